From an optimization exercise on the open Yosys and OpenROAD flow, aimed at small area; shortcuts taken in it are not production practice.
RTL that was checked went through simulation tests only; none was proved equivalent to the original.
Runs are listed by start time; runs that overlapped did not see each other's results, and the first one shown may already differ from the original design.
Not every run is shown, and edits may drop behaviour that the tests do not exercise.
Function not checked in run 3: the RTL went through the layout flow alone.
Power is estimated from default activity; no workload was simulated. The flow treats the clock pin as an ideal source, which a real chip does not have.

===== flow/config.mk =====
export PLATFORM = sky130hd
export DESIGN_NAME = wb_subsystem_top
export DESIGN_NICKNAME = wb_subsystem_top
export VERILOG_FILES = /design/flow/design.v
export SDC_FILE = /design/flow/constraint.sdc
export NUM_CORES = 4
export LEC_CHECK = 0
export CAP_MARGIN = 20
export CORE_MARGIN = 2
export CORE_UTILIZATION = 40
export SLEW_MARGIN = 20

===== flow/constraint.sdc =====
create_clock -name core_clock -period 6.0 [get_ports {wb_clk_i}]
set_input_delay 1.2000 -clock core_clock [delete_from_list [all_inputs] [get_ports {wb_clk_i}]]
set_output_delay 1.2000 -clock core_clock [all_outputs]
set_load 0.01 [all_outputs]

===== flow/design.v =====
`timescale 1ns/1ps
package wb_mux_pkg;
    typedef logic [31:0] wb_addr_t;
    typedef logic [31:0] wb_data_t;
    typedef logic [15:0] reg_offset_t;
    typedef logic [7:0] team_sel_t;
    typedef logic [16-1:0] gpio_vec_t;
    typedef enum logic {
        BUS_IDLE = 1'b0,
        BUS_ACK  = 1'b1
    } bus_state_t;
endpackage
`timescale 1ns/1ps
module wb_interconnect (
    input  logic                                wbs_stb_i,
    input  wb_mux_pkg::wb_addr_t                wbs_adr_i,
    output logic                                wbs_ack_o,
    output wb_mux_pkg::wb_data_t                wbs_dat_o,
    output logic [4:0]                 designs_stb_o,
    output logic                                la_control_stb_o,
    output logic                                gpio_control_stb_o,
    output wb_mux_pkg::wb_addr_t                adr_truncated_o,
    input  logic [32*(4+1)-1:0]        designs_wbs_dat_o_flat,
    input  wb_mux_pkg::wb_data_t                la_control_dat_i,
    input  wb_mux_pkg::wb_data_t                gpio_control_dat_i,
    input  logic [4:0]                 designs_ack_i,
    input  logic                                la_control_ack_i,
    input  logic                                gpio_control_ack_i
);
    wb_mux_pkg::team_sel_t team_sel;
    wb_mux_pkg::wb_data_t  designs_dat [4:0];
    logic                  in_designs;
    logic                  in_la;
    logic                  in_gpio;
    assign team_sel   = wbs_adr_i[23:16];
    assign in_designs = (wbs_adr_i[31:24] == 8'h30);
    assign in_la      = (wbs_adr_i[31:16] == 16'h3100);
    assign in_gpio    = (wbs_adr_i[31:16] == 16'h3200);
    assign adr_truncated_o = {16'h0000, wbs_adr_i[15:0]};
    always_comb begin
        for (int i = 0; i <= 4; i++) begin
            designs_dat[i] = designs_wbs_dat_o_flat[i*32 +: 32];
        end
    end
    assign la_control_stb_o   = in_la & wbs_stb_i;
    assign gpio_control_stb_o = in_gpio & wbs_stb_i;
    always_comb begin
        designs_stb_o = '0;
        for (int i = 1; i <= 4; i++) begin
            if (in_designs && team_sel == wb_mux_pkg::team_sel_t'(i)) begin
                designs_stb_o[i] = wbs_stb_i;
            end
        end
    end
    always_comb begin
        wbs_dat_o = '0;
        wbs_ack_o = 1'b0;
        if (in_designs) begin
            for (int i = 0; i <= 4; i++) begin
                if (team_sel == wb_mux_pkg::team_sel_t'(i)) begin
                    wbs_dat_o = designs_dat[i];
                    wbs_ack_o = designs_ack_i[i];
                end
            end
        end else if (in_la) begin
            wbs_dat_o = la_control_dat_i;
            wbs_ack_o = la_control_ack_i;
        end else if (in_gpio) begin
            wbs_dat_o = gpio_control_dat_i;
            wbs_ack_o = gpio_control_ack_i;
        end
    end
endmodule
`timescale 1ns/1ps
module la_control (
    input  logic                 wb_clk_i,
    input  logic                 rst_n_i,
    input  logic                 stb_i,
    input  logic                 we_i,
    input  wb_mux_pkg::wb_addr_t adr_i,
    input  wb_mux_pkg::wb_data_t dat_i,
    output logic                 ack_o,
    output wb_mux_pkg::wb_data_t dat_o,
    input  wb_mux_pkg::wb_data_t la_data_i,
    output wb_mux_pkg::wb_data_t la_data_o,
    output wb_mux_pkg::wb_data_t la_oen_o
);
    wb_mux_pkg::bus_state_t  state_q;
    wb_mux_pkg::reg_offset_t offset;
    wb_mux_pkg::wb_data_t    la_data_q;
    wb_mux_pkg::wb_data_t    la_oen_q;
    wb_mux_pkg::wb_data_t    rd_word;
    wb_mux_pkg::wb_data_t    rd_q;
    logic                    access;
    assign offset = adr_i[15:0];
    assign access = (state_q == wb_mux_pkg::BUS_IDLE) && stb_i;
    always_ff @(posedge wb_clk_i or negedge rst_n_i) begin
        if (!rst_n_i) begin
            state_q <= wb_mux_pkg::BUS_IDLE;
        end else if (state_q == wb_mux_pkg::BUS_ACK) begin
            state_q <= wb_mux_pkg::BUS_IDLE;
        end else if (stb_i) begin
            state_q <= wb_mux_pkg::BUS_ACK;
        end
    end
    always_comb begin
        case (offset)
            16'h0000: rd_word = la_data_q;
            16'h0004:  rd_word = la_oen_q;
            16'h0008:   rd_word = la_data_i;
            default:   rd_word = '0;
        endcase
    end
    always_ff @(posedge wb_clk_i or negedge rst_n_i) begin
        if (!rst_n_i) begin
            la_data_q <= '0;
            la_oen_q  <= '0;
            rd_q      <= '0;
        end else if (access) begin
            if (we_i) begin
                if (offset == 16'h0000) la_data_q <= dat_i;
                if (offset == 16'h0004) la_oen_q <= dat_i;
            end else begin
                rd_q <= rd_word;
            end
        end
    end
    assign ack_o     = (state_q == wb_mux_pkg::BUS_ACK);
    assign dat_o     = rd_q;
    assign la_data_o = la_data_q;
    assign la_oen_o  = la_oen_q;
endmodule
`timescale 1ns/1ps
module gpio_control (
    input  logic                  wb_clk_i,
    input  logic                  rst_n_i,
    input  logic                  stb_i,
    input  logic                  we_i,
    input  wb_mux_pkg::wb_addr_t  adr_i,
    input  wb_mux_pkg::wb_data_t  dat_i,
    output logic                  ack_o,
    output wb_mux_pkg::wb_data_t  dat_o,
    input  wb_mux_pkg::gpio_vec_t gpio_in_i,
    output wb_mux_pkg::gpio_vec_t gpio_out_o,
    output wb_mux_pkg::gpio_vec_t gpio_oe_o
);
    wb_mux_pkg::bus_state_t  state_q;
    wb_mux_pkg::reg_offset_t offset;
    wb_mux_pkg::gpio_vec_t   gpio_out_q;
    wb_mux_pkg::gpio_vec_t   gpio_oe_q;
    wb_mux_pkg::gpio_vec_t   gpio_meta_q;
    wb_mux_pkg::gpio_vec_t   gpio_sync_q;
    wb_mux_pkg::wb_data_t    rd_word;
    wb_mux_pkg::wb_data_t    rd_q;
    logic                    access;
    assign offset = adr_i[15:0];
    assign access = (state_q == wb_mux_pkg::BUS_IDLE) && stb_i;
    always_ff @(posedge wb_clk_i or negedge rst_n_i) begin
        if (!rst_n_i) begin
            state_q <= wb_mux_pkg::BUS_IDLE;
        end else if (state_q == wb_mux_pkg::BUS_ACK) begin
            state_q <= wb_mux_pkg::BUS_IDLE;
        end else if (stb_i) begin
            state_q <= wb_mux_pkg::BUS_ACK;
        end
    end
    always_ff @(posedge wb_clk_i or negedge rst_n_i) begin
        if (!rst_n_i) begin
            gpio_meta_q <= '0;
            gpio_sync_q <= '0;
        end else begin
            gpio_meta_q <= gpio_in_i;
            gpio_sync_q <= gpio_meta_q;
        end
    end
    always_comb begin
        case (offset)
            16'h0000: rd_word = wb_mux_pkg::wb_data_t'(gpio_out_q);
            16'h0004:  rd_word = wb_mux_pkg::wb_data_t'(gpio_oe_q);
            16'h0008:   rd_word = wb_mux_pkg::wb_data_t'(gpio_sync_q);
            default:   rd_word = '0;
        endcase
    end
    always_ff @(posedge wb_clk_i or negedge rst_n_i) begin
        if (!rst_n_i) begin
            gpio_out_q <= '0;
            gpio_oe_q  <= '0;
            rd_q       <= '0;
        end else if (access) begin
            if (we_i) begin
                if (offset == 16'h0000) gpio_out_q <= dat_i[16-1:0];
                if (offset == 16'h0004) gpio_oe_q <= dat_i[16-1:0];
            end else begin
                rd_q <= rd_word;
            end
        end
    end
    assign ack_o      = (state_q == wb_mux_pkg::BUS_ACK);
    assign dat_o      = rd_q;
    assign gpio_out_o = gpio_out_q;
    assign gpio_oe_o  = gpio_oe_q;
endmodule
`timescale 1ns/1ps
module team_slot #(
    parameter int TEAM_ID = 1
) (
    input  logic                 wb_clk_i,
    input  logic                 rst_n_i,
    input  logic                 stb_i,
    input  logic                 we_i,
    input  wb_mux_pkg::wb_addr_t adr_i,
    input  wb_mux_pkg::wb_data_t dat_i,
    output logic                 ack_o,
    output wb_mux_pkg::wb_data_t dat_o
);
    wb_mux_pkg::bus_state_t  state_q;
    wb_mux_pkg::reg_offset_t offset;
    wb_mux_pkg::wb_data_t    scratch_q;
    wb_mux_pkg::wb_data_t    count_q;
    wb_mux_pkg::wb_data_t    rd_word;
    wb_mux_pkg::wb_data_t    rd_q;
    logic                    access;
    assign offset = adr_i[15:0];
    assign access = (state_q == wb_mux_pkg::BUS_IDLE) && stb_i;
    always_ff @(posedge wb_clk_i or negedge rst_n_i) begin
        if (!rst_n_i) begin
            state_q <= wb_mux_pkg::BUS_IDLE;
        end else if (state_q == wb_mux_pkg::BUS_ACK) begin
            state_q <= wb_mux_pkg::BUS_IDLE;
        end else if (stb_i) begin
            state_q <= wb_mux_pkg::BUS_ACK;
        end
    end
    always_comb begin
        case (offset)
            16'h0000: rd_word = scratch_q;
            16'h0004:      rd_word = wb_mux_pkg::wb_data_t'(TEAM_ID);
            16'h0008:   rd_word = count_q;
            default:      rd_word = '0;
        endcase
    end
    always_ff @(posedge wb_clk_i or negedge rst_n_i) begin
        if (!rst_n_i) begin
            scratch_q <= '0;
            count_q   <= '0;
            rd_q      <= '0;
        end else if (access) begin
            if (we_i && offset == 16'h0008) count_q <= dat_i;
            else count_q <= count_q + 1'b1;
            if (we_i) begin
                if (offset == 16'h0000) scratch_q <= dat_i;
            end else begin
                rd_q <= rd_word;
            end
        end
    end
    assign ack_o = (state_q == wb_mux_pkg::BUS_ACK);
    assign dat_o = rd_q;
endmodule
`timescale 1ns/1ps
module wb_subsystem_top (
    input  logic                  wb_clk_i,
    input  logic                  rst_n_i,
    input  logic                  wbs_stb_i,
    input  logic                  wbs_we_i,
    input  wb_mux_pkg::wb_addr_t  wbs_adr_i,
    input  wb_mux_pkg::wb_data_t  wbs_dat_i,
    output logic                  wbs_ack_o,
    output wb_mux_pkg::wb_data_t  wbs_dat_o,
    input  wb_mux_pkg::wb_data_t  la_data_i,
    output wb_mux_pkg::wb_data_t  la_data_o,
    output wb_mux_pkg::wb_data_t  la_oen_o,
    input  wb_mux_pkg::gpio_vec_t gpio_in_i,
    output wb_mux_pkg::gpio_vec_t gpio_out_o,
    output wb_mux_pkg::gpio_vec_t gpio_oe_o
);
    logic [4:0]          designs_stb;
    logic                         la_control_stb;
    logic                         gpio_control_stb;
    wb_mux_pkg::wb_addr_t         adr_truncated;
    wire [32*(4+1)-1:0]  designs_dat_flat;
    wire [4:0]           designs_ack;
    wb_mux_pkg::wb_data_t         la_control_dat;
    wb_mux_pkg::wb_data_t         gpio_control_dat;
    logic                         la_control_ack;
    logic                         gpio_control_ack;
    assign designs_dat_flat[31:0] = '0;
    assign designs_ack[0]         = 1'b0;
    wb_interconnect u_interconnect (
        .wbs_stb_i              (wbs_stb_i),
        .wbs_adr_i              (wbs_adr_i),
        .wbs_ack_o              (wbs_ack_o),
        .wbs_dat_o              (wbs_dat_o),
        .designs_stb_o          (designs_stb),
        .la_control_stb_o       (la_control_stb),
        .gpio_control_stb_o     (gpio_control_stb),
        .adr_truncated_o        (adr_truncated),
        .designs_wbs_dat_o_flat (designs_dat_flat),
        .la_control_dat_i       (la_control_dat),
        .gpio_control_dat_i     (gpio_control_dat),
        .designs_ack_i          (designs_ack),
        .la_control_ack_i       (la_control_ack),
        .gpio_control_ack_i     (gpio_control_ack)
    );
    la_control u_la_control (
        .wb_clk_i  (wb_clk_i),
        .rst_n_i   (rst_n_i),
        .stb_i     (la_control_stb),
        .we_i      (wbs_we_i),
        .adr_i     (adr_truncated),
        .dat_i     (wbs_dat_i),
        .ack_o     (la_control_ack),
        .dat_o     (la_control_dat),
        .la_data_i (la_data_i),
        .la_data_o (la_data_o),
        .la_oen_o  (la_oen_o)
    );
    gpio_control u_gpio_control (
        .wb_clk_i   (wb_clk_i),
        .rst_n_i    (rst_n_i),
        .stb_i      (gpio_control_stb),
        .we_i       (wbs_we_i),
        .adr_i      (adr_truncated),
        .dat_i      (wbs_dat_i),
        .ack_o      (gpio_control_ack),
        .dat_o      (gpio_control_dat),
        .gpio_in_i  (gpio_in_i),
        .gpio_out_o (gpio_out_o),
        .gpio_oe_o  (gpio_oe_o)
    );
    for (genvar t = 1; t <= 4; t++) begin : g_team
        team_slot #(
            .TEAM_ID(t)
        ) u_team_slot (
            .wb_clk_i (wb_clk_i),
            .rst_n_i  (rst_n_i),
            .stb_i    (designs_stb[t]),
            .we_i     (wbs_we_i),
            .adr_i    (adr_truncated),
            .dat_i    (wbs_dat_i),
            .ack_o    (designs_ack[t]),
            .dat_o    (designs_dat_flat[t*32 +: 32])
        );
    end
endmodule

===== flow/run.sh =====
#!/bin/bash
# synth_recipe.tcl (not shown) runs the flow's synth.tcl, then flattens the netlist and writes it again
# the make line also repeats each setting of config.mk as NAME=value (left out here)
make -C /OpenROAD-flow-scripts/flow DESIGN_CONFIG=/design/flow/config.mk WORK_HOME=/design/flow/orfs CLKGATE_MAP_FILE= SYNTH_SCRIPT=/design/flow/synth_recipe.tcl finish

==> results of run 1 <==
stage by stage:
stage               power (mW)  util [%]  instances  setup slack [ns]
finish                    8.27      48.1       3690             0.687
global route              8.51      48.1       3689             0.612
CTS                       8.33      48.1       3687             0.715
detailed placement        4.24      44.9       3577             0.720
global placement          4.23      44.9       3577             0.763
floorplan                 3.98         -       2616              1.87
worst paths after layout:
path / from / endpoint / slack (ns)
max: wbs_adr_i[21] / wbs_dat_o[0] / 0.69
min: u_gpio_control.gpio_meta_q[1] / u_gpio_control.gpio_sync_q[1] / 0.35
max reg2reg: g_team[2].u_team_slot.count_q[0] / g_team[2].u_team_slot.count_q[22] / 2.92
min reg2reg: u_gpio_control.gpio_meta_q[1] / u_gpio_control.gpio_sync_q[1] / 0.35
max in group asynchronous: rst_n_i / g_team[4].u_team_slot.rd_q[23] / 4.04
min in group asynchronous: rst_n_i / g_team[3].u_team_slot.count_q[4] / 0.56
placed cells by master, fill, tap and decap left out, types with 25 or more instances in the layout:
cell             netlist  layout
a21oi_1              229     229
a22o_1                54      54
a22oi_1              173     173
a2bb2oi_1             41      41
a31oi_1               34      34
and3_1                25      25
buf_4                 15      56
clkbuf_16              0      61
clkdlybuf4s50_1        0     240
dfrtp_1              566     566
inv_1                 36      35
mux2_1                35      35
mux2_2               214     214
mux2i_1               58      58
nand2_1              164     162
nand3_1               50      49
nand4_1               40      40
nor2_1               169     165
nor3_1                49      49
o21ai_0              160     160
o22a_1                45      45
o22ai_1               41      41
area by class of cell:
class                      instances  area, um^2
antenna                            2        5.00
timing repair buffer             306        3000
sequential                       566       14200
inverter                          39         146
clock buffer                      87        1760
clock inverter                    23         403
fill                            6229       35400
tap                              882        1100
multi-input combinational       1785       12300
flip-flops by register name, summed over array words and instances, names as in the netlist:
signal,count
g_team.u_team_slot.count_q,128
g_team.u_team_slot.rd_q,128
g_team.u_team_slot.scratch_q,128
g_team.u_team_slot.state_q,4
u_gpio_control.gpio_meta_q,16
u_gpio_control.gpio_oe_q,16
u_gpio_control.gpio_out_q,16
u_gpio_control.gpio_sync_q,16
u_gpio_control.rd_q,16
u_gpio_control.state_q,1
u_la_control.la_data_q,32
u_la_control.la_oen_q,32
u_la_control.rd_q,32
u_la_control.state_q,1
cells by family after synthesis:
family / count (synthesis) / share of synthesized area, %
flip-flops: 566 / 51.6
multiplexers: 307 / 12.3
adder cells (fa/ha/maj): 4 / 0.182
buffers and inverters: 265 / 4.06
AND/OR/NAND/NOR: 606 / 11.0
AO/OA/AOI/OAI: 868 / 20.8
layer usage:
layer / wire (um) / share of wire (%) / track usage [%] / vias to the layer above
li1: - / - / - / 10101
met1: 40900 / 41 / 36.9 / 11920
met2: 46900 / 47 / 44.1 / 1060
met3: 6730 / 6.8 / 4.35 / 250
met4: 4620 / 4.7 / 12.2 / 0
met5: 0 / 0 / 0 / -
where the power goes:
group          internal [mW]  switching [mW]
logic                  0.102           0.232
clock network           2.47            1.64
registers               3.83         0.00294
worst register-to-register path, cell delays in order (launching register included):
cell       delay (ns)
dfrtp_1          0.44
ha_1             0.28
nand4_1          0.32
nor4_1           0.84
o21ai_0          0.53
o32ai_1          0.39
a2bb2oi_1        0.10
==> run notes, run 1 <==
- The initial antenna violation count is 1.
- The maximum number of buffers from clock root to sink is 3.
- Summing all non-filler instances in the final layout gives an area of 32800 um^2.
- The area of the core is 68200 um^2.
- The most frequent cell after synthesis is dfrtp_1.
- The tightest hold margin is 0.349 ns.
- After synthesis, the cell types taking the most area are dfrtp_1 (52%), mux2_2 (8.8%), a22oi_1 (4.7%).
- The maximum clock frequency is 188 MHz.
- The number of detailed-routing iterations run before antenna repair is 5.
- The worst setup path is launched from an input pin.
- The clock net in this run drives a total of 566 sinks.
- The tool flagged a number of max-cap violations equal to 0.
- The cell family contributing the most delay on the critical path is buffers and inverters.
- In this run the post-CTS setup repair buffer count came out at 0.
- The horizontal die dimension is 266 um.
- STA classifies the critical path endpoint as an output pin.
- The startpoint-to-endpoint class of the critical path is input pin to output pin.
- In the synthesized netlist the async set-or-reset flop fraction comes to 100%.
- Summed over its instances, the top area cell type makes up 51.6% of the synthesized netlist area.
- Yosys printed 8 warnings.
- The top fanout value on the critical path is 33.
- The first global-routing pass estimated 148000 um of wire.
- Counting every net in the synthesized netlist gives 2736.
- Data on the critical path is required at its endpoint by 4.80 ns.
- The share of the clock period used by the worst path after layout is 88.6%.
- The analysis attributes to cell leakage a power of 13.8 nW.
- In the routed layout, each cell is associated on average with a via count of 6.32.
- Summed over all layers, the routed wires come to 99200 um.
- Entering global routing, the biggest net connects 163 pins.
- Measured against its own limit, the worst slew margin works out to 19.9%.
- At the pin with the least slew margin, the transition time is 1.19 ns.
- The later pin in the worst-skew pair is clocked with a latency of 0.66 ns.
- The number of buffers added to fix hold violations after cts is 0.
- The number of instances on the worst hold path is 0.
- dfrtp_1 takes more of the synthesized area than any other cell.
- The power per unit of standard cell area is 252 nW/um^2.
- The quantity of gates resized following cts is 0.
- The clock skew is 0.0306 ns.
- The post-CTS clock slew at the launch and capture registers of the worst setup and hold paths is 0.06 ns.
- VDD sags by at most 286 uV.
- In this run, CTS created clock tree buffers numbering 61.
- The cell count after synthesis is 2616.
- The cell area after placement is 30600 um^2.
- The flow ran to the end and the layout has no timing, DRC or antenna violations.
- The critical path runs through a total of 9 cells.
- The share of synthesized area occupied by flip-flops and latches is 51.6%.
- The number of cell rows is 96.
- The H-tree depth is 2.
- After legalization and detailed placement, the total HPWL measured 66800 um.
- Routability-driven placement finished with a final weighted congestion of 0.911.
- On the critical path, the stage with the largest delay is an instance of clkdlybuf4s50_1.
- After synthesis the netlist holds a flip-flop and latch count of 566.
- The number of global-route vias before repair is 22753.
- Data arrives at the worst endpoint at 4.11 ns.
- The post-synthesis area per instance is 10.5 um^2.
- Ranked by instance count, the synthesized netlist is headed by dfrtp_1 (566), a21oi_1 (229), mux2_2 (214).
- Counting I/O delays and the setup requirement, the final critical path takes 5.31 ns.
- Yosys mapped the design onto 75 distinct sky130hd cell types.
- The count of flip-flops with a built-in enable after synthesis is 0.
- The final global-route overflow total is 0.
- Setup repair after global routing left no endpoint under its margin.
- The count of input and output buffers is 244.
- The most used flip-flop cell after synthesis is dfrtp_1.
- The floorplan step defined a die boundary enclosing 70700 um^2.
- The post-detailed-route count of antenna-violating nets is 0.
- The cell chosen for the clock root is clkbuf_16.
- In the final timing run, aggregate negative setup slack is 0 ns.
- The routed length per instance is 26.9 um.
- Together, buffers and inverters on the worst path number 4.
- The synthesis-to-layout area growth is 19.6%.
- The die is 266 um tall.
- The cell area that synthesis handed to floorplanning was 27500 um^2.
- The initial utilization of the core area, before any placement, comes to 40.2%.
- The final max-slew violation count is 0.
- After the last flow step, the layout net total stands at 2879.
- Global routing used 27.5% of the available tracks across all layers.
- Of the cells placed in the final design, the portion with a size suffix greater than 1 is 14.9%.
- In this run, the number of DRC markers left after iteration 0 of detailed routing was 2322.
- The number of endpoints with negative hold slack in the final report was 0.
- Pin placement for this block handled 245 I/O pins.
- The clock tree from TritonCTS is done.
- The worst register-to-register path has a depth of 6.
- The residual DRC count is 0.
- The final route contains 23331 vias.
- Setup violations remaining at the end of the flow were counted as 0.
- Walking the worst path, the cells encountered are clkdlybuf4s50_1, nor4_4, nand4_2, buf_4, nor2_2, buf_4, a22oi_1, o21ai_0, clkdlybuf4s50_1.
- The worst min-delay path class is flip-flop to flip-flop.
- In this design, the stage delay of the slowest critical-path cell is 0.62 ns.
==> run 2, diff against run 1 <==
==> flow/design.v (replaced) <==
`timescale 1ns/1ps
package wb_mux_pkg;
    typedef logic [31:0] wb_addr_t;
    typedef logic [31:0] wb_data_t;
    typedef logic [15:0] reg_offset_t;
    typedef logic [7:0] team_sel_t;
    typedef logic [16-1:0] gpio_vec_t;
    typedef enum logic {
        BUS_IDLE = 1'b0,
        BUS_ACK  = 1'b1
    } bus_state_t;
endpackage
`timescale 1ns/1ps
`timescale 1ns/1ps
`timescale 1ns/1ps
`timescale 1ns/1ps
`timescale 1ns/1ps
module wb_subsystem_top (
    input  logic                  wb_clk_i,
    input  logic                  rst_n_i,
    input  logic                  wbs_stb_i,
    input  logic                  wbs_we_i,
    input  wb_mux_pkg::wb_addr_t  wbs_adr_i,
    input  wb_mux_pkg::wb_data_t  wbs_dat_i,
    output logic                  wbs_ack_o,
    output wb_mux_pkg::wb_data_t  wbs_dat_o,
    input  wb_mux_pkg::wb_data_t  la_data_i,
    output wb_mux_pkg::wb_data_t  la_data_o,
    output wb_mux_pkg::wb_data_t  la_oen_o,
    input  wb_mux_pkg::gpio_vec_t gpio_in_i,
    output wb_mux_pkg::gpio_vec_t gpio_out_o,
    output wb_mux_pkg::gpio_vec_t gpio_oe_o
);
    logic [7:0]  team_sel;
    logic        in_designs, in_la, in_gpio;
    logic [4:1]  in_team;
    logic        mapped;
    logic        ofs_z, ofs0, ofs4, ofs8;
    assign team_sel   = wbs_adr_i[23:16];
    assign in_designs = (wbs_adr_i[31:24] == 8'h30);
    assign in_la      = (wbs_adr_i[31:16] == 16'h3100);
    assign in_gpio    = (wbs_adr_i[31:16] == 16'h3200);
    assign in_team[1] = in_designs && team_sel == 8'd1;
    assign in_team[2] = in_designs && team_sel == 8'd2;
    assign in_team[3] = in_designs && team_sel == 8'd3;
    assign in_team[4] = in_designs && team_sel == 8'd4;
    assign mapped     = in_la | in_gpio | (|in_team);
    assign ofs_z = (wbs_adr_i[15:4] == 12'h000) && (wbs_adr_i[1:0] == 2'b00);
    assign ofs0  = ofs_z && (wbs_adr_i[3:2] == 2'b00);
    assign ofs4  = ofs_z && (wbs_adr_i[3:2] == 2'b01);
    assign ofs8  = ofs_z && (wbs_adr_i[3:2] == 2'b10);
    logic        r_team, r_la, r_gpio;
    logic [1:0]  slot;
    logic [3:0]  slot_hit;    
    assign r_team = ~wbs_adr_i[25] & ~wbs_adr_i[24];
    assign r_la   = wbs_adr_i[24];
    assign r_gpio = wbs_adr_i[25];
    assign slot   = wbs_adr_i[17:16];
    assign slot_hit[0] = (slot == 2'd0);
    assign slot_hit[1] = (slot == 2'd1);
    assign slot_hit[2] = (slot == 2'd2);
    assign slot_hit[3] = (slot == 2'd3);
    logic ack_q;
    logic access;
    assign access = wbs_stb_i & mapped & ~ack_q;
    always_ff @(posedge wb_clk_i or negedge rst_n_i) begin
        if (!rst_n_i) ack_q <= 1'b0;
        else          ack_q <= access;
    end
    assign wbs_ack_o = ack_q;
    logic wr;
    assign wr = access & wbs_we_i;
    logic [31:0] la_data_q, la_oen_q;
    always_ff @(posedge wb_clk_i or negedge rst_n_i) begin
        if (!rst_n_i) begin
            la_data_q <= '0;
            la_oen_q  <= '0;
        end else begin
            if (wr && r_la && ofs0) la_data_q <= wbs_dat_i;
            if (wr && r_la && ofs4) la_oen_q  <= wbs_dat_i;
        end
    end
    assign la_data_o = la_data_q;
    assign la_oen_o  = la_oen_q;
    logic [15:0] gpio_out_q, gpio_oe_q;
    logic [15:0] gpio_meta_q, gpio_sync_q;
    logic [1:0]  sync_live_q;    
    always_ff @(posedge wb_clk_i or negedge rst_n_i) begin
        if (!rst_n_i) begin
            gpio_out_q <= '0;
            gpio_oe_q  <= '0;
        end else begin
            if (wr && r_gpio && ofs0) gpio_out_q <= wbs_dat_i[15:0];
            if (wr && r_gpio && ofs4) gpio_oe_q  <= wbs_dat_i[15:0];
        end
    end
    always_ff @(posedge wb_clk_i) begin
        gpio_meta_q <= gpio_in_i;
        gpio_sync_q <= gpio_meta_q;
    end
    always_ff @(posedge wb_clk_i or negedge rst_n_i) begin
        if (!rst_n_i) sync_live_q <= 2'b00;
        else          sync_live_q <= {sync_live_q[0], 1'b1};
    end
    assign gpio_out_o = gpio_out_q;
    assign gpio_oe_o  = gpio_oe_q;
    logic [31:0] scratch_q [4];
    logic [31:0] count_q   [4];
    logic [3:0]  scratch_live_q, count_live_q;
    logic [3:0]  scr_rd, cnt_rd;
    logic [31:0] scratch_sel, count_sel, count_next;
    for (genvar i = 0; i < 4; i++) begin : g_sel
        assign scr_rd[i] = slot_hit[i] & scratch_live_q[i];
        assign cnt_rd[i] = slot_hit[i] & count_live_q[i];
    end
    always_comb begin
        scratch_sel = '0;
        count_sel   = '0;
        for (int i = 0; i < 4; i++) begin
            scratch_sel = scratch_sel | (scratch_q[i] & {32{scr_rd[i]}});
            count_sel   = count_sel   | (count_q[i]   & {32{cnt_rd[i]}});
        end
    end
    assign count_next = (wbs_we_i && ofs8) ? wbs_dat_i : count_sel + 32'd1;
    for (genvar i = 0; i < 4; i++) begin : g_team
        logic hit;
        assign hit = access & r_team & slot_hit[i];
        always_ff @(posedge wb_clk_i) begin
            if (hit && wbs_we_i && ofs0) scratch_q[i] <= wbs_dat_i;
            if (hit)                     count_q[i]   <= count_next;
        end
        always_ff @(posedge wb_clk_i or negedge rst_n_i) begin
            if (!rst_n_i) begin
                scratch_live_q[i] <= 1'b0;
                count_live_q[i]   <= 1'b0;
            end else begin
                if (hit && wbs_we_i && ofs0) scratch_live_q[i] <= 1'b1;
                if (hit)                     count_live_q[i]   <= 1'b1;
            end
        end
    end
    logic [31:0] rd_word, rd_q;
    logic [31:0] team_id;
    assign team_id = {29'd0, slot_hit[0], slot[1], slot[0]};
    logic [3:0] sel_scr;
    logic       sel_cnt, sel_id, sel_lad, sel_lao, sel_lai, sel_go, sel_goe, sel_gi;
    for (genvar i = 0; i < 4; i++) begin : g_rsel
        assign sel_scr[i] = r_team & ofs0 & scr_rd[i];
    end
    assign sel_cnt = r_team & ofs8;
    assign sel_id  = r_team & ofs4;
    assign sel_lad = r_la & ofs0;
    assign sel_lao = r_la & ofs4;
    assign sel_lai = r_la & ofs8;
    assign sel_go  = r_gpio & ofs0;
    assign sel_goe = r_gpio & ofs4;
    assign sel_gi  = r_gpio & ofs8 & sync_live_q[1];
    always_comb begin
        rd_word = (count_sel & {32{sel_cnt}})
                | (team_id   & {32{sel_id}})
                | (la_data_q & {32{sel_lad}})
                | (la_oen_q  & {32{sel_lao}})
                | (la_data_i & {32{sel_lai}})
                | ({16'd0, gpio_out_q}  & {32{sel_go}})
                | ({16'd0, gpio_oe_q}   & {32{sel_goe}})
                | ({16'd0, gpio_sync_q} & {32{sel_gi}});
        for (int i = 0; i < 4; i++)
            rd_word = rd_word | (scratch_q[i] & {32{sel_scr[i]}});
    end
    always_ff @(posedge wb_clk_i) begin
        rd_q <= rd_word;
    end
    assign wbs_dat_o = rd_q;
endmodule
==> run 2 against run 1 <==
  * Count of clock-buffer cells in the layout shrank 34
  * Core utilization grew 3.0 points
  * Clock power shrank 37%
  * Critical path depth up 1
  * Critical path type is now input pin to flip-flop
  * Non-clock buffer count decreased by 27
  * Setup slack improved by 0.87 ns
==> run notes, run 2 <==
- The worst slew margin relative to its limit came to 30.2% (+10 points).
- Broken down by cell family, the worst path's largest delay share belongs to buffers and inverters.
- The height of the die was 211 um (-21%).
- The aggregate global-route resource usage is 24.0% (-3.5 points).
- STA classifies the critical path endpoint as a flip-flop.
- The signal on the critical path passes through clkdlybuf4s50_1, buf_4, and3_1, a22o_1, o22ai_1, nor4_4, buf_4, nand3_1, or3_1, a31oi_1.
- The horizontal die dimension was 211 um (-21%).
- The I/O pin count is 245 (unchanged).
- The number of synthesized register bits is 427 (-25%).
- The largest incremental delay on the critical path is 0.94 ns (+0.32 ns).
- The detailed-route via count is 11818 (-49%).
- The commonest non-fill, non-tap cell in the layout is edfxtp_1.
- The post-synthesis simple-gate area fraction is 9.00% (-2.0 points).
- The depth of the worst register-to-register path is 7 (+1).
- The maximum number of buffers from clock root to sink is 3 (unchanged).
- The post-CTS clock slew at the launch and capture registers of the worst setup and hold paths is 0.06 ns (about the same).
- The multiplexer fraction of the synthesized cell area came to 6.82% (-5.5 points).
- The final RePlAce weighted congestion is 0.876 (-3.8%).
- The slew at the pin with the worst max-slew slack is 1.05 ns (-0.145 ns).
- The count of input and output buffers was 244 (unchanged).
- The share of synthesized area occupied by flip-flops and latches is 68.0% (+16 points).
- The routed length per instance is 26.1 um (-2.9%).
- The post-detailed-route count of antenna-violating nets is 0 (unchanged).
- The share of the core filled with cells in the final layout is 51.1% (+3.0 points).
- The H-tree depth is 2 (unchanged).
- The worst setup path is of the input pin to flip-flop kind.
- The xor and xnor fraction of the mapped netlist area was 1.02% (+1.0 points).
- The number of cell rows is 75 (-22%).
- The number of cells after detailed placement came to 1962 (-45%).
- The proportion of register bits with asynchronous set or reset after synthesis is 25.1% (-75 points).
- Among all cell types in the netlist, the one instantiated most often is edfxtp_1.
- The netlist area before placement is 17100 um^2 (-38%).
- The share of the clock period used by the worst path after layout is 74.1% (-14 points).
- The number of post-CTS setup repair buffers came to 0 (unchanged).
- The adder and majority cell fraction of the synthesized area is 0.0731% (-0.11 points).
- The register-to-register path setup slack is 2.33 ns (-0.59 ns).
- The fraction of final layout cells with drive strength greater than 1 is 16.2% (+1.3 points).
- The post-place setup slack was 1.01 ns (+0.290 ns).
- By area the synthesized netlist is led by edfxtp_1 (45%), dfrtp_1 (16%), dfxtp_1 (7.5%).
- The insertion delay to the later sink of the worst-skew pair is 0.58 ns (-0.08 ns).
- The power per unit of standard cell area was 275 nW/um^2 (+9.1%).
- The final max-slew violation count is 0 (unchanged).
- In this run the clock root is driven by a clkbuf_16.
- The net count of the mapped netlist is 1339 (-51%).
- The quantity of gates resized following cts is 0 (unchanged).
- The initial cell density of the core is 40.6% (+0.40 points).
- The number of vias per cell is 5.77 (-8.7%).
- The number of buffers added to fix hold violations after cts came to 0 (unchanged).
- The final HPWL from detailed placement is 36200 um (-46%).
- The number of maximum-capacitance constraint violations is 0 (unchanged).
- The min-delay analysis places its worst path in the category flip-flop to flip-flop.
- The cell count after synthesis came to 1222 (-53%).
- The cell count along the critical path was 10 (+1).
- The clock skew is 0.0162 ns (-0.0144 ns).
- On the critical path, the stage with the largest delay is an instance of clkdlybuf4s50_1.
- The area of the core was 42100 um^2 (-38%).
- The minimum clock period is 4.45 ns (-0.867 ns).
- The count of flip-flops with a built-in enable after synthesis is 256 (+256).
- The peak ir drop on the vdd network is 180 uV (-37%).
- The share of the synthesized area in compound gates (AO/OA/AOI/OAI) is 12.7% (-8.1 points).
- The worst endpoint data arrival time is 4.78 ns (+0.67 ns).
- The share of Yosys cell area claimed by the top area cell type came to 44.9% (-6.7 points).
- After synthesis, the largest family of logic cells by area is compound AO/OA/AOI/OAI gates.
- In the final layout, the registers with the most flip-flops are count_q x128, scratch_q x128.
- The maximum clock frequency was 225 MHz (+20%).
- The total wire length after detailed routing is 53400 um (-46%).
- The initial antenna violation count is 3 (+2).
- The capturing point of the worst reg2reg path is count_q[0][28].
- The largest total area in the synthesized netlist belongs to edfxtp_1.
- The final critical-path setup slack is 1.55 ns (+0.867 ns).
- The count of buffering cells on the critical path with inverters included came to 3 (-1).
- The critical path data required time is 6.34 ns (+1.54 ns).
- The top fanout value on the critical path came to 15 (-55%).
- In the synthesized netlist, the cells that appear most often are edfxtp_1 (256), dfrtp_1 (107), nand2_1 (101).
- The number of endpoints with negative hold slack in the final report came to 0 (unchanged).
- The library cells used most frequently in the layout, excluding fill and tap cells, are edfxtp_1 (256), clkdlybuf4s50_1 (243), dfrtp_1 (107), nand2_1 (100), mux2_2 (92).
- The setup total negative slack was 0 ns (unchanged).
- The largest net degree at the start of global routing was 60 (-63%).
- Among all flip-flop cells after synthesis, the most frequent one is edfxtp_1.
- From synthesis to final layout, the design area changed by 25.8%.
- The end point of the critical path is count_q[0][28].
- The final standard cell count with taps included and fillers excluded is 2047 (-45%).
- The floorplan die area is 44500 um^2 (-37%).
- The final global-route overflow total is 0 (unchanged).
- TritonCTS built the clock tree.
- The type of origin of the critical path is an input pin.
- The number of distinct standard cells referenced by the synthesized netlist is 69 (-8.0%).
- The total clock sinks was 427 (-25%).
- The total number of yosys warnings is 3 (-5).
- The filler cell count was 3578 (-43%).
- The number of buffers created by CTS is 44 (-28%).
- The wire length of the first global-routing pass is 78100 um (-47%).
- The cell seen most often among critical-path stages is buf_4.
- The critical path starts at wbs_adr_i[17].
- The number of global-route vias before repair is 11530 (-49%).
- Setup repair after global routing left no endpoint under its margin.
- The initial DRC count is 1262 (-46%).
- The worst register-to-register path begins at count_live_q[0].
- The run finished with no timing, DRC or antenna violations.
- The post-synthesis area per instance is 14.0 um^2 (+34%).
- The number of endpoints failing setup at the final stage is 0 (unchanged).
- The residual DRC count was 0 (unchanged).
- The number of detailed-routing iterations run before antenna repair is 9 (+4).
- The leakage power is 8.11 nW (-41%).
- The total chip power is 5.92 mW (-28%).
- The net total in the final layout is 1588 (-45%).
run 2: final cells by class:
class	count	area, um^2	area share (%)
Sequential cell	427	11600	54.1
Tap cell	539	674	3.13
Clock inverter	29	196	0.912
Timing Repair Buffer	279	2700	12.5
Multi-Input combinational cell	711	5120	23.8
Inverter	8	30.0	0.139
Antenna cell	1	2.50	0.0116
Clock buffer	53	1180	5.46
run 2: how the worst min path moves through the flow:
stage / start / endpoint / slack, ns / cells past startpoint
2_1_floorplan: gpio_meta_q[0] / gpio_sync_q[0] / 0.31 / 0
3_3_place_gp: gpio_meta_q[0] / gpio_sync_q[0] / 0.31 / 0
3_5_place_dp: gpio_meta_q[13] / gpio_sync_q[13] / 0.31 / 0
4_1_cts: gpio_meta_q[13] / gpio_sync_q[13] / 0.33 / 0
5_1_grt: gpio_meta_q[11] / gpio_sync_q[11] / 0.33 / 0
6_report: gpio_meta_q[12] / gpio_sync_q[12] / 0.32 / 0
run 2: cells by family (layout without fill, tap and decap cells):
kind of cell	Yosys count	count (layout)
muxes	102	102
adders and majority gates	1	1
and+or+nand+nor	294	294
buffers and inverters	84	369
AOI/OAI and AO/OA	293	293
DFF	427	427
xor gates and xnor gates	20	20
other	1	2
run 2: metal layers:
| metal | vias to the layer above | track usage (%) | part of all wire [%] |
|---|---|---|---|
| met2 | 446 | 37.4 | 47 |
| met3 | 65 | 5.28 | 7.6 |
| li1 | 5252 | - | - |
| met1 | 6055 | 33.8 | 43 |
| met5 | - | 0 | 0 |
| met4 | 0 | 6.95 | 1.9 |
run 2: stage by stage:
step | hold slack, ns | area, um^2
2_1_floorplan | 0.310 | 17100
3_3_place_gp | 0.310 | 20200
5_1_grt | 0.331 | 21500
4_1_cts | 0.326 | 21500
6_report | 0.324 | 21500
3_5_place_dp | 0.312 | 20200
run 2: power by group:
part           total, mW  internal [mW]  switching (mW)  leakage (nW)
clock               2.60           1.45            1.15         0.687
sequential          3.12           3.11         0.00324          4.50
combinational      0.202         0.0852           0.116          2.92
total               5.92           4.65            1.27          8.11
==> run 3, diff against run 2 <==
--- a/flow/design.v
+++ b/flow/design.v
@@ -123,3 +123,10 @@
     end
-    assign count_next = (wbs_we_i && ofs8) ? wbs_dat_i : count_sel + 32'd1;
+    logic [32:0] inc_carry;
+    logic [31:0] count_inc;
+    assign inc_carry[0] = 1'b1;
+    for (genvar b = 0; b < 32; b++) begin : g_inc
+        assign count_inc[b]     = count_sel[b] ^ inc_carry[b];
+        assign inc_carry[b + 1] = count_sel[b] & inc_carry[b];
+    end
+    assign count_next = (wbs_we_i && ofs8) ? wbs_dat_i : count_inc;
     for (genvar i = 0; i < 4; i++) begin : g_team
==> flow/flow/run.sh (new file) <==
#!/bin/bash
# The standard ORFS layout with three changes:
#  - synthesis maps logic with an area-oriented ABC script (flow/area.abc);
#  - ports are buffered with the smallest buffer;
#  - clock tree synthesis uses small clock buffers and no dummy loads.
set -euo pipefail
export AREA_ABC_SCRIPT=$PWD/flow/area.abc
bash standard.sh \
  "SYNTH_SCRIPT=$PWD/flow/synth.tcl" \
  "BUFFER_PORTS_ARGS=-buffer_cell sky130_fd_sc_hd__buf_1" \
  "CTS_ARGS=-sink_clustering_enable -repair_clock_nets -dont_use_dummy_load -buf_list sky130_fd_sc_hd__clkbuf_8 -sink_clustering_size 20 -sink_clustering_max_diameter 50" \
  finish > layout.log 2>&1
==> flow/flow/area.abc (new file) <==
strash
dc2
dc2
dch -f
amap
topo
==> flow/flow/synth.tcl (new file) <==
# synth_recipe.tcl with one change: ABC maps the combinational logic with
# the area-oriented script in area.abc (flip-flops are mapped before ABC
# runs and keep their names and cell types).
proc synth {args} { yosys synth -nofsm -noshare {*}$args }
proc abc {args} {
  set i [lsearch -exact $args -script]
  if { $i >= 0 } { lset args [expr {$i + 1}] $::env(AREA_ABC_SCRIPT) }
  yosys abc {*}$args
}
source $::env(SCRIPTS_DIR)/synth.tcl
# left out here: clear keep_hierarchy, flatten, clean up, hide names made inside functions, write 1_2_yosys.v
==> flow/standard.sh (new file) <==
#!/bin/bash
# synth_recipe.tcl (not shown) runs the flow's synth.tcl, then flattens the netlist and writes it again
# the make line also repeats each setting of config.mk as NAME=value (left out here)
make -C /OpenROAD-flow-scripts/flow DESIGN_CONFIG=/design/flow/config.mk WORK_HOME=/design/flow/orfs CLKGATE_MAP_FILE= SYNTH_SCRIPT=/design/flow/synth_recipe.tcl "${@:-finish}"
--- a/flow/config.mk
+++ b/flow/config.mk
@@ -9,3 +9,3 @@
 export CORE_MARGIN = 2
-export CORE_UTILIZATION = 40
+export CORE_UTILIZATION = 65
 export SLEW_MARGIN = 20
removed: flow/run.sh
==> run 3 against run 2 <==
  * Now fails the layout checks on negative setup slack
  * Cell area shrank 10%
  * Sequential share of layout area grew 6.2 points
  * Via count shrank 2.2%
  * Core utilization grew 31 points
  * Critical path type unchanged
  * Routed wire length shrank 11%
  * Power shrank 22%
  * Count of clock-buffer cells in the layout shrank 17
==> run notes, run 3 <==
- The total clock sinks is 427 (unchanged).
- In the layout the commonest cells are edfxtp_1 (256), buf_1 (241), o22a_1 (125), buf_4 (109), dfrtp_1 (107).
- The number of cells after detailed placement is 1564 (-20%).
- The power per unit of standard cell area is 239 nW/um^2 (-13%).
- The leakage power was 7.53 nW (-7.1%).
- The share of the clock period used by the worst path after layout is 118% (+44 points).
- The count of input and output buffers came to 244 (unchanged).
- The final global-route overflow total is 0 (unchanged).
- In this design, the critical path's most frequently occurring cell is ha_4.
- The post-synthesis area per instance came to 16.6 um^2 (+19%).
- Among all cell types in the netlist, the one instantiated most often is edfxtp_1.
- The clock skew is 0.0455 ns (+0.0293 ns).
- The top fanout value on the critical path was 4 (-11).
- Summed over all instances, the cell type with the most area after synthesis is edfxtp_1.
- The reasons given for failing layout checks are negative setup slack.
- The commonest non-fill, non-tap cell in the layout is edfxtp_1.
- The count of flip-flops with a built-in enable after synthesis is 256 (unchanged).
- The insertion delay to the later sink of the worst-skew pair came to 0.57 ns (about the same).
- The cell with the largest stage delay on the worst path is a222oi_1.
- The flip-flop cell with the highest count after synthesis is edfxtp_1.
- The largest incremental delay on the critical path is 0.51 ns (-0.43 ns).
- The residual DRC count is 0 (unchanged).
- The initial DRC count is 1743 (+38%).
- The net total in the final layout is 1514 (-4.7%).
- The worst setup path is captured at a flip-flop.
- The number of endpoints failing setup at the final stage came to 38 (+38).
- The worst setup path is of the input pin to flip-flop kind.
- The area of the core was 23500 um^2 (-44%).
- The number of buffers created by CTS is 36 (-18%).
- The flow ran to the end, but the layout failed its checks.
- The worst slew margin relative to its limit is 22.5% (-7.7 points).
- The worst endpoint data arrival time was 7.41 ns (+2.63 ns).
- The post-place setup slack is -1.55 ns (-2.56 ns).
- The tightest min-delay check is of the flip-flop to flip-flop type.
- The minimum clock period came to 7.09 ns (+2.64 ns).
- The number of detailed-routing iterations run before antenna repair is 9 (unchanged).
- The floorplan die area was 25300 um^2 (-43%).
- The post-CTS clock slew at the launch and capture registers of the worst setup and hold paths came to 0.10 ns (+0.04 ns).
- The cell count after synthesis is 941 (-23%).
- The final max-slew violation count is 0 (unchanged).
- The number of global-route vias before repair was 11791 (+2.3%).
- CTS placed an instance of clkbuf_8 at the clock tree root.
- The peak ir drop on the vdd network is 219 uV (+21%).
- The horizontal die dimension is 159 um (-25%).
- The largest net degree at the start of global routing is 58 (-3.3%).
- In the synthesized netlist, the cells that appear most often are edfxtp_1 (256), o22a_1 (126), dfrtp_1 (107).
- The net count of the mapped netlist is 1087 (-19%).
- The clock tree from TritonCTS is done.
- The number of distinct standard cells referenced by the synthesized netlist came to 33 (-52%).
- The aggregate global-route resource usage is 37.5% (+14 points).
- The share of synthesized area occupied by flip-flops and latches is 74.5% (+6.5 points).
- The total wire length after detailed routing is 47600 um (-11%).
- The H-tree depth is 2 (unchanged).
- Setup repair after global routing could not meet its margin everywhere.
- The final cell area excluding filler cells is 19300 um^2 (-10%).
- The number of inserted diodes is 0 (-1).
- The wire length of the first global-routing pass is 70900 um (-9.2%).
- The fraction of final layout cells with drive strength greater than 1 came to 18.2% (+2.0 points).
- The netlist area before placement is 15600 um^2 (-8.7%).
- The slew at the pin with the worst max-slew slack is 1.16 ns (+0.115 ns).
- The synthesis-to-layout area growth is 23.6%.
- The number of cell rows is 56 (-25%).
- The setup total negative slack was -25.29 ns (-25.29 ns).
- The initial cell density of the core is 66.4% (+26 points).
- The initial antenna violation count is 0 (-3).
- The total number of yosys warnings was 3 (unchanged).
- The number of synthesized register bits is 427 (unchanged).
- The cell area after placement is 17900 um^2 (-11%).
- The proportion of register bits with asynchronous set or reset after synthesis is 25.1% (unchanged).
- The routed length per instance is 28.2 um (+8.2%).
- The maximum clock frequency was 141 MHz (-37%).
- The final RePlAce weighted congestion is 0.862 (-1.6%).
- The type of origin of the critical path is an input pin.
- The register-to-register path setup slack is -0.68 ns (-3.01 ns).
- The share of Yosys cell area claimed by the top area cell type is 49.2% (+4.3 points).
- The final HPWL from detailed placement is 27100 um (-25%).
- The post-detailed-route count of antenna-violating nets is 0 (unchanged).
- The maximum number of buffers from clock root to sink came to 3 (unchanged).
- By area the synthesized netlist is led by edfxtp_1 (49%), dfrtp_1 (17%), dfxtp_1 (8.2%).
- The final critical-path setup slack is -1.09 ns (-2.64 ns).
- The final standard cell count with taps included and fillers excluded came to 1685 (-18%).
- The number of maximum-capacitance constraint violations is 0 (unchanged).
- In the final layout, the registers with the most flip-flops are count_q x128, scratch_q x128.
- The detailed-route via count is 11553 (-2.2%).
- The I/O pin count is 245 (unchanged).
- The critical path data required time is 6.32 ns (-0.02 ns).
- The height of the die is 159 um (-25%).
- The number of endpoints with negative hold slack in the final report was 0 (unchanged).
- The number of vias per cell is 6.86 (+19%).
[run 3: cell count changes in the layout (fill, tap and decap cells not counted), sizes merged, moves of 45 or more]
| cell | delta |
|---|---|
| buf | +354 |
| clkdlybuf4s50 | -243 |
| o22a | +125 |
| mux2 | -97 |
| a22oi | -75 |
| a21oi | -69 |
| a22o | +60 |
| nor2 | -48 |
| a222oi | +45 |
[run 3: what timing repair did]
item	in CTS	in global routing
setup buffers	83	3
hold buffers	0	0
pin swaps	13	9
gates cloned	0	0
setup endpoints to repair	28	38
gates resized for setup	37	12
hold endpoints to repair	0	0
[run 3: report_power, final]
part,switching [mW],internal (mW)
Combinational,0.0646,0.0297
Clock,0.870,0.540
Sequential,0.00329,3.11
[run 3: layer usage]
metal  part of all wire, %  GRT usage [%]  vias up
li1                      -              -     4798
met1                    35           48.1     5724
met2                    49           61.4      860
met3                    11           8.93      171
met4                   5.0           17.9        0
met5                     0              0        -
[run 3: kinds of logic after synthesis]
| logic type | synth area share, % |
|---|---|
| buffers and inverters | 0.672 |
| DFF | 74.5 |
| and+or+nand+nor | 4.64 |
| AOI/OAI and AO/OA | 17.7 |
| adders and majority gates | 2.40 |
| other | 0.0240 |
[run 3: final timing paths]
| path | start | to | cells past startpoint |
|---|---|---|---|
| hold / removal | gpio_meta_q[15] | gpio_sync_q[15] | 0 |
| min in group asynchronous | rst_n_i | la_oen_q[20] | 1 |
| setup / recovery | wbs_adr_i[16] | count_q[2][30] | 37 |
| max in group asynchronous | rst_n_i | la_data_q[11] | 2 |
| hold reg to reg | gpio_meta_q[15] | gpio_sync_q[15] | 0 |
| setup reg to reg | count_live_q[1] | count_q[2][30] | 34 |
[run 3: critical path, delay by kind of cell]
| family | cells | cell delay [ns] |
|---|---|---|
| AO/OA/AOI/OAI | 2 | 0.75 |
| adder cells (fa/ha/maj) | 30 | 4.89 |
| AND/OR/NAND/NOR | 3 | 0.40 |
| buffers and inverters | 2 | 0.15 |
[run 3: area by class of cell]
cell class | count | area [um^2]
clock buffers | 36 | 495
fillers | 1318 | 4220
inverters | 28 | 119
multi-input cells | 486 | 4440
flip-flops and latches | 427 | 11600
well taps | 319 | 399
repair buffers | 389 | 2220
[run 3: per-stage QoR]
step / total power, mW / util, % / hold WS, ns
after floorplan: 3.18 / - / 0.310
after global placement: 3.26 / 76.1 / 0.310
after detailed placement: 3.26 / 76.1 / 0.312
after CTS: 4.60 / 81.5 / 0.326
after global routing: 4.73 / 82.1 / 0.326
final: 4.61 / 82.1 / 0.324
==> run 4, diff against run 3 <==
--- a/flow/design.v
+++ b/flow/design.v
@@ -123,10 +123,3 @@
     end
-    logic [32:0] inc_carry;
-    logic [31:0] count_inc;
-    assign inc_carry[0] = 1'b1;
-    for (genvar b = 0; b < 32; b++) begin : g_inc
-        assign count_inc[b]     = count_sel[b] ^ inc_carry[b];
-        assign inc_carry[b + 1] = count_sel[b] & inc_carry[b];
-    end
-    assign count_next = (wbs_we_i && ofs8) ? wbs_dat_i : count_inc;
+    assign count_next = (wbs_we_i && ofs8) ? wbs_dat_i : count_sel + 32'd1;
     for (genvar i = 0; i < 4; i++) begin : g_team
==> flow/flow/run.sh (replaced) <==
#!/bin/bash
# The standard ORFS layout with two changes:
#  - ports are buffered with the smallest buffer;
#  - clock tree synthesis uses clkbuf_8 clock buffers and no dummy loads.
set -euo pipefail
bash standard.sh \
  "BUFFER_PORTS_ARGS=-buffer_cell sky130_fd_sc_hd__buf_1" \
  "CTS_ARGS=-sink_clustering_enable -repair_clock_nets -dont_use_dummy_load -buf_list sky130_fd_sc_hd__clkbuf_8 -sink_clustering_size 20 -sink_clustering_max_diameter 50" \
  finish > layout.log 2>&1
removed: flow/flow/area.abc
removed: flow/flow/synth.tcl
==> run 4 against run 3 <==
  * The run now finishes clean
  * Combinational power grew 57%
  * Die area increased by 9.3%
  * Critical path type unchanged
  * Final cell count up 6.2%
  * Power increased by 0.53%
  * First-iteration DRC count is 9.4% lower
  * Clock power hardly changed
  * Worst hold slack better by 0.0098 ns
  * Largest power group unchanged
==> run notes, run 4 <==
- The residual DRC count came to 0 (unchanged).
- The post-CTS clock slew at the launch and capture registers of the worst setup and hold paths is 0.10 ns (about the same).
- The power per unit of standard cell area was 246 nW/um^2 (+3.1%).
- The count of input and output buffers was 244 (unchanged).
- The number of endpoints failing setup at the final stage is 0 (-100%).
- The initial antenna violation count is 1 (+1).
- The proportion of register bits with asynchronous set or reset after synthesis came to 25.1% (unchanged).
- The number of synthesized register bits was 427 (unchanged).
- The final global-route overflow total came to 0 (unchanged).
- The clock skew came to 0.0476 ns (+0.00210 ns).
- The number of vias per cell came to 6.69 (-2.4%).
- The setup total negative slack is 0 ns (+25.29 ns).
- The height of the die is 166 um (+4.6%).
- The fraction of final layout cells with drive strength greater than 1 was 14.3% (-3.8 points).
- In the synthesized netlist, the cells that appear most often are edfxtp_1 (256), dfrtp_1 (107), nand2_1 (101).
- The final max-slew violation count is 0 (unchanged).
- The aggregate global-route resource usage came to 34.1% (-3.4 points).
- The type of origin of the critical path is an input pin.
- The final standard cell count with taps included and fillers excluded is 1790 (+6.2%).
- The total wire length after detailed routing came to 47500 um (-0.18%).
- The worst slew margin relative to its limit came to 30.4% (+8.0 points).
- The floorplan die area is 27700 um^2 (+9.3%).
- The cell count after synthesis is 1222 (+30%).
- Setup repair after global routing left no endpoint under its margin.
- The number of cell rows is 59 (+5.4%).
- The minimum clock period was 4.35 ns (-2.74 ns).
- The worst endpoint data arrival time is 4.65 ns (-2.76 ns).
- Sorting the synthesized cells by area gives the leading types as edfxtp_1 (45%), dfrtp_1 (16%), dfxtp_1 (7.5%).
- The post-place setup slack is 1.14 ns (+2.69 ns).
- The number of endpoints with negative hold slack in the final report is 0 (unchanged).
- The library cell used most frequently in the layout, excluding fill and tap cells, is edfxtp_1.
- The filler cell count is 1774 (+35%).
- The total number of yosys warnings is 3 (unchanged).
- The share of Yosys cell area claimed by the top area cell type is 44.9% (-4.3 points).
- The final RePlAce weighted congestion is 0.970 (+12%).
- The quantity of gates resized following cts is 0 (-100%).
- The insertion delay to the later sink of the worst-skew pair was 0.56 ns (about the same).
- The worst setup path is of the input pin to flip-flop kind.
- The clock tree from TritonCTS is done.
- The final cell area excluding filler cells is 18800 um^2 (-2.5%).
- The most common cell in the synthesized netlist is edfxtp_1.
- The cell area after placement is 18400 um^2 (+2.4%).
- The share of the core filled with cells in the final layout came to 72.5% (-9.6 points).
- The flip-flop cell with the highest count after synthesis is edfxtp_1.
- The min-delay analysis places its worst path in the category flip-flop to flip-flop.
- The cell chosen for the clock root is clkbuf_8.
- The top fanout value on the critical path was 17 (+13).
- The largest net degree at the start of global routing is 61 (+5.2%).
- The number of buffers created by CTS is 35 (-2.8%).
- The number of cells after detailed placement is 1754 (+12%).
- The number of buffers added to fix hold violations after cts was 0 (unchanged).
- The largest registers in the layout are count_q x128, scratch_q x128.
- The horizontal die dimension is 166 um (+4.6%).
- The number of detailed-routing iterations run before antenna repair is 6 (-3).
- In the layout the commonest cells are edfxtp_1 (256), buf_1 (242), dfrtp_1 (107), nand2_1 (100), mux2_2 (92).
- The final HPWL from detailed placement is 32700 um (+21%).
- The post-synthesis area per instance is 14.0 um^2 (-16%).
- The worst setup path is captured at a flip-flop.
- The tightest hold margin is 0.334 ns (+0.00983 ns).
- The net count of the mapped netlist is 1339 (+23%).
- The peak ir drop on the vdd network is 220 uV (+0.67%).
- The total clock sinks is 427 (unchanged).
- The maximum clock frequency is 230 MHz (+63%).
- The number of post-CTS setup repair buffers is 0 (-100%).
- The synthesis-to-layout area growth is 10.0%.
- The slew at the pin with the worst max-slew slack came to 1.04 ns (-0.117 ns).
- The final critical-path setup slack came to 1.65 ns (+2.74 ns).
- The post-detailed-route count of antenna-violating nets is 0 (unchanged).
- The count of flip-flops with a built-in enable after synthesis is 256 (unchanged).
- The share of the clock period used by the worst path after layout is 72.5% (-46 points).
- The routed length per instance is 26.5 um (-6.0%).
- The number of maximum-capacitance constraint violations is 0 (unchanged).
- The netlist area before placement came to 17100 um^2 (+9.6%).
- The number of global-route vias before repair is 11436 (-3.0%).
- The leakage power is 7.05 nW (-6.4%).
- The detailed-route via count is 11973 (+3.6%).
- The total chip power was 4.64 mW (+0.53%).
- The cell taking the most area after synthesis is edfxtp_1.
- The share of synthesized area occupied by flip-flops and latches is 68.0% (-6.5 points).
- The maximum number of buffers from clock root to sink is 3 (unchanged).
- The area of the core is 26000 um^2 (+10%).
- The number of distinct standard cells referenced by the synthesized netlist is 69 (+110%).
- The critical path data required time was 6.30 ns (-0.02 ns).
- The I/O pin count is 245 (unchanged).
- The wire length of the first global-routing pass is 71200 um (+0.32%).
- The initial cell density of the core is 65.9% (-0.50 points).
- The run finished with no timing, DRC or antenna violations.
- The initial DRC count is 1580 (-9.4%).
- The H-tree depth came to 2 (unchanged).
- The net total in the final layout is 1573 (+3.9%).
## run 4: cell types whose count changed after synthesis, moves of 18 or more
cell,delta
nand2_1,+30
clkinv_1,-28
buf_2,+18
a22oi_1,+75
mux2_2,+92
clkbuf_1,+43
o22ai_1,+19
o22a_1,-125
a21oi_1,+69
ha_1,-29
a222oi_1,-45
nor2_1,+47
a22o_1,-61
## run 4: final timing paths
kind,slack [ns],endpoint,cells after the start,from
setup / recovery,1.65,count_q[1][31],9,wbs_adr_i[16]
hold / removal,0.33,gpio_sync_q[10],0,gpio_meta_q[10]
setup reg to reg,2.22,count_q[1][31],7,count_live_q[3]
hold reg to reg,0.33,gpio_sync_q[10],0,gpio_meta_q[10]
max in group asynchronous,3.95,la_oen_q[3],2,rst_n_i
min in group asynchronous,0.76,la_data_q[17],1,rst_n_i
## run 4: layer usage
layer / GRT usage, % / share of wire, % / vias up
met2: 52.0 / 46 / 691
met4: 8.92 / 2.4 / 0
met1: 51.7 / 41 / 6048
li1: - / - / 5151
met5: 0 / 0 / -
met3: 6.22 / 10 / 83
## run 4: logic make-up (layout without fill, tap and decap cells)
kind of cell,after synthesis,in the layout,share of synthesized area (%)
other,1,2,0.0219
DFF,427,427,68.0
and+or+nand+nor,294,294,9.00
muxes,102,102,6.82
buffers and inverters,84,316,2.39
adders and majority gates,1,1,0.0731
AOI/OAI and AO/OA,293,293,12.7
xor gates and xnor gates,20,20,1.02
## run 4: layout make-up
| type | instances | area [um^2] | area share (%) |
|---|---|---|---|
| flip-flops and latches | 427 | 11600 | 61.8 |
| inverters | 8 | 30.0 | 0.159 |
| repair buffers | 273 | 1140 | 6.04 |
| clock buffers | 35 | 482 | 2.56 |
| multi-input cells | 711 | 5120 | 27.2 |
| diodes | 1 | 2.50 | 0.0133 |
| well taps | 335 | 419 | 2.23 |
## run 4: worst max-delay path, cell delays in order
cell and delay [ns]:
buf_1 0.43, buf_4 0.31, and3_1 0.59, a22o_1 0.24
o22ai_1 0.17, nor4_4 0.79, nand4_2 0.30, and3_1 0.27
nor3_1 0.33
## run 4: report_power, final
| group | internal (mW) | total [mW] | switching, mW |
|---|---|---|---|
| logic | 0.0367 | 0.148 | 0.112 |
| clock network | 0.525 | 1.38 | 0.852 |
| registers | 3.11 | 3.11 | 0.00419 |
==> run 5, diff against run 4 <==
--- a/flow/flow/run.sh
+++ b/flow/flow/run.sh
@@ -1,7 +1,10 @@
 #!/bin/bash
-# The standard ORFS layout with two changes:
+# The standard ORFS layout with three changes:
+#  - synthesis maps logic with an area-oriented ABC script (flow/area.abc);
 #  - ports are buffered with the smallest buffer;
-#  - clock tree synthesis uses clkbuf_8 clock buffers and no dummy loads.
+#  - clock tree synthesis uses small clock buffers and no dummy loads.
 set -euo pipefail
+export AREA_ABC_SCRIPT=$PWD/flow/area.abc
 bash standard.sh \
+  "SYNTH_SCRIPT=$PWD/flow/synth.tcl" \
   "BUFFER_PORTS_ARGS=-buffer_cell sky130_fd_sc_hd__buf_1" \
==> flow/flow/area.abc (new file) <==
strash
dc2
dc2
dch -f
amap
topo
==> flow/flow/synth.tcl (new file) <==
# synth_recipe.tcl with one change: ABC maps the combinational logic with
# the area-oriented script in area.abc (flip-flops are mapped before ABC
# runs and keep their names and cell types).
proc synth {args} { yosys synth -nofsm -noshare {*}$args }
proc abc {args} {
  set i [lsearch -exact $args -script]
  if { $i >= 0 } { lset args [expr {$i + 1}] $::env(AREA_ABC_SCRIPT) }
  yosys abc {*}$args
}
source $::env(SCRIPTS_DIR)/synth.tcl
# left out here: clear keep_hierarchy, flatten, clean up, hide names made inside functions, write 1_2_yosys.v
==> run 5 against run 4 <==
  * Still clean
  * Cell area shrank 2.8%
  * Clock power barely moved
  * Core utilization grew 5.3 points
  * Non-clock buffer count is 54 higher
  * Worst hold slack worse by 0.030 ns
  * Global-route usage up 2.6 points
  * Critical path depth rose by 29
  * Sequential share of layout area rose by 1.8 points
  * Power down 0.96%
  * Combinational power is 35% lower
  * Critical path type unchanged
  * Largest power group unchanged
==> run notes, run 5 <==
- The fraction of final layout cells with drive strength greater than 1 came to 12.7% (-1.6 points).
- The floorplan die area is 25300 um^2 (-8.4%).
- The post-synthesis simple-gate area fraction is 5.24% (-3.8 points).
- The number of detailed-routing iterations run before antenna repair came to 9 (+3).
- The netlist area before placement came to 15600 um^2 (-8.6%).
- The flow ran to the end and the layout has no timing, DRC or antenna violations.
- The area of the core came to 23500 um^2 (-9.4%).
- The most numerous cell type found on the critical path is nand2_1.
- By area the synthesized netlist is led by edfxtp_1 (49%), dfrtp_1 (17%), dfxtp_1 (8.2%).
- The total wire length after detailed routing was 46800 um (-1.4%).
- The number of distinct standard cells referenced by the synthesized netlist was 31 (-55%).
- The final max-slew violation count was 0 (unchanged).
- The top fanout value on the critical path is 4 (-13).
- The worst endpoint data arrival time came to 5.98 ns (+1.33 ns).
- The final RePlAce weighted congestion is 0.945 (-2.5%).
- The count of input and output buffers is 244 (unchanged).
- The initial DRC count is 1743 (+10%).
- The number of buffers created by CTS is 36 (+2.9%).
- The post-synthesis area per instance is 15.2 um^2 (+8.7%).
- The number of inserted diodes is 0 (-1).
- The initial antenna violation count came to 1 (unchanged).
- The critical path data required time is 6.28 ns (-0.02 ns).
- The number of buffers added to fix hold violations after cts was 0 (unchanged).
- The slew at the pin with the worst max-slew slack is 0.987 ns (-0.0571 ns).
- The clock skew is 0.0609 ns (+0.0133 ns).
- For this design, the slowest cell found on the critical path is o22a_1.
- The height of the die came to 159 um (-4.3%).
- The type of origin of the critical path is an input pin.
- The worst register-to-register path begins at count_live_q[1].
- The net count of the mapped netlist is 1144 (-15%).
- The final standard cell count with taps included and fillers excluded is 1709 (-4.5%).
- The final HPWL from detailed placement was 30000 um (-8.4%).
- The post-CTS clock slew at the launch and capture registers of the worst setup and hold paths was 0.11 ns (about the same).
- The depth of the worst register-to-register path was 34 (+27).
- edfxtp_1 takes more of the synthesized area than any other cell.
- The number of cell rows is 56 (-5.1%).
- In this run the critical register-to-register path is captured at count_q[2][30].
- The cell count after synthesis came to 1027 (-16%).
- The share of the synthesized area in compound gates (AO/OA/AOI/OAI) came to 19.1% (+6.5 points).
- The path with the worst hold slack has its endpoint at gpio_sync_q[5].
- The detailed-route via count is 11754 (-1.8%).
- The share of synthesized area occupied by flip-flops and latches is 74.4% (+6.4 points).
- The commonest cells after synthesis are edfxtp_1 (256), nand2_1 (108), dfrtp_1 (107).
- The number of instances on the worst hold path is 0 (unchanged).
- The startpoint identified for the worst hold timing path is gpio_meta_q[5].
- The power per unit of standard cell area is 251 nW/um^2 (+1.9%).
- The number of endpoints with negative hold slack in the final report is 0 (unchanged).
- The cell chosen for the clock root is clkbuf_8.
- The H-tree depth is 2 (unchanged).
- The leakage power is 6.69 nW (-5.0%).
- The number of vias per cell came to 6.88 (+2.8%).
- The number of cells after detailed placement is 1665 (-5.1%).
- The synthesis-to-layout area growth is 17.1%.
- The share of the clock period used by the worst path after layout was 94.9% (+22 points).
- The horizontal die dimension was 159 um (-4.3%).
- The number of endpoints failing setup at the final stage is 0 (unchanged).
- The maximum clock frequency came to 176 MHz (-24%).
- The residual DRC count is 0 (unchanged).
- The adder and majority cell fraction of the synthesized area is 0.0800% (+0.0069 points).
- The number of global-route vias before repair is 11541 (+0.92%).
- The commonest non-fill, non-tap cell in the layout is edfxtp_1.
- The multiplexer fraction of the synthesized cell area is 0% (-6.8 points).
- The final global-route overflow total is 0 (unchanged).
- The maximum number of buffers from clock root to sink is 3 (unchanged).
- The peak ir drop on the vdd network was 191 uV (-13%).
- The count of flip-flops with a built-in enable after synthesis is 256 (unchanged).
- In this run the worst hold path is classified as flip-flop to flip-flop.
- The aggregate global-route resource usage is 36.7% (+2.6 points).
- The minimum clock period is 5.69 ns (+1.35 ns).
- The register-to-register path setup slack was 0.97 ns (-1.25 ns).
- The wire length of the first global-routing pass came to 69100 um (-2.9%).
- The number of synthesized register bits was 427 (unchanged).
- In the layout the commonest cells are edfxtp_1 (256), buf_1 (243), nand2_1 (107), dfrtp_1 (107), o22a_1 (102).
- The largest incremental delay on the critical path is 0.24 ns (-0.55 ns).
- The I/O pin count came to 245 (unchanged).
- The worst setup path is captured at a flip-flop.
- The proportion of register bits with asynchronous set or reset after synthesis is 25.1% (unchanged).
- The clock tree from TritonCTS is done.
- The initial cell density of the core is 66.4% (+0.56 points).
- The xor and xnor fraction of the mapped netlist area is 0% (-1.0 points).
- The share of Yosys cell area claimed by the top area cell type is 49.1% (+4.2 points).
- The worst slew margin relative to its limit was 33.9% (+3.4 points).
- The largest registers in the layout are count_q x128, scratch_q x128.
- edfxtp_1 is the most common cell in the netlist.
- The net total in the final layout was 1509 (-4.1%).
- The share of the core filled with cells in the final layout is 77.8% (+5.3 points).
- The critical path is of the input pin to flip-flop type.
- The post-detailed-route count of antenna-violating nets came to 0 (unchanged).
- The largest net degree at the start of global routing is 67 (+9.8%).
- The beginning of the critical path is wbs_adr_i[17].
- By area, the combinational part of the netlist is dominated by compound AO/OA/AOI/OAI gates.
- The insertion delay to the later sink of the worst-skew pair is 0.57 ns (about the same).
- The routed length per instance is 27.4 um (+3.2%).
- The total number of yosys warnings is 3 (unchanged).
- The number of maximum-capacitance constraint violations is 0 (unchanged).
- The flip-flop cell with the highest count after synthesis is edfxtp_1.
- The total clock sinks is 427 (unchanged).
-- run 5: area by class of cell --
cell class	instances	area (um^2)
sequential	427	11600
fill	1519	5230
multi-input combinational	554	4040
timing repair buffer	327	1560
clock buffer	36	495
tap	319	399
inverter	46	174
-- run 5: critical path: cells and delay by family --
family,cells,cell delay (ns)
adder cells (fa/ha/maj),1,0.20
AND/OR/NAND/NOR,17,1.81
buffers and inverters,3,0.34
AO/OA/AOI/OAI,17,2.44
-- run 5: kinds of logic (layout without fill, tap and decap cells) --
kind of cell,Yosys count,in the layout
flip-flops,427,427
AO/OA/AOI/OAI,365,365
AND/OR/NAND/NOR,187,187
buffers and inverters,46,409
adder cells (fa/ha/maj),1,1
other,1,1
-- run 5: how the worst max path moves through the flow --
stage                      to
2_1_floorplan  count_q[0][31]
5_1_grt        count_q[1][30]
4_1_cts        count_q[0][30]
6_report       count_q[2][30]
3_3_place_gp   count_q[1][30]
3_5_place_dp   count_q[3][30]
-- run 5: metrics by stage --
stage          total power [mW]  area [um^2]  setup TNS (ns)  hold slack (ns)  worst slack [ns]
6_report                   4.59        18300               0            0.304             0.305
2_1_floorplan              3.18        15700               0            0.310           0.00160
3_3_place_gp               3.27        17600           -2.25            0.310            -0.250
3_5_place_dp               3.27        17600           -6.47            0.312            -0.514
5_1_grt                    4.72        18300          -0.674            0.311            -0.157
4_1_cts                    4.60        18100               0            0.304            0.0369
-- run 5: what timing repair did --
item,in CTS,in global routing
gates resized for setup,0,34
setup buffers,0,8
setup endpoints to repair,0,24
endpoints found under the hold margin,0,0
-- run 5: layer usage --
| metal | share of wire [%] | track usage, % | wire length, um |
|---|---|---|---|
| met2 | 49 | 62.0 | 23200 |
| met1 | 35 | 46.5 | 16400 |
| met3 | 11 | 7.71 | 5080 |
| met4 | 4.6 | 15.8 | 2140 |
| met5 | 0.034 | 0 | 16 |
-- run 5: power breakdown --
part	total (mW)	internal, mW	switching (mW)
combinational	0.0955	0.0259	0.0696
clock	1.39	0.539	0.849
sequential	3.11	3.11	0.00369
total	4.59	3.67	0.922
==> run 6, diff against run 5 <==
--- a/flow/design.v
+++ b/flow/design.v
@@ -123,3 +123,22 @@
     end
-    assign count_next = (wbs_we_i && ofs8) ? wbs_dat_i : count_sel + 32'd1;
+    logic [7:0]  grp_ones;
+    logic [7:0]  grp_cin;
+    logic [31:0] inc_carry, count_inc;
+    for (genvar g = 0; g < 8; g++) begin : g_grp
+        assign grp_ones[g] = &count_sel[4*g +: 4];
+        if (g == 0) begin : g_first
+            assign grp_cin[g] = 1'b1;
+        end else begin : g_rest
+            assign grp_cin[g] = &grp_ones[g-1:0];
+        end
+        for (genvar b = 0; b < 4; b++) begin : g_bit
+            if (b == 0) begin : g_b0
+                assign inc_carry[4*g+b] = grp_cin[g];
+            end else begin : g_bn
+                assign inc_carry[4*g+b] = grp_cin[g] & (&count_sel[4*g +: b]);
+            end
+        end
+    end
+    assign count_inc  = count_sel ^ inc_carry;
+    assign count_next = (wbs_we_i && ofs8) ? wbs_dat_i : count_inc;
     for (genvar i = 0; i < 4; i++) begin : g_team
==> run 6 against run 5 <==
  * Still clean
  * Global-route usage is 3.4 points lower
  * Routed wire length decreased by 10%
  * Via count shrank 6.0%
  * Clock skew up 0.0019 ns
  * Register-to-register slack worse by 0.07 ns
  * Cell area shrank 2.0%
  * Area after synthesis fell by 0.43%
  * Core utilization fell by 1.3 points
  * Sequential power about the same
  * Non-clock buffer count down 33
  * Sequential share of layout area up 1.3 points
  * Largest cell class unchanged
  * Largest power group unchanged
==> run notes, run 6 <==
- The number of cell rows is 56 (unchanged).
- The count of flip-flops with a built-in enable after synthesis is 256 (unchanged).
- The family with the most delay on the worst path is simple AND/OR/NAND/NOR gates.
- The critical path data required time is 6.28 ns (about the same).
- The final standard cell count with taps included and fillers excluded came to 1657 (-3.0%).
- The run finished with no timing, DRC or antenna violations.
- The final critical-path setup slack came to 0.352 ns (+0.0471 ns).
- The initial antenna violation count came to 0 (-1).
- The total number of yosys warnings was 3 (unchanged).
- In the post-synthesis netlist, the cell with the most instances is edfxtp_1.
- The final HPWL from detailed placement is 26800 um (-11%).
- The number of cells after detailed placement came to 1616 (-2.9%).
- The aggregate global-route resource usage came to 33.3% (-3.4 points).
- The reg-to-reg critical path startpoint is count_live_q[0].
- The number of vias per cell was 6.66 (-3.1%).
- The maximum number of buffers from clock root to sink is 3 (unchanged).
- The initial DRC count was 1416 (-19%).
- The final global-route overflow total came to 0 (unchanged).
- The number of synthesized register bits was 427 (unchanged).
- The minimum clock period is 5.65 ns (-0.0471 ns).
- The clock skew is 0.0628 ns (+0.00192 ns).
- The routed length per instance is 25.4 um (-7.3%).
- In the final layout, the registers with the most flip-flops are count_q x128, scratch_q x128.
- The share of synthesized area occupied by flip-flops and latches was 74.8% (+0.32 points).
- The final cell area excluding filler cells is 18000 um^2 (-2.0%).
- The number of maximum-capacitance constraint violations came to 0 (unchanged).
- The number of instances on the worst hold path came to 0 (unchanged).
- The flip-flop cell with the highest count after synthesis is edfxtp_1.
- The count of buffering cells on the critical path with inverters included is 3 (unchanged).
- The cell count along the critical path is 28 (-26%).
- The height of the die is 159 um (-0.21%).
- The I/O pin count was 245 (unchanged).
- The tree is rooted in a clkbuf_8.
- The clock tree from TritonCTS is done.
- The wire length of the first global-routing pass is 63700 um (-7.9%).
- The share of the clock period used by the worst path after layout came to 94.1% (-0.79 points).
- The setup total negative slack is 0 ns (unchanged).
- The initial cell density of the core is 66.4% (-0.089 points).
- By area the synthesized netlist is led by edfxtp_1 (49%), dfrtp_1 (17%), dfxtp_1 (8.2%).
- The number of post-CTS setup repair buffers is 0 (unchanged).
- The final RePlAce weighted congestion is 0.895 (-5.3%).
- The largest incremental delay on the critical path is 0.47 ns (+0.23 ns).
- The slew at the pin with the worst max-slew slack is 1.20 ns (+0.213 ns).
- Setup repair after global routing left no endpoint under its margin.
- The net count of the mapped netlist is 1133 (-0.96%).
- The leakage power is 6.67 nW (-0.43%).
- The share of Yosys cell area claimed by the top area cell type came to 49.4% (+0.21 points).
- The count of input and output buffers is 244 (unchanged).
- Leaving out fill and tap cells, the most frequent cells in the layout are edfxtp_1 (256), buf_1 (243), dfrtp_1 (107), nand2_1 (98), o22a_1 (98).
- The detailed-route via count came to 11043 (-6.0%).
- The insertion delay to the later sink of the worst-skew pair was 0.56 ns (about the same).
- The number of distinct standard cells referenced by the synthesized netlist is 33 (+6.5%).
- The net total in the final layout came to 1465 (-2.9%).
- The register-to-register path setup slack is 0.90 ns (-0.07 ns).
- The number of endpoints failing setup at the final stage is 0 (unchanged).
- The proportion of register bits with asynchronous set or reset after synthesis is 25.1% (unchanged).
- The cell count after synthesis is 1008 (-1.9%).
- The fraction of final layout cells with drive strength greater than 1 is 8.07% (-4.7 points).
- Among the stages of the critical path, the cell type that occurs most often is and3_1.
- The H-tree depth is 2 (unchanged).
- The filler cell count is 1521 (+0.13%).
- The post-place setup slack is -0.150 ns (+0.365 ns).
- In the synthesized netlist, the cells that appear most often are edfxtp_1 (256), dfrtp_1 (107), nand2_1 (98), o22a_1 (98), a222oi_1 (80).
- The startpoint-to-endpoint class of the critical path is input pin to flip-flop.
- The number of detailed-routing iterations run before antenna repair is 6 (-3).
- The post-CTS clock slew at the launch and capture registers of the worst setup and hold paths is 0.09 ns (-0.02 ns).
- The number of endpoints with negative hold slack in the final report is 0 (unchanged).
- The total chip power is 4.58 mW (-0.39%).
- The netlist area before placement was 15600 um^2 (-0.43%).
- The worst min-delay path class is flip-flop to flip-flop.
- The largest individual stage delay along the critical path comes from the cell o31ai_1.
- The number of global-route vias before repair was 11190 (-3.0%).
- The cell area after placement is 17300 um^2 (-1.7%).
- The area of the core is 23500 um^2 (-0.30%).
- The largest net degree at the start of global routing is 62 (-7.5%).
- The synthesis-to-layout area growth is 15.3%.
- The final max-slew violation count is 0 (unchanged).
- The top fanout value on the critical path is 15 (+11).
- The residual DRC count is 0 (unchanged).
- The worst endpoint data arrival time came to 5.93 ns (-0.05 ns).
- The number of inserted diodes came to 0 (unchanged).
- The power per unit of standard cell area is 255 nW/um^2 (+1.6%).
- The maximum clock frequency is 177 MHz (+0.83%).
- The quantity of gates resized following cts is 0 (unchanged).
- The number of buffers created by CTS is 36 (unchanged).
- The floorplan die area is 25200 um^2 (-0.42%).
- The capturing point of the worst reg2reg path is count_q[1][30].
- The type of origin of the critical path is an input pin.
- The worst slew margin relative to its limit came to 19.9% (-14 points).
- The post-detailed-route count of antenna-violating nets was 0 (unchanged).
- Leaving out fill and tap cells, the most frequent cell in the layout is edfxtp_1.
- The peak ir drop on the vdd network is 211 uV (+10%).
- The total clock sinks was 427 (unchanged).
- The end of the worst hold path is gpio_sync_q[2].
- The worst setup path is captured at a flip-flop.
- The source of the worst hold timing path is gpio_meta_q[2].
- The horizontal die dimension is 159 um (-0.21%).
- The post-synthesis area per instance is 15.5 um^2 (+1.4%).
- The number of buffers added to fix hold violations after cts was 0 (unchanged).
- The total wire length after detailed routing is 42100 um (-10%).
- The depth of the worst register-to-register path is 27 (-21%).
- The synthesized design spends more area on one cell type than any other, namely edfxtp_1.
-- run 6: changes by cell type after synthesis, moves of 8 or more --
cell and delta:
o21a_1 -13, a21oi_1 -22, and3_1 +8, ha_1 +8, nand2_1 -10, clkinv_1 +8
-- run 6: routing by layer --
metal / routed length (um) / global-route usage, % / share of wire, % / up-vias
met1: 16100 / 45.7 / 38 / 5455
met5: 0 / 0 / 0 / -
met2: 20400 / 54.2 / 48 / 710
met3: 4460 / 6.43 / 11 / 88
li1: - / - / - / 4790
met4: 1120 / 11.4 / 2.7 / 0
-- run 6: where the power goes --
| group | total (mW) | switching, mW | internal, mW |
|---|---|---|---|
| Combinational | 0.0858 | 0.0616 | 0.0242 |
| Sequential | 3.11 | 0.00344 | 3.11 |
| Clock | 1.38 | 0.841 | 0.539 |
-- run 6: logic make-up (layout without fill, tap and decap cells) --
logic type      count (synthesis)  after routing  share of synthesized area (%)
compound gates                329            329                           17.8
simple gates                  188            188                           5.37
flops                         427            427                           74.8
other cells                     1              1                         0.0241
buf+inv                        54            384                           1.30
fa+ha+maj                       9              9                          0.723
-- run 6: stage by stage --
| stage | utilization (%) | hold slack [ns] |
|---|---|---|
| CTS | 75.9 | 0.313 |
| global route | 76.5 | 0.309 |
| floorplan | - | 0.310 |
| finish | 76.5 | 0.314 |
| detailed placement | 73.8 | 0.312 |
| global placement | 73.8 | 0.310 |
-- run 6: area by class of cell --
type	instances	area (um^2)	area share, %
clock buffer	36	495	2.76
inverter	54	203	1.13
multi-input combinational	527	3830	21.3
sequential	427	11600	64.9
tap	319	399	2.22
timing repair buffer	294	1380	7.70
-- run 6: how the worst max path moves through the flow --
stage | to | from | slack (ns)
3_3_place_gp | count_q[1][31] | wbs_adr_i[16] | 0.23
5_1_grt | count_q[3][31] | wbs_adr_i[16] | 0.02
6_report | count_q[1][30] | wbs_adr_i[16] | 0.35
2_1_floorplan | la_data_q[0] | wbs_adr_i[6] | 0.17
3_5_place_dp | count_q[1][30] | wbs_adr_i[16] | -0.15
4_1_cts | count_q[1][30] | wbs_adr_i[16] | 0.41
==> run 7, diff against run 6 <==
--- a/flow/config.mk
+++ b/flow/config.mk
@@ -7,5 +7,5 @@
 export LEC_CHECK = 0
-export CAP_MARGIN = 20
+export CAP_MARGIN = 0
 export CORE_MARGIN = 2
 export CORE_UTILIZATION = 65
-export SLEW_MARGIN = 20
+export SLEW_MARGIN = 0
==> run 7 against run 6 <==
  * Still clean
  * Clock skew increased by 0.0058 ns
  * First-iteration DRC count up 11%
  * Count of clock-buffer cells in the layout did not move
  * Largest cell class unchanged
==> run notes, run 7 <==
- The cell area after placement is 17300 um^2 (unchanged).
- The largest registers in the layout are count_q x128, scratch_q x128.
- The fraction of final layout cells with drive strength greater than 1 came to 7.73% (-0.34 points).
- The worst hold path belongs to the class flip-flop to flip-flop.
- The floorplan die area was 25200 um^2 (unchanged).
- The residual DRC count is 0 (unchanged).
- The number of buffers created by CTS came to 36 (unchanged).
- The worst register-to-register path begins at count_live_q[1].
- The number of endpoints failing setup at the final stage came to 0 (unchanged).
- The source of the worst hold timing path is gpio_meta_q[2].
- The number of maximum-capacitance constraint violations is 0 (unchanged).
- The post-CTS clock slew at the launch and capture registers of the worst setup and hold paths is 0.09 ns (about the same).
- The horizontal die dimension is 159 um (unchanged).
- TritonCTS built the clock tree.
- The critical path data required time is 6.28 ns (about the same).
- The worst endpoint data arrival time is 5.95 ns (+0.02 ns).
- The detailed-route via count came to 10960 (-0.75%).
- The initial antenna violation count is 0 (unchanged).
- The aggregate global-route resource usage is 33.3% (unchanged).
- The largest individual stage delay along the critical path comes from the cell o31ai_1.
- The minimum clock period is 5.67 ns (+0.0234 ns).
- The maximum number of buffers from clock root to sink is 3 (unchanged).
- The initial cell density of the core is 66.4% (unchanged).
- The post-detailed-route count of antenna-violating nets is 0 (unchanged).
- The number of cell rows is 56 (unchanged).
- The number of inserted diodes is 0 (unchanged).
- The initial DRC count is 1572 (+11%).
- The most frequent cell after synthesis is edfxtp_1.
- The leakage power is 6.61 nW (-0.80%).
- The cell taking the most area after synthesis is edfxtp_1.
- The filler cell count is 1541 (+1.3%).
- Leaving out fill and tap cells, the most frequent cells in the layout are edfxtp_1 (256), buf_1 (243), dfrtp_1 (107), nand2_1 (98), o22a_1 (98).
- The share of the core filled with cells in the final layout is 75.9% (-0.55 points).
- The count of input and output buffers was 244 (unchanged).
- The worst slew margin relative to its limit is 21.1% (+1.2 points).
- The final max-slew violation count came to 0 (unchanged).
- The depth of the worst register-to-register path is 27 (unchanged).
- The most numerous cell type found on the critical path is and3_1.
- The number of synthesized register bits came to 427 (unchanged).
- The proportion of register bits with asynchronous set or reset after synthesis was 25.1% (unchanged).
- The peak ir drop on the vdd network is 189 uV (-10%).
- The number of distinct standard cells referenced by the synthesized netlist came to 33 (unchanged).
- The height of the die was 159 um (unchanged).
- The synthesis-to-layout area growth is 14.4%.
- The top fanout value on the critical path came to 15 (unchanged).
- The largest net degree at the start of global routing came to 62 (unchanged).
- The register-to-register path setup slack is 0.88 ns (-0.02 ns).
- STA classifies the critical path endpoint as a flip-flop.
- The I/O pin count is 245 (unchanged).
- The cell count after synthesis is 1008 (unchanged).
- The number of vias per cell came to 6.63 (-0.45%).
- The area of the core is 23500 um^2 (unchanged).
- Ranked by total cell area, the synthesized netlist is headed by edfxtp_1 (49%), dfrtp_1 (17%), dfxtp_1 (8.2%).
- Clock tree synthesis selected as its root buffer the cell clkbuf_8.
- The total number of yosys warnings is 3 (unchanged).
- The netlist area before placement was 15600 um^2 (unchanged).
- The share of synthesized area occupied by flip-flops and latches is 74.8% (unchanged).
- The largest incremental delay on the critical path is 0.48 ns (about the same).
- The insertion delay to the later sink of the worst-skew pair is 0.57 ns (about the same).
- The final RePlAce weighted congestion is 0.895 (unchanged).
- The net count of the mapped netlist is 1133 (unchanged).
- The startpoint-to-endpoint class of the critical path is input pin to flip-flop.
- The maximum clock frequency was 176 MHz (-0.41%).
- The type of origin of the critical path is an input pin.
- Setup repair after global routing left no endpoint under its margin.
- The routed length per instance is 25.3 um (-0.28%).
- The commonest cells after synthesis are edfxtp_1 (256), dfrtp_1 (107), nand2_1 (98), o22a_1 (98), a222oi_1 (80).
- The H-tree depth came to 2 (unchanged).
- The final cell area excluding filler cells is 17800 um^2 (-0.73%).
- The count of flip-flops with a built-in enable after synthesis was 256 (unchanged).
- The power per unit of standard cell area is 257 nW/um^2 (+0.78%).
- In the synthesized netlist the dominant register cell turns out to be edfxtp_1.
- The post-synthesis area per instance came to 15.5 um^2 (unchanged).
- The number of detailed-routing iterations run before antenna repair is 6 (unchanged).
- The number of instances on the worst hold path is 0 (unchanged).
- The wire length of the first global-routing pass was 63700 um (unchanged).
- The final global-route overflow total came to 0 (unchanged).
- The clock skew is 0.0686 ns (+0.00578 ns).
- The net total in the final layout was 1460 (-0.34%).
- The share of Yosys cell area claimed by the top area cell type is 49.4% (unchanged).
- The total clock sinks came to 427 (unchanged).
- The number of endpoints with negative hold slack in the final report is 0 (unchanged).
- The flow ran to the end and the layout has no timing, DRC or antenna violations.
- The slew at the pin with the worst max-slew slack is 1.18 ns (-0.0203 ns).
- The number of global-route vias before repair is 11190 (unchanged).
- The share of the clock period used by the worst path after layout is 94.5% (+0.39 points).
- For hold timing, the worst endpoint is gpio_sync_q[2].
- The final HPWL from detailed placement was 26800 um (unchanged).
- The number of post-CTS setup repair buffers is 0 (unchanged).
- The commonest non-fill, non-tap cell in the layout is edfxtp_1.
- The total wire length after detailed routing is 41800 um (-0.58%).
- The endpoint identified for the worst register-to-register timing path is count_q[1][30].
==> run 7: report_power, final <==
| part | internal [mW] | leakage, nW | total [mW] | switching, mW |
|---|---|---|---|---|
| Sequential | 3.11 | 4.57 | 3.11 | 0.00336 |
| Combinational | 0.0242 | 1.78 | 0.0855 | 0.0613 |
| Clock | 0.539 | 0.259 | 1.38 | 0.844 |
==> run 7: kinds of logic (layout without fill, tap and decap cells) <==
group | after synthesis | in the layout | share of synthesized area, %
AO/OA/AOI/OAI | 329 | 329 | 17.8
other | 1 | 1 | 0.0241
AND/OR/NAND/NOR | 188 | 188 | 5.37
flip-flops | 427 | 427 | 74.8
adder cells (fa/ha/maj) | 9 | 9 | 0.723
buffers and inverters | 54 | 379 | 1.30
==> run 7: per-layer routing <==
metal / vias up / GRT usage (%) / share of wire, %
li1: 4779 / - / -
met1: 5405 / 45.7 / 38
met2: 683 / 54.2 / 48
met3: 93 / 6.43 / 11
met5: - / 0 / 0
met4: 0 / 11.4 / 2.7
==> run 7: what timing repair did <==
action	in CTS	in global routing
hold buffers	0	0
endpoints found under the setup margin	0	9
resized for setup	0	2
==> run 7: worst max path at each step <==
stage / from / to / slack, ns / cells after the start
6_report: wbs_adr_i[16] / count_q[1][30] / 0.33 / 28
5_1_grt: wbs_adr_i[16] / count_q[3][31] / 0.02 / 30
4_1_cts: wbs_adr_i[16] / count_q[1][30] / 0.41 / 29
3_5_place_dp: wbs_adr_i[16] / count_q[1][30] / -0.15 / 29
3_3_place_gp: wbs_adr_i[16] / count_q[1][31] / 0.23 / 30
2_1_floorplan: wbs_adr_i[6] / la_data_q[0] / 0.17 / 8
==> run 7: cell type report <==
class | count | area (um^2) | area share [%]
inverter | 54 | 203 | 1.14
clock buffer | 36 | 495 | 2.78
timing repair buffer | 289 | 1260 | 7.06
sequential | 427 | 11600 | 65.3
tap | 319 | 399 | 2.24
multi-input combinational | 527 | 3820 | 21.4
==> run 7: critical path, delay by kind of cell <==
kind | cells | cell delay (ns)
compound gates | 3 | 0.81
buf+inv | 3 | 0.51
simple gates | 22 | 3.42
==> run 7: per-stage QoR <==
step	power, mW	hold slack (ns)	setup WS, ns	setup TNS [ns]	std cells
after global placement	3.26	0.310	0.227	0	1616
final	4.58	0.305	0.329	0	1652
after detailed placement	3.26	0.312	-0.150	-1.11	1616
after global routing	4.71	0.307	0.0244	0	1652
after floorplan	3.18	0.310	0.165	0	1008
after CTS	4.59	0.313	0.409	0	1652
==> run 8, diff against run 7 <==
--- a/flow/config.mk
+++ b/flow/config.mk
@@ -7,5 +7,6 @@
 export LEC_CHECK = 0
-export CAP_MARGIN = 0
+export CAP_MARGIN = 20
 export CORE_MARGIN = 2
 export CORE_UTILIZATION = 65
-export SLEW_MARGIN = 0
+export GPL_TIMING_DRIVEN = 0
+export SLEW_MARGIN = 20
==> run 8 against run 7 <==
  * Still clean on timing, DRC and antenna
  * Routed wire length grew 2.5%
  * Worst hold slack lost 0.014 ns
  * Synthesized cell count is the same
  * Sequential share of layout area shrank 2.5 points
  * Sequential power is essentially flat
  * Clock skew shrank 0.010 ns
  * Die area is the same
  * Critical endpoint is now count_q[2][30]
==> run notes, run 8 <==
- The residual DRC count is 0 (unchanged).
- The slew at the pin with the worst max-slew slack is 1.10 ns (-0.0842 ns).
- In the synthesized netlist, the cells that appear most often are edfxtp_1 (256), dfrtp_1 (107), nand2_1 (98), o22a_1 (98), a222oi_1 (80).
- The height of the die came to 159 um (unchanged).
- The number of buffers created by CTS is 36 (unchanged).
- The I/O pin count was 245 (unchanged).
- The routed length per instance is 25.6 um (+0.99%).
- The number of buffers added to fix hold violations after cts was 0 (unchanged).
- The total clock sinks came to 427 (unchanged).
- The number of vias per cell is 6.69 (+0.85%).
- The largest registers in the layout are count_q x128, scratch_q x128.
- The final cell area excluding filler cells is 18500 um^2 (+3.9%).
- The initial DRC count was 1615 (+2.7%).
- The maximum clock frequency is 173 MHz (-1.9%).
- The final global-route overflow total is 0 (unchanged).
- The share of synthesized area occupied by flip-flops and latches is 74.8% (unchanged).
- The final RePlAce weighted congestion is 0.782 (-13%).
- The final critical-path setup slack is 0.216 ns (-0.112 ns).
- The number of global-route vias before repair came to 11185 (-0.045%).
- The H-tree depth was 2 (unchanged).
- The number of endpoints failing setup at the final stage is 0 (unchanged).
- The total number of yosys warnings is 3 (unchanged).
- The cell with the largest stage delay on the worst path is o31ai_1.
- The filler cell count is 1454 (-5.6%).
- The cell area after placement is 17700 um^2 (+2.3%).
- The minimum clock period was 5.78 ns (+0.112 ns).
- The worst endpoint data arrival time is 6.07 ns (+0.12 ns).
- By area the synthesized netlist is led by edfxtp_1 (49%), dfrtp_1 (17%), dfxtp_1 (8.2%).
- The total wire length after detailed routing was 42900 um (+2.5%).
- The critical path in this run is classified as input pin to flip-flop.
- The most frequent cell after synthesis is edfxtp_1.
- The number of maximum-capacitance constraint violations was 0 (unchanged).
- The area of the core was 23500 um^2 (unchanged).
- The count of input and output buffers is 244 (unchanged).
- The initial antenna violation count is 3 (+3).
- The netlist area before placement is 15600 um^2 (unchanged).
- The tightest hold margin is 0.291 ns (-0.0136 ns).
- The final standard cell count with taps included and fillers excluded was 1677 (+1.5%).
- The critical path endpoint category is a flip-flop.
- The clock tree from TritonCTS is done.
- The share of Yosys cell area claimed by the top area cell type was 49.4% (unchanged).
- The proportion of register bits with asynchronous set or reset after synthesis is 25.1% (unchanged).
- In this run the critical register-to-register path is launched from count_live_q[2].
- The horizontal die dimension was 159 um (unchanged).
- The aggregate global-route resource usage is 33.6% (+0.35 points).
- The flip-flop cell with the highest count after synthesis is edfxtp_1.
- The number of cell rows was 56 (unchanged).
- The clock skew is 0.0585 ns (-0.0101 ns).
- The cell count after synthesis is 1008 (unchanged).
- The number of distinct standard cells referenced by the synthesized netlist came to 33 (unchanged).
- The number of endpoints with negative hold slack in the final report is 0 (unchanged).
- The largest net degree at the start of global routing is 37 (-40%).
- The count of flip-flops with a built-in enable after synthesis is 256 (unchanged).
- The area growth from synthesis to layout is 18.9%.
- The post-synthesis area per instance was 15.5 um^2 (unchanged).
- Leaving out fill and tap cells, the most frequent cells in the layout are edfxtp_1 (256), buf_1 (241), dfrtp_1 (107), o22a_1 (98), nand2_1 (95).
- The commonest non-fill, non-tap cell in the layout is edfxtp_1.
- The post-CTS clock slew at the launch and capture registers of the worst setup and hold paths is 0.11 ns (+0.02 ns).
- The worst setup path is launched from an input pin.
- Among the stages of the critical path, the cell type that occurs most often is and3_4.
- The source of the worst hold timing path is gpio_meta_q[6].
- The share of the core filled with cells in the final layout was 78.9% (+3.0 points).
- The detailed-route via count was 11220 (+2.4%).
- The final HPWL from detailed placement is 28700 um (+7.2%).
- The post-detailed-route count of antenna-violating nets is 0 (unchanged).
- The tree is rooted in a clkbuf_8.
- The cell taking the most area after synthesis is edfxtp_1.
- The path class of the tightest hold or removal check is flip-flop to flip-flop.
- The wire length of the first global-routing pass is 64200 um (+0.79%).
- The insertion delay to the later sink of the worst-skew pair is 0.58 ns (about the same).
- The maximum number of buffers from clock root to sink is 3 (unchanged).
- The peak ir drop on the vdd network came to 181 uV (-4.7%).
- The fraction of final layout cells with drive strength greater than 1 was 11.5% (+3.8 points).
- The floorplan die area is 25200 um^2 (unchanged).
- The run finished with no timing, DRC or antenna violations.
- The final max-slew violation count is 0 (unchanged).
- The post-place setup slack is -1.41 ns (-1.26 ns).
- The beginning of the critical path is wbs_adr_i[17].
- The initial cell density of the core is 66.4% (unchanged).
- The net count of the mapped netlist is 1133 (unchanged).
- The largest incremental delay on the critical path was 0.43 ns (-0.05 ns).
- The critical path data required time is 6.29 ns (about the same).
- The number of detailed-routing iterations run before antenna repair was 6 (unchanged).
- The worst slew margin relative to its limit is 26.8% (+5.6 points).
- The net total in the final layout came to 1484 (+1.6%).
- The leakage power is 6.84 nW (+3.5%).
- The share of the clock period used by the worst path after layout is 96.4% (+1.9 points).
- The power per unit of standard cell area is 248 nW/um^2 (-3.4%).
- The number of synthesized register bits is 427 (unchanged).
- The top fanout value on the critical path is 7 (-8).
- The number of cells after detailed placement is 1621 (+0.31%).
[run 8: cell count changes in the layout (fill, tap and decap cells not counted), moves of 3 or more]
cell      delta
and3_1       -9
and3_4       +9
buf_12       +9
buf_16       +8
buf_4        -4
buf_6        +6
clkinv_1     -4
clkinv_2     +3
nand2_1      -3
nand2_2      +3
nor2_1       -8
nor2_2       -4
nor2_4      +12
[run 8: cell type report]
class	instances	area, um^2	share of cell area [%]
flip-flops and latches	427	11600	62.9
inverters	54	210	1.13
diodes	1	2.50	0.0135
repair buffers	312	1790	9.68
well taps	319	399	2.16
clock buffers	36	495	2.68
multi-input cells	528	3970	21.5
[run 8: logic make-up (layout without fill, tap and decap cells)]
logic type                 count (synthesis)  in the layout  synth area share (%)
AOI/OAI and AO/OA                        329            329                  17.8
buffers and inverters                     54            402                  1.30
DFF                                      427            427                  74.8
other                                      1              2                0.0241
and+or+nand+nor                          188            189                  5.37
adders and majority gates                  9              9                 0.723
[run 8: critical path: cells and delay by family]
kind | cells | cell delay [ns]
fa+ha+maj | 1 | 0.22
compound gates | 3 | 0.73
buf+inv | 4 | 0.56
simple gates | 22 | 3.34
[run 8: what timing repair did]
action,in CTS,in global routing
setup buffers,0,16
pin swaps,2,6
endpoints found under the setup margin,32,16
gates cloned,3,0
resized for setup,15,15
[run 8: path summary, 6_finish.rpt]
| kind | slack (ns) | cells after the start | end |
|---|---|---|---|
| hold / removal | 0.29 | 0 | gpio_sync_q[6] |
| setup / recovery | 0.22 | 30 | count_q[2][30] |
| min in group asynchronous | 0.63 | 1 | la_data_q[31] |
| hold reg to reg | 0.29 | 0 | gpio_sync_q[6] |
| setup reg to reg | 0.67 | 27 | count_q[2][30] |
| max in group asynchronous | 4.50 | 3 | gpio_out_q[6] |
[run 8: through the flow]
stage | power, mW | TNS, ns
2_1_floorplan | 3.18 | 0
3_3_place_gp | 3.25 | -888.70
3_5_place_dp | 3.26 | -38.51
4_1_cts | 4.60 | 0
5_1_grt | 4.72 | -0.0852
6_report | 4.59 | 0
[run 8: power breakdown]
group	internal [mW]	leakage (nW)	switching, mW
Combinational	0.0276	2.01	0.0636
Sequential	3.11	4.57	0.00307
Clock	0.540	0.259	0.853
[run 8: routing by layer]
layer / track usage [%] / share of wire, % / wire (um) / up-vias
met4: 13.6 / 3.3 / 1410 / 2
met1: 44.9 / 37 / 15800 / 5522
met5: 0 / 0.030 / 13 / -
met3: 6.37 / 11 / 4610 / 111
met2: 55.3 / 49 / 21100 / 736
li1: - / - / - / 4849
==> run 9, diff against run 8 <==
--- a/flow/config.mk
+++ b/flow/config.mk
@@ -7,6 +7,5 @@
 export LEC_CHECK = 0
-export CAP_MARGIN = 20
+export CAP_MARGIN = 0
 export CORE_MARGIN = 2
-export CORE_UTILIZATION = 65
-export GPL_TIMING_DRIVEN = 0
-export SLEW_MARGIN = 20
+export CORE_UTILIZATION = 75
+export SLEW_MARGIN = 0
==> run 9 against run 8 <==
  * Power fell by 1.2%
  * Register-to-register slack better by 0.30 ns
  * Count of clock-buffer cells in the layout decreased by 2
  * Critical endpoint is now count_q[2][29]
  * Largest power group unchanged
==> run notes, run 9 <==
- The flow ran to the end and the layout has no timing, DRC or antenna violations.
- The power per unit of standard cell area is 256 nW/um^2 (+3.0%).
- The worst hold path terminates at gpio_sync_q[13].
- The aggregate global-route resource usage is 40.3% (+6.7 points).
- The library cell used most frequently in the layout, excluding fill and tap cells, is edfxtp_1.
- The number of cells after detailed placement is 1568 (-3.3%).
- After synthesis, the most frequently instantiated cells are edfxtp_1 (256), dfrtp_1 (107), nand2_1 (98), o22a_1 (98), a222oi_1 (80).
- The number of instances on the worst hold path came to 0 (unchanged).
- The final standard cell count with taps included and fillers excluded is 1602 (-4.5%).
- The type of origin of the critical path is an input pin.
- The total wire length after detailed routing is 44000 um (+2.7%).
- The top fanout value on the critical path came to 6 (-1).
- The leakage power is 6.61 nW (-3.4%).
- The number of maximum-capacitance constraint violations was 0 (unchanged).
- The cell count after synthesis is 1008 (unchanged).
- The synthesis-to-layout area growth is 14.0%.
- The critical path endpoint category is a flip-flop.
- The wire length of the first global-routing pass is 65500 um (+2.0%).
- The critical path data required time was 6.29 ns (about the same).
- The count of flip-flops with a built-in enable after synthesis came to 256 (unchanged).
- The number of cell rows is 52 (-7.1%).
- The flip-flop cell with the highest count after synthesis is edfxtp_1.
- The filler cell count is 943 (-35%).
- The clock tree from TritonCTS is done.
- The maximum number of buffers from clock root to sink is 3 (unchanged).
- The initial cell density of the core is 76.7% (+10 points).
- The number of global-route vias before repair is 11542 (+3.2%).
- The maximum clock frequency is 179 MHz (+3.6%).
- The number of distinct standard cells referenced by the synthesized netlist is 33 (unchanged).
- The largest registers in the layout are count_q x128, scratch_q x128.
- The residual DRC count is 0 (unchanged).
- The total clock sinks is 427 (unchanged).
- The initial DRC count came to 1792 (+11%).
- The total number of yosys warnings is 3 (unchanged).
- The routed length per instance is 27.5 um (+7.5%).
- The min-delay analysis places its worst path in the category flip-flop to flip-flop.
- The number of endpoints with negative hold slack in the final report is 0 (unchanged).
- The final RePlAce weighted congestion is 0.947 (+21%).
- The detailed-route via count is 11580 (+3.2%).
- By area the synthesized netlist is led by edfxtp_1 (49%), dfrtp_1 (17%), dfxtp_1 (8.2%).
- The register-to-register path setup slack is 0.97 ns (+0.30 ns).
- The cell area after placement is 17300 um^2 (-2.5%).
- The floorplan die area is 21900 um^2 (-13%).
- The depth of the worst register-to-register path is 27 (unchanged).
- The fraction of final layout cells with drive strength greater than 1 came to 7.88% (-3.6 points).
- The reg-to-reg critical path startpoint is count_live_q[2].
- The number of vias per cell is 7.23 (+8.0%).
- The post-CTS clock slew at the launch and capture registers of the worst setup and hold paths is 0.11 ns (about the same).
- The horizontal die dimension is 148 um (-6.7%).
- The number of post-CTS setup repair buffers is 0 (unchanged).
- Among all cell types in the netlist, the one instantiated most often is edfxtp_1.
- The share of synthesized area occupied by flip-flops and latches came to 74.8% (unchanged).
- The number of detailed-routing iterations run before antenna repair is 10 (+4).
- Summed over all instances, the cell type with the most area after synthesis is edfxtp_1.
- The number of buffers added to fix hold violations after cts is 0 (unchanged).
- The insertion delay to the later sink of the worst-skew pair is 0.56 ns (-0.02 ns).
- The I/O pin count is 245 (unchanged).
- The count of input and output buffers is 244 (unchanged).
- The final max-slew violation count was 0 (unchanged).
- The footprint of the multi-input gates is 3830 um^2 (-3.5%).
- The peak ir drop on the vdd network is 249 uV (+38%).
- The share of the clock period used by the worst path after layout is 93.0% (-3.4 points).
- The number of endpoints failing setup at the final stage is 0 (unchanged).
- In this design, the largest share of critical-path delay is due to simple AND/OR/NAND/NOR gates.
- The minimum clock period is 5.58 ns (-0.202 ns).
- The clock skew is 0.0622 ns (+0.00368 ns).
- The quantity of gates resized following cts is 0 (-15).
- The count of buffering cells on the critical path with inverters included is 2 (-2).
- The H-tree depth is 2 (unchanged).
- The post-synthesis area per instance came to 15.5 um^2 (unchanged).
- The worst endpoint data arrival time is 5.87 ns (-0.20 ns).
- The area of the core is 20300 um^2 (-14%).
- The final global-route overflow total is 0 (unchanged).
- The slew at the pin with the worst max-slew slack was 1.29 ns (+0.197 ns).
- The source of the worst hold timing path is gpio_meta_q[13].
- The number of buffers created by CTS came to 34 (-5.6%).
- The cell with the largest stage delay on the worst path is o21ai_0.
- The tree is rooted in a clkbuf_8.
- The height of the die is 148 um (-6.7%).
- The netlist area before placement is 15600 um^2 (unchanged).
- The net count of the mapped netlist is 1133 (unchanged).
- The number of inserted diodes is 0 (-1).
- The share of Yosys cell area claimed by the top area cell type is 49.4% (unchanged).
- The cell seen most often among critical-path stages is nand2_1.
- The largest incremental delay on the critical path is 0.37 ns (-0.06 ns).
- In this run the critical register-to-register path is captured at count_q[2][29].
- The net total in the final layout was 1459 (-1.7%).
- The number of synthesized register bits was 427 (unchanged).
- The final HPWL from detailed placement is 27800 um (-3.1%).
- The proportion of register bits with asynchronous set or reset after synthesis is 25.1% (unchanged).
- The cell count along the critical path is 28 (-6.7%).
- The final cell area excluding filler cells was 17800 um^2 (-4.1%).
- The worst setup path is of the input pin to flip-flop kind.
- The post-detailed-route count of antenna-violating nets was 0 (unchanged).
- In the layout the commonest cells are edfxtp_1 (256), buf_1 (243), dfrtp_1 (107), nand2_1 (98), o22a_1 (98).
- The initial antenna violation count is 0 (-3).
- The worst slew margin relative to its limit is 13.8% (-13 points).
- The largest net degree at the start of global routing came to 56 (+51%).
- The storage element area is 11600 um^2 (unchanged).
run 9: cell count changes in the layout (fill, tap and decap cells not counted), sizes merged:
cell / previous run / this run
clkinv: 53 / 54
clkinvlp: 1 / 0
clkbuf: 37 / 35
and3: 12 / 11
diode: 1 / 0
buf: 309 / 289
bufbuf: 2 / 0
run 9: cells by family (layout without fill, tap and decap cells):
| logic type | after synthesis | count (layout) | synth area share, % |
|---|---|---|---|
| AND/OR/NAND/NOR | 188 | 188 | 5.37 |
| AO/OA/AOI/OAI | 329 | 329 | 17.8 |
| adder cells (fa/ha/maj) | 9 | 9 | 0.723 |
| buffers and inverters | 54 | 378 | 1.30 |
| other | 1 | 1 | 0.0241 |
| flip-flops | 427 | 427 | 74.8 |
run 9: metrics by stage:
stage	setup TNS, ns	util [%]	hold slack (ns)	power [mW]	setup WS, ns
6_report	0	87.5	0.328	4.54	0.418
5_1_grt	-0.146	87.5	0.346	4.66	-0.0342
4_1_cts	0	87.4	0.330	4.54	0.423
3_5_place_dp	-1.15	85.1	0.312	3.26	-0.127
3_3_place_gp	0	85.1	0.311	3.26	0.193
2_1_floorplan	0	-	0.310	3.18	0.165
run 9: worst register-to-register path, cell delays in order (launching register included):
cell and delay (ns):
dfrtp_1 0.36, and3_2 0.28, a222oi_1 0.09, nand2_1 0.12, ha_1 0.19, and3_1 0.19
and3_1 0.24, nand2_1 0.10, a21oi_1 0.21, nand3_1 0.13, nor2_1 0.16, nand2_1 0.09
clkinv_1 0.07, and3_1 0.21, nand2_1 0.11, nor2_1 0.13, and3_1 0.19, nand2_1 0.09
nor2_1 0.19, and3_1 0.21, nand2_1 0.09, nor2_1 0.18, and3_1 0.24, nand2_1 0.12
nor2_2 0.16, ha_1 0.19, o21ai_0 0.09, o21ai_0 0.37
run 9: worst max path at each step:
stage	start	to	slack (ns)
after CTS	wbs_adr_i[17]	count_q[2][30]	0.42
after floorplan	wbs_adr_i[6]	la_data_q[0]	0.17
after detailed placement	wbs_adr_i[17]	count_q[3][30]	-0.13
final	wbs_adr_i[17]	count_q[2][29]	0.42
after global placement	wbs_adr_i[17]	count_q[0][31]	0.19
after global routing	wbs_adr_i[17]	count_q[1][31]	-0.03
run 9: power by group:
group	total, mW	internal (mW)	switching [mW]
Sequential	3.11	3.11	0.00447
Combinational	0.0871	0.0242	0.0630
Clock	1.34	0.511	0.829
Total	4.54	3.64	0.897
run 9: layout make-up:
class,count,area share [%]
clock buffer,34,2.63
tap,270,1.90
multi-input combinational,527,21.6
sequential,427,65.6
inverter,54,1.14
timing repair buffer,290,7.16
run 9: layer usage:
metal  GRT usage, %  share of wire, %  up-vias
li1               -                 -     4790
met1           51.9                33     5595
met2           66.5                49     1010
met3           10.1                13      185
met4           17.6               4.8        0
met5              0                 0        -
==> run 10, diff against run 9 <==
--- a/flow/flow/run.sh
+++ b/flow/flow/run.sh
@@ -10,3 +10,3 @@
   "BUFFER_PORTS_ARGS=-buffer_cell sky130_fd_sc_hd__buf_1" \
-  "CTS_ARGS=-sink_clustering_enable -repair_clock_nets -dont_use_dummy_load -buf_list sky130_fd_sc_hd__clkbuf_8 -sink_clustering_size 20 -sink_clustering_max_diameter 50" \
+  "CTS_ARGS=-sink_clustering_enable -repair_clock_nets -dont_use_dummy_load -buf_list sky130_fd_sc_hd__clkbuf_16 -sink_clustering_size 30 -sink_clustering_max_diameter 70" \
   finish > layout.log 2>&1
--- a/flow/config.mk
+++ b/flow/config.mk
@@ -9,3 +9,3 @@
 export CORE_MARGIN = 2
-export CORE_UTILIZATION = 75
+export CORE_UTILIZATION = 65
 export SLEW_MARGIN = 0
==> run 10 against run 9 <==
  * Still clean on timing, DRC and antenna
  * Clock skew shrank 0.0059 ns
  * Area after synthesis is the same
  * Non-clock buffer count shrank 1
  * Combinational power shrank 2%
  * Count of clock-buffer cells in the layout shrank 16
  * Final cell count grew 2.0%
  * Worst hold slack gained 0.0051 ns
  * Register-to-register slack gained 0.07 ns
  * Global-route usage shrank 7.4 points
  * Sequential share of layout area shrank 0.11 points
  * Sequential power is essentially flat
  * Largest power group unchanged
  * Highest routed layer unchanged
==> run notes, run 10 <==
- The residual DRC count is 0 (unchanged).
- The net total in the final layout is 1442 (-1.2%).
- The top fanout value on the critical path is 14 (+8).
- The largest incremental delay on the critical path is 0.28 ns (-0.09 ns).
- STA classifies the critical path endpoint as a flip-flop.
- The final global-route overflow total is 0 (unchanged).
- The aggregate global-route resource usage came to 32.8% (-7.4 points).
- The slew at the pin with the worst max-slew slack is 1.18 ns (-0.114 ns).
- The power per unit of standard cell area was 256 nW/um^2 (about the same).
- The I/O pin count is 245 (unchanged).
- The peak ir drop on the vdd network is 236 uV (-5.2%).
- The insertion delay to the later sink of the worst-skew pair is 0.54 ns (-0.02 ns).
- The count of input and output buffers is 244 (unchanged).
- The number of synthesized register bits is 427 (unchanged).
- The total wire length after detailed routing is 41500 um (-5.6%).
- The total chip power is 4.55 mW (+0.22%).
- The floorplan die area is 25200 um^2 (+15%).
- The post-detailed-route count of antenna-violating nets is 0 (unchanged).
- Leaving out fill and tap cells, the most frequent cell in the layout is edfxtp_1.
- The number of endpoints with negative hold slack in the final report was 0 (unchanged).
- The number of post-CTS setup repair buffers is 0 (unchanged).
- The maximum number of buffers from clock root to sink is 3 (unchanged).
- The largest net degree at the start of global routing is 62 (+11%).
- The final HPWL from detailed placement is 26800 um (-3.7%).
- The area of the core is 23500 um^2 (+16%).
- The leakage power is 6.58 nW (-0.39%).
- The proportion of register bits with asynchronous set or reset after synthesis came to 25.1% (unchanged).
- The top cell types in the final layout, fill and taps aside, are edfxtp_1 (256), buf_1 (243), dfrtp_1 (107), nand2_1 (98), o22a_1 (98).
- The fraction of final layout cells with drive strength greater than 1 is 6.54% (-1.3 points).
- The detailed-route via count is 10926 (-5.6%).
- The number of buffers added to fix hold violations after cts is 0 (unchanged).
- The total clock sinks is 427 (unchanged).
- The maximum clock frequency is 181 MHz (+0.94%).
- The number of global-route vias before repair was 11013 (-4.6%).
- The final standard cell count with taps included and fillers excluded is 1634 (+2.0%).
- The critical path data required time was 6.26 ns (-0.03 ns).
- The number of inserted diodes is 0 (unchanged).
- The height of the die is 159 um (+7.2%).
- The setup total negative slack is 0 ns (unchanged).
- The number of endpoints failing setup at the final stage is 0 (unchanged).
- The register-to-register path setup slack is 1.04 ns (+0.07 ns).
- The worst endpoint data arrival time is 5.79 ns (-0.08 ns).
- The tightest hold margin was 0.333 ns (+0.00513 ns).
- After synthesis, the cell types taking the most area are edfxtp_1 (49%), dfrtp_1 (17%), dfxtp_1 (8.2%).
- The initial DRC count came to 1426 (-20%).
- The flow ran to the end and the layout has no timing, DRC or antenna violations.
- Among all flip-flop cells after synthesis, the most frequent one is edfxtp_1.
- The post-place setup slack came to -0.150 ns (-0.0224 ns).
- The number of cells after detailed placement is 1616 (+3.1%).
- The final max-slew violation count came to 0 (unchanged).
- edfxtp_1 is the most common cell in the netlist.
- The post-CTS clock slew at the launch and capture registers of the worst setup and hold paths is 0.11 ns (about the same).
- The post-synthesis area per instance is 15.5 um^2 (unchanged).
- The cell taking the most area after synthesis is edfxtp_1.
- In this run the worst hold path is classified as flip-flop to flip-flop.
- The clock tree from TritonCTS is done.
- Setup repair after global routing left no endpoint under its margin.
- The final cell area excluding filler cells came to 17800 um^2 (+0.16%).
- In the final layout, the registers with the most flip-flops are count_q x128, scratch_q x128.
- The share of Yosys cell area claimed by the top area cell type was 49.4% (unchanged).
- The count of flip-flops with a built-in enable after synthesis was 256 (unchanged).
- The final critical-path setup slack came to 0.470 ns (+0.0519 ns).
- The worst setup path is of the input pin to flip-flop kind.
- The netlist area before placement is 15600 um^2 (unchanged).
- The number of buffers created by CTS is 18 (-47%).
- The quantity of gates resized following cts is 0 (unchanged).
- The worst setup path is launched from an input pin.
- The number of maximum-capacitance constraint violations is 0 (unchanged).
- The total number of yosys warnings was 3 (unchanged).
- The final RePlAce weighted congestion is 0.895 (-5.4%).
- By count the netlist is led by edfxtp_1 (256), dfrtp_1 (107), nand2_1 (98), o22a_1 (98), a222oi_1 (80).
- The initial antenna violation count is 0 (unchanged).
- The routed length per instance came to 25.4 um (-7.5%).
- The cell count after synthesis came to 1008 (unchanged).
- The minimum clock period is 5.53 ns (-0.0519 ns).
- The share of the core filled with cells in the final layout is 75.8% (-12 points).
- Relative to the synthesized area, the layout overhead comes to 14.2%.
- The net count of the mapped netlist came to 1133 (unchanged).
- The number of detailed-routing iterations run before antenna repair came to 6 (-4).
- The wire length of the first global-routing pass is 62900 um (-3.9%).
- The number of vias per cell is 6.69 (-7.5%).
- The number of distinct standard cells referenced by the synthesized netlist is 33 (unchanged).
- The initial cell density of the core came to 66.4% (-10 points).
- The cell area after placement came to 17300 um^2 (+0.31%).
- Clock tree synthesis selected as its root buffer the cell clkbuf_16.
- The number of cell rows is 56 (+7.7%).
- The cell with the largest stage delay on the worst path is and3_1.
- The clock skew is 0.0563 ns (-0.00586 ns).
- The share of the clock period used by the worst path after layout is 92.2% (-0.86 points).
- The share of synthesized area occupied by flip-flops and latches came to 74.8% (unchanged).
- The worst slew margin relative to its limit is 21.3% (+7.5 points).
- The horizontal die dimension is 159 um (+7.2%).
- The H-tree depth came to 1 (-1).
run 10: cell count changes in the layout (fill, tap and decap cells not counted), sizes merged:
cell,delta
clkbuf,-16
buf,-1
run 10: cells by family (layout without fill, tap and decap cells):
kind of cell | after synthesis | count (layout) | share of synthesized area (%)
buffers and inverters | 54 | 361 | 1.30
and+or+nand+nor | 188 | 188 | 5.37
other | 1 | 1 | 0.0241
DFF | 427 | 427 | 74.8
AOI/OAI and AO/OA | 329 | 329 | 17.8
adders and majority gates | 9 | 9 | 0.723
run 10: cell type report:
cell class	instances	area [um^2]
Sequential cell	427	11600
Inverter	54	203
Clock buffer	18	450
Multi-Input combinational cell	527	3830
Tap cell	319	399
Fill cell	1536	5680
Timing Repair Buffer	289	1260
run 10: power breakdown:
part / internal, mW / switching (mW) / total [mW]
combinational: 0.0242 / 0.0614 / 0.0856
sequential: 3.11 / 0.00335 / 3.11
clock: 0.544 / 0.809 / 1.35
total: 3.67 / 0.874 / 4.55
run 10: worst paths after layout:
path / from / endpoint / depth (start not counted)
min: gpio_meta_q[8] / gpio_sync_q[8] / 0
min in group asynchronous: rst_n_i / la_oen_q[31] / 1
max: wbs_adr_i[16] / count_q[2][31] / 30
max in group asynchronous: rst_n_i / gpio_out_q[14] / 2
max reg2reg: count_live_q[0] / count_q[2][31] / 29
min reg2reg: gpio_meta_q[8] / gpio_sync_q[8] / 0
run 10: worst max-delay path, delay by kind of cell:
kind	cells	cell delay, ns
simple gates	22	3.45
compound gates	5	0.62
buf+inv	3	0.51
run 10: routing by layer:
layer | global-route usage, % | share of wire (%)
met5 | 0 | 0
met4 | 11.1 | 2.7
met3 | 7.63 | 11
met2 | 53.5 | 48
met1 | 44.3 | 38
==> run 11, diff against run 10 <==
--- a/flow/flow/run.sh
+++ b/flow/flow/run.sh
@@ -10,3 +10,3 @@
   "BUFFER_PORTS_ARGS=-buffer_cell sky130_fd_sc_hd__buf_1" \
-  "CTS_ARGS=-sink_clustering_enable -repair_clock_nets -dont_use_dummy_load -buf_list sky130_fd_sc_hd__clkbuf_16 -sink_clustering_size 30 -sink_clustering_max_diameter 70" \
+  "CTS_ARGS=-sink_clustering_enable -repair_clock_nets -dont_use_dummy_load -buf_list sky130_fd_sc_hd__clkbuf_16 -sink_clustering_size 35 -sink_clustering_max_diameter 70" \
   finish > layout.log 2>&1
==> run 11 against run 10 <==
  * Count of clock-buffer cells in the layout did not move
  * Routed wire length barely moved
  * Maximum frequency fell by 0.71%
  * Core utilization did not move
  * Still clean
  * Largest power group unchanged
  * Combinational power barely moved
==> run notes, run 11 <==
- The worst min-delay path class is flip-flop to flip-flop.
- The end of the worst hold path is gpio_sync_q[9].
- The post-CTS clock slew at the launch and capture registers of the worst setup and hold paths came to 0.12 ns (about the same).
- The wire length of the first global-routing pass is 62900 um (about the same).
- The netlist area before placement is 15600 um^2 (unchanged).
- After synthesis, the largest family of logic cells by area is compound AO/OA/AOI/OAI gates.
- The number of distinct standard cells referenced by the synthesized netlist is 33 (unchanged).
- The critical path endpoint category is a flip-flop.
- The number of synthesized register bits is 427 (unchanged).
- The total number of yosys warnings came to 3 (unchanged).
- The quantity of gates resized following cts was 0 (unchanged).
- The net total in the final layout is 1442 (unchanged).
- The post-detailed-route count of antenna-violating nets is 0 (unchanged).
- The number of cell rows is 56 (unchanged).
- The xor and xnor fraction of the mapped netlist area is 0% (unchanged).
- The share of the synthesized area in compound gates (AO/OA/AOI/OAI) is 17.8% (unchanged).
- The worst slew margin relative to its limit was 20.3% (-0.97 points).
- The cell taking the most area after synthesis is edfxtp_1.
- Leaving out fill and tap cells, the most frequent cell in the layout is edfxtp_1.
- The I/O pin count is 245 (unchanged).
- The final standard cell count with taps included and fillers excluded is 1634 (unchanged).
- The flow ran to the end and the layout has no timing, DRC or antenna violations.
- The number of endpoints failing setup at the final stage came to 0 (unchanged).
- The maximum clock frequency came to 180 MHz (-0.71%).
- The height of the die is 159 um (unchanged).
- The number of global-route vias before repair was 11015 (+0.018%).
- The number of vias per cell is 6.66 (-0.44%).
- The slew at the pin with the worst max-slew slack is 1.19 ns (+0.0161 ns).
- The tightest hold margin is 0.307 ns (-0.0256 ns).
- The final RePlAce weighted congestion was 0.895 (unchanged).
- The peak ir drop on the vdd network is 254 uV (+7.7%).
- The largest registers in the layout are count_q x128, scratch_q x128.
- The final cell area excluding filler cells is 17800 um^2 (unchanged).
- The residual DRC count is 0 (unchanged).
- The total clock sinks came to 427 (unchanged).
- The adder and majority cell fraction of the synthesized area is 0.723% (unchanged).
- The proportion of register bits with asynchronous set or reset after synthesis is 25.1% (unchanged).
- edfxtp_1 is the most common cell in the netlist.
- The total wire length after detailed routing is 41600 um (about the same).
- The share of the clock period used by the worst path after layout is 92.8% (+0.66 points).
- The maximum number of buffers from clock root to sink is 3 (unchanged).
- The insertion delay to the later sink of the worst-skew pair is 0.53 ns (about the same).
- The horizontal die dimension came to 159 um (unchanged).
- The cell chosen for the clock root is clkbuf_16.
- The number of detailed-routing iterations run before antenna repair was 8 (+2).
- The synthesis-to-layout area growth was 14.2% (unchanged).
- The clock skew was 0.0354 ns (-0.0209 ns).
- The setup path with the least slack is of type input pin to flip-flop.
- The cell area after placement is 17300 um^2 (unchanged).
- The routed length per instance is 25.4 um (about the same).
- The detailed-route via count came to 10878 (-0.44%).
- The largest incremental delay on the critical path came to 0.30 ns (+0.02 ns).
- In this run the critical register-to-register path is captured at count_q[3][31].
- The final critical-path setup slack was 0.430 ns (-0.0396 ns).
- The share of synthesized area occupied by flip-flops and latches is 74.8% (unchanged).
- Setup repair after global routing left no endpoint under its margin.
- The number of maximum-capacitance constraint violations is 0 (unchanged).
- The number of cells after detailed placement is 1616 (unchanged).
- The aggregate global-route resource usage came to 32.9% (about the same).
- The critical path data required time was 6.27 ns (about the same).
- The flip-flop cell with the highest count after synthesis is edfxtp_1.
- The final HPWL from detailed placement was 26800 um (unchanged).
- The minimum clock period is 5.57 ns (+0.0396 ns).
- The initial DRC count came to 1479 (+3.7%).
- The number of instances on the worst hold path is 0 (unchanged).
- The final global-route overflow total came to 0 (unchanged).
- The net count of the mapped netlist is 1133 (unchanged).
- The post-place setup slack is -0.150 ns (unchanged).
- The number of buffers added to fix hold violations after cts was 0 (unchanged).
- The floorplan die area came to 25200 um^2 (unchanged).
- The initial antenna violation count came to 0 (unchanged).
- The post-synthesis area per instance is 15.5 um^2 (unchanged).
- The cell with the largest stage delay on the worst path is and3_1.
- The multiplexer fraction of the synthesized cell area came to 0% (unchanged).
- The total chip power is 4.55 mW (about the same).
- Counting instances in the post-synthesis netlist gives the leading cell types as edfxtp_1 (256), dfrtp_1 (107), nand2_1 (98), o22a_1 (98), a222oi_1 (80).
- The initial cell density of the core is 66.4% (unchanged).
- The share of Yosys cell area claimed by the top area cell type is 49.4% (unchanged).
- The number of endpoints with negative hold slack in the final report is 0 (unchanged).
- STA classifies the critical path startpoint as an input pin.
- The post-synthesis simple-gate area fraction is 5.37% (unchanged).
- The number of post-CTS setup repair buffers is 0 (unchanged).
- The largest net degree at the start of global routing is 62 (unchanged).
- The depth of the worst register-to-register path is 29 (unchanged).
- The startpoint identified for the worst register-to-register timing path is count_live_q[1].
- The H-tree depth is 1 (unchanged).
- The share of the core filled with cells in the final layout is 75.8% (unchanged).
- The top fanout value on the critical path came to 14 (unchanged).
- The worst endpoint data arrival time is 5.84 ns (+0.05 ns).
- The cell count after synthesis is 1008 (unchanged).
- The area of the core is 23500 um^2 (unchanged).
- The setup total negative slack came to 0 ns (unchanged).
- The count of buffering cells on the critical path with inverters included is 3 (unchanged).
- The final max-slew violation count is 0 (unchanged).
- The clock tree from TritonCTS is done.
- The number of inserted diodes is 0 (unchanged).
- The register-to-register path setup slack is 1.02 ns (-0.02 ns).
- The power per unit of standard cell area is 256 nW/um^2 (about the same).
- The top cell types in the final layout, fill and taps aside, are edfxtp_1 (256), buf_1 (243), dfrtp_1 (107), nand2_1 (98), o22a_1 (98).
- The count of input and output buffers was 244 (unchanged).
- The fraction of final layout cells with drive strength greater than 1 is 6.54% (unchanged).
- The source of the worst hold timing path is gpio_meta_q[9].
- The leakage power is 6.58 nW (unchanged).
- The family with the most delay on the worst path is simple AND/OR/NAND/NOR gates.
- The count of flip-flops with a built-in enable after synthesis is 256 (unchanged).
- The number of buffers created by CTS is 18 (unchanged).
- By area the synthesized netlist is led by edfxtp_1 (49%), dfrtp_1 (17%), dfxtp_1 (8.2%).
-- run 11: cell counts in the layout (fill, tap and decap cells not counted) --
No cell type changed its count.
-- run 11: cell families after synthesis --
kind of cell | Yosys count
other | 1
buffers and inverters | 54
and+or+nand+nor | 188
DFF | 427
adders and majority gates | 9
AOI/OAI and AO/OA | 329
-- run 11: metal layers --
layer  vias to the layer above  wire (um)  global-route usage [%]
met5                         -          0                       0
met3                        84       4590                    7.18
met4                         0       1180                    11.3
met1                      5384      15800                    44.6
li1                       4754          -                       -
met2                       656      20000                    53.4
-- run 11: area by class of cell --
cell class              count  area, um^2
flip-flops and latches    427       11600
fillers                  1536        5680
multi-input cells         527        3830
repair buffers            289        1260
clock buffers              18         450
well taps                 319         399
inverters                  54         203
-- run 11: report_power, final --
| part | internal (mW) | total, mW | switching (mW) |
|---|---|---|---|
| logic | 0.0242 | 0.0856 | 0.0614 |
| registers | 3.11 | 3.11 | 0.00339 |
| clock network | 0.544 | 1.35 | 0.810 |
| total | 3.67 | 4.55 | 0.875 |
-- run 11: worst max path at each step --
stage | from | end | cells after the start
after CTS | wbs_adr_i[16] | count_q[1][30] | 29
after global placement | wbs_adr_i[16] | count_q[1][31] | 30
after detailed placement | wbs_adr_i[16] | count_q[1][30] | 29
after floorplan | wbs_adr_i[6] | la_data_q[0] | 8
final | wbs_adr_i[16] | count_q[3][31] | 30
after global routing | wbs_adr_i[16] | count_q[3][31] | 31
==> run 12, diff against run 11 <==
==> flow/flow/run.sh (replaced) <==
#!/bin/bash
# The standard ORFS layout (standard.sh) with these changes:
#  - synthesis maps the logic with the area-oriented ABC script in
#    flow/area.abc (flow/synth.tcl; flip-flops are mapped before ABC runs,
#    so their names and cell types are the standard synthesis's);
#  - ports are buffered with the smallest buffer, buf_1;
#  - clock tree synthesis uses clkbuf_16 buffers in clusters of up to 30
#    sinks and inserts no dummy loads.
# The whole make output goes to layout.log; ORFS keeps each step's log
# under orfs/logs/.
set -euo pipefail
export AREA_ABC_SCRIPT=$PWD/flow/area.abc
bash standard.sh \
  "SYNTH_SCRIPT=$PWD/flow/synth.tcl" \
  "BUFFER_PORTS_ARGS=-buffer_cell sky130_fd_sc_hd__buf_1" \
  "CTS_ARGS=-sink_clustering_enable -repair_clock_nets -dont_use_dummy_load -buf_list sky130_fd_sc_hd__clkbuf_16 -sink_clustering_size 30 -sink_clustering_max_diameter 70" \
  finish > layout.log 2>&1
==> run 12 against run 11 <==
  * Still clean
  * First-iteration DRC count fell by 3.6%
  * Global-route usage barely moved
  * Cell area did not move
  * Non-clock buffer count did not move
  * Sequential share of layout area did not move
  * Sequential power barely moved
  * Maximum frequency rose by 0.72%
  * Largest cell class unchanged
  * Largest power group unchanged
  * Highest routed layer unchanged
==> run notes, run 12 <==
- The switching share of total power is 19.2% (about the same).
- The tightest hold margin is 0.333 ns (+0.0256 ns).
- The cell with the largest stage delay on the worst path is and3_1.
- The total number of yosys warnings is 3 (unchanged).
- The number of endpoints with negative hold slack in the final report is 0 (unchanged).
- The type of origin of the critical path is an input pin.
- The count of input and output buffers is 244 (unchanged).
- The startpoint-to-endpoint class of the critical path is input pin to flip-flop.
- The total wire length after detailed routing is 41500 um (about the same).
- The worst endpoint data arrival time is 5.79 ns (-0.05 ns).
- The share of power burned in the clock network was 29.8% (about the same).
- The H-tree depth was 1 (unchanged).
- The area of the core was 23500 um^2 (unchanged).
- After synthesis, the cell types taking the most area are edfxtp_1 (49%), dfrtp_1 (17%), dfxtp_1 (8.2%).
- The count of buffering cells on the critical path with inverters included is 3 (unchanged).
- The largest registers in the layout are count_q x128, scratch_q x128.
- Of all cell types, the one taking the most synthesized area is edfxtp_1.
- The maximum clock frequency came to 181 MHz (+0.72%).
- The clock tree from TritonCTS is done.
- Grouping stages by cell kind, the critical path spends the most delay in simple AND/OR/NAND/NOR gates.
- The residual DRC count came to 0 (unchanged).
- The cell area after placement is 17300 um^2 (unchanged).
- The post-synthesis area per instance is 15.5 um^2 (unchanged).
- The peak ir drop on the vdd network was 236 uV (-7.1%).
- The number of global-route vias before repair is 11013 (-0.018%).
- The I/O pin count was 245 (unchanged).
- The final max-slew violation count is 0 (unchanged).
- The slew at the pin with the worst max-slew slack was 1.18 ns (-0.0161 ns).
- The initial cell density of the core is 66.4% (unchanged).
- Setup repair after global routing left no endpoint under its margin.
- The wire length of the first global-routing pass came to 62900 um (about the same).
- The number of maximum-capacitance constraint violations is 0 (unchanged).
- The depth of the worst register-to-register path is 29 (unchanged).
- The most frequent cell after synthesis is edfxtp_1.
- The share of synthesized area occupied by flip-flops and latches came to 74.8% (unchanged).
- The aggregate global-route resource usage came to 32.8% (about the same).
- The number of post-CTS setup repair buffers was 0 (unchanged).
- The synthesis-to-layout area growth is 14.2% (unchanged).
- The post-CTS clock slew at the launch and capture registers of the worst setup and hold paths came to 0.11 ns (about the same).
- The library cell used most frequently in the layout, excluding fill and tap cells, is edfxtp_1.
- The netlist area before placement came to 15600 um^2 (unchanged).
- The proportion of register bits with asynchronous set or reset after synthesis came to 25.1% (unchanged).
- The floorplan die area came to 25200 um^2 (unchanged).
- The total chip power is 4.55 mW (about the same).
- The number of inserted diodes came to 0 (unchanged).
- The final cell area excluding filler cells is 17800 um^2 (unchanged).
- The top fanout value on the critical path is 14 (unchanged).
- The final RePlAce weighted congestion is 0.895 (unchanged).
- The register-to-register path setup slack is 1.04 ns (+0.02 ns).
- The number of vias per cell is 6.69 (+0.44%).
- The initial antenna violation count is 0 (unchanged).
- The worst slew margin relative to its limit is 21.3% (+0.97 points).
- The minimum clock period came to 5.53 ns (-0.0396 ns).
- The run finished with no timing, DRC or antenna violations.
- The number of detailed-routing iterations run before antenna repair is 6 (-2).
- The post-place setup slack is -0.150 ns (unchanged).
- The cell count after synthesis was 1008 (unchanged).
- The number of distinct standard cells referenced by the synthesized netlist is 33 (unchanged).
- The critical path data required time is 6.26 ns (about the same).
- The net total in the final layout is 1442 (unchanged).
- The detailed-route via count is 10926 (+0.44%).
- The net count of the mapped netlist is 1133 (unchanged).
- The power per unit of standard cell area is 256 nW/um^2 (about the same).
- The largest net degree at the start of global routing came to 62 (unchanged).
- The leakage power came to 6.58 nW (unchanged).
- The proportion of power drawn by combinational gates is 1.9% (about the same).
- The number of buffers added to fix hold violations after cts is 0 (unchanged).
- The final global-route overflow total came to 0 (unchanged).
- The maximum number of buffers from clock root to sink was 3 (unchanged).
- The number of synthesized register bits is 427 (unchanged).
- The number of buffers created by CTS is 18 (unchanged).
- The top cell types in the final layout, fill and taps aside, are edfxtp_1 (256), buf_1 (243), dfrtp_1 (107), nand2_1 (98), o22a_1 (98).
- The total clock sinks came to 427 (unchanged).
- The post-detailed-route count of antenna-violating nets is 0 (unchanged).
- The number of cell rows is 56 (unchanged).
- The cell count along the critical path is 30 (unchanged).
- The critical path endpoint category is a flip-flop.
- The number of endpoints failing setup at the final stage came to 0 (unchanged).
- The share of Yosys cell area claimed by the top area cell type is 49.4% (unchanged).
- The share of the clock period used by the worst path after layout is 92.2% (-0.66 points).
- The height of the die is 159 um (unchanged).
- The clock skew is 0.0563 ns (+0.0209 ns).
- The endpoint identified for the worst register-to-register timing path is count_q[2][31].
- The insertion delay to the later sink of the worst-skew pair is 0.54 ns (about the same).
- The routed length per instance is 25.4 um (about the same).
- The end point of the critical path is count_q[2][31].
- The net switching power was 874 uW (about the same).
- The fraction of final layout cells with drive strength greater than 1 is 6.54% (unchanged).
- The worst register-to-register path begins at count_live_q[0].
- The root buffer cell chosen for the clock tree is clkbuf_16.
- The final HPWL from detailed placement is 26800 um (unchanged).
- The final critical-path setup slack came to 0.470 ns (+0.0396 ns).
- The beginning of the critical path is wbs_adr_i[16].
- The commonest cells after synthesis are edfxtp_1 (256), dfrtp_1 (107), nand2_1 (98), o22a_1 (98), a222oi_1 (80).
- The count of flip-flops with a built-in enable after synthesis came to 256 (unchanged).
- The worst min-delay path class is flip-flop to flip-flop.
- The design internal power came to 3.67 mW (about the same).
- The most used flip-flop cell after synthesis is edfxtp_1.
- The horizontal die dimension was 159 um (unchanged).
- The initial DRC count is 1426 (-3.6%).
- The largest incremental delay on the critical path is 0.28 ns (-0.02 ns).
- The power share of the sequential group came to 68.4% (about the same).
[run 12: cell counts after synthesis]
No cell type changed its count.
[run 12: layout make-up]
class | count | area [um^2]
clock buffers | 18 | 450
inverters | 54 | 203
repair buffers | 289 | 1260
flip-flops and latches | 427 | 11600
multi-input cells | 527 | 3830
well taps | 319 | 399
fillers | 1536 | 5680
[run 12: worst reg2reg max path: cells and delay by family, from the launching register on]
| kind | cells | cell delay [ns] |
|---|---|---|
| simple gates | 22 | 3.43 |
| compound gates | 5 | 0.66 |
| flops | 1 | 0.36 |
| fa+ha+maj | 1 | 0.18 |
| buf+inv | 1 | 0.06 |
[run 12: repair_timing]
item / in CTS / in global routing
resized for setup: 0 / 5
endpoints found under the hold margin: 0 / 0
endpoints found under the setup margin: 0 / 12
[run 12: worst min-delay path by stage]
stage | from | to | cells after the start | slack, ns
after detailed placement | gpio_meta_q[5] | gpio_sync_q[5] | 0 | 0.31
after global routing | gpio_meta_q[15] | gpio_sync_q[15] | 0 | 0.34
after floorplan | gpio_meta_q[0] | gpio_sync_q[0] | 0 | 0.31
after CTS | gpio_meta_q[8] | gpio_sync_q[8] | 0 | 0.33
after global placement | gpio_meta_q[0] | gpio_sync_q[0] | 0 | 0.31
final | gpio_meta_q[8] | gpio_sync_q[8] | 0 | 0.33
[run 12: per-stage QoR]
step	setup TNS (ns)	utilization [%]	instances
2_1_floorplan	0	-	1008
3_3_place_gp	0	73.8	1616
3_5_place_dp	-1.11	73.8	1616
4_1_cts	0	75.7	1634
5_1_grt	0	75.8	1634
6_report	0	75.8	1634
[run 12: kinds of logic after synthesis]
kind of cell | share of synthesized area, %
flip-flops | 74.8
AO/OA/AOI/OAI | 17.8
AND/OR/NAND/NOR | 5.37
buffers and inverters | 1.30
adder cells (fa/ha/maj) | 0.723
other | 0.0241
[run 12: metal layers]
layer / global-route usage [%] / share of wire (%)
met1: 44.3 / 38
met2: 53.5 / 48
met3: 7.63 / 11
met4: 11.1 / 2.7
met5: 0 / 0
[run 12: power by group through the flow]
stage,registers [mW],logic (mW),clock network [mW]
after floorplan,3.17,0.00879,0
after global placement,3.17,0.0838,0
after detailed placement,3.17,0.0850,0
after CTS,3.11,0.0854,1.36
after global routing,3.11,0.0948,1.47
final,3.11,0.0856,1.35
==> run 13, diff against run 12 <==
--- a/flow/flow/run.sh
+++ b/flow/flow/run.sh
@@ -6,2 +6,3 @@
 #  - ports are buffered with the smallest buffer, buf_1;
+#  - data buffers larger than buf_2 are not used;
 #  - clock tree synthesis uses clkbuf_16 buffers in clusters of up to 30
@@ -12,2 +13,4 @@
 export AREA_ABC_SCRIPT=$PWD/flow/area.abc
+# The platform's config.mk appends its own list to this one
+export DONT_USE_CELLS="sky130_fd_sc_hd__buf_4 sky130_fd_sc_hd__buf_6 sky130_fd_sc_hd__buf_8 sky130_fd_sc_hd__buf_12 sky130_fd_sc_hd__buf_16 sky130_fd_sc_hd__bufbuf_8 sky130_fd_sc_hd__bufbuf_16"
 bash standard.sh \
==> run 13 against run 12 <==
  * Register-to-register slack barely moved
  * Clock skew stayed put
  * Largest power group unchanged
  * Via count did not move
  * Power did not move
  * Critical path depth did not move
  * Sequential power is essentially flat
  * Cell area did not move
  * Sequential share of layout area is the same
  * Synthesized cell count unchanged
  * Combinational power about the same
  * Still clean
==> run notes, run 13 <==
- The run finished with no timing, DRC or antenna violations.
- The clock tree from TritonCTS is done.
- The switching share of total power came to 19.2% (unchanged).
- The library cell used most frequently in the layout, excluding fill and tap cells, is edfxtp_1.
- The floorplan die area is 25200 um^2 (unchanged).
- The wire length of the first global-routing pass is 62900 um (unchanged).
- Of all cell types, the one taking the most synthesized area is edfxtp_1.
- The number of endpoints with negative hold slack in the final report is 0 (unchanged).
- The most frequent cell after synthesis is edfxtp_1.
- The final critical-path setup slack was 0.470 ns (unchanged).
- The design internal power came to 3.67 mW (unchanged).
- The peak ir drop on the vdd network is 236 uV (unchanged).
- The type of origin of the critical path is an input pin.
- The number of distinct standard cells referenced by the synthesized netlist is 33 (unchanged).
- The net total in the final layout is 1442 (unchanged).
- The final standard cell count with taps included and fillers excluded is 1634 (unchanged).
- The final cell area excluding filler cells came to 17800 um^2 (unchanged).
- CTS placed an instance of clkbuf_16 at the clock tree root.
- The worst endpoint data arrival time is 5.79 ns (about the same).
- The minimum clock period came to 5.53 ns (unchanged).
- The maximum clock frequency came to 181 MHz (unchanged).
- The proportion of register bits with asynchronous set or reset after synthesis came to 25.1% (unchanged).
- The post-synthesis area per instance came to 15.5 um^2 (unchanged).
- The worst setup path is captured at a flip-flop.
- Setup repair after global routing left no endpoint under its margin.
- The cell count after synthesis is 1008 (unchanged).
- The tightest hold margin is 0.333 ns (unchanged).
- The share of the clock period used by the worst path after layout is 92.2% (unchanged).
- The area of the core is 23500 um^2 (unchanged).
- The post-CTS clock slew at the launch and capture registers of the worst setup and hold paths is 0.11 ns (about the same).
- The initial cell density of the core is 66.4% (unchanged).
- The tightest min-delay check is of the flip-flop to flip-flop type.
- The number of buffers created by CTS is 18 (unchanged).
- The H-tree depth is 1 (unchanged).
- The maximum number of buffers from clock root to sink is 3 (unchanged).
- The number of global-route vias before repair is 11013 (unchanged).
- The clock skew was 0.0563 ns (unchanged).
- The power share of the sequential group came to 68.4% (about the same).
- The height of the die is 159 um (unchanged).
- The share of power burned in the clock network is 29.8% (about the same).
- In the final layout, the registers with the most flip-flops are count_q x128, scratch_q x128.
- The proportion of power drawn by combinational gates is 1.9% (about the same).
- The slew at the pin with the worst max-slew slack came to 1.18 ns (unchanged).
- The horizontal die dimension was 159 um (unchanged).
- The share of Yosys cell area claimed by the top area cell type is 49.4% (unchanged).
- The initial antenna violation count was 0 (unchanged).
- The total wire length after detailed routing is 41500 um (unchanged).
- The synthesis-to-layout area growth came to 14.2% (unchanged).
- The count of input and output buffers is 244 (unchanged).
- The top fanout value on the critical path came to 14 (unchanged).
- The number of detailed-routing iterations run before antenna repair was 6 (unchanged).
- The worst setup path is of the input pin to flip-flop kind.
- The routed length per instance is 25.4 um (unchanged).
- The worst slew margin relative to its limit is 21.3% (unchanged).
- The cell area after placement is 17300 um^2 (unchanged).
- The number of endpoints failing setup at the final stage was 0 (unchanged).
- The number of maximum-capacitance constraint violations came to 0 (unchanged).
- The cell with the largest stage delay on the worst path is and3_1.
- The number of inserted diodes is 0 (unchanged).
- The largest net degree at the start of global routing is 62 (unchanged).
- The number of synthesized register bits was 427 (unchanged).
- The net count of the mapped netlist came to 1133 (unchanged).
- Yosys attributes the largest share of cell area to edfxtp_1 (49%), dfrtp_1 (17%), dfxtp_1 (8.2%).
- The critical path data required time came to 6.26 ns (about the same).
- The number of vias per cell was 6.69 (unchanged).
- The number of buffers added to fix hold violations after cts came to 0 (unchanged).
- The total number of yosys warnings is 3 (unchanged).
- The leakage power is 6.58 nW (unchanged).
- The number of cell rows is 56 (unchanged).
- The final RePlAce weighted congestion was 0.895 (unchanged).
- The count of flip-flops with a built-in enable after synthesis came to 256 (unchanged).
- The initial DRC count is 1426 (unchanged).
- The final max-slew violation count is 0 (unchanged).
- The final HPWL from detailed placement is 26800 um (unchanged).
- The post-place setup slack is -0.150 ns (unchanged).
- The number of post-CTS setup repair buffers is 0 (unchanged).
- The aggregate global-route resource usage came to 32.8% (unchanged).
- The final global-route overflow total is 0 (unchanged).
- The net switching power is 874 uW (unchanged).
- The detailed-route via count was 10926 (unchanged).
- The fraction of final layout cells with drive strength greater than 1 was 6.54% (unchanged).
- For this run, the leading register cell type out of synthesis is edfxtp_1.
- The share of synthesized area occupied by flip-flops and latches is 74.8% (unchanged).
- The largest incremental delay on the critical path came to 0.28 ns (about the same).
- The post-detailed-route count of antenna-violating nets is 0 (unchanged).
- The number of cells after detailed placement is 1616 (unchanged).
- The power per unit of standard cell area is 256 nW/um^2 (unchanged).
- The residual DRC count is 0 (unchanged).
- The netlist area before placement is 15600 um^2 (unchanged).
- The insertion delay to the later sink of the worst-skew pair is 0.54 ns (about the same).
- The commonest cells after synthesis are edfxtp_1 (256), dfrtp_1 (107), nand2_1 (98), o22a_1 (98), a222oi_1 (80).
- The total clock sinks is 427 (unchanged).
- The library cells used most frequently in the layout, excluding fill and tap cells, are edfxtp_1 (256), buf_1 (243), dfrtp_1 (107), nand2_1 (98), o22a_1 (98).
- The I/O pin count was 245 (unchanged).
## run 13: power groups by stage
stage          registers, mW  clock network [mW]  logic (mW)
2_1_floorplan           3.17                   0     0.00879
3_3_place_gp            3.17                   0      0.0838
3_5_place_dp            3.17                   0      0.0850
4_1_cts                 3.11                1.36      0.0854
5_1_grt                 3.11                1.47      0.0948
6_report                3.11                1.35      0.0856
## run 13: critical path, delay by kind of cell
| family | cells | cell delay (ns) |
|---|---|---|
| AOI/OAI and AO/OA | 5 | 0.62 |
| buffers and inverters | 3 | 0.51 |
| and+or+nand+nor | 22 | 3.45 |
## run 13: metal layers
| layer | routed length (um) | track usage [%] |
|---|---|---|
| met1 | 15700 | 44.3 |
| met2 | 20100 | 53.5 |
| met3 | 4570 | 7.63 |
| met4 | 1110 | 11.1 |
| met5 | 0 | 0 |
## run 13: stage by stage
stage / total power [mW] / utilization [%] / setup TNS [ns]
CTS: 4.56 / 75.7 / 0
floorplan: 3.18 / - / 0
global placement: 3.26 / 73.8 / 0
finish: 4.55 / 75.8 / 0
global route: 4.67 / 75.8 / 0
detailed placement: 3.26 / 73.8 / -1.11
## run 13: cell type report
type | instances | area [um^2]
Sequential cell | 427 | 11600
Clock buffer | 18 | 450
Tap cell | 319 | 399
Multi-Input combinational cell | 527 | 3830
Inverter | 54 | 203
Timing Repair Buffer | 289 | 1260
Fill cell | 1536 | 5680
## run 13: cells by family after synthesis
logic type | Yosys count | share of synthesized area, %
flops | 427 | 74.8
simple gates | 188 | 5.37
fa+ha+maj | 9 | 0.723
compound gates | 329 | 17.8
buf+inv | 54 | 1.30
other cells | 1 | 0.0241
## run 13: worst paths after layout
kind	from	to	slack, ns	cells past startpoint
min in group asynchronous	rst_n_i	la_oen_q[31]	0.78	1
max in group asynchronous	rst_n_i	gpio_out_q[14]	4.06	2
worst min register to register	gpio_meta_q[8]	gpio_sync_q[8]	0.33	0
worst max-delay path	wbs_adr_i[16]	count_q[2][31]	0.47	30
worst max register to register	count_live_q[0]	count_q[2][31]	1.04	29
worst min-delay path	gpio_meta_q[8]	gpio_sync_q[8]	0.33	0
## run 13: what timing repair did
| item | 4_1_cts | 5_1_grt |
|---|---|---|
| resized for setup | 0 | 5 |
| hold endpoints to repair | 0 | 0 |
| endpoints found under the setup margin | 0 | 12 |
==> run 14, diff against run 13 <==
--- a/flow/flow/run.sh
+++ b/flow/flow/run.sh
@@ -13,5 +13,6 @@
 export AREA_ABC_SCRIPT=$PWD/flow/area.abc
-# The platform's config.mk appends its own list to this one
-export DONT_USE_CELLS="sky130_fd_sc_hd__buf_4 sky130_fd_sc_hd__buf_6 sky130_fd_sc_hd__buf_8 sky130_fd_sc_hd__buf_12 sky130_fd_sc_hd__buf_16 sky130_fd_sc_hd__bufbuf_8 sky130_fd_sc_hd__bufbuf_16"
+# The platform's don't-use list, then the larger data buffers
+DONT_USE="sky130_fd_sc_hd__probe_p_8 sky130_fd_sc_hd__probec_p_8 sky130_fd_sc_hd__lpflow_bleeder_1 sky130_fd_sc_hd__lpflow_clkbufkapwr_1 sky130_fd_sc_hd__lpflow_clkbufkapwr_16 sky130_fd_sc_hd__lpflow_clkbufkapwr_2 sky130_fd_sc_hd__lpflow_clkbufkapwr_4 sky130_fd_sc_hd__lpflow_clkbufkapwr_8 sky130_fd_sc_hd__lpflow_clkinvkapwr_1 sky130_fd_sc_hd__lpflow_clkinvkapwr_16 sky130_fd_sc_hd__lpflow_clkinvkapwr_2 sky130_fd_sc_hd__lpflow_clkinvkapwr_4 sky130_fd_sc_hd__lpflow_clkinvkapwr_8 sky130_fd_sc_hd__lpflow_decapkapwr_12 sky130_fd_sc_hd__lpflow_decapkapwr_3 sky130_fd_sc_hd__lpflow_decapkapwr_4 sky130_fd_sc_hd__lpflow_decapkapwr_6 sky130_fd_sc_hd__lpflow_decapkapwr_8 sky130_fd_sc_hd__lpflow_inputiso0n_1 sky130_fd_sc_hd__lpflow_inputiso0p_1 sky130_fd_sc_hd__lpflow_inputiso1n_1 sky130_fd_sc_hd__lpflow_inputiso1p_1 sky130_fd_sc_hd__lpflow_inputisolatch_1 sky130_fd_sc_hd__lpflow_isobufsrc_1 sky130_fd_sc_hd__lpflow_isobufsrc_16 sky130_fd_sc_hd__lpflow_isobufsrc_2 sky130_fd_sc_hd__lpflow_isobufsrc_4 sky130_fd_sc_hd__lpflow_isobufsrc_8 sky130_fd_sc_hd__lpflow_isobufsrckapwr_16 sky130_fd_sc_hd__lpflow_lsbuf_lh_hl_isowell_tap_1 sky130_fd_sc_hd__lpflow_lsbuf_lh_hl_isowell_tap_2 sky130_fd_sc_hd__lpflow_lsbuf_lh_hl_isowell_tap_4 sky130_fd_sc_hd__lpflow_lsbuf_lh_isowell_4 sky130_fd_sc_hd__lpflow_lsbuf_lh_isowell_tap_1 sky130_fd_sc_hd__lpflow_lsbuf_lh_isowell_tap_2 sky130_fd_sc_hd__lpflow_lsbuf_lh_isowell_tap_4 sky130_fd_sc_hd__buf_4 sky130_fd_sc_hd__buf_6 sky130_fd_sc_hd__buf_8 sky130_fd_sc_hd__buf_12 sky130_fd_sc_hd__buf_16 sky130_fd_sc_hd__bufbuf_8 sky130_fd_sc_hd__bufbuf_16"
 bash standard.sh \
+  "DONT_USE_CELLS=$DONT_USE" \
   "SYNTH_SCRIPT=$PWD/flow/synth.tcl" \
==> run 14 against run 13 <==
  * Register-to-register slack gained 0.06 ns
  * Combinational power rose by 0.8%
  * Maximum frequency is essentially flat
  * Count of clock-buffer cells in the layout increased by 2
  * Critical endpoint is now count_q[1][30]
==> run notes, run 14 <==
- The final global-route overflow total is 0 (unchanged).
- The min-delay analysis places its worst path in the category flip-flop to flip-flop.
- The multiplexer fraction of the synthesized cell area came to 0% (unchanged).
- The most used flip-flop cell after synthesis is edfxtp_1.
- The net switching power was 894 uW (+2.3%).
- The synthesis-to-layout area growth is 14.4%.
- The worst setup path is captured at a flip-flop.
- The switching share of total power came to 19.3% (+0.12 points).
- The count of input and output buffers is 244 (unchanged).
- The number of detailed-routing iterations run before antenna repair was 7 (+1).
- The cell area after placement is 17300 um^2 (-0.30%).
- The post-place setup slack is -0.349 ns (-0.199 ns).
- The proportion of register bits with asynchronous set or reset after synthesis is 25.1% (unchanged).
- By count the netlist is led by edfxtp_1 (256), dfrtp_1 (107), nand2_1 (98), o22a_1 (98), a222oi_1 (80).
- The share of synthesized area occupied by flip-flops and latches is 74.8% (unchanged).
- The final HPWL from detailed placement is 28200 um (+5.4%).
- The largest registers in the layout are count_q x128, scratch_q x128.
- TritonCTS built the clock tree.
- The detailed-route via count is 11075 (+1.4%).
- The insertion delay to the later sink of the worst-skew pair is 0.54 ns (about the same).
- The initial antenna violation count is 0 (unchanged).
- The largest incremental delay on the critical path is 0.36 ns (+0.08 ns).
- The number of synthesized register bits is 427 (unchanged).
- The fraction of final layout cells with drive strength greater than 1 is 6.05% (-0.49 points).
- The worst endpoint data arrival time is 5.87 ns (+0.08 ns).
- The design internal power is 3.73 mW (+1.5%).
- The number of cell rows is 56 (unchanged).
- The number of endpoints with negative hold slack in the final report is 0 (unchanged).
- The adder and majority cell fraction of the synthesized area is 0.723% (unchanged).
- The clock skew is 0.0561 ns (-0.000209 ns).
- The floorplan die area was 25200 um^2 (unchanged).
- The post-synthesis area per instance is 15.5 um^2 (unchanged).
- The residual DRC count is 0 (unchanged).
- The final standard cell count with taps included and fillers excluded came to 1657 (+1.4%).
- The total chip power came to 4.62 mW (+1.7%).
- The post-synthesis simple-gate area fraction is 5.37% (unchanged).
- The post-detailed-route count of antenna-violating nets is 0 (unchanged).
- The net total in the final layout is 1465 (+1.6%).
- The H-tree depth is 1 (unchanged).
- The proportion of power drawn by combinational gates is 1.9% (about the same).
- The number of endpoints failing setup at the final stage is 0 (unchanged).
- The number of buffers created by CTS is 20 (+2).
- The largest net degree at the start of global routing was 39 (-37%).
- The footprint of the multi-input gates was 3860 um^2 (+0.82%).
- The total clock sinks is 427 (unchanged).
- The filler cell count was 1508 (-1.8%).
- The number of buffers added to fix hold violations after cts is 0 (unchanged).
- The initial DRC count is 1615 (+13%).
- The quantity of gates resized following cts is 0 (unchanged).
- The total number of yosys warnings came to 3 (unchanged).
- The peak ir drop on the vdd network is 227 uV (-4.2%).
- The number of global-route vias before repair is 10733 (-2.5%).
- The type of origin of the critical path is an input pin.
- The horizontal die dimension is 159 um (unchanged).
- The count of flip-flops with a built-in enable after synthesis was 256 (unchanged).
- The xor and xnor fraction of the mapped netlist area is 0% (unchanged).
- The most frequent cell after synthesis is edfxtp_1.
- The power per unit of standard cell area came to 260 nW/um^2 (+1.5%).
- The maximum clock frequency was 181 MHz (about the same).
- The top fanout value on the critical path came to 6 (-8).
- The leakage power is 6.56 nW (-0.25%).
- The share of power burned in the clock network is 30.9% (+1.1 points).
- The final RePlAce weighted congestion came to 0.966 (+7.9%).
- The final cell area excluding filler cells is 17800 um^2 (+0.13%).
- By startpoint and endpoint, the worst setup path is classified as input pin to flip-flop.
- The net count of the mapped netlist came to 1133 (unchanged).
- The combinational family with the most area after synthesis is compound AO/OA/AOI/OAI gates.
- The share of the synthesized area in compound gates (AO/OA/AOI/OAI) is 17.8% (unchanged).
- The height of the die came to 159 um (unchanged).
- The source of the worst hold timing path is gpio_meta_q[14].
- Among the stages of the critical path, the cell type that occurs most often is nand2_1.
- The cell taking the most area after synthesis is edfxtp_1.
- The beginning of the critical path is wbs_adr_i[16].
- The share of Yosys cell area claimed by the top area cell type is 49.4% (unchanged).
- The netlist area before placement was 15600 um^2 (unchanged).
- The total wire length after detailed routing came to 42300 um (+1.9%).
- The routed length per instance is 25.5 um (+0.44%).
- The critical path data required time was 6.34 ns (+0.08 ns).
- The maximum number of buffers from clock root to sink was 3 (unchanged).
- The minimum clock period is 5.53 ns (+0.00169 ns).
- The aggregate global-route resource usage is 33.2% (+0.36 points).
- The number of cells after detailed placement is 1637 (+1.3%).
- The post-CTS clock slew at the launch and capture registers of the worst setup and hold paths is 0.11 ns (about the same).
- The slew at the pin with the worst max-slew slack is 1.29 ns (+0.107 ns).
- The largest individual stage delay along the critical path comes from the cell o31ai_2.
- The reg-to-reg critical path startpoint is count_live_q[0].
- The initial cell density of the core is 66.4% (unchanged).
- The run finished with no timing, DRC or antenna violations.
- The share of the clock period used by the worst path after layout is 92.2% (about the same).
- Leaving out fill and tap cells, the most frequent cells in the layout are buf_1 (278), edfxtp_1 (256), dfrtp_1 (107), nand2_1 (98), o22a_1 (98).
- The wire length of the first global-routing pass is 63400 um (+0.78%).
- The number of post-CTS setup repair buffers is 0 (unchanged).
- The worst slew margin relative to its limit is 14.0% (-7.3 points).
- The number of maximum-capacitance constraint violations is 0 (unchanged).
- The commonest non-fill, non-tap cell in the layout is buf_1.
- The share of the core filled with cells in the final layout is 75.9% (+0.096 points).
- The final critical-path setup slack is 0.468 ns (-0.00169 ns).
- The cell count after synthesis is 1008 (unchanged).
- The final max-slew violation count is 0 (unchanged).
- The number of vias per cell is 6.68 (about the same).
- The area of the core is 23500 um^2 (unchanged).
- The number of inserted diodes is 0 (unchanged).
- The storage element area is 11600 um^2 (unchanged).
- After synthesis, the cell types taking the most area are edfxtp_1 (49%), dfrtp_1 (17%), dfxtp_1 (8.2%).
- The number of distinct standard cells referenced by the synthesized netlist is 33 (unchanged).
- The I/O pin count is 245 (unchanged).
- The cell chosen for the clock root is clkbuf_16.
- The power share of the sequential group is 67.3% (-1.1 points).
## run 14: cells by family after synthesis
family	after synthesis
flops	427
compound gates	329
simple gates	188
buf+inv	54
fa+ha+maj	9
other cells	1
## run 14: layout make-up
class,instances,share of cell area (%)
sequential,427,65.4
multi-input combinational,527,21.7
timing repair buffer,310,6.77
clock buffer,20,2.81
tap,319,2.24
inverter,54,1.14
## run 14: final timing paths
| path | to | slack, ns | cells after the start |
|---|---|---|---|
| min in group asynchronous | la_oen_q[0] | 0.58 | 1 |
| setup reg to reg | count_q[3][31] | 1.10 | 29 |
| setup / recovery | count_q[1][30] | 0.47 | 30 |
| hold / removal | gpio_sync_q[14] | 0.32 | 0 |
| max in group asynchronous | gpio_out_q[3] | 4.19 | 2 |
| hold reg to reg | gpio_sync_q[14] | 0.32 | 0 |
## run 14: power by group through the flow
stage	Combinational [mW]	Sequential, mW	Clock, mW
floorplan	0.00879	3.17	0
global placement	0.0840	3.17	0
detailed placement	0.0854	3.17	0
CTS	0.0858	3.11	1.44
global route	0.0944	3.11	1.55
finish	0.0863	3.11	1.43
## run 14: per-stage QoR
step / hold WS (ns) / TNS [ns]
floorplan: 0.310 / 0
global placement: 0.310 / 0
detailed placement: 0.312 / -4.09
CTS: 0.321 / 0
global route: 0.323 / -0.271
finish: 0.318 / 0
## run 14: metal layers
metal,part of all wire [%],vias to the layer above,global-route usage [%]
li1,-,4808,-
met1,37,5445,45.1
met2,48,737,54.0
met3,11,85,7.18
met4,3.3,0,11.3
met5,0,-,0
## run 14: critical path, delay by kind of cell
kind	cells	cell delay, ns
AND/OR/NAND/NOR	22	3.12
buffers and inverters	4	0.56
adder cells (fa/ha/maj)	1	0.24
AO/OA/AOI/OAI	3	0.75
==> run 15, diff against run 14 <==
==> flow/flow/run.sh (replaced) <==
#!/bin/bash
# The standard ORFS layout (standard.sh) with these changes:
#  - synthesis maps the logic with the area-oriented ABC script in
#    flow/area.abc (flow/synth.tcl; flip-flops are mapped before ABC runs,
#    so their names and cell types are the standard synthesis's);
#  - ports are buffered with the smallest buffer, buf_1;
#  - clock tree synthesis uses clkbuf_16 buffers in clusters of up to 30
#    sinks and inserts no dummy loads.
# The whole make output goes to layout.log; ORFS keeps each step's log
# under orfs/logs/.
set -euo pipefail
export AREA_ABC_SCRIPT=$PWD/flow/area.abc
bash standard.sh \
  "SYNTH_SCRIPT=$PWD/flow/synth.tcl" \
  "BUFFER_PORTS_ARGS=-buffer_cell sky130_fd_sc_hd__buf_1" \
  "CTS_ARGS=-sink_clustering_enable -repair_clock_nets -dont_use_dummy_load -buf_list sky130_fd_sc_hd__clkbuf_16 -sink_clustering_size 30 -sink_clustering_max_diameter 70" \
  finish > layout.log 2>&1
--- a/flow/config.mk
+++ b/flow/config.mk
@@ -10,2 +10,3 @@
 export CORE_UTILIZATION = 65
+export PLACE_DENSITY = 0.85
 export SLEW_MARGIN = 0
==> run 15 against run 14 <==
  * Still clean
  * First-iteration DRC count is 18% higher
  * Sequential power hardly changed
  * Die area stayed put
  * Core utilization is 0.20 points higher
  * Critical endpoint is now count_q[2][31]
  * Combinational power is 1% higher
  * Maximum frequency is 0.15% lower
  * Routed wire length is 0.78% higher
  * Count of clock-buffer cells in the layout is 2 lower
  * Register-to-register slack worse by 0.11 ns
  * Sequential share of layout area is 0.17 points lower
  * Largest cell class unchanged
  * Via count is 1.7% higher
==> run notes, run 15 <==
- The number of cell rows is 56 (unchanged).
- The initial DRC count was 1906 (+18%).
- In this run the worst hold path is classified as flip-flop to flip-flop.
- The slowest stage of the critical path is the buf_4 cell.
- The initial antenna violation count is 1 (+1).
- The final max-slew violation count is 0 (unchanged).
- The number of buffers added to fix hold violations after cts came to 0 (unchanged).
- The most common cell in the synthesized netlist is edfxtp_1.
- The power per unit of standard cell area is 255 nW/um^2 (-1.9%).
- The filler cell count is 1412 (-6.4%).
- The post-CTS clock slew at the launch and capture registers of the worst setup and hold paths is 0.10 ns (about the same).
- Setup repair after global routing left no endpoint under its margin.
- The flip-flop cell with the highest count after synthesis is edfxtp_1.
- The design internal power is 3.67 mW (-1.5%).
- The fraction of final layout cells with drive strength greater than 1 is 7.48% (+1.4 points).
- The worst endpoint data arrival time is 5.81 ns (-0.06 ns).
- The reg-to-reg critical path startpoint is count_live_q[0].
- The total wire length after detailed routing is 42600 um (+0.78%).
- The critical path endpoint category is a flip-flop.
- The final HPWL from detailed placement is 27800 um (-1.5%).
- The post-synthesis area per instance is 15.5 um^2 (unchanged).
- The power share of the sequential group came to 68.4% (+1.1 points).
- The type of origin of the critical path is an input pin.
- The height of the die came to 159 um (unchanged).
- The count of flip-flops with a built-in enable after synthesis came to 256 (unchanged).
- The final RePlAce weighted congestion was 0.889 (-7.9%).
- The flow ran to the end and the layout has no timing, DRC or antenna violations.
- The leakage power came to 6.62 nW (+0.87%).
- The number of endpoints failing setup at the final stage came to 0 (unchanged).
- The switching share of total power is 19.2% (-0.13 points).
- The depth of the worst register-to-register path came to 29 (unchanged).
- The netlist area before placement was 15600 um^2 (unchanged).
- The critical path data required time is 6.27 ns (-0.07 ns).
- By startpoint and endpoint, the worst setup path is classified as input pin to flip-flop.
- The minimum clock period is 5.54 ns (+0.00849 ns).
- The final global-route overflow total was 0 (unchanged).
- The horizontal die dimension is 159 um (unchanged).
- The worst slew margin relative to its limit is 21.6% (+7.6 points).
- The number of global-route vias before repair came to 11104 (+3.5%).
- The number of instances on the worst hold path is 0 (unchanged).
- The share of Yosys cell area claimed by the top area cell type is 49.4% (unchanged).
- The net switching power is 873 uW (-2.3%).
- The I/O pin count came to 245 (unchanged).
- The total clock sinks is 427 (unchanged).
- The largest net degree at the start of global routing is 63 (+62%).
- The proportion of power drawn by combinational gates is 1.9% (about the same).
- The tree is rooted in a clkbuf_16.
- The synthesis-to-layout area growth is 14.7%.
- The net count of the mapped netlist was 1133 (unchanged).
- The net total in the final layout came to 1451 (-0.96%).
- The initial cell density of the core was 66.4% (unchanged).
- The number of buffers created by CTS is 18 (-10%).
- The peak ir drop on the vdd network is 218 uV (-3.6%).
- The share of power burned in the clock network is 29.7% (-1.2 points).
- The number of synthesized register bits is 427 (unchanged).
- In the layout the commonest cells are edfxtp_1 (256), buf_1 (243), dfrtp_1 (107), nand2_1 (98), o22a_1 (98).
- The slew at the pin with the worst max-slew slack was 1.18 ns (-0.110 ns).
- The H-tree depth was 1 (unchanged).
- The number of distinct standard cells referenced by the synthesized netlist was 33 (unchanged).
- The largest incremental delay on the critical path is 0.24 ns (-0.12 ns).
- By area the synthesized netlist is led by edfxtp_1 (49%), dfrtp_1 (17%), dfxtp_1 (8.2%).
- The area of the core is 23500 um^2 (unchanged).
- The source of the worst hold timing path is gpio_meta_q[2].
- The family with the most delay on the worst path is simple AND/OR/NAND/NOR gates.
- In the synthesized netlist, the cells that appear most often are edfxtp_1 (256), dfrtp_1 (107), nand2_1 (98), o22a_1 (98), a222oi_1 (80).
- The top fanout value on the critical path was 15 (+9).
- The count of buffering cells on the critical path with inverters included was 4 (unchanged).
- The proportion of register bits with asynchronous set or reset after synthesis is 25.1% (unchanged).
- The total number of yosys warnings was 3 (unchanged).
- The aggregate global-route resource usage is 33.5% (+0.32 points).
- The number of vias per cell is 6.85 (+2.5%).
- The number of maximum-capacitance constraint violations is 0 (unchanged).
- The wire length of the first global-routing pass came to 64600 um (+1.8%).
- The cell count after synthesis was 1008 (unchanged).
- The end of the worst hold path is gpio_sync_q[2].
- The number of detailed-routing iterations run before antenna repair is 10 (+3).
- The number of endpoints with negative hold slack in the final report is 0 (unchanged).
- The capturing point of the worst reg2reg path is count_q[2][31].
- The share of the clock period used by the worst path after layout is 92.3% (+0.14 points).
- The maximum number of buffers from clock root to sink came to 3 (unchanged).
- The tightest hold margin was 0.336 ns (+0.0177 ns).
- The share of synthesized area occupied by flip-flops and latches is 74.8% (unchanged).
- The count of input and output buffers is 244 (unchanged).
- The total chip power is 4.55 mW (-1.7%).
- The residual DRC count is 0 (unchanged).
- The register-to-register path setup slack was 0.99 ns (-0.11 ns).
- The detailed-route via count is 11259 (+1.7%).
- Summed over all instances, the cell type with the most area after synthesis is edfxtp_1.
- The post-detailed-route count of antenna-violating nets is 0 (unchanged).
- The floorplan die area is 25200 um^2 (unchanged).
- In the final layout, the registers with the most flip-flops are count_q x128, scratch_q x128.
- The commonest non-fill, non-tap cell in the layout is edfxtp_1.
- The routed length per instance was 25.9 um (+1.6%).
- The insertion delay to the later sink of the worst-skew pair is 0.52 ns (-0.02 ns).
- The maximum clock frequency is 181 MHz (-0.15%).
- The clock tree from TritonCTS is done.
- The clock skew is 0.0302 ns (-0.0259 ns).
-- run 15: changes by cell type in the layout (fill, tap and decap cells not counted), sizes merged --
cell,previous run,this run
buf,309,297
clkbuf,21,19
diode,0,1
-- run 15: cell type report --
cell class	count	area [um^2]	share of cell area (%)
multi-input cells	527	3830	21.5
inverters	54	203	1.13
well taps	319	399	2.23
diodes	1	2.50	0.0140
flip-flops and latches	427	11600	65.2
clock buffers	18	450	2.52
repair buffers	298	1330	7.42
-- run 15: cells by family after synthesis --
| family | Yosys count | synth area share (%) |
|---|---|---|
| flip-flops | 427 | 74.8 |
| AO/OA/AOI/OAI | 329 | 17.8 |
| AND/OR/NAND/NOR | 188 | 5.37 |
| buffers and inverters | 54 | 1.30 |
| adder cells (fa/ha/maj) | 9 | 0.723 |
| other | 1 | 0.0241 |
-- run 15: power by group through the flow --
| stage | logic [mW] | clock network [mW] | registers, mW |
|---|---|---|---|
| 3_3_place_gp | 0.0840 | 0 | 3.17 |
| 6_report | 0.0872 | 1.35 | 3.11 |
| 2_1_floorplan | 0.00879 | 0 | 3.17 |
| 4_1_cts | 0.0870 | 1.35 | 3.11 |
| 5_1_grt | 0.0961 | 1.44 | 3.11 |
| 3_5_place_dp | 0.0864 | 0 | 3.17 |
-- run 15: worst max-delay path by stage --
stage | startpoint | end | slack [ns] | cells past startpoint
6_report | wbs_adr_i[16] | count_q[2][31] | 0.46 | 31
5_1_grt | wbs_adr_i[17] | count_q[3][31] | 0.02 | 30
4_1_cts | wbs_adr_i[17] | count_q[3][31] | 0.39 | 31
3_5_place_dp | wbs_adr_i[17] | count_q[1][31] | -0.13 | 31
3_3_place_gp | wbs_adr_i[16] | count_q[1][31] | 0.19 | 30
2_1_floorplan | wbs_adr_i[6] | la_data_q[0] | 0.17 | 8
-- run 15: metal layers --
layer,vias up,part of all wire [%],GRT usage [%]
met3,134,12,7.13
met5,-,0,0
met2,854,49,55.4
met1,5496,34,43.4
li1,4775,-,-
met4,0,4.8,14.7
-- run 15: stage by stage --
stage / setup WS, ns / util, % / area (um^2) / TNS (ns) / cells
floorplan: 0.165 / - / 15600 / 0 / 1008
global placement: 0.187 / 74.1 / 17400 / 0 / 1625
detailed placement: -0.127 / 74.1 / 17400 / -1.10 / 1625
CTS: 0.393 / 76.0 / 17800 / 0 / 1643
global route: 0.0201 / 76.1 / 17900 / 0 / 1644
finish: 0.460 / 76.1 / 17900 / 0 / 1644
-- run 15: timing repair --
item | 4_1_cts | 5_1_grt
setup endpoints to repair | 0 | 12
gates resized for setup | 0 | 5
setup buffers | 0 | 0
==> run 16, diff against run 15 <==
--- a/flow/config.mk
+++ b/flow/config.mk
@@ -9,4 +9,3 @@
 export CORE_MARGIN = 2
-export CORE_UTILIZATION = 65
-export PLACE_DENSITY = 0.85
+export CORE_UTILIZATION = 70
 export SLEW_MARGIN = 0
==> run 16 against run 15 <==
  * Combinational power is 0.6% lower
  * Final cell count is 2.4% lower
  * Power is 0.13% higher
  * Maximum frequency is 0.52% higher
  * Worst hold slack worse by 0.0033 ns
  * Register-to-register slack better by 0.03 ns
  * Clock power hardly changed
  * Area after synthesis stayed put
  * Count of clock-buffer cells in the layout stayed put
==> run notes, run 16 <==
- The worst slew margin relative to its limit is 29.0% (+7.5 points).
- The final max-slew violation count is 0 (unchanged).
- For this design, the slowest cell found on the critical path is and3_2.
- The initial antenna violation count came to 0 (-1).
- The detailed-route via count was 11282 (+0.20%).
- The library cells used most frequently in the layout, excluding fill and tap cells, are edfxtp_1 (256), buf_1 (243), dfrtp_1 (107), nand2_1 (98), o22a_1 (98).
- The flip-flop cell with the highest count after synthesis is edfxtp_1.
- The fraction of final layout cells with drive strength greater than 1 is 7.25% (-0.23 points).
- The number of endpoints failing setup at the final stage is 0 (unchanged).
- The number of buffers created by CTS is 18 (unchanged).
- The maximum clock frequency is 181 MHz (+0.52%).
- STA classifies the critical path startpoint as an input pin.
- The net count of the mapped netlist came to 1133 (unchanged).
- The residual DRC count came to 0 (unchanged).
- The share of synthesized area occupied by flip-flops and latches is 74.8% (unchanged).
- By area the synthesized netlist is led by edfxtp_1 (49%), dfrtp_1 (17%), dfxtp_1 (8.2%).
- The total clock sinks came to 427 (unchanged).
- The number of synthesized register bits is 427 (unchanged).
- The largest incremental delay on the critical path was 0.29 ns (+0.05 ns).
- The cell seen most often among critical-path stages is nand2_1.
- The filler cell count was 1251 (-11%).
- The number of maximum-capacitance constraint violations was 0 (unchanged).
- The share of the clock period used by the worst path after layout is 91.9% (-0.48 points).
- Among cell families on the critical path, the largest total delay comes from simple AND/OR/NAND/NOR gates.
- The library cell used most frequently in the layout, excluding fill and tap cells, is edfxtp_1.
- The top fanout value on the critical path is 14 (-1).
- The final critical-path setup slack is 0.489 ns (+0.0289 ns).
- The minimum clock period came to 5.51 ns (-0.0289 ns).
- The initial cell density of the core is 71.4% (+5.0 points).
- The tightest hold margin came to 0.332 ns (-0.00330 ns).
- The peak ir drop on the vdd network is 260 uV (+19%).
- Ranked by instance count, the synthesized netlist is headed by edfxtp_1 (256), dfrtp_1 (107), nand2_1 (98), o22a_1 (98), a222oi_1 (80).
- The leakage power is 6.63 nW (+0.15%).
- The number of buffers added to fix hold violations after cts is 0 (unchanged).
- The number of cells after detailed placement is 1587 (-2.3%).
- TritonCTS built the clock tree.
- The count of buffering cells on the critical path with inverters included is 3 (-1).
- edfxtp_1 is the most common cell in the netlist.
- The largest net degree at the start of global routing came to 56 (-11%).
- The share of Yosys cell area claimed by the top area cell type is 49.4% (unchanged).
- The post-synthesis area per instance is 15.5 um^2 (unchanged).
- The cell count after synthesis is 1008 (unchanged).
- The routed length per instance is 26.5 um (+2.0%).
- The critical path data required time was 6.27 ns (about the same).
- In this run the worst hold path is classified as flip-flop to flip-flop.
- The critical path endpoint category is a flip-flop.
- The number of endpoints with negative hold slack in the final report is 0 (unchanged).
- The quantity of gates resized following cts came to 0 (unchanged).
- The final RePlAce weighted congestion came to 0.910 (+2.4%).
- The post-CTS clock slew at the launch and capture registers of the worst setup and hold paths came to 0.10 ns (about the same).
- The I/O pin count is 245 (unchanged).
- The clock skew is 0.0434 ns (+0.0132 ns).
- The horizontal die dimension is 153 um (-3.5%).
- The initial DRC count was 1624 (-15%).
- The total wire length after detailed routing came to 42500 um (-0.39%).
- The number of cell rows came to 54 (-3.6%).
- The post-place setup slack is -0.0878 ns (+0.0394 ns).
- The H-tree depth is 1 (unchanged).
- The final standard cell count with taps included and fillers excluded is 1605 (-2.4%).
- The number of distinct standard cells referenced by the synthesized netlist is 33 (unchanged).
- The floorplan die area is 23500 um^2 (-7.0%).
- The storage element area came to 11600 um^2 (unchanged).
- The maximum number of buffers from clock root to sink is 3 (unchanged).
- Setup repair after global routing left no endpoint under its margin.
- The total number of yosys warnings is 3 (unchanged).
- The wire length of the first global-routing pass came to 64500 um (-0.15%).
- The net total in the final layout was 1452 (+0.069%).
- The height of the die is 153 um (-3.5%).
- The number of inserted diodes is 0 (-1).
- The final HPWL from detailed placement is 27600 um (-0.66%).
- The number of vias per cell is 7.03 (+2.6%).
- The run finished with no timing, DRC or antenna violations.
- The final global-route overflow total came to 0 (unchanged).
- The power per unit of standard cell area came to 256 nW/um^2 (+0.42%).
- The number of global-route vias before repair was 11152 (+0.43%).
- The number of detailed-routing iterations run before antenna repair was 9 (-1).
- The startpoint-to-endpoint class of the critical path is input pin to flip-flop.
- The footprint of the multi-input gates is 3830 um^2 (-0.20%).
- The netlist area before placement was 15600 um^2 (unchanged).
- The cell chosen for the clock root is clkbuf_16.
- The count of input and output buffers is 244 (unchanged).
- The insertion delay to the later sink of the worst-skew pair came to 0.53 ns (about the same).
- The count of flip-flops with a built-in enable after synthesis is 256 (unchanged).
- The largest total area in the synthesized netlist belongs to edfxtp_1.
- The proportion of register bits with asynchronous set or reset after synthesis is 25.1% (unchanged).
- The largest registers in the layout are count_q x128, scratch_q x128.
- The area of the core is 21800 um^2 (-7.0%).
- The aggregate global-route resource usage was 36.1% (+2.6 points).
- The slew at the pin with the worst max-slew slack came to 1.06 ns (-0.112 ns).
- The number of post-CTS setup repair buffers is 0 (unchanged).
- From synthesis to final layout, the design area changed by 14.3%.
- The worst endpoint data arrival time is 5.78 ns (-0.03 ns).
- The post-detailed-route count of antenna-violating nets is 0 (unchanged).
run 16: cell count changes in the layout (fill, tap and decap cells not counted), sizes merged:
cell	change
buf	+1
diode	-1
run 16: stage by stage:
| stage | total power, mW | TNS (ns) | instance area (um^2) | utilization [%] |
|---|---|---|---|---|
| 2_1_floorplan | 3.18 | 0 | 15600 | - |
| 3_3_place_gp | 3.26 | 0 | 17400 | 79.5 |
| 3_5_place_dp | 3.26 | -0.351 | 17400 | 79.5 |
| 4_1_cts | 4.56 | 0 | 17800 | 81.6 |
| 5_1_grt | 4.66 | 0 | 17800 | 81.6 |
| 6_report | 4.55 | 0 | 17800 | 81.6 |
run 16: kinds of logic (layout without fill, tap and decap cells):
group | Yosys count | after routing | synth area share [%]
adder cells (fa/ha/maj) | 9 | 9 | 0.723
AO/OA/AOI/OAI | 329 | 329 | 17.8
AND/OR/NAND/NOR | 188 | 188 | 5.37
buffers and inverters | 54 | 371 | 1.30
flip-flops | 427 | 427 | 74.8
other | 1 | 1 | 0.0241
run 16: path summary, 6_finish.rpt:
path,from,to,slack [ns],cells after the start
worst max-delay path,wbs_adr_i[16],count_q[0][31],0.49,30
worst min-delay path,gpio_meta_q[3],gpio_sync_q[3],0.33,0
worst max register to register,count_live_q[0],count_q[0][31],1.02,29
worst min register to register,gpio_meta_q[3],gpio_sync_q[3],0.33,0
max in group asynchronous,rst_n_i,la_oen_q[4],3.94,2
min in group asynchronous,rst_n_i,la_oen_q[31],0.78,1
run 16: power by group:
group / leakage [nW] / internal [mW] / switching, mW
Clock: 0.222 / 0.544 / 0.813
Sequential: 4.57 / 3.11 / 0.00362
Combinational: 1.84 / 0.0242 / 0.0626
Total: 6.63 / 3.67 / 0.879
run 16: area by class of cell:
class / instances / area share [%]
multi-input cells: 527 / 21.5
inverters: 54 / 1.14
clock buffers: 18 / 2.53
repair buffers: 299 / 7.48
well taps: 280 / 1.97
flip-flops and latches: 427 / 65.4
run 16: per-layer routing:
metal  GRT usage [%]  wire length, um
met2            60.6            21100
met5               0                0
met3            7.31             5100
met1            48.6            15100
met4            11.1             1180
==> run 17, diff against run 16 <==
--- a/flow/flow/run.sh
+++ b/flow/flow/run.sh
@@ -6,3 +6,3 @@
 #  - ports are buffered with the smallest buffer, buf_1;
-#  - clock tree synthesis uses clkbuf_16 buffers in clusters of up to 30
+#  - clock tree synthesis uses clkbuf_16 buffers in clusters of up to 36
 #    sinks and inserts no dummy loads.
@@ -15,3 +15,3 @@
   "BUFFER_PORTS_ARGS=-buffer_cell sky130_fd_sc_hd__buf_1" \
-  "CTS_ARGS=-sink_clustering_enable -repair_clock_nets -dont_use_dummy_load -buf_list sky130_fd_sc_hd__clkbuf_16 -sink_clustering_size 30 -sink_clustering_max_diameter 70" \
+  "CTS_ARGS=-sink_clustering_enable -repair_clock_nets -dont_use_dummy_load -buf_list sky130_fd_sc_hd__clkbuf_16 -sink_clustering_size 36 -sink_clustering_max_diameter 55" \
   finish > layout.log 2>&1
--- a/flow/config.mk
+++ b/flow/config.mk
@@ -9,3 +9,3 @@
 export CORE_MARGIN = 2
-export CORE_UTILIZATION = 70
+export CORE_UTILIZATION = 65
 export SLEW_MARGIN = 0
==> run 17 against run 16 <==
  * Register-to-register slack worse by 0.07 ns
  * Count of clock-buffer cells in the layout grew 13
  * Non-clock buffer count fell by 10
  * Core utilization down 4.5 points
  * Combinational power is 1% lower
  * Power is 9.5% higher
  * Sequential share of layout area down 1.1 points
  * Global-route usage fell by 2.9 points
  * Routed wire length fell by 1.5%
  * Maximum frequency is 1.0% lower
  * Worst hold slack worse by 0.015 ns
  * First-iteration DRC count is 13% lower
  * Critical path type unchanged
==> run notes, run 17 <==
- The aggregate global-route resource usage is 33.2% (-2.9 points).
- The worst slew margin relative to its limit came to 20.4% (-8.7 points).
- The cell with the largest stage delay on the worst path is and3_1.
- The net count of the mapped netlist was 1133 (unchanged).
- The peak ir drop on the vdd network was 208 uV (-20%).
- The initial DRC count is 1408 (-13%).
- The most common cell in the synthesized netlist is edfxtp_1.
- The final cell area excluding filler cells is 18100 um^2 (+1.7%).
- STA classifies the critical path endpoint as a flip-flop.
- The fraction of final layout cells with drive strength greater than 1 is 7.45% (+0.21 points).
- The worst endpoint data arrival time was 5.86 ns (+0.08 ns).
- The commonest cells after synthesis are edfxtp_1 (256), dfrtp_1 (107), nand2_1 (98), o22a_1 (98), a222oi_1 (80).
- The insertion delay to the later sink of the worst-skew pair is 0.59 ns (+0.06 ns).
- The global-route track usage on met2 was 53.6% (-7.1 points).
- The number of cell rows is 56 (+3.7%).
- The count of input and output buffers is 244 (unchanged).
- The post-synthesis area per instance is 15.5 um^2 (unchanged).
- The number of distinct standard cells referenced by the synthesized netlist is 33 (unchanged).
- The clock skew is 0.0565 ns (+0.0132 ns).
- The flow ran to the end and the layout has no timing, DRC or antenna violations.
- The netlist area before placement is 15600 um^2 (unchanged).
- The wire length of the first global-routing pass came to 63800 um (-1.1%).
- The largest incremental delay on the critical path was 0.26 ns (-0.03 ns).
- The critical path data required time was 6.29 ns (+0.02 ns).
- The horizontal die dimension came to 159 um (+3.7%).
- The path class of the tightest hold or removal check is flip-flop to flip-flop.
- The reg-to-reg critical path startpoint is count_live_q[3].
- The number of buffers created by CTS is 31 (+13).
- The maximum number of buffers from clock root to sink is 3 (unchanged).
- The final max-slew violation count is 0 (unchanged).
- The number of maximum-capacitance constraint violations is 0 (unchanged).
- The area of the core is 23500 um^2 (+7.6%).
- Setup repair after global routing left no endpoint under its margin.
- The floorplan die area is 25200 um^2 (+7.5%).
- The final global-route overflow total is 0 (unchanged).
- The largest net degree at the start of global routing came to 62 (+11%).
- The height of the die was 159 um (+3.7%).
- The residual DRC count is 0 (unchanged).
- The final RePlAce weighted congestion is 0.895 (-1.7%).
- The net total in the final layout came to 1455 (+0.21%).
- The minimum clock period is 5.57 ns (+0.0559 ns).
- The area growth from synthesis to layout is 16.3%.
- The total clock sinks was 427 (unchanged).
- The total number of yosys warnings is 3 (unchanged).
- The source of the worst hold timing path is gpio_meta_q[3].
- The number of detailed-routing iterations run before antenna repair came to 6 (-3).
- The type of origin of the critical path is an input pin.
- The initial cell density of the core is 66.4% (-5.0 points).
- The register-to-register path setup slack is 0.95 ns (-0.07 ns).
- The number of inserted diodes is 0 (unchanged).
- The global-route track usage on met1 is 44.6% (-4.0 points).
- The H-tree depth is 1 (unchanged).
- The leakage power was 6.74 nW (+1.6%).
- In the final layout, the registers with the most flip-flops are count_q x128, scratch_q x128.
- The I/O pin count is 245 (unchanged).
- The flip-flop cell with the highest count after synthesis is edfxtp_1.
- The worst setup path is of the input pin to flip-flop kind.
- The post-detailed-route count of antenna-violating nets came to 0 (unchanged).
- The tightest hold margin was 0.318 ns (-0.0147 ns).
- The final critical-path setup slack is 0.433 ns (-0.0559 ns).
- The maximum clock frequency is 180 MHz (-1.0%).
- The share of the core filled with cells in the final layout is 77.1% (-4.5 points).
- The detailed-route via count is 11060 (-2.0%).
- The final HPWL from detailed placement is 26800 um (-3.0%).
- The number of endpoints failing setup at the final stage came to 0 (unchanged).
- The top fanout value on the critical path is 15 (+1).
- The number of global-route vias before repair was 11175 (+0.21%).
- Leaving out fill and tap cells, the most frequent cell in the layout is edfxtp_1.
- The total wire length after detailed routing came to 41900 um (-1.5%).
- The share of synthesized area occupied by flip-flops and latches is 74.8% (unchanged).
- The post-place setup slack was -0.150 ns (-0.0619 ns).
- The share of the clock period used by the worst path after layout came to 92.8% (+0.93 points).
- The cell chosen for the clock root is clkbuf_16.
- Sorting the synthesized cells by area gives the leading types as edfxtp_1 (49%), dfrtp_1 (17%), dfxtp_1 (8.2%).
- The number of synthesized register bits came to 427 (unchanged).
- The routed length per instance is 25.4 um (-4.0%).
- The depth of the worst register-to-register path was 29 (unchanged).
- The clock tree from TritonCTS is done.
- The endpoint identified for the worst register-to-register timing path is count_q[0][31].
- The most utilized layer in the global route result is met2.
- The cell count after synthesis is 1008 (unchanged).
- The number of vias per cell was 6.72 (-4.5%).
- The total chip power is 4.99 mW (+9.5%).
- The slew at the pin with the worst max-slew slack is 1.19 ns (+0.128 ns).
- The number of instances on the worst hold path came to 0 (unchanged).
- The met3 demand-to-capacity share in global routing is 8.07% (+0.76 points).
- The count of flip-flops with a built-in enable after synthesis is 256 (unchanged).
- The cell taking the most area after synthesis is edfxtp_1.
- The top cell types in the final layout, fill and taps aside, are edfxtp_1 (256), buf_1 (243), dfrtp_1 (107), nand2_1 (98), o22a_1 (98).
- The path with the worst hold slack has its endpoint at gpio_sync_q[3].
- The share of Yosys cell area claimed by the top area cell type is 49.4% (unchanged).
- The proportion of register bits with asynchronous set or reset after synthesis is 25.1% (unchanged).
- The power per unit of standard cell area is 275 nW/um^2 (+7.7%).
- The initial antenna violation count is 0 (unchanged).
- The number of endpoints with negative hold slack in the final report is 0 (unchanged).
- The post-CTS clock slew at the launch and capture registers of the worst setup and hold paths is 0.08 ns (-0.02 ns).
- The cell area after placement is 17300 um^2 (-0.15%).
## run 17: power by group
part	switching (mW)	internal, mW	total [mW]
clock network	0.885	0.904	1.79
logic	0.0614	0.0242	0.0856
registers	0.00339	3.11	3.11
total	0.950	4.04	4.99
## run 17: repair_timing
action,4_1_cts,5_1_grt
endpoints found under the setup margin,0,11
hold buffers,0,0
setup buffers,0,0
resized for setup,0,3
## run 17: cells by family after synthesis
logic type      after synthesis  share of synthesized area, %
compound gates              329                          17.8
fa+ha+maj                     9                         0.723
buf+inv                      54                          1.30
flops                       427                          74.8
other cells                   1                        0.0241
simple gates                188                          5.37
## run 17: worst max-delay path by stage
stage / startpoint / end / slack [ns] / cells after the start
global route: wbs_adr_i[16] / count_q[0][31] / 0.01 / 30
finish: wbs_adr_i[16] / count_q[0][31] / 0.43 / 30
global placement: wbs_adr_i[16] / count_q[1][31] / 0.23 / 30
detailed placement: wbs_adr_i[16] / count_q[1][30] / -0.15 / 29
CTS: wbs_adr_i[16] / count_q[1][30] / 0.42 / 29
floorplan: wbs_adr_i[6] / la_data_q[0] / 0.17 / 8
## run 17: routing by layer
layer	vias up	wire [um]
li1	4796	-
met1	5443	15900
met2	724	20100
met3	97	4640
met4	0	1230
met5	-	0
## run 17: cell type report
cell class	count	area, um^2
Tap cell	319	399
Sequential cell	427	11600
Clock buffer	31	776
Fill cell	1501	5360
Multi-Input combinational cell	527	3830
Timing Repair Buffer	289	1260
Inverter	54	203
## run 17: worst max-delay path: cells and delay by family
kind / cells / cell delay (ns)
simple gates: 22 / 3.46
compound gates: 5 / 0.67
buf+inv: 3 / 0.51
## run 17: per-stage QoR
stage                     TNS, ns  instances
after CTS                       0       1647
after detailed placement    -1.11       1616
after floorplan                 0       1008
final                           0       1647
after global routing            0       1647
after global placement          0       1616
==> run 18, diff against run 17 <==
--- a/flow/flow/run.sh
+++ b/flow/flow/run.sh
@@ -6,3 +6,3 @@
 #  - ports are buffered with the smallest buffer, buf_1;
-#  - clock tree synthesis uses clkbuf_16 buffers in clusters of up to 36
+#  - clock tree synthesis uses clkbuf_16 buffers in clusters of up to 33
 #    sinks and inserts no dummy loads.
@@ -15,3 +15,3 @@
   "BUFFER_PORTS_ARGS=-buffer_cell sky130_fd_sc_hd__buf_1" \
-  "CTS_ARGS=-sink_clustering_enable -repair_clock_nets -dont_use_dummy_load -buf_list sky130_fd_sc_hd__clkbuf_16 -sink_clustering_size 36 -sink_clustering_max_diameter 55" \
+  "CTS_ARGS=-sink_clustering_enable -repair_clock_nets -dont_use_dummy_load -buf_list sky130_fd_sc_hd__clkbuf_16 -sink_clustering_size 33 -sink_clustering_max_diameter 100" \
   finish > layout.log 2>&1
==> run 18 against run 17 <==
  * Combinational power about the same
  * Clock skew down 0.031 ns
  * First-iteration DRC count down 1.1%
  * Sequential share of layout area up 1.4 points
  * Via count down 1.8%
  * Worst hold slack better by 0.021 ns
  * Synthesized cell count unchanged
  * Count of clock-buffer cells in the layout down 15
  * Routed wire length down 0.91%
  * Sequential cell count unchanged
  * Highest routed layer unchanged
==> run notes, run 18 <==
- The startpoint-to-endpoint class of the critical path is input pin to flip-flop.
- The number of cell rows was 56 (unchanged).
- The min-delay analysis places its worst path in the category flip-flop to flip-flop.
- The final RePlAce weighted congestion is 0.895 (unchanged).
- The height of the die was 159 um (unchanged).
- The total clock sinks came to 427 (unchanged).
- The proportion of power drawn by combinational gates is 1.9% (+0.2 points).
- The switching share of total power is 19.3% (+0.22 points).
- The tightest hold margin is 0.339 ns (+0.0214 ns).
- The aggregate global-route resource usage was 32.8% (-0.44 points).
- The type of origin of the critical path is an input pin.
- The power per unit of standard cell area is 253 nW/um^2 (-8.2%).
- The routed length per instance is 25.4 um (about the same).
- The maximum number of buffers from clock root to sink is 3 (unchanged).
- The number of instances on the worst hold path is 0 (unchanged).
- The count of flip-flops with a built-in enable after synthesis is 256 (unchanged).
- The critical path data required time is 6.27 ns (-0.02 ns).
- The leakage power is 6.55 nW (-2.7%).
- The register-to-register path setup slack is 1.02 ns (+0.07 ns).
- The quantity of gates resized following cts is 0 (unchanged).
- The final HPWL from detailed placement is 26800 um (unchanged).
- The worst slew margin relative to its limit is 20.6% (+0.19 points).
- The number of endpoints failing setup at the final stage is 0 (unchanged).
- The insertion delay to the later sink of the worst-skew pair was 0.53 ns (-0.06 ns).
- CTS placed an instance of clkbuf_16 at the clock tree root.
- The minimum clock period is 5.54 ns (-0.0246 ns).
- The commonest cells after synthesis are edfxtp_1 (256), dfrtp_1 (107), nand2_1 (98), o22a_1 (98), a222oi_1 (80).
- TritonCTS built the clock tree.
- The initial antenna violation count is 0 (unchanged).
- The H-tree depth is 1 (unchanged).
- The total number of yosys warnings was 3 (unchanged).
- The design internal power came to 3.62 mW (-10%).
- The number of buffers created by CTS came to 16 (-48%).
- The proportion of register bits with asynchronous set or reset after synthesis is 25.1% (unchanged).
- The beginning of the critical path is wbs_adr_i[16].
- The wire length the detailed router placed on met1 is 15800 um (-0.37%).
- The number of endpoints with negative hold slack in the final report is 0 (unchanged).
- The initial cell density of the core is 66.4% (unchanged).
- The power share of the sequential group is 69.4% (+7.0 points).
- The share of Yosys cell area claimed by the top area cell type is 49.4% (unchanged).
- The final standard cell count with taps included and fillers excluded is 1632 (-0.91%).
- Ranked by total cell area, the synthesized netlist is headed by edfxtp_1 (49%), dfrtp_1 (17%), dfxtp_1 (8.2%).
- The highest metal layer used by the detailed router is met4.
- The total wire length after detailed routing is 41500 um (-0.91%).
- The flip-flop cell with the highest count after synthesis is edfxtp_1.
- The net total in the final layout is 1440 (-1.0%).
- The number of detailed-routing iterations run before antenna repair is 6 (unchanged).
- The peak ir drop on the vdd network is 249 uV (+20%).
- The cell count after synthesis is 1008 (unchanged).
- The library cell used most frequently in the layout, excluding fill and tap cells, is edfxtp_1.
- The largest net degree at the start of global routing was 62 (unchanged).
- The largest incremental delay on the critical path is 0.25 ns (about the same).
- The slew at the pin with the worst max-slew slack was 1.19 ns (-0.00278 ns).
- The worst hold path begins at gpio_meta_q[5].
- The wire length of the first global-routing pass was 63000 um (-1.3%).
- From synthesis to final layout, the design area changed by 13.8%.
- The number of inserted diodes was 0 (unchanged).
- The share of the clock period used by the worst path after layout is 92.4% (-0.41 points).
- The count of input and output buffers is 244 (unchanged).
- The detailed route wirelength on metal3 is 4570 um (-1.5%).
- The most frequent cell after synthesis is edfxtp_1.
- Setup repair after global routing left no endpoint under its margin.
- STA classifies the critical path endpoint as a flip-flop.
- The final global-route overflow total is 0 (unchanged).
- The horizontal die dimension came to 159 um (unchanged).
- The number of post-CTS setup repair buffers is 0 (unchanged).
- The detailed-route via count is 10866 (-1.8%).
- The number of distinct standard cells referenced by the synthesized netlist is 33 (unchanged).
- The post-detailed-route count of antenna-violating nets is 0 (unchanged).
- The number of vias per cell was 6.66 (-0.85%).
- The end of the worst hold path is gpio_sync_q[5].
- The number of cells after detailed placement is 1616 (unchanged).
- The number of global-route vias before repair was 10958 (-1.9%).
- The cell taking the most area after synthesis is edfxtp_1.
- The capturing point of the worst reg2reg path is count_q[3][31].
- The area of the core is 23500 um^2 (unchanged).
- The number of synthesized register bits is 427 (unchanged).
- The number of buffers added to fix hold violations after cts is 0 (unchanged).
- The net count of the mapped netlist is 1133 (unchanged).
- The number of maximum-capacitance constraint violations is 0 (unchanged).
- The post-synthesis area per instance came to 15.5 um^2 (unchanged).
- The fraction of final layout cells with drive strength greater than 1 came to 6.40% (-1.1 points).
- The share of power burned in the clock network is 28.7% (-7.2 points).
- The final max-slew violation count was 0 (unchanged).
- The netlist area before placement came to 15600 um^2 (unchanged).
- The reg-to-reg critical path startpoint is count_live_q[0].
- The worst endpoint data arrival time is 5.81 ns (-0.05 ns).
- Leaving out fill and tap cells, the most frequent cells in the layout are edfxtp_1 (256), buf_1 (243), dfrtp_1 (107), nand2_1 (98), o22a_1 (98).
- The top fanout value on the critical path is 15 (unchanged).
- The I/O pin count is 245 (unchanged).
- The post-CTS clock slew at the launch and capture registers of the worst setup and hold paths came to 0.11 ns (+0.03 ns).
- The flow ran to the end and the layout has no timing, DRC or antenna violations.
- The largest registers in the layout are count_q x128, scratch_q x128.
- The share of synthesized area occupied by flip-flops and latches is 74.8% (unchanged).
- The residual DRC count is 0 (unchanged).
- The maximum clock frequency is 180 MHz (+0.44%).
- The met2 layer wire length in the routed design is 20000 um (-0.75%).
- The depth of the worst register-to-register path is 29 (unchanged).
- The floorplan die area came to 25200 um^2 (unchanged).
- The clock skew came to 0.0256 ns (-0.0309 ns).
- The initial DRC count is 1392 (-1.1%).
- The cell with the largest stage delay on the worst path is and3_1.
- The net switching power is 864 uW (-9.1%).
-- run 18: area by class of cell --
class,instances,area (um^2)
fill,1543,5740
tap,319,399
sequential,427,11600
clock buffer,16,400
multi-input combinational,527,3830
timing repair buffer,289,1260
inverter,54,203
-- run 18: power by group through the flow --
| stage | logic [mW] | registers, mW | clock network (mW) |
|---|---|---|---|
| 2_1_floorplan | 0.00879 | 3.17 | 0 |
| 3_3_place_gp | 0.0838 | 3.17 | 0 |
| 3_5_place_dp | 0.0850 | 3.17 | 0 |
| 4_1_cts | 0.0855 | 3.11 | 1.30 |
| 5_1_grt | 0.0950 | 3.11 | 1.40 |
| 6_report | 0.0857 | 3.11 | 1.29 |
-- run 18: through the flow --
step | worst slack [ns] | TNS, ns | power (mW) | utilization, % | area [um^2]
global placement | 0.227 | 0 | 3.26 | 73.8 | 17300
CTS | 0.364 | 0 | 4.49 | 75.5 | 17700
detailed placement | -0.150 | -1.11 | 3.26 | 73.8 | 17300
global route | 0.000565 | 0 | 4.60 | 75.5 | 17700
floorplan | 0.165 | 0 | 3.18 | - | 15600
finish | 0.458 | 0 | 4.48 | 75.5 | 17700
-- run 18: kinds of logic after synthesis --
| logic type | Yosys count | share of synthesized area (%) |
|---|---|---|
| AO/OA/AOI/OAI | 329 | 17.8 |
| AND/OR/NAND/NOR | 188 | 5.37 |
| flip-flops | 427 | 74.8 |
| buffers and inverters | 54 | 1.30 |
| adder cells (fa/ha/maj) | 9 | 0.723 |
| other | 1 | 0.0241 |
-- run 18: worst max path at each step --
stage	depth (start not counted)	endpoint
after floorplan	8	la_data_q[0]
after global placement	30	count_q[1][31]
after detailed placement	29	count_q[1][30]
after CTS	29	count_q[1][30]
after global routing	30	count_q[3][31]
final	30	count_q[3][31]
-- run 18: critical path, delay by kind of cell --
| family | cells | cell delay [ns] |
|---|---|---|
| buf+inv | 3 | 0.51 |
| simple gates | 22 | 3.42 |
| compound gates | 5 | 0.66 |
-- run 18: routing by layer --
metal | global-route usage [%] | up-vias
li1 | - | 4754
met1 | 44.8 | 5364
met2 | 53.4 | 658
met3 | 7.24 | 90
met4 | 10.5 | 0
met5 | 0 | -

## port drivers added, routing unchanged
The flow's constraints put no driver on any port. The routed layouts listed below were extracted and timed again, unchanged, in two steps. Step 1 sets driving cells, clkbuf_16 on the clock port and buf_2 on the other inputs (assumed; they add their load-dependent delay and slew). Step 2, shift: input delay + t, output delay - t, t = (earliest + latest rising clock arrival at the registers) / 2. This alone moves slack from input paths to output paths. Slacks: no drivers / after step 1 / after step 2; pairs: no drivers / after step 1.
run	shift t [ns]	slack for setup (ns)	latest minus earliest clock arrival (ns)	worst data-port slew with drivers (ns)
run 1	0.710	0.687 / 0.650 / 0.650	0.031 / 0.031	0.09
run 2	0.627	1.554 / 1.589 / 0.962	0.017 / 0.016	0.07
run 3	0.597	-1.088 / -1.111 / -1.707	0.045 / 0.045	0.09
run 4	0.589	1.650 / 1.675 / 1.086	0.048 / 0.048	0.09
run 5	0.592	0.305 / 0.329 / -0.263	0.063 / 0.062	0.09
run 6	0.576	0.352 / 0.374 / -0.202	0.063 / 0.063	0.06
run 7	0.578	0.329 / 0.352 / -0.226	0.068 / 0.069	0.05
run 8	0.591	0.216 / 0.243 / -0.348	0.071 / 0.071	0.05
run 9	0.569	0.418 / 0.435 / -0.134	0.062 / 0.062	0.05
run 10	0.557	0.470 / 0.497 / -0.060	0.058 / 0.058	0.06
run 11	0.565	0.430 / 0.458 / -0.106	0.037 / 0.037	0.06
run 12	0.557	0.470 / 0.497 / -0.060	0.058 / 0.058	0.06
run 13	0.557	0.470 / 0.497 / -0.060	0.058 / 0.058	0.06
run 14	0.566	0.468 / 0.497 / -0.069	0.058 / 0.058	0.05
run 15	0.555	0.460 / 0.485 / -0.071	0.035 / 0.035	0.09
run 16	0.564	0.489 / 0.518 / -0.045	0.045 / 0.045	0.05
run 17	0.607	0.433 / 0.460 / -0.148	0.056 / 0.057	0.06
run 18	0.568	0.458 / 0.485 / -0.083	0.031 / 0.032	0.06
With both steps, setup timing fails in 14 of these runs, where it was met with ideal ports. For run 3, which loses most, drivers alone change the setup slack by -0.023 ns; drivers and shift together by -0.619 ns.
